Source: an optimization exercise on an open RTL-to-GDS flow (aim: small area). Production flows keep margins and buffers that such runs may drop.
RTL that was checked went through simulation tests only; none was proved equivalent to the original.
The runs stand in the order in which they began. Some may have run side by side, so a run need not build on the results above it, and the first need not be the original design.
Some runs may be left out. An edit can pass the tests and still lose a function that they never use.
Function not checked in run 1: the RTL went through the layout flow alone.

===== design/flow/design.v =====
module instr_register_pipe #(
  parameter int DEPTH = 32,
  parameter int OP_W  = 8,
  localparam int AW    = $clog2(DEPTH),
  localparam int RES_W = 2 * OP_W
) (
  input  logic                    clk,
  input  logic                    reset,
  input  logic                    load_en,
  input  logic [AW-1:0]           write_pointer,
  input  logic [2:0]              opcode,
  input  logic [OP_W-1:0]         operand_a,
  input  logic [OP_W-1:0]         operand_b,
  input  logic                    clear_en,
  input  logic                    rd_en,
  input  logic [AW-1:0]           read_pointer,
  output logic                    rd_valid,
  output logic                    rd_hit,
  output logic [2:0]              rd_opcode,
  output logic [OP_W-1:0]         rd_operand_a,
  output logic [OP_W-1:0]         rd_operand_b,
  output logic [RES_W-1:0]        rd_result,
  output logic                    rd_div0,
  output logic [AW:0]             entry_count,
  output logic                    full
);
  typedef enum logic [2:0] {
    OP_ZERO  = 3'd0,
    OP_PASSA = 3'd1,
    OP_PASSB = 3'd2,
    OP_ADD   = 3'd3,
    OP_SUB   = 3'd4,
    OP_MULT  = 3'd5,
    OP_DIV   = 3'd6,
    OP_MOD   = 3'd7
  } opcode_e;
  logic            s1_valid;
  logic [AW-1:0]   s1_ptr;
  logic [2:0]      s1_opcode;
  logic [OP_W-1:0] s1_a;
  logic [OP_W-1:0] s1_b;
  always_ff @(posedge clk) begin
    if (reset) begin
      s1_valid <= 1'b0;
    end else begin
      s1_valid <= load_en;
    end
    if (load_en) begin
      s1_ptr    <= write_pointer;
      s1_opcode <= opcode;
      s1_a      <= operand_a;
      s1_b      <= operand_b;
    end
  end
  logic signed [RES_W-1:0] a_ext;
  logic signed [RES_W-1:0] b_ext;
  logic signed [RES_W-1:0] b_div;
  logic signed [RES_W-1:0] alu_res;
  logic                    alu_div0;
  assign a_ext = {{(RES_W-OP_W){s1_a[OP_W-1]}}, s1_a};
  assign b_ext = {{(RES_W-OP_W){s1_b[OP_W-1]}}, s1_b};
  assign b_div = (b_ext == '0) ? {{(RES_W-1){1'b0}}, 1'b1} : b_ext;
  always_comb begin
    alu_res  = '0;
    alu_div0 = 1'b0;
    case (s1_opcode)
      OP_ZERO:  alu_res = '0;
      OP_PASSA: alu_res = a_ext;
      OP_PASSB: alu_res = b_ext;
      OP_ADD:   alu_res = a_ext + b_ext;
      OP_SUB:   alu_res = a_ext - b_ext;
      OP_MULT:  alu_res = a_ext * b_ext;
      OP_DIV: begin
        if (b_ext == '0) alu_div0 = 1'b1;
        else             alu_res  = a_ext / b_div;
      end
      OP_MOD: begin
        if (b_ext == '0) alu_div0 = 1'b1;
        else             alu_res  = a_ext % b_div;
      end
      default: alu_res = '0;
    endcase
  end
  logic [2:0]       mem_opcode [DEPTH];
  logic [OP_W-1:0]  mem_a      [DEPTH];
  logic [OP_W-1:0]  mem_b      [DEPTH];
  logic [RES_W-1:0] mem_result [DEPTH];
  logic             mem_div0   [DEPTH];
  logic [DEPTH-1:0] valid_q;
  logic [AW:0]      count_q;
  always_ff @(posedge clk) begin
    if (s1_valid) begin
      mem_opcode[s1_ptr] <= s1_opcode;
      mem_a[s1_ptr]      <= s1_a;
      mem_b[s1_ptr]      <= s1_b;
      mem_result[s1_ptr] <= alu_res;
      mem_div0[s1_ptr]   <= alu_div0;
    end
  end
  always_ff @(posedge clk) begin
    if (reset || clear_en) begin
      valid_q <= '0;
      count_q <= '0;
    end else if (s1_valid) begin
      valid_q[s1_ptr] <= 1'b1;
      if (!valid_q[s1_ptr]) begin
        count_q <= count_q + (AW+1)'(1);
      end
    end
  end
  always_ff @(posedge clk) begin
    if (reset) begin
      rd_valid     <= 1'b0;
      rd_hit       <= 1'b0;
      rd_opcode    <= '0;
      rd_operand_a <= '0;
      rd_operand_b <= '0;
      rd_result    <= '0;
      rd_div0      <= 1'b0;
    end else begin
      rd_valid <= rd_en;
      if (rd_en) begin
        rd_hit <= valid_q[read_pointer];
        if (valid_q[read_pointer]) begin
          rd_opcode    <= mem_opcode[read_pointer];
          rd_operand_a <= mem_a[read_pointer];
          rd_operand_b <= mem_b[read_pointer];
          rd_result    <= mem_result[read_pointer];
          rd_div0      <= mem_div0[read_pointer];
        end else begin
          rd_opcode    <= '0;
          rd_operand_a <= '0;
          rd_operand_b <= '0;
          rd_result    <= '0;
          rd_div0      <= 1'b0;
        end
      end
    end
  end
  assign entry_count = count_q;
  assign full        = (count_q == (AW+1)'(DEPTH));
endmodule

===== design/flow/run.sh =====
#!/bin/bash
# synth_recipe.tcl (not shown) runs the flow's synth.tcl, then flattens the netlist and writes it again
# the make line also repeats each setting of config.mk as NAME=value (left out here)
make -C /OpenROAD-flow-scripts/flow DESIGN_CONFIG=/design/flow/config.mk WORK_HOME=/design/flow/orfs CLKGATE_MAP_FILE= SYNTH_SCRIPT=/design/flow/synth_recipe.tcl finish

===== design/flow/config.mk =====
export PLATFORM = sky130hd
export DESIGN_NAME = instr_register_pipe
export DESIGN_NICKNAME = instr_register_pipe
export VERILOG_FILES = /design/flow/design.v
export SDC_FILE = /design/flow/constraint.sdc
export NUM_CORES = 4
export LEC_CHECK = 0
export CAP_MARGIN = 20
export CORE_MARGIN = 2
export CORE_UTILIZATION = 40
export SLEW_MARGIN = 20

===== design/flow/constraint.sdc =====
create_clock -name core_clock -period 30.0 [get_ports {clk}]
set_input_delay 6.0000 -clock core_clock [delete_from_list [all_inputs] [get_ports {clk}]]
set_output_delay 6.0000 -clock core_clock [all_outputs]
set_load 0.01 [all_outputs]

==> results.cfg, run 1 <==
[status]
status = finished clean

[critical_path]
critPathRequiredTime_ps = 30430
cp-start-kind = flop
cpLargestDelayFamily = simple AND/OR/NAND/NOR gates
critPathArrivalTime_ps = 28430
end_kind = flop
cpPeakStageDelay_ps = 490
worst-r2r-setup-slack_ps = 2000
path_buf_inv = 12
cp_max_fo = 32
crit_top_cell = ha_1
crit_type = reg2reg
slowest_stage = a31oi_1

[logic_synthesis]
yosys_warnings = 1
ys.flop_type = edfxtp_1
yosys-top-cells-area = edfxtp_1 (59%), mux4_2 (14%), ha_1 (4.0%), dfxtp_1 (2.6%), fa_1 (1.9%)
yosys_register_bits = 1253
synth.largest_area_cell = edfxtp_1
yosysUniqueCellTypes = 110
synth_top_area_share_pct = 58.9
ys_seq_area_share_pct = 61.4
ys_async_sr_fraction_pct = 0
synthCells = 3778
synth-edff-count = 1176
syn_area_sq_mm = 0.0600
syn_avg_cell_area_sq_um = 15.9

[drt]
drt_iter0_drc = 3175
wl_per_cell_um = 26.3
first_pass_iters = 6
postRouteAntennaNets = 0
drt-total-wl_um = 160000
drt_drc_violations_left = 0
dr_total_vias = 34700
vias_per_cell = 5.69

[cts]
holdBufCountCts = 0
clk_latency_ps = 730
htreeDepth = 3
cts_tree = built
clkSinkCount = 1253
numCtsBuffers = 119
path_clk_slew_ps = 70
cts_root_buffer = clkbuf_16
clockBufferDepth = 3

[place]
placement.io_buffers = 78
hpwl_um = 93300
gp_congestion = 0.921

[grt]
grt_max_degree = 136
grt_pass1_vias = 34900
antenna_found_initial = 2
grt.total_usage_pct = 20.9
grt_pass1_wl_um = 234000
gr-total-overflow = 0

[final_layout]
layout_common_cells = edfxtp_1 (1176), mux4_2 (379), nor2_1 (268), a21oi_1 (198), ha_1 (193)
syn2layout_area_growth_pct = 13.1
drive_gt1_share_pct = 19.8
layout_commonest_cell = edfxtp_1
layout.nets = 4259

[timing]
hold_violations = 0
slew_violations = 0
fin_crit_ps = 28000
fin_skew_ps = 21.5
setup_viol = 0
fin_tns_setup_ps = 0
fin_crit_sh_pct = 93.3
rsz0062_at_grt = false
relSlewSlack_pct = 28.0
fmax_mhz = 35.7
tightestPinTransition_ps = 1080

[floorplanning]
ioPinCount = 79
die_h_um = 391
core_area_sq_mm = 0.149
fp.dieArea_sq_mm = 0.153
fp-row-count = 142
die_x_um = 391
start_util_pct = 40.1

[run]
cap_violations = 0

[min_path]
hp-class = reg2reg
-- per-stage QoR --
step	hold slack, ps	setup slack [ps]	utilization, %	std cells	cell area [sq um]
6_report	456	2000	45.4	6096	67800
5_1_grt	504	22.9	45.4	6094	67800
4_1_cts	456	267	45.3	6087	67600
3_5_place_dp	450	451	42.8	5863	63900
3_3_place_gp	442	964	42.8	5862	63900
2_1_floorplan	448	3450	-	3820	60100
-- logic make-up after synthesis --
kind of cell    Yosys count  share of synthesized area, %
compound gates          600                          6.73
xor+xnor                146                          2.13
fa+ha+maj               251                          5.96
buf+inv                 299                          1.99
flops                  1253                          61.4
mux                     451                          15.5
other cells               2                        0.0125
simple gates            776                          6.24
-- worst min-delay path, stage by stage (launching register included) --
cell and delay, ps:
dfxtp_1 310, nand2_1 50, a21oi_1 50
-- cell usage after synthesis, types with 36 or more instances --
| library cell | n |
|---|---|
| edfxtp_1 | 1176 |
| nand2_1 | 169 |
| a21oi_1 | 199 |
| dfxtp_1 | 77 |
| clkbuf_1 | 101 |
| ha_1 | 193 |
| xnor2_1 | 101 |
| a21o_1 | 36 |
| fa_1 | 58 |
| mux4_2 | 379 |
| nor3_1 | 52 |
| o21ai_0 | 84 |
| nand3_1 | 40 |
| mux2i_1 | 55 |
| xor2_1 | 45 |
| inv_1 | 131 |
| nor2_1 | 302 |
-- final cells by class --
class	instances	area, sq um
Fill cell	13000	81600
Sequential cell	1253	36900
Multi-Input combinational cell	2268	22500
Clock buffer	159	3190
Tap cell	2016	2520
Timing Repair Buffer	196	1700
Clock inverter	65	513
Inverter	136	510
Antenna cell	3	7.51
-- metal layers --
metal | vias up | wire, um | GRT usage, %
li1 | 15300 | - | -
met1 | 18100 | 66200 | 27.4
met2 | 1031 | 81200 | 36.4
met3 | 242 | 8480 | 2.61
met4 | 0 | 4460 | 6.24
met5 | - | 0 | 0
-- flip-flops by register name (all words and copies together) (netlist names), 3 cells and up --
register and cells:
rd_operand_b 8, s1_opcode 3, rd_result 16, rd_operand_a 8
mem_result 512, rd_opcode 3, mem_a 256, mem_b 256
mem_opcode 96, mem_div0 32, count_q 6, valid_q 32
s1_a 8, s1_b 8, s1_ptr 5
-- final timing paths --
path | endpoint | cells after the start | startpoint
min | rd_hit | 2 | rd_hit
min reg2reg | rd_hit | 2 | rd_hit
max reg2reg | mem_result[28][12] | 114 | s1_b[3]
max | mem_result[28][12] | 114 | s1_b[3]
-- what timing repair did --
action | CTS | global route
gates resized for setup | 0 | 28
setup endpoints to repair | 0 | 512
setup buffers | 0 | 5
Power of run 1 is not shown: default switching activity piles up to over one toggle a cycle in this logic, so the estimate is an artifact.
==> inputs of run 2 (changes only) <==
==> design/flow/design.v (replaced) <==
module instr_register_pipe #(
  parameter int DEPTH = 32,
  parameter int OP_W  = 8,
  localparam int AW    = $clog2(DEPTH),
  localparam int RES_W = 2 * OP_W
) (
  input  logic                    clk,
  input  logic                    reset,
  input  logic                    load_en,
  input  logic [AW-1:0]           write_pointer,
  input  logic [2:0]              opcode,
  input  logic [OP_W-1:0]         operand_a,
  input  logic [OP_W-1:0]         operand_b,
  input  logic                    clear_en,
  input  logic                    rd_en,
  input  logic [AW-1:0]           read_pointer,
  output logic                    rd_valid,
  output logic                    rd_hit,
  output logic [2:0]              rd_opcode,
  output logic [OP_W-1:0]         rd_operand_a,
  output logic [OP_W-1:0]         rd_operand_b,
  output logic [RES_W-1:0]        rd_result,
  output logic                    rd_div0,
  output logic [AW:0]             entry_count,
  output logic                    full
);
  localparam int EW = 3 + 2 * OP_W;
  logic            s1_valid;
  logic [AW-1:0]   s1_ptr;
  logic [EW-1:0]   s1_data;
  always_ff @(posedge clk) begin
    if (reset) s1_valid <= 1'b0;
    else       s1_valid <= load_en;
    s1_ptr  <= write_pointer;
    s1_data <= {opcode, operand_a, operand_b};
  end
  logic [EW-1:0]    mem [DEPTH];
  logic [DEPTH-1:0] valid_q;
  logic [AW:0]      count_q;
  always_ff @(posedge clk) begin
    if (s1_valid) mem[s1_ptr] <= s1_data;
  end
  always_ff @(posedge clk) begin
    if (reset || clear_en) begin
      valid_q <= '0;
      count_q <= '0;
    end else if (s1_valid) begin
      valid_q[s1_ptr] <= 1'b1;
      if (!valid_q[s1_ptr]) count_q <= count_q + (AW+1)'(1);
    end
  end
  logic [EW-1:0] rd_q;
  logic          rd_sel_valid;
  assign rd_sel_valid = valid_q[read_pointer];
  always_ff @(posedge clk) begin
    if (reset) begin
      rd_valid <= 1'b0;
      rd_hit   <= 1'b0;
      rd_q     <= '0;
    end else begin
      rd_valid <= rd_en;
      if (rd_en) begin
        rd_hit <= rd_sel_valid;
        rd_q   <= rd_sel_valid ? mem[read_pointer] : '0;
      end
    end
  end
  assign {rd_opcode, rd_operand_a, rd_operand_b} = rd_q;
  logic signed [OP_W:0]    a9, b9;
  logic signed [RES_W-1:0] prod;
  logic signed [OP_W:0]    quo;
  logic signed [OP_W-1:0]  rem;
  logic signed [OP_W:0]    b9d;
  logic                    bz;
  assign a9  = {rd_operand_a[OP_W-1], rd_operand_a};
  assign b9  = {rd_operand_b[OP_W-1], rd_operand_b};
  assign bz  = (rd_operand_b == '0);
  assign b9d = bz ? 9'sd1 : b9;
  assign prod = RES_W'(a9) * RES_W'(b9);
  assign quo  = a9 / b9d;
  assign rem  = OP_W'(a9 % b9d);
  always_comb begin
    rd_result = '0;
    rd_div0   = 1'b0;
    case (rd_opcode)
      3'd1: rd_result = RES_W'(a9);
      3'd2: rd_result = RES_W'(b9);
      3'd3: rd_result = RES_W'(a9 + b9);
      3'd4: rd_result = RES_W'(a9 - b9);
      3'd5: rd_result = prod;
      3'd6: if (bz) rd_div0 = 1'b1; else rd_result = RES_W'(quo);
      3'd7: if (bz) rd_div0 = 1'b1; else rd_result = RES_W'(rem);
      default: rd_result = '0;
    endcase
  end
  assign entry_count = count_q;
  assign full        = count_q[AW];
endmodule
==> run 2 against run 1 <==
  * Worst setup slack better by 4500 ps
  * Wire length is 48% lower
  * Non-clock buffer count shrank 63
  * Design area shrank 45%
  * Critical endpoint is now rd_result[14]
  * Highest routed layer is now met5
==> results.cfg, run 2 <==
[place]
hpwl_um = 50500
placement.io_buffers = 78
gp_congestion = 0.923

[grt]
grt_pass1_wl_um = 124000
grt.total_usage_pct = 20.0
grt_max_degree = 86
grtUsageMet2_pct = 33.2
gr-max-usage-layer = met2
gr-total-overflow = 0
antenna_found_initial = 2
grt_pass1_vias = 19400
grt_util_met3_pct = 2.94
use_met1_pct = 27.3

[logic_synthesis]
syn_avg_cell_area_sq_um = 15.7
yosys-top-cells-area = edfxtp_1 (56%), mux4_2 (14%), dfxtp_1 (5.2%), ha_1 (3.8%), fa_1 (3.6%)
syn_area_sq_mm = 0.0326
yosys_warnings = 1
ys_async_sr_fraction_pct = 0
yosys_register_bits = 692
yosys-top-cells-count = edfxtp_1 (608), mux4_2 (208), nor2_1 (197)
ys.flop_type = edfxtp_1
ys_seq_area_share_pct = 61.1
synth_top_area_share_pct = 55.9
yosysMostFrequentCell = edfxtp_1
synthCells = 2078
yosysUniqueCellTypes = 74
synth.largest_area_cell = edfxtp_1
synth-edff-count = 608

[cts]
holdBufCountCts = 0
path_clk_slew_ps = 60
clkSinkCount = 692
cts_resized = 0
cts_root_buffer = clkbuf_16
clk_latency_ps = 620
clockBufferDepth = 3
htreeDepth = 3
cts_tree = built
numCtsBuffers = 73
cts_setup_buffers = 0

[timing]
timing.hold.ws_ps = 493
tightestPinTransition_ps = 1120
fin_crit_sh_pct = 78.2
hold_violations = 0
setup_viol = 0
fmax_mhz = 42.6
relSlewSlack_pct = 24.5
fin_skew_ps = 31.5
fin_tns_setup_ps = 0
fin_crit_ps = 23470
slew_violations = 0
rsz0062_at_grt = false

[final_layout]
nFillCells = 6945
layout_commonest_cell = edfxtp_1
top_regs = mem (608), valid_q (32)
drive_gt1_share_pct = 19.8
syn2layout_area_growth_pct = 14.2
antenna_cells = 0
layout_common_cells = edfxtp_1 (608), mux4_2 (208), nor2_1 (165), a21oi_1 (107), ha_1 (100)
layout.nets = 2374
largest_register_ffs = 608
max_flop_register = mem

[drt]
dr_total_vias = 18700
drt-total-wl_um = 83000
drt_iter0_drc = 1694
vias_per_cell = 5.66
first_pass_iters = 5
wl_per_cell_um = 25.1
drt_drc_violations_left = 0
postRouteAntennaNets = 0

[critical_path]
crit_type = reg2out
cp_max_fo = 19
critPathRequiredTime_ps = 24000
critPathArrivalTime_ps = 17470
end_kind = primary output
cpPeakStageDelay_ps = 840
cpLargestDelayFamily = compound AO/OA/AOI/OAI gates
path_buf_inv = 6
cp-start-kind = flop
crit_top_cell = ha_1
slowest_stage = dfxtp_1

[status]
status = finished clean

[floorplanning]
start_util_pct = 40.5
die_x_um = 290
fp.dieArea_sq_mm = 0.0839
die_h_um = 290
fp-row-count = 104
core_area_sq_mm = 0.0807
ioPinCount = 79

[min_path]
hp-class = reg2reg

[run]
cap_violations = 0
[run 2: cell count changes after synthesis, sizes merged, moves of 39 or more]
cell | before | now
a21oi | 202 | 107
edfxtp | 1176 | 608
ha | 193 | 100
mux4 | 379 | 208
nand2 | 172 | 77
nor2 | 304 | 198
nor3 | 56 | 17
o21ai | 96 | 39
xnor2 | 101 | 62
[run 2: logic make-up after synthesis]
logic type               Yosys count  share of synthesized area (%)
flip-flops                       692                           61.1
AND/OR/NAND/NOR                  419                           5.90
AO/OA/AOI/OAI                    266                           5.14
multiplexers                     253                           15.8
buffers and inverters            206                           2.46
adder cells (fa/ha/maj)          158                           7.39
XOR/XNOR                          82                           2.20
other                              2                         0.0230
[run 2: worst register-to-register path, delay by kind of cell, from the launching register on]
kind | cells | cell delay (ps)
flip-flops | 1 | 870
multiplexers | 2 | 880
AO/OA/AOI/OAI | 2 | 330
AND/OR/NAND/NOR | 4 | 1720
[run 2: final timing paths]
| path | start | slack, ps | cells past startpoint | end |
|---|---|---|---|---|
| worst max-delay path | rd_q[0] | 6530 | 56 | rd_result[14] |
| worst min register to register | rd_hit | 490 | 2 | rd_hit |
| worst min-delay path | rd_hit | 490 | 2 | rd_hit |
| worst max register to register | s1_ptr[0] | 26120 | 8 | count_q[5] |
[run 2: layout make-up]
| class | instances | area [sq um] | area share, % |
|---|---|---|---|
| Clock inverter | 47 | 503 | 1.35 |
| Sequential cell | 692 | 19900 | 53.5 |
| Multi-Input combinational cell | 1180 | 12000 | 32.1 |
| Clock buffer | 88 | 1930 | 5.19 |
| Timing Repair Buffer | 133 | 1220 | 3.27 |
| Tap cell | 1060 | 1330 | 3.56 |
| Inverter | 102 | 383 | 1.03 |
[run 2: routing by layer]
metal	wire (um)	up-vias
li1	-	8226
met1	35500	9752
met2	40600	587
met3	4350	137
met4	2560	2
met5	13	-
[run 2: stage by stage]
step	instances	setup WS, ps	instance area [sq um]	util (%)
after floorplan	2078	10130	32600	-
after global placement	3166	7860	34800	43.2
after detailed placement	3166	7350	34800	43.2
after CTS	3301	6660	37300	46.2
after global routing	3302	5410	37300	46.2
final	3302	6530	37300	46.2
Power of run 2 is not shown: the default activity estimate is doubtful for this run.
==> inputs of run 3 (changes only) <==
--- a/design/flow/config.mk
+++ b/design/flow/config.mk
@@ -8,4 +8,5 @@
 export CAP_MARGIN = 20
 export CORE_MARGIN = 2
 export CORE_UTILIZATION = 40
+export CTS_BUF_LIST = sky130_fd_sc_hd__clkbuf_4
 export SLEW_MARGIN = 20
==> run 3 against run 2 <==
  * Final cell count increased by 5.4%
  * First-iteration DRC count is 6.0% higher
  * Non-clock buffer count stayed put
  * Die area unchanged
  * Hold slack worse by 4.0 ps
  * Global-route usage rose by 0.39 points
  * Worst setup slack worse by 390 ps
  * Critical path depth unchanged
  * Maximum frequency down 1.6%
  * Largest cell class unchanged
  * Highest routed layer unchanged
==> results.cfg, run 3 <==
[status]
status = finished clean

[cts]
htreeDepth = 4
cts_root_buffer = clkbuf_4
holdBufCountCts = 0
path_clk_slew_ps = 80
cts_resized = 0
clockBufferDepth = 3
clkSinkCount = 692
numCtsBuffers = 173
cts_setup_buffers = 0
clk_latency_ps = 1010
cts_tree = built

[final_layout]
top_regs = mem (608), valid_q (32)
nFillCells = 7110
multiInputGateArea_sq_mm = 0.0120
largest_register_ffs = 608
max_flop_register = mem
layout_common_cells = edfxtp_1 (608), clkbuf_4 (274), mux4_2 (208), nor2_1 (165), a21oi_1 (107)
final_core_utilization_pct = 46.0
layout_commonest_cell = edfxtp_1
layout.nets = 2474
syn2layout_area_growth_pct = 13.8
regArea_sq_mm = 0.0199
drive_gt1_share_pct = 25.9
final_cell_area_sq_mm = 0.0371

[logic_synthesis]
synth_top_area_share_pct = 55.9
yosys_warnings = 1
synth-adder-area-share_pct = 7.39
yosys.area_share.simple_pct = 5.90
ys_async_sr_fraction_pct = 0
yosysUniqueCellTypes = 74
synth_comb_area_leader = multiplexers
ys.flop_type = edfxtp_1
synth_xor_area_share_pct = 2.20
syn_area_sq_mm = 0.0326
synth.largest_area_cell = edfxtp_1
yosysMostFrequentCell = edfxtp_1
synthCells = 2078
ys_seq_area_share_pct = 61.1
synth.mux.area_fraction_pct = 15.8
synth_compound_area_share_pct = 5.14
yosys-top-cells-area = edfxtp_1 (56%), mux4_2 (14%), dfxtp_1 (5.2%), ha_1 (3.8%), fa_1 (3.6%)
yosys_register_bits = 692
syn_avg_cell_area_sq_um = 15.7
synth-edff-count = 608
yosys-top-cells-count = edfxtp_1 (608), mux4_2 (208), nor2_1 (197)

[critical_path]
crit_top_cell = ha_1
slowest_stage = dfxtp_1
cp-start-kind = flop
crit_type = reg2out
cp_max_fo = 19
worst-r2r-setup-slack_ps = 26160
end_kind = primary output
critPathRequiredTime_ps = 24000
cpPeakStageDelay_ps = 880
critPathArrivalTime_ps = 17850

[floorplanning]
fp-row-count = 104
ioPinCount = 79
start_util_pct = 40.5
die_x_um = 290
die_h_um = 290
core_area_sq_mm = 0.0807
fp.dieArea_sq_mm = 0.0839

[drt]
first_pass_iters = 7
wl_per_cell_um = 24.1
drt_iter0_drc = 1796
dr_total_vias = 19400
vias_per_cell = 5.57
drt_drc_violations_left = 0
postRouteAntennaNets = 0
drt-total-wl_um = 83800

[timing]
fin_tns_setup_ps = 0
setup_viol = 0
fin_crit_ps = 23850
relSlewSlack_pct = 24.9
timing.hold.ws_ps = 489
slew_violations = 0
rsz0062_at_grt = false
fin_skew_ps = 72.1
fin_crit_sh_pct = 79.5
fmax_mhz = 41.9
tightestPinTransition_ps = 1120
hold_violations = 0

[grt]
grt.total_usage_pct = 20.4
antenna_found_initial = 4
grt_max_degree = 86
gr-total-overflow = 0
grt_pass1_wl_um = 125000
grt_pass1_vias = 20300

[place]
placed_cell_area_sq_mm = 0.0348
placement.io_buffers = 78
gp_congestion = 0.923
hpwl_um = 50500

[run]
cap_violations = 0

[min_path]
hp-class = reg2reg
[run 3: cell counts after synthesis]
Identical to the previous run, type by type.
[run 3: metal layers]
layer	track usage (%)	vias up	part of all wire, %	wire [um]
met3	4.64	157	6.3	5310
met5	0	-	0.016	13
li1	-	8555	-	-
met2	33.5	659	49	41100
met4	7.35	2	2.8	2340
met1	26.7	10000	42	35000
[run 3: worst paths after layout]
check | from | end | cells past startpoint
worst max-delay path | rd_q[0] | rd_result[14] | 56
worst max register to register | s1_ptr[0] | count_q[5] | 8
worst min register to register | rd_hit | rd_hit | 2
worst min-delay path | rd_hit | rd_hit | 2
[run 3: cell type report]
type / count / area share (%)
Clock inverter: 36 / 0.613
Antenna cell: 3 / 0.0202
Multi-Input combinational cell: 1180 / 32.3
Tap cell: 1060 / 3.57
Timing Repair Buffer: 133 / 3.28
Inverter: 102 / 1.03
Sequential cell: 692 / 53.7
Clock buffer: 274 / 5.54
[run 3: worst max-delay path, delay by kind of cell (launching register included)]
family                     cells  cell delay (ps)
DFF                            1              880
AOI/OAI and AO/OA             27             6770
adders and majority gates      8             2320
muxes                          3             1080
and+or+nand+nor               12             4130
buffers and inverters          6             1670
[run 3: kinds of logic (layout without fill, tap and decap cells)]
| kind of cell | after synthesis | after routing |
|---|---|---|
| other | 2 | 5 |
| adders and majority gates | 158 | 158 |
| DFF | 692 | 692 |
| xor gates and xnor gates | 82 | 82 |
| buffers and inverters | 206 | 545 |
| muxes | 253 | 253 |
| and+or+nand+nor | 419 | 419 |
| AOI/OAI and AO/OA | 266 | 266 |
[run 3: metrics by stage]
step	cells	setup slack [ps]
6_report	3480	6150
4_1_cts	3476	6200
2_1_floorplan	2078	10130
3_3_place_gp	3166	7860
5_1_grt	3480	4980
3_5_place_dp	3166	7350
Power of run 3 is not shown: the default activity estimate is doubtful for this run.
==> inputs of run 4 (changes only) <==
--- a/design/flow/design.v
+++ b/design/flow/design.v
@@ -49,9 +49,18 @@
       if (!valid_q[s1_ptr]) count_q <= count_q + (AW+1)'(1);
     end
   end
+  logic [DEPTH-1:0] rsel;
+  logic [EW-1:0]    rdata;
+  logic             rhit;
+  always_comb begin
+    rdata = '0;
+    for (int k = 0; k < DEPTH; k++) begin
+      rsel[k] = valid_q[k] && (read_pointer == AW'(k));
+      rdata   = rdata | ({EW{rsel[k]}} & mem[k]);
+    end
+    rhit = |rsel;
+  end
   logic [EW-1:0] rd_q;
-  logic          rd_sel_valid;
-  assign rd_sel_valid = valid_q[read_pointer];
   always_ff @(posedge clk) begin
     if (reset) begin
       rd_valid <= 1'b0;
@@ -60,39 +69,113 @@
     end else begin
       rd_valid <= rd_en;
       if (rd_en) begin
-        rd_hit <= rd_sel_valid;
-        rd_q   <= rd_sel_valid ? mem[read_pointer] : '0;
+        rd_hit <= rhit;
+        rd_q   <= rdata;
       end
     end
   end
   assign {rd_opcode, rd_operand_a, rd_operand_b} = rd_q;
-  logic signed [OP_W:0]    a9, b9;
-  logic signed [RES_W-1:0] prod;
-  logic signed [OP_W:0]    quo;
-  logic signed [OP_W-1:0]  rem;
-  logic signed [OP_W:0]    b9d;
-  logic                    bz;
-  assign a9  = {rd_operand_a[OP_W-1], rd_operand_a};
-  assign b9  = {rd_operand_b[OP_W-1], rd_operand_b};
-  assign bz  = (rd_operand_b == '0);
-  assign b9d = bz ? 9'sd1 : b9;
-  assign prod = RES_W'(a9) * RES_W'(b9);
-  assign quo  = a9 / b9d;
-  assign rem  = OP_W'(a9 % b9d);
-  always_comb begin
-    rd_result = '0;
-    rd_div0   = 1'b0;
-    case (rd_opcode)
-      3'd1: rd_result = RES_W'(a9);
-      3'd2: rd_result = RES_W'(b9);
-      3'd3: rd_result = RES_W'(a9 + b9);
-      3'd4: rd_result = RES_W'(a9 - b9);
-      3'd5: rd_result = prod;
-      3'd6: if (bz) rd_div0 = 1'b1; else rd_result = RES_W'(quo);
-      3'd7: if (bz) rd_div0 = 1'b1; else rd_result = RES_W'(rem);
-      default: rd_result = '0;
-    endcase
-  end
+  alu_unit u_alu (
+    .op   (rd_opcode),
+    .a    (rd_operand_a),
+    .b    (rd_operand_b),
+    .res  (rd_result),
+    .div0 (rd_div0)
+  );
   assign entry_count = count_q;
   assign full        = count_q[AW];
 endmodule
+module alu_unit (
+  input  logic [2:0]  op,
+  input  logic [7:0]  a,
+  input  logic [7:0]  b,
+  output logic [15:0] res,
+  output logic        div0
+);
+  genvar i, j;
+  logic [7:0] pp [8];
+  always_comb begin
+    for (int r = 0; r < 8; r++)
+      for (int c = 0; c < 8; c++)
+        pp[r][c] = ((r == 7) ^ (c == 7)) ? ~(a[c] & b[r]) : (a[c] & b[r]);
+  end
+  logic [8:0] macc [8];
+  logic [7:0] mc   [8];
+  assign macc[0] = {1'b1, pp[0]};
+  generate for (i = 1; i < 8; i++) begin : mrow
+    for (j = 0; j < 8; j++) begin : mcol
+      logic x, y, ci;
+      assign x  = macc[i-1][j+1];
+      assign y  = pp[i][j];
+      assign ci = (j == 0) ? 1'b0 : mc[i][j-1];
+      assign macc[i][j] = x ^ y ^ ci;
+      assign mc[i][j]   = (x & y) | (ci & (x ^ y));
+    end
+    assign macc[i][8] = mc[i][7];
+  end endgenerate
+  logic [15:0] prod;
+  always_comb begin
+    for (int k = 0; k < 7; k++) prod[k] = macc[k][0];
+    prod[15:7] = macc[7];
+    prod[15]   = ~macc[7][8];
+  end
+  logic       sa, sb, bz;
+  logic [7:0] ma, mb;
+  assign sa = a[7];
+  assign sb = b[7];
+  assign bz = (b == 8'd0);
+  assign ma = sa ? (~a + 8'd1) : a;
+  assign mb = sb ? (~b + 8'd1) : b;
+  logic [8:0] dhz;
+  assign dhz[8] = 1'b1;
+  generate for (i = 7; i >= 1; i--) begin : hz
+    assign dhz[i] = dhz[i+1] & ~mb[i];
+  end endgenerate
+  logic [7:0] rem  [9];
+  logic [7:0] q;
+  assign rem[8] = 8'd0;
+  generate for (i = 7; i >= 0; i--) begin : drow
+    localparam int W = 8 - i;
+    logic [W-1:0] t, d, diff;
+    logic [W:0]   bw;
+    if (W == 1) begin : w1
+      assign t = ma[i];
+    end else begin : wn
+      assign t = {rem[i+1][W-2:0], ma[i]};
+    end
+    assign d = mb[W-1:0];
+    assign bw[0] = 1'b0;
+    for (j = 0; j < W; j++) begin : dcol
+      assign diff[j]  = t[j] ^ d[j] ^ bw[j];
+      assign bw[j+1]  = (~t[j] & d[j]) | (~(t[j] ^ d[j]) & bw[j]);
+    end
+    assign q[i] = dhz[W] & ~bw[W];
+    assign rem[i] = 8'(q[i] ? diff : t);
+  end endgenerate
+  logic [8:0] dsel, dval;
+  logic       dneg;
+  assign dsel = op[0] ? {1'b0, rem[0]} : {1'b0, q};
+  assign dneg = op[0] ? sa : (sa ^ sb);
+  assign dval = dneg ? (~dsel + 9'd1) : dsel;
+  logic [8:0] a9, b9, sum9, dif9;
+  assign a9   = {a[7], a};
+  assign b9   = {b[7], b};
+  assign sum9 = a9 + b9;
+  assign dif9 = a9 - b9;
+  always_comb begin
+    res  = 16'd0;
+    div0 = 1'b0;
+    case (op)
+      3'd1: res = {{8{a[7]}}, a};
+      3'd2: res = {{8{b[7]}}, b};
+      3'd3: res = {{7{sum9[8]}}, sum9};
+      3'd4: res = {{7{dif9[8]}}, dif9};
+      3'd5: res = prod;
+      3'd6, 3'd7: begin
+        if (bz) div0 = 1'b1;
+        else    res  = {{7{dval[8]}}, dval};
+      end
+      default: res = 16'd0;
+    endcase
+  end
+endmodule
--- a/design/flow/config.mk
+++ b/design/flow/config.mk
@@ -8,5 +8,4 @@
 export CAP_MARGIN = 20
 export CORE_MARGIN = 2
 export CORE_UTILIZATION = 40
-export CTS_BUF_LIST = sky130_fd_sc_hd__clkbuf_4
 export SLEW_MARGIN = 20
==> run 4 against run 3 <==
  * Synthesized area decreased by 9.0%
  * Register-to-register slack improved by 520 ps
  * Sequential share of layout area rose by 5.3 points
  * Core utilization is 0.17 points higher
  * Worst setup slack worse by 3300 ps
  * Critical path depth up 18
  * First-iteration DRC count rose by 53%
  * Critical endpoint is now rd_result[7]
  * Still clean on timing, DRC and antenna
  * Global-route usage is 4.4 points higher
  * Design area decreased by 8.9%
==> results.cfg, run 4 <==
[timing]
relSlewSlack_pct = 24.0
rsz0062_at_grt = false
hold_violations = 0
fin_crit_ps = 27130
fin_crit_sh_pct = 90.4
tightestPinTransition_ps = 1130
fmax_mhz = 36.9
slew_violations = 0
timing.hold.ws_ps = 479
fin_skew_ps = 21.7
setup_viol = 0
fin_tns_setup_ps = 0

[logic_synthesis]
synth_xor_area_share_pct = 0.590
ys_async_sr_fraction_pct = 0
yosys.area_share.simple_pct = 9.18
yosys-top-cells-area = edfxtp_1 (61%), dfxtp_1 (5.7%), fa_1 (5.2%), a221oi_1 (3.0%), a22o_1 (2.9%)
synth_top_area_share_pct = 61.5
synth.mux.area_fraction_pct = 1.28
syn_avg_cell_area_sq_um = 14.6
synth_compound_area_share_pct = 12.5
yosys_warnings = 6
yosys-top-cells-count = edfxtp_1 (608), nor2_1 (144), nand2_1 (109)
synth-adder-area-share_pct = 6.88
synth_comb_area_leader = compound AO/OA/AOI/OAI gates
syn_area_sq_mm = 0.0297
yosysUniqueCellTypes = 82
yosysMostFrequentCell = edfxtp_1
ys_seq_area_share_pct = 67.1
synth-edff-count = 608
yosys_register_bits = 692
synthCells = 2038
ys.flop_type = edfxtp_1
synth.largest_area_cell = edfxtp_1

[final_layout]
layout.nets = 2276
layout_common_cells = edfxtp_1 (608), nor2_1 (112), nand2_1 (109), a221oi_1 (102), a22o_1 (97)
drive_gt1_share_pct = 11.0
antenna_cells = 0
largest_register_ffs = 608
final_cell_area_sq_mm = 0.0338
layout_commonest_cell = edfxtp_1
syn2layout_area_growth_pct = 13.9
top_regs = mem (608), valid_q (32)
max_flop_register = mem

[run]
cap_violations = 0

[cts]
numCtsBuffers = 67
clkSinkCount = 692
holdBufCountCts = 0
cts_resized = 0
cts_root_buffer = clkbuf_16
clockBufferDepth = 3
htreeDepth = 3
cts_tree = built
cts_setup_buffers = 0
path_clk_slew_ps = 60
clk_latency_ps = 610

[critical_path]
worst-r2r-setup-slack_ps = 26680
end_kind = primary output
crit_type = reg2out
cp-start-kind = flop
critPathArrivalTime_ps = 21130
r2r-start = s1_ptr[0]
cpPeakStageDelay_ps = 640
crit_top_cell = fa_1
cp_max_fo = 14
slowest_stage = dfxtp_1
critPathRequiredTime_ps = 24000
r2r-end = valid_q[22]
rr_worst_depth = 8

[min_path]
hp-class = reg2reg
min_from = rd_hit
min_to = rd_hit
holdPathStages = 2

[floorplanning]
die_x_um = 276
fp.dieArea_sq_mm = 0.0764
ioPinCount = 79
core_area_sq_mm = 0.0732
die_h_um = 276
start_util_pct = 40.6
fp-row-count = 99

[drt]
drt-total-wl_um = 96400
first_pass_iters = 6
vias_per_cell = 6.25
dr_total_vias = 19600
wl_per_cell_um = 30.8
postRouteAntennaNets = 0
drt_iter0_drc = 2754
drt_drc_violations_left = 0

[place]
placed_cell_area_sq_mm = 0.0318
hpwl_um = 54500
gp_congestion = 0.907
placement.io_buffers = 78

[status]
status = finished clean

[grt]
grt.total_usage_pct = 24.8
grt_max_degree = 42
grt_pass1_wl_um = 137000
gr-total-overflow = 0
grt_pass1_vias = 19100
antenna_found_initial = 0
==> run 4: changes by cell type after synthesis, moves of 37 or more <==
cell	previous run	this run
mux4_2	208	8
a21oi_1	107	55
a22o_1	0	97
a221oi_1	2	102
a22oi_1	4	82
and3_1	2	39
nand4_1	18	61
xnor2_1	62	10
nor2_1	197	144
ha_1	100	40
==> run 4: through the flow <==
stage	setup slack (ps)	cells	utilization (%)
after floorplan	5770	2038	-
after global placement	3870	3014	43.3
after detailed placement	3570	3015	43.4
after CTS	2880	3135	46.2
after global routing	1450	3135	46.2
final	2870	3135	46.2
==> run 4: worst max-delay path, delay by kind of cell (launching register included) <==
family,cells,cell delay [ps]
fa+ha+maj,29,10250
flops,1,640
mux,4,1260
simple gates,17,3810
compound gates,8,2690
buf+inv,16,1880
==> run 4: worst max-delay path by stage <==
stage | to | from | depth (start not counted)
global route | rd_result[9] | rd_q[1] | 75
detailed placement | rd_result[7] | rd_q[1] | 74
global placement | rd_result[7] | rd_q[1] | 74
floorplan | rd_result[5] | rd_q[1] | 76
finish | rd_result[7] | rd_q[1] | 74
CTS | rd_result[7] | rd_q[1] | 74
==> run 4: final cells by class <==
class	count	area, sq um
Fill cell	6330	39400
Sequential cell	692	19900
Multi-Input combinational cell	1159	9130
Clock buffer	89	1830
Timing Repair Buffer	133	1200
Tap cell	959	1200
Inverter	72	270
Clock inverter	31	254
==> run 4: cells by family (layout without fill, tap and decap cells) <==
logic type,Yosys count,count (layout)
compound gates,465,465
xor+xnor,20,20
fa+ha+maj,117,117
buf+inv,187,325
flops,692,692
mux,27,27
simple gates,530,530
==> run 4: per-layer routing <==
metal | up-vias | global-route usage [%] | routed length, um
li1 | 8202 | - | -
met1 | 9944 | 32.6 | 37500
met2 | 1217 | 40.6 | 45600
met3 | 229 | 4.83 | 9830
met4 | 0 | 9.75 | 3530
met5 | - | 0 | 0
Power of run 4 is not shown: the default activity estimate is doubtful for this run.
==> inputs of run 5 (changes only) <==
--- a/design/flow/design.v
+++ b/design/flow/design.v
@@ -94,11 +94,15 @@
 );
   genvar i, j;
   logic [7:0] pp [8];
-  always_comb begin
-    for (int r = 0; r < 8; r++)
-      for (int c = 0; c < 8; c++)
-        pp[r][c] = ((r == 7) ^ (c == 7)) ? ~(a[c] & b[r]) : (a[c] & b[r]);
-  end
+  generate for (i = 0; i < 8; i++) begin : ppr
+    for (j = 0; j < 8; j++) begin : ppc
+      if ((i == 7) ^ (j == 7)) begin : inv
+        assign pp[i][j] = ~(a[j] & b[i]);
+      end else begin : pos
+        assign pp[i][j] = a[j] & b[i];
+      end
+    end
+  end endgenerate
   logic [8:0] macc [8];
   logic [7:0] mc   [8];
   assign macc[0] = {1'b1, pp[0]};
@@ -107,75 +111,70 @@
       logic x, y, ci;
       assign x  = macc[i-1][j+1];
       assign y  = pp[i][j];
-      assign ci = (j == 0) ? 1'b0 : mc[i][j-1];
+      if (j == 0) begin : c0
+        assign ci = 1'b0;
+      end else begin : cn
+        assign ci = mc[i][j-1];
+      end
       assign macc[i][j] = x ^ y ^ ci;
       assign mc[i][j]   = (x & y) | (ci & (x ^ y));
     end
     assign macc[i][8] = mc[i][7];
   end endgenerate
   logic [15:0] prod;
-  always_comb begin
-    for (int k = 0; k < 7; k++) prod[k] = macc[k][0];
-    prod[15:7] = macc[7];
-    prod[15]   = ~macc[7][8];
-  end
+  assign prod = {~macc[7][8], macc[7][7:0], macc[6][0], macc[5][0], macc[4][0],
+                 macc[3][0], macc[2][0], macc[1][0], macc[0][0]};
   logic       sa, sb, bz;
-  logic [7:0] ma, mb;
+  logic [7:0] ma, dd;
   assign sa = a[7];
   assign sb = b[7];
   assign bz = (b == 8'd0);
-  assign ma = sa ? (~a + 8'd1) : a;
-  assign mb = sb ? (~b + 8'd1) : b;
-  logic [8:0] dhz;
-  assign dhz[8] = 1'b1;
+  assign ma = (a ^ {8{sa}}) + {7'd0, sa};
+  assign dd = b ^ {8{~sb}};
+  logic [8:0] dh1;
+  assign dh1[8] = 1'b1;
   generate for (i = 7; i >= 1; i--) begin : hz
-    assign dhz[i] = dhz[i+1] & ~mb[i];
+    assign dh1[i] = dh1[i+1] & dd[i];
   end endgenerate
-  logic [7:0] rem  [9];
+  logic [7:0] rem [9];
   logic [7:0] q;
   assign rem[8] = 8'd0;
   generate for (i = 7; i >= 0; i--) begin : drow
     localparam int W = 8 - i;
-    logic [W-1:0] t, d, diff;
-    logic [W:0]   bw;
+    logic [W-1:0] t, s;
+    logic [W:0]   cy;
     if (W == 1) begin : w1
       assign t = ma[i];
     end else begin : wn
       assign t = {rem[i+1][W-2:0], ma[i]};
     end
-    assign d = mb[W-1:0];
-    assign bw[0] = 1'b0;
+    assign cy[0] = ~sb;
     for (j = 0; j < W; j++) begin : dcol
-      assign diff[j]  = t[j] ^ d[j] ^ bw[j];
-      assign bw[j+1]  = (~t[j] & d[j]) | (~(t[j] ^ d[j]) & bw[j]);
+      assign s[j]    = t[j] ^ dd[j] ^ cy[j];
+      assign cy[j+1] = (t[j] & dd[j]) | (cy[j] & (t[j] ^ dd[j]));
     end
-    assign q[i] = dhz[W] & ~bw[W];
-    assign rem[i] = 8'(q[i] ? diff : t);
+    assign q[i] = dh1[W] & cy[W];
+    if (W == 8) begin : wf
+      assign rem[i] = q[i] ? s : t;
+    end else begin : wp
+      assign rem[i] = {{(8-W){1'b0}}, (q[i] ? s : t)};
+    end
   end endgenerate
-  logic [8:0] dsel, dval;
-  logic       dneg;
-  assign dsel = op[0] ? {1'b0, rem[0]} : {1'b0, q};
-  assign dneg = op[0] ? sa : (sa ^ sb);
-  assign dval = dneg ? (~dsel + 9'd1) : dsel;
-  logic [8:0] a9, b9, sum9, dif9;
-  assign a9   = {a[7], a};
-  assign b9   = {b[7], b};
-  assign sum9 = a9 + b9;
-  assign dif9 = a9 - b9;
+  logic       is_div, is_sub, use_a, dneg;
+  logic [8:0] x9, y9, s9, dsel;
+  assign is_div = op[2] & op[1];
+  assign is_sub = (op == 3'd4);
+  assign use_a  = (op == 3'd1) | (op == 3'd3) | (op == 3'd4);
+  assign dsel   = op[0] ? {1'b0, rem[0]} : {1'b0, q};
+  assign dneg   = is_div & ~bz & (op[0] ? sa : (sa ^ sb));
   always_comb begin
-    res  = 16'd0;
-    div0 = 1'b0;
-    case (op)
-      3'd1: res = {{8{a[7]}}, a};
-      3'd2: res = {{8{b[7]}}, b};
-      3'd3: res = {{7{sum9[8]}}, sum9};
-      3'd4: res = {{7{dif9[8]}}, dif9};
-      3'd5: res = prod;
-      3'd6, 3'd7: begin
-        if (bz) div0 = 1'b1;
-        else    res  = {{7{dval[8]}}, dval};
-      end
-      default: res = 16'd0;
-    endcase
+    x9 = use_a ? {a[7], a} : 9'd0;
+    if (is_div)                        y9 = bz ? 9'd0 : (dsel ^ {9{dneg}});
+    else if (is_sub)                   y9 = ~{b[7], b};
+    else if (op == 3'd2 || op == 3'd3) y9 = {b[7], b};
+    else                               y9 = 9'd0;
   end
+  assign s9 = x9 + y9 + {8'd0, is_sub | dneg};
+  assign res  = (op == 3'd5) ? prod : {{7{s9[8]}}, s9};
+  assign div0 = is_div & bz;
 endmodule
==> design/flow/flow/run.sh (new file) <==
#!/bin/bash
# Own layout flow: the standard ORFS flow (standard.sh) with
#  - synthesis identical to synth_recipe.tcl except for the ABC mapping script
#    (area-oriented mapping; registers are mapped before ABC, so their names
#    and cell types are those of the standard synthesis),
#  - small port buffers,
#  - a clock tree built from smaller clock buffers without dummy loads.
# Each tool's full output goes to a log file in the work folder.
set -euo pipefail
WORK=$(pwd)
FLOWDIR=$WORK/flow

# Synthesis script: synth_recipe.tcl with ORFS synth.tcl patched to use our ABC script
cp "$FLOW_HOME/scripts/synth_preamble.tcl" "$WORK/my_preamble.tcl"
echo "set abc_args [lreplace \$abc_args 1 1 $FLOWDIR/abc_area.script]" >> "$WORK/my_preamble.tcl"
sed "s#source \$::env(SCRIPTS_DIR)/synth_preamble.tcl#source $WORK/my_preamble.tcl#" "$FLOW_HOME/scripts/synth.tcl" > "$WORK/my_synth_core.tcl"
sed "s#source \$::env(SCRIPTS_DIR)/synth.tcl#source $WORK/my_synth_core.tcl#" "$WORK/synth_recipe.tcl" > "$WORK/my_synth.tcl"
grep -q my_synth_core "$WORK/my_synth.tcl"
grep -q abc_area.script "$WORK/my_preamble.tcl"
sed "s#SYNTH_SCRIPT=[^ ]*#SYNTH_SCRIPT=$WORK/my_synth.tcl#" "$WORK/standard.sh" > "$WORK/my_standard.sh"
grep -q "SYNTH_SCRIPT=$WORK/my_synth.tcl" "$WORK/my_standard.sh"

export BUFFER_PORTS_ARGS="-buffer_cell sky130_fd_sc_hd__buf_1"
export CTS_ARGS="-sink_clustering_enable -repair_clock_nets -dont_use_dummy_load -buf_list sky130_fd_sc_hd__clkbuf_8 -sink_clustering_size 16 -sink_clustering_max_diameter 60"

bash "$WORK/my_standard.sh" synth > "$WORK/log_synth.txt" 2>&1
bash "$WORK/my_standard.sh" > "$WORK/log_layout.txt" 2>&1
==> design/flow/flow/abc_area.script (new file) <==
strash
dc2
dch -f
amap
topo
buffer -c
dnsize -c
==> design/flow/standard.sh (new file) <==
#!/bin/bash
# synth_recipe.tcl (not shown) runs the flow's synth.tcl, then flattens the netlist and writes it again
# the make line also repeats each setting of config.mk as NAME=value (left out here)
make -C /OpenROAD-flow-scripts/flow DESIGN_CONFIG=/design/flow/config.mk WORK_HOME=/design/flow/orfs CLKGATE_MAP_FILE= SYNTH_SCRIPT=/design/flow/synth_recipe.tcl "${@:-finish}"
removed: design/flow/run.sh
==> run 5 against run 4 <==
  * Critical path depth rose by 12
  * Clock-buffer cell count down 36
  * Hold slack hardly changed
  * Core utilization is 2.2 points lower
  * Highest routed layer unchanged
  * Synthesized area shrank 4.2%
  * Flip-flop and latch count unchanged
  * First-iteration DRC count decreased by 0.54%
  * Synthesized cell count down 3.9%
  * Register-to-register slack worse by 270 ps
  * Non-clock buffer count unchanged
  * Clock skew increased by 58 ps
==> results.cfg, run 5 <==
[timing]
relSlewSlack_pct = 21.9
rsz0062_at_grt = false
slew_violations = 0
hold_violations = 0
fin_skew_ps = 80.2
fin_crit_sh_pct = 93.5
fin_crit_ps = 28050
setup_viol = 0
layout_setup_ws_ps = 1950
tightestPinTransition_ps = 1170
fin_tns_setup_ps = 0
fmax_mhz = 35.7
timing.hold.ws_ps = 480

[logic_synthesis]
synth-edff-count = 608
yosysMostFrequentCell = edfxtp_1
synthCells = 1959
ys.flop_type = edfxtp_1
ys_async_sr_fraction_pct = 0
syn_area_sq_mm = 0.0285
ys_seq_area_share_pct = 70.1
synth_top_area_share_pct = 64.2
syn_avg_cell_area_sq_um = 14.5
yosys_register_bits = 692
yosys-top-cells-count = edfxtp_1 (608), nor2_1 (269), a222oi_1 (131)
yosys-top-cells-area = edfxtp_1 (64%), dfxtp_1 (5.9%), fa_1 (5.4%), a222oi_1 (4.6%), nor2_1 (3.5%)
yosysUniqueCellTypes = 55
synth.largest_area_cell = edfxtp_1
yosys_warnings = 6

[drt]
first_pass_iters = 7
drt-total-wl_um = 84100
postRouteAntennaNets = 0
vias_per_cell = 6.08
wl_per_cell_um = 28.1
dr_total_vias = 18200
drt_drc_violations_left = 0
drt_iter0_drc = 2739

[cts]
clk_latency_ps = 710
path_clk_slew_ps = 80
cts_tree = built
htreeDepth = 2
holdBufCountCts = 0
clockBufferDepth = 3
cts_root_buffer = clkbuf_8
clkSinkCount = 692
numCtsBuffers = 53

[grt]
antenna_found_initial = 3
grt_pass1_wl_um = 122000
grt.total_usage_pct = 22.7
gr-total-overflow = 0
grt_max_degree = 38
grt_pass1_vias = 18200

[final_layout]
final_cell_area_sq_mm = 0.0309
largest_register_ffs = 608
top_regs = mem (608), valid_q (32)
layout_common_cells = edfxtp_1 (608), nor2_1 (228), a222oi_1 (131), inv_1 (117), nand2_1 (83)
drive_gt1_share_pct = 9.81
layout.nets = 2187
layout_commonest_cell = edfxtp_1
max_flop_register = mem
syn2layout_area_growth_pct = 8.77

[place]
hpwl_um = 51400
preCtsSetupSlack_ps = 2380
placed_cell_area_sq_mm = 0.0302
placement.io_buffers = 78
gp_congestion = 0.908

[critical_path]
slowest_stage = o22ai_1
cpPeakStageDelay_ps = 890
cp_max_fo = 16
critPathArrivalTime_ps = 22050
cpLargestDelayFamily = adder cells
cp-start-kind = flop
r2r-end = count_q[5]
end_kind = primary output
crit_type = reg2out
crit_top_cell = fa_1
path_buf_inv = 18
rr_worst_depth = 12
worst-r2r-setup-slack_ps = 26410
r2r-start = s1_ptr[0]
critPathRequiredTime_ps = 24000

[floorplanning]
fp-row-count = 97
ioPinCount = 79
core_area_sq_mm = 0.0703
fp.dieArea_sq_mm = 0.0733
die_h_um = 271
start_util_pct = 40.5
die_x_um = 271

[status]
status = finished clean

[min_path]
hp-class = reg2reg
min_from = valid_q[27]
min_to = valid_q[27]
holdPathStages = 2

[run]
cap_violations = 0
run 5: cell count changes after synthesis, sizes merged, moves of 34 or more:
cell and change:
nor2 +125, a222oi +112, a221oi -75, a22o -61, inv +48, a22oi -46, and3 -34
run 5: tightest hold or removal path: stages, from the launching register on:
cell and delay, ps:
dfxtp_1 330, nor2_1 50, nor2_1 70
run 5: kinds of logic (layout without fill, tap and decap cells):
group                    count (synthesis)  count (layout)  synth area share, %
AO/OA/AOI/OAI                          412             412                 11.8
adder cells (fa/ha/maj)                102             102                 6.52
buffers and inverters                  224             314                 3.20
flip-flops                             692             692                 70.1
other                                    0               1                    0
AND/OR/NAND/NOR                        529             529                 8.45
run 5: metrics by stage:
| step | std cells | util [%] |
|---|---|---|
| floorplan | 1959 | - |
| global placement | 2936 | 43.0 |
| detailed placement | 2936 | 43.0 |
| CTS | 2989 | 44.0 |
| global route | 2990 | 44.0 |
| finish | 2990 | 44.0 |
run 5: timing repair:
item                                    4_1_cts  5_1_grt
resized for setup                             0        1
endpoints found under the setup margin        0        8
setup buffers                                 0        0
run 5: cell type report:
cell class / instances / area, sq um
tap: 940 / 1180
inverter: 128 / 480
sequential: 692 / 20000
clock buffer: 53 / 729
timing repair buffer: 133 / 706
antenna: 1 / 2.50
multi-input combinational: 1043 / 7900
fill: 6246 / 39300
run 5: layer usage:
metal / part of all wire [%] / wire (um) / GRT usage (%)
met5: 0 / 0 / 0
met4: 2.9 / 2410 / 7.02
met3: 9.8 / 8230 / 3.49
met2: 48 / 40100 / 37.8
met1: 40 / 33300 / 30.7
run 5: worst max-delay path by stage:
stage / start / endpoint / slack [ps] / cells past startpoint
after floorplan: rd_q[6] / rd_result[10] / 5050 / 86
after global placement: rd_q[7] / rd_result[14] / 3130 / 86
after detailed placement: rd_q[7] / rd_result[11] / 2380 / 86
after CTS: rd_q[7] / rd_result[11] / 1720 / 86
after global routing: rd_q[15] / rd_result[9] / 10 / 88
final: rd_q[7] / rd_result[11] / 1950 / 86
Power of run 5 is not shown: the default activity estimate is doubtful for this run.
==> inputs of run 6 (changes only) <==
==> design/flow/flow/abc_area.script (replaced) <==
strash
dc2
dch -f
amap
topo
dnsize -c
==> run 6 against run 5 <==
  * Still clean on timing, DRC and antenna
  * Global-route usage increased by 1.1 points
  * Non-clock buffer count increased by 12
  * Via count increased by 0.43%
  * Sequential share of layout area decreased by 0.28 points
  * Flip-flop and latch count unchanged
  * Final cell count increased by 0.37%
  * Critical endpoint is now rd_result[9]
==> results.cfg, run 6 <==
[run]
cap_violations = 0

[logic_synthesis]
synth-edff-count = 608
yosys_warnings = 6
ys_async_sr_fraction_pct = 0
synth.largest_area_cell = edfxtp_1
yosysUniqueCellTypes = 44
ys_seq_area_share_pct = 71.1
syn_avg_cell_area_sq_um = 15.0
ys.flop_type = edfxtp_1
syn_area_sq_mm = 0.0280
yosysMostFrequentCell = edfxtp_1
synthCells = 1866
yosys-top-cells-count = edfxtp_1 (608), nor2_1 (269), a222oi_1 (131)
yosys_register_bits = 692
yosys-top-cells-area = edfxtp_1 (65%), dfxtp_1 (6.0%), fa_1 (5.5%), a222oi_1 (4.7%), nor2_1 (3.6%)
synth_top_area_share_pct = 65.1

[final_layout]
max_flop_register = mem
layout_commonest_cell = edfxtp_1
layout_common_cells = edfxtp_1 (608), nor2_1 (228), a222oi_1 (131), clkinv_1 (127), nand2_1 (83)
layout.nets = 2197
largest_register_ffs = 608
nFillCells = 6222
top_regs = mem (608), valid_q (32)
syn2layout_area_growth_pct = 10.8
drive_gt1_share_pct = 9.47

[timing]
fin_tns_setup_ps = 0
fin_crit_ps = 28330
setup_viol = 0
relSlewSlack_pct = 17.4
slew_violations = 0
tightestPinTransition_ps = 1230
timing.hold.ws_ps = 485
fin_skew_ps = 32.9
rsz0062_at_grt = false
hold_violations = 0
fmax_mhz = 35.3
fin_crit_sh_pct = 94.4

[place]
placement.io_buffers = 78
hpwl_um = 51400
gp_congestion = 0.889

[critical_path]
crit_type = reg2out
critPathArrivalTime_ps = 22330
slowest_stage = dfxtp_1
cpPeakStageDelay_ps = 780
critPathRequiredTime_ps = 24000
cp-start-kind = flop
cpLargestDelayFamily = adder cells
crit_top_cell = fa_1
end_kind = primary output
path_buf_inv = 19
cp_max_fo = 16

[cts]
cts_root_buffer = clkbuf_8
clockBufferDepth = 3
clkSinkCount = 692
clk_latency_ps = 670
numCtsBuffers = 51
holdBufCountCts = 0
cts_setup_buffers = 0
path_clk_slew_ps = 100
cts_tree = built
htreeDepth = 2

[drt]
postRouteAntennaNets = 0
dr_total_vias = 18300
wl_per_cell_um = 28.6
drt_drc_violations_left = 0
vias_per_cell = 6.09
drt-total-wl_um = 85800
first_pass_iters = 8
drt_iter0_drc = 2961

[floorplanning]
start_util_pct = 40.2
die_x_um = 269
fp-row-count = 97
fp.dieArea_sq_mm = 0.0722
core_area_sq_mm = 0.0697
die_h_um = 269
ioPinCount = 79

[grt]
gr-total-overflow = 0
antenna_found_initial = 2
grt_pass1_wl_um = 123000
grt_pass1_vias = 17500
grt_max_degree = 38
grt.total_usage_pct = 23.8

[status]
status = finished clean

[min_path]
hp-class = reg2reg
## run 6: changes by cell type in the layout (fill, tap and decap cells not counted), sizes merged
| cell | previous run | this run |
|---|---|---|
| clkbuf | 53 | 51 |
| clkinv | 9 | 127 |
| diode | 1 | 2 |
| clkinvlp | 0 | 1 |
| inv | 119 | 0 |
| buf | 133 | 145 |
## run 6: cells by family (layout without fill, tap and decap cells)
kind of cell | Yosys count | count (layout) | synth area share (%)
DFF | 692 | 692 | 71.1
and+or+nand+nor | 529 | 529 | 8.56
AOI/OAI and AO/OA | 412 | 412 | 11.9
buffers and inverters | 131 | 324 | 1.79
adders and majority gates | 102 | 102 | 6.61
other | 0 | 2 | 0
## run 6: per-layer routing
layer,routed length (um),track usage [%],vias up
met3,8200,4.14,123
met1,34200,32.3,9330
met2,41300,39.7,997
met5,0,0,-
li1,-,-,7815
met4,2140,5.95,0
## run 6: worst reg2reg max path, delay by kind of cell, from the launching register on
kind                   cells  cell delay (ps)
AO/OA/AOI/OAI              5              890
buffers and inverters      3             1050
AND/OR/NAND/NOR            5             1660
flip-flops                 1              320
## run 6: path summary, 6_finish.rpt
path | slack [ps] | depth (start not counted) | endpoint | from
max | 1670 | 86 | rd_result[9] | rd_q[7]
min | 490 | 2 | valid_q[18] | valid_q[18]
max reg2reg | 26000 | 13 | count_q[5] | s1_ptr[0]
min reg2reg | 490 | 2 | valid_q[18] | valid_q[18]
## run 6: metrics by stage
stage	instances	instance area (sq um)	utilization, %	worst slack [ps]
after global routing	3000	31100	44.6	23.6
after detailed placement	2947	30300	43.5	1160
after floorplan	1866	28000	-	4320
after global placement	2947	30300	43.5	2030
after CTS	2998	31000	44.5	335
final	3001	31100	44.6	1670
## run 6: cell type report
class / count / area, sq um / area share, %
Antenna cell: 2 / 5.00 / 0.0161
Tap cell: 940 / 1180 / 3.78
Timing Repair Buffer: 145 / 816 / 2.63
Clock buffer: 51 / 702 / 2.26
Sequential cell: 692 / 19900 / 64.2
Inverter: 128 / 484 / 1.56
Multi-Input combinational cell: 1043 / 7940 / 25.6
## run 6: timing repair
item                       4_1_cts  5_1_grt
hold endpoints to repair         0        0
setup endpoints to repair        0       13
resized for setup                0        9
Power of run 6 is not shown: the default activity estimate is doubtful for this run.
==> inputs of run 7 (changes only) <==
--- a/design/flow/design.v
+++ b/design/flow/design.v
@@ -49,30 +49,46 @@
       if (!valid_q[s1_ptr]) count_q <= count_q + (AW+1)'(1);
     end
   end
-  logic [DEPTH-1:0] rsel;
-  logic [EW-1:0]    rdata;
-  logic             rhit;
+  logic          rd_go, rd_hold;
+  logic [EW-1:0] rd_q, rd_d;
+  logic          rd_hit_d;
+  assign rd_go   = rd_en & ~reset;
+  assign rd_hold = ~rd_en & ~reset;
+  localparam int NG = (DEPTH + 1 + 2) / 3;
+  logic [EW-1:0] rin [NG*3];
+  logic [NG*3-1:0] rs;
   always_comb begin
-    rdata = '0;
-    for (int k = 0; k < DEPTH; k++) begin
-      rsel[k] = valid_q[k] && (read_pointer == AW'(k));
-      rdata   = rdata | ({EW{rsel[k]}} & mem[k]);
-    end
-    rhit = |rsel;
-  end
-  logic [EW-1:0] rd_q;
-  always_ff @(posedge clk) begin
-    if (reset) begin
-      rd_valid <= 1'b0;
-      rd_hit   <= 1'b0;
-      rd_q     <= '0;
-    end else begin
-      rd_valid <= rd_en;
-      if (rd_en) begin
-        rd_hit <= rhit;
-        rd_q   <= rdata;
+    for (int k = 0; k < NG*3; k++) begin
+      if (k < DEPTH) begin
+        rs[k]  = rd_go & valid_q[k] & (read_pointer == AW'(k));
+        rin[k] = mem[k];
+      end else if (k == DEPTH) begin
+        rs[k]  = rd_hold;
+        rin[k] = rd_q;
+      end else begin
+        rs[k]  = 1'b0;
+        rin[k] = '0;
       end
     end
+  end
+  genvar gb, gg;
+  generate for (gb = 0; gb < EW; gb++) begin : g_rbit
+    logic [NG-1:0] grp_n;
+    for (gg = 0; gg < NG; gg++) begin : g_grp
+      irp_aoi222 u_aoi (
+        .s0 (rs[3*gg]),   .d0 (rin[3*gg][gb]),
+        .s1 (rs[3*gg+1]), .d1 (rin[3*gg+1][gb]),
+        .s2 (rs[3*gg+2]), .d2 (rin[3*gg+2][gb]),
+        .y  (grp_n[gg])
+      );
+    end
+    assign rd_d[gb] = ~&grp_n;
+  end endgenerate
+  assign rd_hit_d = (rd_hold & rd_hit) | (|rs[DEPTH-1:0]);
+  always_ff @(posedge clk) begin
+    rd_valid <= rd_go;
+    rd_hit   <= rd_hit_d;
+    rd_q     <= rd_d;
   end
   assign {rd_opcode, rd_operand_a, rd_operand_b} = rd_q;
   alu_unit u_alu (
@@ -178,3 +194,11 @@
   assign res  = (op == 3'd5) ? prod : {{7{s9[8]}}, s9};
   assign div0 = is_div & bz;
 endmodule
+module irp_aoi222 (
+  input  logic s0, d0,
+  input  logic s1, d1,
+  input  logic s2, d2,
+  output logic y
+);
+  assign y = ~((s0 & d0) | (s1 & d1) | (s2 & d2));
+endmodule
--- a/design/flow/config.mk
+++ b/design/flow/config.mk
@@ -9,3 +9,5 @@
 export CORE_MARGIN = 2
 export CORE_UTILIZATION = 40
 export SLEW_MARGIN = 20
+export SYNTH_HIERARCHICAL = 1
+export SYNTH_MINIMUM_KEEP_SIZE = 0
==> run 7 against run 6 <==
  * Still clean
  * Hold slack worse by 40 ps
  * Maximum frequency rose by 1.6%
  * Synthesized area is 1.6% lower
  * Core utilization is 0.15 points higher
  * Via count is 4.0% lower
  * Global-route usage shrank 2.0 points
  * First-iteration DRC count shrank 6.1%
  * Final cell count fell by 4.6%
  * Die area decreased by 1.6%
  * Clock skew increased by 84 ps
  * Critical path depth grew 1
  * Critical path type unchanged
  * Critical endpoint is now rd_result[8]
==> results.cfg, run 7 <==
[status]
status = finished clean

[drt]
vias_per_cell = 6.12
drt_iter0_drc = 2780
dr_total_vias = 17500
drt_drc_violations_left = 0
drt-total-wl_um = 77800
wl_per_cell_um = 27.2
first_pass_iters = 7
postRouteAntennaNets = 0

[cts]
cts_resized = 0
clkSinkCount = 692
clk_latency_ps = 690
numCtsBuffers = 55
holdBufCountCts = 0
cts_root_buffer = clkbuf_8
path_clk_slew_ps = 100
cts_tree = built
htreeDepth = 2
cts_setup_buffers = 0
clockBufferDepth = 3

[logic_synthesis]
synth-edff-count = 608
ys_seq_area_share_pct = 72.3
yosys-top-cells-count = edfxtp_1 (608), nor2_1 (262), a222oi_1 (209)
synthCells = 1768
yosysUniqueCellTypes = 39
yosysMostFrequentCell = edfxtp_1
yosys_register_bits = 692
syn_area_sq_mm = 0.0276
synth.largest_area_cell = edfxtp_1
syn_avg_cell_area_sq_um = 15.6
yosys-top-cells-area = edfxtp_1 (66%), a222oi_1 (7.6%), dfxtp_1 (6.1%), fa_1 (5.6%), nor2_1 (3.6%)
synth_top_area_share_pct = 66.2
ys_async_sr_fraction_pct = 0
ys.flop_type = edfxtp_1
yosys_warnings = 14

[final_layout]
layout_common_cells = edfxtp_1 (608), nor2_1 (230), a222oi_1 (209), clkinv_1 (123), buf_4 (80)
syn2layout_area_growth_pct = 11.1
largest_register_ffs = 608
nFillCells = 6008
antenna_cells = 0
layout.nets = 2118
max_flop_register = mem
drive_gt1_share_pct = 10.9
layout_commonest_cell = edfxtp_1
top_regs = mem (608), valid_q (32)

[grt]
grt_pass1_vias = 17300
gr-total-overflow = 0
grt_max_degree = 33
grt_pass1_wl_um = 114000
antenna_found_initial = 1
grt.total_usage_pct = 21.8

[place]
gp_congestion = 0.908
preCtsSetupSlack_ps = 2210
placement.io_buffers = 78
hpwl_um = 48500

[timing]
tightestPinTransition_ps = 1040
relSlewSlack_pct = 31.0
layout_setup_ws_ps = 2120
fin_tns_setup_ps = 0
rsz0062_at_grt = false
fin_skew_ps = 117
hold_violations = 0
slew_violations = 0
timing.hold.ws_ps = 445
fin_crit_ps = 27880
fmax_mhz = 35.9
fin_crit_sh_pct = 92.9
setup_viol = 0

[critical_path]
r2r-start = s1_ptr[0]
end_kind = primary output
cpPeakStageDelay_ps = 690
critPathArrivalTime_ps = 21880
crit_top_cell = fa_1
critPathRequiredTime_ps = 24000
worst-r2r-setup-slack_ps = 26770
rr_worst_depth = 10
crit_type = reg2out
r2r-end = count_q[5]
cp-start-kind = flop
slowest_stage = dfxtp_1
cp_max_fo = 16

[floorplanning]
fp-row-count = 96
core_area_sq_mm = 0.0685
die_h_um = 267
die_x_um = 267
ioPinCount = 79
start_util_pct = 40.3
fp.dieArea_sq_mm = 0.0711

[min_path]
hp-class = reg2reg
min_to = rd_q[3]
holdPathStages = 2
min_from = mem[27][3]

[run]
cap_violations = 0
## run 7: per-layer routing
metal  global-route usage, %  wire (um)
met3                    3.52       6990
met2                    36.6      37300
met4                    5.98       2090
met1                    29.4      31400
met5                       0          0
## run 7: Yosys stat by module, one instance, submodules excluded
module / cell area [sq um] / flip-flops and latches
instr_register_pipe: 22000 / 692
alu_unit: 3490 / 0
irp_aoi222: 10.0 / 0
## run 7: how the worst max path moves through the flow
stage | start | to | slack, ps | depth (start not counted)
after global routing | rd_q[15] | rd_result[8] | 240 | 87
after detailed placement | rd_q[7] | rd_result[8] | 2210 | 86
final | rd_q[15] | rd_result[8] | 2120 | 87
after CTS | rd_q[7] | rd_result[8] | 1480 | 86
after floorplan | rd_q[15] | rd_result[10] | 5220 | 86
after global placement | rd_q[7] | rd_result[8] | 2900 | 85
## run 7: per-stage QoR
stage | area, sq um | util [%] | std cells
floorplan | 27600 | - | 1768
global placement | 29800 | 43.6 | 2807
detailed placement | 29900 | 43.6 | 2807
CTS | 30600 | 44.7 | 2862
global route | 30600 | 44.8 | 2863
finish | 30600 | 44.8 | 2863
## run 7: critical path: cells and delay by family (launching register included)
kind            cells  cell delay [ps]
fa+ha+maj          29            10190
compound gates     17             3910
simple gates       22             3780
buf+inv            19             2610
flops               1              690
## run 7: final cells by class
type                       instances  area, sq um  share of cell area (%)
sequential                       692        20000                    65.1
multi-input combinational        952         7460                    24.4
tap                              882         1100                    3.60
timing repair buffer             159          901                    2.94
clock buffer                      55          757                    2.47
inverter                         123          462                    1.51
## run 7: cells by family after synthesis
logic type	share of synthesized area, %
buf+inv	1.70
flops	72.3
simple gates	8.11
fa+ha+maj	6.68
compound gates	11.2
Power of run 7 is not shown: the default activity estimate is doubtful for this run.
==> inputs of run 8 (changes only) <==
==> design/flow/config.mk (replaced) <==
export PLATFORM = sky130hd
export DESIGN_NAME = instr_register_pipe
export DESIGN_NICKNAME = instr_register_pipe
export VERILOG_FILES = /design/flow/design.v
export SDC_FILE = /design/flow/constraint.sdc
export NUM_CORES = 4
export LEC_CHECK = 0
export CAP_MARGIN = 0
export CORE_MARGIN = 2
export CORE_UTILIZATION = 60
export SLEW_MARGIN = 0
export SYNTH_HIERARCHICAL = 1
export SYNTH_MINIMUM_KEEP_SIZE = 0
==> run 8 against run 7 <==
  * Still clean
  * Design area decreased by 1.5%
  * Die area decreased by 33%
  * Non-clock buffer count decreased by 5
  * Synthesized cell count unchanged
  * Wire length decreased by 4.1%
  * Critical path type unchanged
  * Largest cell class unchanged
==> results.cfg, run 8 <==
[logic_synthesis]
yosysMostFrequentCell = edfxtp_1
ys.flop_type = edfxtp_1
synth.largest_area_cell = edfxtp_1
ys_seq_area_share_pct = 72.3
yosysUniqueCellTypes = 39
syn_avg_cell_area_sq_um = 15.6
yosys-top-cells-count = edfxtp_1 (608), nor2_1 (262), a222oi_1 (209)
syn_area_sq_mm = 0.0276
yosys-top-cells-area = edfxtp_1 (66%), a222oi_1 (7.6%), dfxtp_1 (6.1%), fa_1 (5.6%), nor2_1 (3.6%)
yosys_warnings = 14
ys_async_sr_fraction_pct = 0
synth-edff-count = 608
yosys_register_bits = 692
synthCells = 1768
synth_top_area_share_pct = 66.2

[grt]
use_met1_pct = 45.5
gr-total-overflow = 0
grtUsageMet2_pct = 48.8
grt_util_met3_pct = 7.54
gr-max-usage-layer = met2
antenna_found_initial = 1
grt_pass1_wl_um = 110000
grt_pass1_vias = 17200
grt.total_usage_pct = 31.9
grt_max_degree = 39

[timing]
tightestPinTransition_ps = 1320
timing.hold.ws_ps = 477
fin_crit_sh_pct = 92.8
setup_viol = 0
rsz0062_at_grt = false
fmax_mhz = 35.9
slew_violations = 0
fin_skew_ps = 111
fin_crit_ps = 27830
hold_violations = 0
relSlewSlack_pct = 12.1
fin_tns_setup_ps = 0

[final_layout]
syn2layout_area_growth_pct = 9.39
layoutNonFillerInstCount = 2572
layout_common_cells = edfxtp_1 (608), nor2_1 (230), a222oi_1 (209), clkinv_1 (123), dfxtp_1 (84)
largest_register_ffs = 608
layout_commonest_cell = edfxtp_1
top_regs = mem (608), valid_q (32)
layout.nets = 2109
drive_gt1_share_pct = 9.74
antenna_cells = 0
max_flop_register = mem

[cts]
clk_latency_ps = 690
cts_setup_buffers = 0
clkSinkCount = 692
cts_tree = built
clockBufferDepth = 3
path_clk_slew_ps = 100
numCtsBuffers = 51
cts_root_buffer = clkbuf_8
htreeDepth = 2

[drt]
dr_total_vias = 17700
drt-total-wl_um = 74600
drt_drc_violations_left = 0
wl_per_cell_um = 29.0
first_pass_iters = 7
vias_per_cell = 6.89
drt_iter0_drc = 2953
postRouteAntennaNets = 0

[floorplanning]
ioPinCount = 79
die_x_um = 218
core_area_sq_mm = 0.0454
fp.dieArea_sq_mm = 0.0477
start_util_pct = 60.8
fp-row-count = 78
die_h_um = 218

[min_path]
hp-class = reg2reg
holdPathStages = 2

[place]
hpwl_um = 46200
placement.io_buffers = 78
gp_congestion = 0.969
placedCellCount = 2521

[critical_path]
cp-start-kind = flop
r2r-start = s1_ptr[0]
crit_top_cell = fa_1
end_kind = primary output
crit_type = reg2out
slowest_stage = o22ai_1
critPathLaunch = rd_q[7]
critPathArrivalTime_ps = 21830
r2r-end = valid_q[8]
cpPeakStageDelay_ps = 960
cp_max_fo = 19
worst-r2r-setup-slack_ps = 25700
endpoint = rd_result[15]
rr_worst_depth = 8
critPathRequiredTime_ps = 24000

[run]
cap_violations = 0

[status]
status = finished clean
[run 8: cell counts after synthesis]
Identical to the previous run, type by type.
[run 8: worst min-delay path by stage]
stage / from / to / slack, ps
6_report: mem[27][0] / rd_q[0] / 480
5_1_grt: valid_q[8] / valid_q[8] / 500
4_1_cts: valid_q[9] / valid_q[9] / 480
3_5_place_dp: mem[27][0] / rd_q[0] / 460
3_3_place_gp: valid_q[27] / valid_q[27] / 460
2_1_floorplan: valid_q[0] / valid_q[0] / 430
[run 8: repair_timing]
action,4_1_cts,5_1_grt
hold buffers,0,0
setup endpoints to repair,0,8
resized for setup,0,2
[run 8: kinds of logic (layout without fill, tap and decap cells)]
logic type	count (synthesis)	count (layout)	synth area share [%]
flops	692	692	72.3
fa+ha+maj	101	101	6.68
simple gates	492	492	8.11
buf+inv	124	328	1.70
compound gates	359	359	11.2
[run 8: worst max-delay path: cells and delay by family (launching register included)]
kind	cells	cell delay, ps
buf+inv	18	2420
fa+ha+maj	28	9990
compound gates	15	4390
simple gates	24	3640
flops	1	790
[run 8: final cells by class]
type	instances	area [sq um]
Clock buffer	51	702
Sequential cell	692	19900
Timing Repair Buffer	154	863
Tap cell	600	751
Multi-Input combinational cell	952	7450
Inverter	123	462
Fill cell	3262	15200
[run 8: per-module statistics from Yosys (local to each module, per instance)]
module               cells inside  area [sq um]  flops+latches
alu_unit                      456          3490              0
instr_register_pipe          1103         22000            692
irp_aoi222                      1          10.0              0
[run 8: stage by stage]
step / setup WS (ps) / cell area [sq um] / util [%]
2_1_floorplan: 5220 / 27600 / -
3_3_place_gp: 3370 / 29500 / 64.9
3_5_place_dp: 2580 / 29500 / 64.9
4_1_cts: 1900 / 30200 / 66.5
5_1_grt: 302 / 30200 / 66.5
6_report: 2170 / 30200 / 66.5
[run 8: per-layer routing]
metal,vias up,wire length [um]
met4,0,2290
met2,1073,34300
met5,-,0
met1,8865,29100
met3,153,8890
li1,7619,-
Power of run 8 is not shown: the default activity estimate is doubtful for this run.
==> inputs of run 9 (changes only) <==
--- a/design/flow/flow/run.sh
+++ b/design/flow/flow/run.sh
@@ -21,7 +21,7 @@
 grep -q "SYNTH_SCRIPT=$WORK/my_synth.tcl" "$WORK/my_standard.sh"
 
 export BUFFER_PORTS_ARGS="-buffer_cell sky130_fd_sc_hd__buf_1"
-export CTS_ARGS="-sink_clustering_enable -repair_clock_nets -dont_use_dummy_load -buf_list sky130_fd_sc_hd__clkbuf_8 -sink_clustering_size 16 -sink_clustering_max_diameter 60"
+export CTS_ARGS="-sink_clustering_enable -repair_clock_nets -dont_use_dummy_load -buf_list sky130_fd_sc_hd__clkbuf_8 -sink_clustering_size 20 -sink_clustering_max_diameter 50"
 
 bash "$WORK/my_standard.sh" synth > "$WORK/log_synth.txt" 2>&1
 bash "$WORK/my_standard.sh" > "$WORK/log_layout.txt" 2>&1
--- a/design/flow/config.mk
+++ b/design/flow/config.mk
@@ -7,7 +7,8 @@
 export LEC_CHECK = 0
 export CAP_MARGIN = 0
 export CORE_MARGIN = 2
-export CORE_UTILIZATION = 60
+export CORE_UTILIZATION = 70
+export PLACE_DENSITY = 0.8
 export SLEW_MARGIN = 0
 export SYNTH_HIERARCHICAL = 1
 export SYNTH_MINIMUM_KEEP_SIZE = 0
==> run 9 against run 8 <==
  * Design area decreased by 0.81%
  * Hold slack got worse by 6.3 ps
  * Die area decreased by 14%
  * Via count increased by 1.8%
  * Critical path type unchanged
==> results.cfg, run 9 <==
[status]
status = finished clean

[critical_path]
path_buf_inv = 19
crit_top_cell = fa_1
cpPeakStageDelay_ps = 680
critPathRequiredTime_ps = 24000
critPathArrivalTime_ps = 22100
slowest_stage = dfxtp_1
cp-start-kind = flop
cp_max_fo = 16
cpLargestDelayFamily = adder cells
crit_type = reg2out
end_kind = primary output
rr_worst_depth = 8
r2r-start = s1_ptr[0]
critPathLaunch = rd_q[15]
r2r-end = valid_q[30]
worst-r2r-setup-slack_ps = 26080

[grt]
grt_pass1_wl_um = 109000
grt_pass1_vias = 17700
gr-total-overflow = 0
grt_max_degree = 39
grt.total_usage_pct = 36.3
antenna_found_initial = 4

[cts]
clockBufferDepth = 3
clk_latency_ps = 700
cts_resized = 0
path_clk_slew_ps = 90
holdBufCountCts = 0
cts_tree = built
numCtsBuffers = 46
cts_root_buffer = clkbuf_8
cts_setup_buffers = 0
clkSinkCount = 692
htreeDepth = 2

[final_layout]
syn2layout_area_growth_pct = 8.50
layout_common_cells = edfxtp_1 (608), nor2_1 (233), a222oi_1 (209), clkinv_1 (123), dfxtp_1 (84)
drive_gt1_share_pct = 8.89
top_regs = mem (608), valid_q (32)
largest_register_ffs = 608
layout_commonest_cell = edfxtp_1
layout.nets = 2095
final_cell_area_sq_mm = 0.0299
max_flop_register = mem
nFillCells = 2274

[logic_synthesis]
yosysUniqueCellTypes = 39
ys_async_sr_fraction_pct = 0
synth_top_area_share_pct = 66.2
syn_area_sq_mm = 0.0276
yosysMostFrequentCell = edfxtp_1
yosys-top-cells-count = edfxtp_1 (608), nor2_1 (262), a222oi_1 (209)
ys_seq_area_share_pct = 72.3
yosys_register_bits = 692
synth.largest_area_cell = edfxtp_1
synthCells = 1768
yosys-top-cells-area = edfxtp_1 (66%), a222oi_1 (7.6%), dfxtp_1 (6.1%), fa_1 (5.6%), nor2_1 (3.6%)
syn_avg_cell_area_sq_um = 15.6
synth-edff-count = 608
yosys_warnings = 14
ys.flop_type = edfxtp_1

[drt]
drt-total-wl_um = 72900
dr_total_vias = 18000
wl_met3_um = 10200
wl_per_cell_um = 29.4
drt-met1-wl_um = 25100
wl_met2_um = 33300
vias_per_cell = 7.28
postRouteAntennaNets = 0
top_layer = met5
drt_iter0_drc = 3329
drt_drc_violations_left = 0
first_pass_iters = 11

[place]
placement.io_buffers = 78
hpwl_um = 46000
placed_cell_area_sq_mm = 0.0293
gp_congestion = 0.949
preCtsSetupSlack_ps = 2680

[floorplanning]
die_h_um = 202
ioPinCount = 79
fp.dieArea_sq_mm = 0.0410
fp-row-count = 72
start_util_pct = 71.2
die_x_um = 202
core_area_sq_mm = 0.0387

[timing]
rsz0062_at_grt = false
fin_crit_sh_pct = 93.7
slew_violations = 0
layout_setup_ws_ps = 1900
fin_crit_ps = 28100
setup_viol = 0
fmax_mhz = 35.6
hold_violations = 0
fin_skew_ps = 110
tightestPinTransition_ps = 1350
fin_tns_setup_ps = 0
relSlewSlack_pct = 10.1

[min_path]
holdPathStages = 2
min_from = mem[27][3]
min_to = rd_q[3]
hp-class = reg2reg

[run]
cap_violations = 0
-- run 9: cell types whose count changed in the layout (fill, tap and decap cells not counted) --
cell | previous run | this run
nor3_2 | 6 | 4
a2111oi_0 | 3 | 4
clkbuf_8 | 51 | 46
nor2_1 | 230 | 233
nor3_4 | 0 | 1
diode_2 | 0 | 1
nor3_1 | 13 | 14
buf_4 | 76 | 67
nor2_2 | 32 | 29
a2111oi_1 | 1 | 0
-- run 9: kinds of logic after synthesis --
kind of cell,count (synthesis),share of synthesized area [%]
fa+ha+maj,101,6.68
buf+inv,124,1.70
compound gates,359,11.2
flops,692,72.3
simple gates,492,8.11
-- run 9: Yosys stat by module, one instance, submodules excluded --
module,cells,area [sq um],times used
instr_register_pipe,1103,22000,1
alu_unit,456,3490,1
irp_aoi222,1,10.0,209
-- run 9: how the worst max path moves through the flow --
stage	to	slack (ps)	depth (start not counted)
2_1_floorplan	rd_result[10]	5220	86
3_3_place_gp	rd_result[14]	3210	86
3_5_place_dp	rd_result[10]	2680	86
4_1_cts	rd_result[10]	2020	87
5_1_grt	rd_result[10]	70	87
6_report	rd_result[10]	1900	87
-- run 9: worst min-delay path, stage by stage, from the launching register on --
cell and delay (ps):
edfxtp_1 330, a222oi_1 60, nand4_1 60
-- run 9: layout make-up --
| class | instances | area, sq um | area share, % |
|---|---|---|---|
| Sequential cell | 692 | 19900 | 66.6 |
| Timing Repair Buffer | 145 | 796 | 2.66 |
| Antenna cell | 1 | 2.50 | 0.00836 |
| Tap cell | 518 | 648 | 2.17 |
| Multi-Input combinational cell | 952 | 7440 | 24.9 |
| Inverter | 123 | 462 | 1.54 |
| Clock buffer | 46 | 633 | 2.12 |
-- run 9: through the flow --
step	hold slack (ps)	util [%]	std cells
floorplan	434	-	1768
global placement	453	75.6	2430
detailed placement	455	75.6	2430
CTS	474	77.2	2476
global route	503	77.2	2476
finish	471	77.2	2477
-- run 9: per-layer routing --
metal	track usage, %	vias up
li1	-	7598
met1	50.6	8704
met2	55.1	1460
met3	7.69	258
met4	19.6	4
met5	0	-
Power of run 9 is not shown: the default activity estimate is doubtful for this run.
==> inputs of run 10 (changes only) <==
--- a/design/flow/flow/run.sh
+++ b/design/flow/flow/run.sh
@@ -21,7 +21,7 @@
 grep -q "SYNTH_SCRIPT=$WORK/my_synth.tcl" "$WORK/my_standard.sh"
 
 export BUFFER_PORTS_ARGS="-buffer_cell sky130_fd_sc_hd__buf_1"
-export CTS_ARGS="-sink_clustering_enable -repair_clock_nets -dont_use_dummy_load -buf_list sky130_fd_sc_hd__clkbuf_8 -sink_clustering_size 20 -sink_clustering_max_diameter 50"
+export CTS_ARGS="-sink_clustering_enable -repair_clock_nets -dont_use_dummy_load -buf_list sky130_fd_sc_hd__clkbuf_8 -sink_clustering_size 16 -sink_clustering_max_diameter 60"
 
 bash "$WORK/my_standard.sh" synth > "$WORK/log_synth.txt" 2>&1
 bash "$WORK/my_standard.sh" > "$WORK/log_layout.txt" 2>&1
==> design/flow/flow/abc_area.script (replaced) <==
strash
dc2
dch -f
amap
topo
buffer -c
dnsize -c
--- a/design/flow/config.mk
+++ b/design/flow/config.mk
@@ -7,8 +7,7 @@
 export LEC_CHECK = 0
 export CAP_MARGIN = 0
 export CORE_MARGIN = 2
-export CORE_UTILIZATION = 70
-export PLACE_DENSITY = 0.8
+export CORE_UTILIZATION = 60
 export SLEW_MARGIN = 0
 export SYNTH_HIERARCHICAL = 1
 export SYNTH_MINIMUM_KEEP_SIZE = 0
==> run 10 against run 9 <==
  * Global-route usage fell by 4.8 points
  * Core utilization fell by 11 points
  * Register-to-register slack improved by 90 ps
  * Wire length rose by 1.5%
  * Flip-flop and latch count did not move
  * Design area rose by 0.64%
  * Final cell count rose by 3.6%
  * Synthesized area rose by 0.44%
  * Clock-buffer cell count rose by 5
  * Hold slack barely moved
  * Largest cell class unchanged
  * Highest routed layer is now met4
==> results.cfg, run 10 <==
[cts]
numCtsBuffers = 51
cts_root_buffer = clkbuf_8
cts_resized = 0
clkSinkCount = 692
path_clk_slew_ps = 100
holdBufCountCts = 0
cts_tree = built
cts_setup_buffers = 0
clk_latency_ps = 700
htreeDepth = 2
clockBufferDepth = 3

[critical_path]
crit_top_cell = fa_1
cp_max_fo = 19
slowest_stage = o22ai_1
critPathArrivalTime_ps = 21620
cpPeakStageDelay_ps = 950
r2r-start = s1_ptr[0]
critPathRequiredTime_ps = 24000
critPathLaunch = rd_q[7]
end_kind = primary output
crit_type = reg2out
cp-start-kind = flop

[logic_synthesis]
synth_top_area_share_pct = 65.9
synth.mux.area_fraction_pct = 0
synth_comb_area_leader = compound AO/OA/AOI/OAI gates
synth_xor_area_share_pct = 0
syn_avg_cell_area_sq_um = 15.4
yosys.area_share.simple_pct = 8.07
yosys_warnings = 14
yosys_register_bits = 692
syn_area_sq_mm = 0.0277
yosysUniqueCellTypes = 45
yosys-top-cells-count = edfxtp_1 (608), nor2_1 (262), a222oi_1 (209)
yosys-top-cells-area = edfxtp_1 (66%), a222oi_1 (7.6%), dfxtp_1 (6.1%), fa_1 (5.6%), nor2_1 (3.6%)
synthCells = 1800
ys.flop_type = edfxtp_1
synth-edff-count = 608
synth_compound_area_share_pct = 11.2
yosysMostFrequentCell = edfxtp_1
synth-adder-area-share_pct = 6.65
ys_seq_area_share_pct = 72.0
ys_async_sr_fraction_pct = 0
synth.largest_area_cell = edfxtp_1

[floorplanning]
fp-row-count = 78
die_h_um = 219
ioPinCount = 79
core_area_sq_mm = 0.0455
die_x_um = 219
start_util_pct = 60.9
fp.dieArea_sq_mm = 0.0479

[place]
gp_congestion = 0.923
placement.io_buffers = 78
hpwl_um = 45900

[grt]
grt_pass1_wl_um = 110000
gr-total-overflow = 0
antenna_found_initial = 0
grt_max_degree = 39
grt_pass1_vias = 17200
grt.total_usage_pct = 31.5

[final_layout]
antenna_cells = 0
top_regs = mem (608), valid_q (32)
largest_register_ffs = 608
layout.nets = 2103
max_flop_register = mem
drive_gt1_share_pct = 9.82
layout_common_cells = edfxtp_1 (608), nor2_1 (230), a222oi_1 (209), inv_1 (113), dfxtp_1 (84)
layout_commonest_cell = edfxtp_1
syn2layout_area_growth_pct = 8.72

[drt]
drt-total-wl_um = 74000
postRouteAntennaNets = 0
drt_iter0_drc = 2756
wl_per_cell_um = 28.8
dr_total_vias = 17500
first_pass_iters = 8
vias_per_cell = 6.83
drt_drc_violations_left = 0

[min_path]
min_from = mem[30][10]
hp-class = reg2reg

[timing]
fin_crit_sh_pct = 92.1
tightestPinTransition_ps = 1290
fmax_mhz = 36.2
fin_tns_setup_ps = 0
slew_violations = 0
hold_violations = 0
relSlewSlack_pct = 14.2
rsz0062_at_grt = false
fin_crit_ps = 27620
setup_viol = 0
fin_skew_ps = 147

[run]
cap_violations = 0

[status]
status = finished clean
[run 10: cell type report]
type                       instances  area, sq um
multi-input combinational        952         7440
sequential                       692        19900
tap                              600          751
fill                            3295        15400
inverter                         123          462
timing repair buffer             148          818
clock buffer                      51          702
[run 10: worst paths after layout]
| path | endpoint | slack (ps) | depth (start not counted) |
|---|---|---|---|
| worst max-delay path | rd_result[8] | 2380 | 85 |
| worst min-delay path | rd_q[10] | 470 | 2 |
| worst max register to register | count_q[5] | 26170 | 9 |
| worst min register to register | rd_q[10] | 470 | 2 |
[run 10: critical path: cells and delay by family (launching register included)]
family | cells | cell delay, ps
compound gates | 15 | 4540
fa+ha+maj | 28 | 9820
buf+inv | 18 | 2090
flops | 1 | 750
simple gates | 24 | 3840
[run 10: metal layers]
layer,vias up,global-route usage (%),routed length [um]
li1,7599,-,-
met1,8836,43.1,28900
met2,947,50.4,34900
met3,137,7.18,7820
met4,0,11.0,2410
met5,-,0,0
[run 10: Yosys stat by module (local to each module, per instance)]
module	area [sq um]	cells	copies in the design	flip-flops and latches
alu_unit	3530	469	1	0
instr_register_pipe	22100	1122	1	692
irp_aoi222	10.0	1	209	0
[run 10: through the flow]
stage / utilization, % / cell area [sq um] / cells / hold WS (ps) / setup slack [ps]
floorplan: - / 27700 / 1800 / 440 / 6000
global placement: 64.7 / 29400 / 2515 / 451 / 3660
detailed placement: 64.7 / 29400 / 2515 / 461 / 3050
CTS: 66.2 / 30100 / 2566 / 455 / 2420
global route: 66.2 / 30100 / 2566 / 484 / 455
finish: 66.2 / 30100 / 2566 / 471 / 2380
[run 10: kinds of logic (layout without fill, tap and decap cells)]
family | Yosys count | after routing
AO/OA/AOI/OAI | 359 | 359
adder cells (fa/ha/maj) | 101 | 101
buffers and inverters | 156 | 322
flip-flops | 692 | 692
AND/OR/NAND/NOR | 492 | 492
Power of run 10 is not shown: the default activity estimate is doubtful for this run.
==> inputs of run 11 (changes only) <==
--- a/design/flow/design.v
+++ b/design/flow/design.v
@@ -40,13 +40,33 @@
   always_ff @(posedge clk) begin
     if (s1_valid) mem[s1_ptr] <= s1_data;
   end
+  logic [DEPTH-1:0] wsel;
+  localparam int NW = (DEPTH + 2) / 3;
+  logic [NW*3-1:0] wsel_x, wval_x;
+  logic [NW-1:0]   wgrp_n;
+  logic            w_was_valid;
+  always_comb begin
+    for (int k = 0; k < DEPTH; k++) wsel[k] = s1_valid && (s1_ptr == AW'(k));
+    wsel_x = {{(NW*3-DEPTH){1'b0}}, wsel};
+    wval_x = {{(NW*3-DEPTH){1'b0}}, valid_q};
+  end
+  genvar gw;
+  generate for (gw = 0; gw < NW; gw++) begin : g_wgrp
+    irp_aoi222 u_aoi (
+      .s0 (wsel_x[3*gw]),   .d0 (wval_x[3*gw]),
+      .s1 (wsel_x[3*gw+1]), .d1 (wval_x[3*gw+1]),
+      .s2 (wsel_x[3*gw+2]), .d2 (wval_x[3*gw+2]),
+      .y  (wgrp_n[gw])
+    );
+  end endgenerate
+  assign w_was_valid = ~&wgrp_n;
   always_ff @(posedge clk) begin
     if (reset || clear_en) begin
       valid_q <= '0;
       count_q <= '0;
-    end else if (s1_valid) begin
-      valid_q[s1_ptr] <= 1'b1;
-      if (!valid_q[s1_ptr]) count_q <= count_q + (AW+1)'(1);
+    end else begin
+      valid_q <= valid_q | wsel;
+      if (s1_valid && !w_was_valid) count_q <= count_q + (AW+1)'(1);
     end
   end
   logic          rd_go, rd_hold;
--- a/design/flow/flow/run.sh
+++ b/design/flow/flow/run.sh
@@ -21,7 +21,7 @@
 grep -q "SYNTH_SCRIPT=$WORK/my_synth.tcl" "$WORK/my_standard.sh"
 
 export BUFFER_PORTS_ARGS="-buffer_cell sky130_fd_sc_hd__buf_1"
-export CTS_ARGS="-sink_clustering_enable -repair_clock_nets -dont_use_dummy_load -buf_list sky130_fd_sc_hd__clkbuf_8 -sink_clustering_size 16 -sink_clustering_max_diameter 60"
+export CTS_ARGS="-sink_clustering_enable -repair_clock_nets -dont_use_dummy_load -buf_list sky130_fd_sc_hd__clkbuf_8 -sink_clustering_size 17 -sink_clustering_max_diameter 50"
 
 bash "$WORK/my_standard.sh" synth > "$WORK/log_synth.txt" 2>&1
 bash "$WORK/my_standard.sh" > "$WORK/log_layout.txt" 2>&1
--- a/design/flow/config.mk
+++ b/design/flow/config.mk
@@ -7,7 +7,8 @@
 export LEC_CHECK = 0
 export CAP_MARGIN = 0
 export CORE_MARGIN = 2
-export CORE_UTILIZATION = 60
+export CORE_UTILIZATION = 70
+export PLACE_DENSITY = 0.8
 export SLEW_MARGIN = 0
 export SYNTH_HIERARCHICAL = 1
 export SYNTH_MINIMUM_KEEP_SIZE = 0
==> run 11 against run 10 <==
  * Register-to-register slack hardly changed
  * Die area down 15%
  * Sequential share of layout area is 1.2 points higher
  * Clock-buffer cell count decreased by 2
  * Worst setup slack gained 270 ps
  * Non-clock buffer count is 3 higher
  * Final cell count is 7.6% lower
  * Synthesized area is 1.3% lower
==> results.cfg, run 11 <==
[status]
status = finished clean

[final_layout]
syn2layout_area_growth_pct = 8.16
layout_commonest_cell = edfxtp_1
drive_gt1_share_pct = 10.6
max_flop_register = mem
top_regs = mem (608), valid_q (32)
layout_common_cells = edfxtp_1 (608), a222oi_1 (220), nor2_1 (192), dfxtp_1 (84), inv_1 (81)
largest_register_ffs = 608
antenna_cells = 0
layout.nets = 1986

[logic_synthesis]
syn_avg_cell_area_sq_um = 16.0
ys_async_sr_fraction_pct = 0
ys.flop_type = edfxtp_1
yosys_register_bits = 692
ys_seq_area_share_pct = 72.9
synthCells = 1707
synth.largest_area_cell = edfxtp_1
yosys_warnings = 14
yosysMostFrequentCell = edfxtp_1
yosys-top-cells-count = edfxtp_1 (608), nor2_1 (224), a222oi_1 (220)
yosys-top-cells-area = edfxtp_1 (67%), a222oi_1 (8.1%), dfxtp_1 (6.2%), fa_1 (5.6%), nor2_1 (3.1%)
yosysUniqueCellTypes = 42
syn_area_sq_mm = 0.0273
synth-edff-count = 608
synth_top_area_share_pct = 66.8

[floorplanning]
core_area_sq_mm = 0.0386
ioPinCount = 79
die_h_um = 202
fp-row-count = 72
start_util_pct = 70.9
fp.dieArea_sq_mm = 0.0407
die_x_um = 202

[drt]
postRouteAntennaNets = 0
wl_per_cell_um = 30.5
vias_per_cell = 7.28
drt_iter0_drc = 3177
drt-total-wl_um = 72400
drt_drc_violations_left = 0
dr_total_vias = 17300
first_pass_iters = 7

[cts]
clkSinkCount = 692
numCtsBuffers = 49
cts_root_buffer = clkbuf_8
cts_resized = 0
htreeDepth = 2
cts_tree = built
cts_setup_buffers = 0
clockBufferDepth = 3
clk_latency_ps = 660
holdBufCountCts = 0
path_clk_slew_ps = 100

[run]
cap_violations = 0

[timing]
fin_tns_setup_ps = 0
fmax_mhz = 36.6
fin_crit_ps = 27350
rsz0062_at_grt = false
relSlewSlack_pct = 9.12
fin_skew_ps = 71.6
slew_violations = 0
fin_crit_sh_pct = 91.2
setup_viol = 0
hold_violations = 0
tightestPinTransition_ps = 1360

[min_path]
hp-class = reg2reg

[critical_path]
crit_type = reg2out
crit_top_cell = fa_1
cpPeakStageDelay_ps = 700
critPathRequiredTime_ps = 24000
path_buf_inv = 19
cp-start-kind = flop
cpLargestDelayFamily = adder cells
cp_max_fo = 16
critPathArrivalTime_ps = 21350
end_kind = primary output
slowest_stage = dfxtp_1

[grt]
grt_util_met3_pct = 6.59
gr-max-usage-layer = met2
grt_pass1_wl_um = 107000
grt_pass1_vias = 17200
use_met1_pct = 48.3
grt_max_degree = 38
gr-total-overflow = 0
antenna_found_initial = 1
grtUsageMet2_pct = 59.1
grt.total_usage_pct = 36.4

[place]
placement.io_buffers = 78
hpwl_um = 46100
gp_congestion = 0.984
==> run 11: changes by cell type in the layout (fill, tap and decap cells not counted), sizes merged, moves of 7 or more <==
cell    delta
inv       -31
nor3       -9
o22ai      -7
nor2      -38
nor4b     +15
nor4      -25
nand2     -13
a222oi    +11
a21oi     -12
nor3b     +16
==> run 11: final timing paths <==
| path | startpoint | to | slack (ps) | cells past startpoint |
|---|---|---|---|---|
| setup reg to reg | s1_ptr[0] | count_q[5] | 26180 | 13 |
| hold / removal | mem[27][3] | rd_q[3] | 490 | 2 |
| hold reg to reg | mem[27][3] | rd_q[3] | 490 | 2 |
| setup / recovery | rd_q[15] | rd_result[11] | 2650 | 87 |
==> run 11: tightest hold or removal path, cell delays in order, from the launching register on <==
cell and delay (ps):
edfxtp_1 350, a222oi_1 70, nand4_1 70
==> run 11: layer usage <==
| metal | wire (um) | up-vias |
|---|---|---|
| li1 | - | 7254 |
| met1 | 24600 | 8549 |
| met2 | 35200 | 1270 |
| met3 | 9080 | 198 |
| met4 | 3560 | 0 |
| met5 | 0 | - |
==> run 11: final cells by class <==
cell class              count  area, sq um
clock buffers              49          674
fillers                  2255         8990
inverters                  92          345
multi-input cells         869         7120
flip-flops and latches    692        19900
well taps                 518          648
repair buffers            151          841
==> run 11: stage by stage <==
step / instances / cell area [sq um] / hold slack (ps) / utilization, % / setup slack, ps
2_1_floorplan: 1708 / 27300 / 443 / - / 6290
3_3_place_gp: 2322 / 28900 / 456 / 74.9 / 4170
3_5_place_dp: 2322 / 28900 / 481 / 74.9 / 3350
4_1_cts: 2371 / 29600 / 496 / 76.7 / 2600
5_1_grt: 2371 / 29600 / 496 / 76.7 / 611
6_report: 2371 / 29600 / 492 / 76.7 / 2650
==> run 11: Yosys stat by module (local to each module, per instance) <==
module / flops+latches / times used / cell area, sq um
alu_unit: 0 / 1 / 3540
instr_register_pipe: 692 / 1 / 21600
irp_aoi222: 0 / 220 / 10.0
==> run 11: cells by family after synthesis <==
logic type	Yosys count	share of synthesized area (%)
DFF	692	72.9
and+or+nand+nor	432	7.53
AOI/OAI and AO/OA	338	10.9
buffers and inverters	147	2.03
adders and majority gates	97	6.55
other	1	0.0137
Power of run 11 is not shown: the default activity estimate is doubtful for this run.
==> inputs of run 12 (changes only) <==
--- a/design/flow/design.v
+++ b/design/flow/design.v
@@ -37,20 +37,25 @@
   logic [EW-1:0]    mem [DEPTH];
   logic [DEPTH-1:0] valid_q;
   logic [AW:0]      count_q;
-  always_ff @(posedge clk) begin
-    if (s1_valid) mem[s1_ptr] <= s1_data;
-  end
-  logic [DEPTH-1:0] wsel;
+  logic [DEPTH-1:0] wsel, wsel_n;
   localparam int NW = (DEPTH + 2) / 3;
   logic [NW*3-1:0] wsel_x, wval_x;
   logic [NW-1:0]   wgrp_n;
   logic            w_was_valid;
   always_comb begin
-    for (int k = 0; k < DEPTH; k++) wsel[k] = s1_valid && (s1_ptr == AW'(k));
+    for (int k = 0; k < DEPTH; k++) wsel_n[k] = !(s1_valid && (s1_ptr == AW'(k)));
     wsel_x = {{(NW*3-DEPTH){1'b0}}, wsel};
     wval_x = {{(NW*3-DEPTH){1'b0}}, valid_q};
   end
   genvar gw;
+  generate for (gw = 0; gw < DEPTH; gw++) begin : g_went
+    logic [EW-1:0] ent;
+    irp_inv u_wdrv (.a(wsel_n[gw]), .y(wsel[gw]));
+    always_ff @(posedge clk) begin
+      if (wsel[gw]) ent <= s1_data;
+    end
+    assign mem[gw] = ent;
+  end endgenerate
   generate for (gw = 0; gw < NW; gw++) begin : g_wgrp
     irp_aoi222 u_aoi (
       .s0 (wsel_x[3*gw]),   .d0 (wval_x[3*gw]),
@@ -77,10 +82,16 @@
   localparam int NG = (DEPTH + 1 + 2) / 3;
   logic [EW-1:0] rin [NG*3];
   logic [NG*3-1:0] rs;
+  logic [DEPTH-1:0] rs_n, rs_drv;
+  genvar gr;
+  generate for (gr = 0; gr < DEPTH; gr++) begin : g_rsel
+    assign rs_n[gr] = !(rd_go && valid_q[gr] && (read_pointer == AW'(gr)));
+    irp_inv u_rdrv (.a(rs_n[gr]), .y(rs_drv[gr]));
+  end endgenerate
   always_comb begin
     for (int k = 0; k < NG*3; k++) begin
       if (k < DEPTH) begin
-        rs[k]  = rd_go & valid_q[k] & (read_pointer == AW'(k));
+        rs[k]  = rs_drv[k];
         rin[k] = mem[k];
       end else if (k == DEPTH) begin
         rs[k]  = rd_hold;
@@ -222,3 +233,9 @@
 );
   assign y = ~((s0 & d0) | (s1 & d1) | (s2 & d2));
 endmodule
+module irp_inv (
+  input  logic a,
+  output logic y
+);
+  assign y = ~a;
+endmodule
==> run 12 against run 11 <==
  * Clock skew up 56 ps
  * Flip-flop and latch count unchanged
  * Wire length decreased by 5.0%
  * Via count up 0.40%
  * Worst setup slack better by 240 ps
  * Final cell count grew 0.30%
  * Maximum frequency grew 0.90%
  * Largest cell class unchanged
  * Critical path depth down 1
  * Highest routed layer unchanged
  * Clock-buffer cell count is the same
==> results.cfg, run 12 <==
[floorplanning]
ioPinCount = 79
die_h_um = 203
start_util_pct = 71.2
fp.dieArea_sq_mm = 0.0411
die_x_um = 203
core_area_sq_mm = 0.0388
fp-row-count = 72

[final_layout]
top_regs = g_went.ent (608), valid_q (32)
layout_commonest_cell = edfxtp_1
largest_register_ffs = 608
nFillCells = 2361
antenna_cells = 0
drive_gt1_share_pct = 5.38
regArea_sq_mm = 0.0199
max_flop_register = g_went.ent
syn2layout_area_growth_pct = 5.77
layout.nets = 1993
multiInputGateArea_sq_mm = 0.00698
layout_common_cells = edfxtp_1 (608), a222oi_1 (220), nor2_1 (186), inv_1 (146), nand4_1 (92)

[drt]
first_pass_iters = 9
postRouteAntennaNets = 0
dr_total_vias = 17300
wl_per_cell_um = 28.9
vias_per_cell = 7.29
drt_iter0_drc = 3127
drt-total-wl_um = 68800
drt_drc_violations_left = 0

[critical_path]
cp-start-kind = flop
cpPeakStageDelay_ps = 830
r2r-end = count_q[5]
end_kind = primary output
rr_worst_depth = 10
crit_top_cell = fa_1
path_buf_inv = 18
crit_type = reg2out
critPathRequiredTime_ps = 24000
r2r-start = s1_ptr[3]
slowest_stage = dfxtp_1
cp_max_fo = 19
critical_path_cell_count = 86
worst-r2r-setup-slack_ps = 25990
critPathArrivalTime_ps = 21110
cpLargestDelayFamily = adder cells

[logic_synthesis]
ys.flop_type = edfxtp_1
synth_top_area_share_pct = 66.1
yosys-top-cells-count = edfxtp_1 (608), a222oi_1 (220), nor2_1 (186)
yosys_warnings = 16
synth-edff-count = 608
syn_avg_cell_area_sq_um = 15.8
ys_seq_area_share_pct = 72.2
yosysUniqueCellTypes = 40
yosys-top-cells-area = edfxtp_1 (66%), a222oi_1 (8.0%), dfxtp_1 (6.1%), fa_1 (5.6%), nor2_1 (2.5%)
ys_async_sr_fraction_pct = 0
syn_area_sq_mm = 0.0276
synth.largest_area_cell = edfxtp_1
yosysMostFrequentCell = edfxtp_1
yosys_register_bits = 692
synthCells = 1752

[cts]
cts_resized = 0
cts_tree = built
numCtsBuffers = 49
clk_latency_ps = 680
clkSinkCount = 692
holdBufCountCts = 0
htreeDepth = 2
cts_setup_buffers = 0
clockBufferDepth = 3
cts_root_buffer = clkbuf_8
path_clk_slew_ps = 100

[run]
cap_violations = 0

[timing]
fin_crit_ps = 27110
fin_crit_sh_pct = 90.4
relSlewSlack_pct = 10.8
tightestPinTransition_ps = 1330
slew_violations = 0
rsz0062_at_grt = false
fin_skew_ps = 128
fmax_mhz = 36.9
fin_tns_setup_ps = 0
setup_viol = 0
hold_violations = 0

[min_path]
min_to = rd_q[7]
hp-class = reg2reg
holdPathStages = 2
min_from = g_went[31].ent[7]

[grt]
gr-total-overflow = 0
antenna_found_initial = 1
grt_max_degree = 39
grt_pass1_vias = 17000
grt.total_usage_pct = 34.1
grt_pass1_wl_um = 102000

[place]
gp_congestion = 0.958
hpwl_um = 42500
placement.io_buffers = 78

[status]
status = finished clean
-- run 12: cell count changes after synthesis, sizes merged, moves of 16 or more --
cell    change
nand4      +22
nand4b     +33
or2        +27
clkbuf     -18
inv        +64
nor2       -38
nor3b      -16
nor4b      -16
-- run 12: worst max path at each step --
stage	startpoint	slack (ps)	endpoint
2_1_floorplan	rd_q[7]	6380	rd_result[10]
3_3_place_gp	rd_q[7]	4380	rd_result[15]
3_5_place_dp	rd_q[7]	3710	rd_result[15]
6_report	rd_q[7]	2890	rd_result[15]
4_1_cts	rd_q[7]	2970	rd_result[15]
5_1_grt	rd_q[7]	1250	rd_result[13]
-- run 12: worst register-to-register path: cells and delay by family, from the launching register on --
family / cells / cell delay [ps]
AND/OR/NAND/NOR: 6 / 1870
AO/OA/AOI/OAI: 2 / 920
buffers and inverters: 2 / 660
flip-flops: 1 / 500
-- run 12: modules after synthesis (local to each module, per instance) --
module / cells inside / area (sq um) / flops+latches
alu_unit: 467 / 3530 / 0
instr_register_pipe: 1001 / 21700 / 692
irp_aoi222: 1 / 10.0 / 0
irp_inv: 1 / 3.75 / 0
-- run 12: routing by layer --
metal	vias to the layer above	track usage, %	wire length (um)
met5	-	0	0
met4	0	13.7	2520
met3	159	6.57	9370
met2	1397	53.6	32700
met1	8472	48.2	24200
li1	7312	-	-
-- run 12: cell type report --
type / instances / area share (%)
clock buffer: 49 / 2.31
inverter: 155 / 1.99
multi-input combinational: 872 / 23.9
sequential: 692 / 68.2
tap: 518 / 2.22
timing repair buffer: 92 / 1.36
-- run 12: per-stage QoR --
| step | setup slack (ps) | util [%] | area (sq um) | hold WS [ps] | instances |
|---|---|---|---|---|---|
| finish | 2890 | 75.3 | 29200 | 396 | 2378 |
| global route | 1250 | 75.3 | 29200 | 432 | 2378 |
| CTS | 2970 | 75.3 | 29200 | 393 | 2378 |
| detailed placement | 3710 | 73.5 | 28600 | 475 | 2329 |
| global placement | 4380 | 73.5 | 28600 | 462 | 2329 |
| floorplan | 6380 | - | 27600 | 443 | 1753 |
-- run 12: kinds of logic (layout without fill, tap and decap cells) --
group | count (synthesis) | in the layout | share of synthesized area, %
DFF | 692 | 692 | 72.2
and+or+nand+nor | 435 | 435 | 7.95
AOI/OAI and AO/OA | 338 | 338 | 10.8
buffers and inverters | 189 | 296 | 2.58
adders and majority gates | 97 | 97 | 6.48
other | 1 | 2 | 0.0136
Power of run 12 is not shown: the default activity estimate is doubtful for this run.
==> inputs of run 13 (changes only) <==
--- a/design/flow/design.v
+++ b/design/flow/design.v
@@ -37,20 +37,25 @@
   logic [EW-1:0]    mem [DEPTH];
   logic [DEPTH-1:0] valid_q;
   logic [AW:0]      count_q;
-  logic [DEPTH-1:0] wsel, wsel_n;
+  logic [DEPTH-1:0] wsel;
+  logic [3:0]       wpa;
+  logic [7:0]       wpb;
+  always_comb begin
+    for (int i = 0; i < 4; i++) wpa[i] = s1_valid && (s1_ptr[1:0] == 2'(i));
+    for (int j = 0; j < 8; j++) wpb[j] = (s1_ptr[4:2] == 3'(j));
+  end
   localparam int NW = (DEPTH + 2) / 3;
   logic [NW*3-1:0] wsel_x, wval_x;
   logic [NW-1:0]   wgrp_n;
   logic            w_was_valid;
   always_comb begin
-    for (int k = 0; k < DEPTH; k++) wsel_n[k] = !(s1_valid && (s1_ptr == AW'(k)));
     wsel_x = {{(NW*3-DEPTH){1'b0}}, wsel};
     wval_x = {{(NW*3-DEPTH){1'b0}}, valid_q};
   end
   genvar gw;
   generate for (gw = 0; gw < DEPTH; gw++) begin : g_went
     logic [EW-1:0] ent;
-    irp_inv u_wdrv (.a(wsel_n[gw]), .y(wsel[gw]));
+    irp_and2 u_wdrv (.a(wpa[gw % 4]), .b(wpb[gw / 4]), .y(wsel[gw]));
     always_ff @(posedge clk) begin
       if (wsel[gw]) ent <= s1_data;
     end
@@ -82,11 +87,16 @@
   localparam int NG = (DEPTH + 1 + 2) / 3;
   logic [EW-1:0] rin [NG*3];
   logic [NG*3-1:0] rs;
-  logic [DEPTH-1:0] rs_n, rs_drv;
+  logic [DEPTH-1:0] rs_drv;
+  logic [3:0]       rpa;
+  logic [7:0]       rpb;
+  always_comb begin
+    for (int i = 0; i < 4; i++) rpa[i] = rd_go && (read_pointer[1:0] == 2'(i));
+    for (int j = 0; j < 8; j++) rpb[j] = (read_pointer[4:2] == 3'(j));
+  end
   genvar gr;
   generate for (gr = 0; gr < DEPTH; gr++) begin : g_rsel
-    assign rs_n[gr] = !(rd_go && valid_q[gr] && (read_pointer == AW'(gr)));
-    irp_inv u_rdrv (.a(rs_n[gr]), .y(rs_drv[gr]));
+    irp_and3 u_rdrv (.a(rpa[gr % 4]), .b(rpb[gr / 4]), .c(valid_q[gr]), .y(rs_drv[gr]));
   end endgenerate
   always_comb begin
     for (int k = 0; k < NG*3; k++) begin
@@ -233,9 +243,15 @@
 );
   assign y = ~((s0 & d0) | (s1 & d1) | (s2 & d2));
 endmodule
-module irp_inv (
-  input  logic a,
+module irp_and2 (
+  input  logic a, b,
   output logic y
 );
-  assign y = ~a;
-endmodule
+  assign y = a & b;
+endmodule
+module irp_and3 (
+  input  logic a, b, c,
+  output logic y
+);
+  assign y = a & b & c;
+endmodule
==> run 13 against run 12 <==
  * Synthesized area shrank 1.7%
  * Non-clock buffer count up 13
  * Die area decreased by 1.7%
  * Maximum frequency shrank 2.1%
  * Global-route usage is 0.51 points higher
  * Critical path type unchanged
  * Critical path depth unchanged
  * Core utilization fell by 0.062 points
  * Still clean on timing, DRC and antenna
  * Register-to-register slack improved by 110 ps
  * Design area is 1.0% lower
  * Worst setup slack worse by 570 ps
  * Largest cell class unchanged
  * Highest routed layer unchanged
  * Sequential share of layout area up 0.70 points
==> results.cfg, run 13 <==
[critical_path]
end_kind = primary output
cp-start-kind = flop
crit_type = reg2out
critPathArrivalTime_ps = 21680
cpPeakStageDelay_ps = 890
path_buf_inv = 18
critPathRequiredTime_ps = 24000
cpLargestDelayFamily = adder cells
slowest_stage = o22ai_1
cp_max_fo = 18
crit_top_cell = fa_1

[drt]
wl_per_cell_um = 29.8
postRouteAntennaNets = 0
drt_drc_violations_left = 0
vias_per_cell = 7.33
dr_total_vias = 17000
drt_iter0_drc = 3144
drt-total-wl_um = 69200
first_pass_iters = 10

[logic_synthesis]
synth_top_area_share_pct = 67.2
yosysMostFrequentCell = edfxtp_1
syn_area_sq_mm = 0.0272
yosys_register_bits = 692
ys_async_sr_fraction_pct = 0
synth.largest_area_cell = edfxtp_1
synthCells = 1662
syn_avg_cell_area_sq_um = 16.3
yosys-top-cells-count = edfxtp_1 (608), a222oi_1 (220), nor2_1 (190)
synth-edff-count = 608
yosysUniqueCellTypes = 42
ys_seq_area_share_pct = 73.4
yosys_warnings = 16
ys.flop_type = edfxtp_1
yosys-top-cells-area = edfxtp_1 (67%), a222oi_1 (8.1%), dfxtp_1 (6.2%), fa_1 (5.7%), nor2_1 (2.6%)

[final_layout]
largest_register_ffs = 608
antenna_cells = 0
syn2layout_area_growth_pct = 6.53
layout.nets = 1935
top_regs = g_went.ent (608), valid_q (32)
drive_gt1_share_pct = 4.83
layout_commonest_cell = edfxtp_1
max_flop_register = g_went.ent
layout_common_cells = edfxtp_1 (608), a222oi_1 (220), nor2_1 (189), dfxtp_1 (84), inv_1 (80)
final_core_utilization_pct = 75.2
nFillCells = 2349
final_cell_area_sq_mm = 0.0289

[floorplanning]
fp.dieArea_sq_mm = 0.0404
ioPinCount = 79
core_area_sq_mm = 0.0385
die_h_um = 201
fp-row-count = 72
die_x_um = 201
start_util_pct = 70.6

[grt]
gr-total-overflow = 0
grt_pass1_vias = 16900
antenna_found_initial = 1
grt.total_usage_pct = 34.6
grt_pass1_wl_um = 103000
grt_max_degree = 39

[timing]
fin_crit_sh_pct = 92.3
fin_tns_setup_ps = 0
rsz0062_at_grt = false
relSlewSlack_pct = 7.73
setup_viol = 0
fin_skew_ps = 64.9
fmax_mhz = 36.1
tightestPinTransition_ps = 1380
timing.hold.ws_ps = 485
fin_crit_ps = 27680
hold_violations = 0
slew_violations = 0

[place]
hpwl_um = 41800
placed_cell_area_sq_mm = 0.0282
placement.io_buffers = 78
gp_congestion = 0.899

[cts]
numCtsBuffers = 50
clkSinkCount = 692
cts_setup_buffers = 0
cts_root_buffer = clkbuf_8
holdBufCountCts = 0
clk_latency_ps = 670
cts_resized = 0
htreeDepth = 2
cts_tree = built
clockBufferDepth = 3
path_clk_slew_ps = 100

[min_path]
hp-class = reg2reg

[status]
status = finished clean

[run]
cap_violations = 0
[run 13: changes by cell type after synthesis, moves of 5 or more]
cell,before,now
and3_1,4,35
clkbuf_1,32,15
or3_1,8,1
inv_1,146,80
o221ai_1,7,1
or2_2,35,7
and2_1,0,32
a31oi_1,7,2
nor3_1,8,29
nand4b_1,33,1
nand4_1,92,60
[run 13: area by class of cell]
cell class / count / area (sq um) / share of cell area (%)
Sequential cell: 692 / 19900 / 68.9
Multi-Input combinational cell: 865 / 6820 / 23.6
Clock buffer: 50 / 688 / 2.38
Tap cell: 518 / 648 / 2.24
Timing Repair Buffer: 105 / 495 / 1.71
Inverter: 90 / 338 / 1.17
[run 13: path summary, 6_finish.rpt]
check                  endpoint  slack (ps)  depth (start not counted)               from
setup / recovery  rd_result[13]        2320                         86            rd_q[7]
hold / removal          rd_q[0]         480                          2  g_went[27].ent[0]
setup reg to reg     count_q[5]       26100                          9           s1_valid
hold reg to reg         rd_q[0]         480                          2  g_went[27].ent[0]
[run 13: per-layer routing]
metal  track usage, %  wire length [um]  vias to the layer above
met4             14.4              2650                        0
li1                 -                 -                     7111
met1             47.7             24400                     8414
met3             6.96              9330                      180
met5                0                 0                        -
met2             55.1             32900                     1302
[run 13: cells by family (layout without fill, tap and decap cells)]
kind of cell / Yosys count / after routing / share of synthesized area, %
simple gates: 424 / 424 / 7.41
fa+ha+maj: 97 / 97 / 6.60
flops: 692 / 692 / 73.4
compound gates: 342 / 342 / 11.1
buf+inv: 106 / 245 / 1.48
other cells: 1 / 2 / 0.0138
[run 13: worst register-to-register path, cell delays in order, from the launching register on]
cell	delay, ps
dfxtp_1	340
inv_1	110
nor3_1	160
and2_1	660
a222oi_1	580
nand3_1	210
nor4_1	1010
and3_1	350
nand4_1	140
a211oi_1	260
[run 13: modules after synthesis (local to each module, per instance)]
module / cells inside / area, sq um
irp_and2: 1 / 6.26
irp_and3: 1 / 6.26
irp_aoi222: 1 / 10.0
instr_register_pipe: 913 / 21000
alu_unit: 465 / 3520
[run 13: per-stage QoR]
stage / std cells / setup slack, ps
3_3_place_gp: 2270 / 4200
4_1_cts: 2320 / 2570
5_1_grt: 2320 / 699
2_1_floorplan: 1663 / 6040
3_5_place_dp: 2270 / 3300
6_report: 2320 / 2320
Power of run 13 is not shown: the default activity estimate is doubtful for this run.
==> inputs of run 14 (changes only) <==
--- a/design/flow/config.mk
+++ b/design/flow/config.mk
@@ -7,8 +7,8 @@
 export LEC_CHECK = 0
 export CAP_MARGIN = 0
 export CORE_MARGIN = 2
-export CORE_UTILIZATION = 70
-export PLACE_DENSITY = 0.8
+export CORE_UTILIZATION = 75
+export PLACE_DENSITY = 0.85
 export SLEW_MARGIN = 0
 export SYNTH_HIERARCHICAL = 1
 export SYNTH_MINIMUM_KEEP_SIZE = 0
==> run 14 against run 13 <==
  * Synthesized area is the same
  * Final cell count shrank 2.5%
  * Via count grew 1.5%
  * Register-to-register slack gained 50 ps
  * Worst setup slack gained 82 ps
  * Global-route usage grew 2.9 points
  * Hold slack lost 5.5 ps
  * Non-clock buffer count is the same
  * Critical path depth is the same
  * Clock-buffer cell count shrank 1
  * Die area shrank 6.5%
  * Maximum frequency grew 0.30%
  * Largest cell class unchanged
==> results.cfg, run 14 <==
[timing]
rsz0062_at_grt = false
setup_viol = 0
fin_skew_ps = 55.3
relSlewSlack_pct = 9.37
fin_crit_ps = 27600
hold_violations = 0
fin_tns_setup_ps = 0
fin_crit_sh_pct = 92.0
layout_setup_ws_ps = 2400
fmax_mhz = 36.2
tightestPinTransition_ps = 1360
slew_violations = 0

[critical_path]
crit_type = reg2out
end_kind = primary output
cpLargestDelayFamily = adder cells
critPathArrivalTime_ps = 21600
cpPeakStageDelay_ps = 880
cp_max_fo = 18
critPathRequiredTime_ps = 24000
slowest_stage = o22ai_1
crit_top_cell = fa_1
cp-start-kind = flop
path_buf_inv = 18

[run]
cap_violations = 0

[floorplanning]
start_util_pct = 76.2
ioPinCount = 79
fp.dieArea_sq_mm = 0.0377
die_h_um = 194
die_x_um = 194
fp-row-count = 69
core_area_sq_mm = 0.0357

[status]
status = finished clean

[grt]
grt_pass1_vias = 17500
gr-total-overflow = 0
grt.total_usage_pct = 37.5
grt_max_degree = 39
antenna_found_initial = 0
grt_pass1_wl_um = 104000

[drt]
dr_total_vias = 17300
drt-total-wl_um = 69300
wl_per_cell_um = 30.6
drt_iter0_drc = 3461
drt_drc_violations_left = 0
first_pass_iters = 25
postRouteAntennaNets = 0
vias_per_cell = 7.63

[final_layout]
layout.nets = 1934
regArea_sq_mm = 0.0199
largest_register_ffs = 608
nFillCells = 1913
antenna_cells = 0
drive_gt1_share_pct = 4.72
layout_commonest_cell = edfxtp_1
syn2layout_area_growth_pct = 6.21
layout_common_cells = edfxtp_1 (608), a222oi_1 (220), nor2_1 (190), dfxtp_1 (84), inv_1 (80)
max_flop_register = g_went.ent
multiInputGateArea_sq_mm = 0.00682
top_regs = g_went.ent (608), valid_q (32)

[cts]
numCtsBuffers = 49
htreeDepth = 2
path_clk_slew_ps = 100
holdBufCountCts = 0
cts_root_buffer = clkbuf_8
cts_resized = 0
clk_latency_ps = 630
clkSinkCount = 692
cts_tree = built
clockBufferDepth = 3
cts_setup_buffers = 0

[logic_synthesis]
yosys_register_bits = 692
yosys-top-cells-area = edfxtp_1 (67%), a222oi_1 (8.1%), dfxtp_1 (6.2%), fa_1 (5.7%), nor2_1 (2.6%)
synth.largest_area_cell = edfxtp_1
synth_top_area_share_pct = 67.2
yosys-top-cells-count = edfxtp_1 (608), a222oi_1 (220), nor2_1 (190)
synth-edff-count = 608
yosysMostFrequentCell = edfxtp_1
yosys_warnings = 16
ys_seq_area_share_pct = 73.4
synthCells = 1662
ys_async_sr_fraction_pct = 0
yosysUniqueCellTypes = 42
syn_avg_cell_area_sq_um = 16.3
syn_area_sq_mm = 0.0272
ys.flop_type = edfxtp_1

[place]
preCtsSetupSlack_ps = 3250
hpwl_um = 42900
gp_congestion = 0.920
placement.io_buffers = 78

[min_path]
hp-class = reg2reg
run 14: routing by layer:
layer	global-route usage, %	up-vias	wire [um]
li1	-	7109	-
met1	49.2	8370	22600
met2	59.9	1534	33200
met3	8.19	252	9630
met4	20.4	0	3890
met5	0	-	0
run 14: cell families (layout without fill, tap and decap cells):
logic type	count (synthesis)	in the layout	share of synthesized area, %
fa+ha+maj	97	97	6.60
other cells	1	2	0.0138
simple gates	424	424	7.41
flops	692	692	73.4
buf+inv	106	244	1.48
compound gates	342	342	11.1
run 14: area by class of cell:
type                            instances  share of cell area [%]
Clock buffer                           49                    2.34
Multi-Input combinational cell        865                    23.6
Timing Repair Buffer                  105                    1.72
Sequential cell                       692                    69.1
Inverter                               90                    1.17
Tap cell                              461                    2.00
run 14: worst paths after layout:
kind	startpoint	to	slack, ps	depth (start not counted)
min	g_went[24].ent[6]	rd_q[6]	480	2
max reg2reg	s1_valid	count_q[5]	26150	9
max	rd_q[7]	rd_result[12]	2400	86
min reg2reg	g_went[24].ent[6]	rd_q[6]	480	2
run 14: metrics by stage:
| step | cells | util [%] | cell area [sq um] | hold slack [ps] |
|---|---|---|---|---|
| floorplan | 1663 | - | 27200 | 443 |
| global placement | 2213 | 79.0 | 28200 | 457 |
| detailed placement | 2213 | 79.0 | 28200 | 455 |
| CTS | 2262 | 80.9 | 28800 | 477 |
| global route | 2262 | 80.9 | 28800 | 507 |
| finish | 2262 | 80.9 | 28800 | 479 |
run 14: worst reg2reg max path: stages, from the launching register on:
cell and delay [ps]:
dfxtp_1 350, inv_1 130, nor3_1 160, and2_1 600
a222oi_1 530, nand3_1 200, nor4_1 1040, and3_1 350
nand4_1 140, a211oi_1 270
run 14: modules after synthesis, one instance, submodules excluded:
module	cell area, sq um	cells	copies in the design
instr_register_pipe	21000	913	1
alu_unit	3520	465	1
irp_aoi222	10.0	1	220
irp_and2	6.26	1	32
irp_and3	6.26	1	32
Power of run 14 is not shown: the default activity estimate is doubtful for this run.
==> inputs of run 15 (changes only) <==
--- a/design/flow/design.v
+++ b/design/flow/design.v
@@ -55,7 +55,7 @@
   genvar gw;
   generate for (gw = 0; gw < DEPTH; gw++) begin : g_went
     logic [EW-1:0] ent;
-    irp_and2 u_wdrv (.a(wpa[gw % 4]), .b(wpb[gw / 4]), .y(wsel[gw]));
+    irp_inv u_wdrv (.a(~(wpa[gw % 4] & wpb[gw / 4])), .y(wsel[gw]));
     always_ff @(posedge clk) begin
       if (wsel[gw]) ent <= s1_data;
     end
@@ -243,11 +243,11 @@
 );
   assign y = ~((s0 & d0) | (s1 & d1) | (s2 & d2));
 endmodule
-module irp_and2 (
-  input  logic a, b,
+module irp_inv (
+  input  logic a,
   output logic y
 );
-  assign y = a & b;
+  assign y = ~a;
 endmodule
 module irp_and3 (
   input  logic a, b, c,
--- a/design/flow/config.mk
+++ b/design/flow/config.mk
@@ -7,8 +7,8 @@
 export LEC_CHECK = 0
 export CAP_MARGIN = 0
 export CORE_MARGIN = 2
-export CORE_UTILIZATION = 75
-export PLACE_DENSITY = 0.85
+export CORE_UTILIZATION = 70
+export PLACE_DENSITY = 0.8
 export SLEW_MARGIN = 0
 export SYNTH_HIERARCHICAL = 1
 export SYNTH_MINIMUM_KEEP_SIZE = 0
==> run 15 against run 14 <==
  * Worst setup slack improved by 420 ps
  * Wire length decreased by 2.8%
  * Critical path type unchanged
  * Clock-buffer cell count unchanged
  * Still clean on timing, DRC and antenna
  * Critical path depth stayed put
  * First-iteration DRC count fell by 15%
  * Critical endpoint is now rd_result[11]
  * Register-to-register slack worse by 80 ps
  * Die area up 7.4%
  * Synthesized cell count grew 1.8%
==> results.cfg, run 15 <==
[status]
status = finished clean

[cts]
path_clk_slew_ps = 90
cts_resized = 0
cts_setup_buffers = 0
clk_latency_ps = 670
htreeDepth = 2
cts_tree = built
cts_root_buffer = clkbuf_8
clockBufferDepth = 3
numCtsBuffers = 49
clkSinkCount = 692
holdBufCountCts = 0

[critical_path]
cpPeakStageDelay_ps = 810
end_kind = primary output
critPathLaunch = rd_q[7]
path_buf_inv = 18
critPathRequiredTime_ps = 24000
slowest_stage = dfxtp_1
critPathArrivalTime_ps = 21180
r2r-start = s1_ptr[0]
cpLargestDelayFamily = adder cells
crit_top_cell = fa_1
cp-start-kind = flop
cp_max_fo = 19
crit_type = reg2out

[logic_synthesis]
syn_area_sq_mm = 0.0273
syn_avg_cell_area_sq_um = 16.1
yosys_warnings = 16
synthCells = 1692
yosysMostFrequentCell = edfxtp_1
synth-edff-count = 608
synth_top_area_share_pct = 67.0
synth.largest_area_cell = edfxtp_1
yosys_register_bits = 692
ys_seq_area_share_pct = 73.1
yosys-top-cells-count = edfxtp_1 (608), a222oi_1 (220), nor2_1 (193)
ys.flop_type = edfxtp_1
yosys-top-cells-area = edfxtp_1 (67%), a222oi_1 (8.1%), dfxtp_1 (6.2%), fa_1 (5.7%), nor2_1 (2.7%)
yosysUniqueCellTypes = 39
ys_async_sr_fraction_pct = 0

[run]
cap_violations = 0

[drt]
postRouteAntennaNets = 0
vias_per_cell = 7.26
drt-total-wl_um = 67400
first_pass_iters = 6
wl_per_cell_um = 29.0
dr_total_vias = 16900
drt_iter0_drc = 2931
drt_drc_violations_left = 0

[floorplanning]
start_util_pct = 70.7
die_h_um = 201
fp.dieArea_sq_mm = 0.0405
core_area_sq_mm = 0.0386
die_x_um = 201
ioPinCount = 79
fp-row-count = 72

[grt]
gr-total-overflow = 0
antenna_found_initial = 0
grt.total_usage_pct = 33.7
grt_pass1_wl_um = 101000
grt_pass1_vias = 16700
grt_max_degree = 39

[place]
hpwl_um = 41500
gp_congestion = 0.940
placement.io_buffers = 78
placed_cell_area_sq_mm = 0.0282

[min_path]
min_from = g_went[24].ent[18]
hp-class = reg2reg

[final_layout]
syn2layout_area_growth_pct = 5.85
layout_commonest_cell = edfxtp_1
max_flop_register = g_went.ent
top_regs = g_went.ent (608), valid_q (32)
final_cell_area_sq_mm = 0.0289
layout.nets = 1942
layout_common_cells = edfxtp_1 (608), a222oi_1 (220), nor2_1 (192), inv_1 (113), dfxtp_1 (84)
final_core_utilization_pct = 74.8
largest_register_ffs = 608
antenna_cells = 0
drive_gt1_share_pct = 5.09

[timing]
fin_crit_sh_pct = 90.6
tightestPinTransition_ps = 1340
setup_viol = 0
fin_tns_setup_ps = 0
slew_violations = 0
hold_violations = 0
fin_crit_ps = 27180
relSlewSlack_pct = 10.6
rsz0062_at_grt = false
fmax_mhz = 36.8
fin_skew_ps = 69.3
[run 15: area by class of cell]
| type | instances | area, sq um |
|---|---|---|
| Sequential cell | 692 | 19900 |
| Fill cell | 2380 | 9700 |
| Multi-Input combinational cell | 863 | 6810 |
| Clock buffer | 49 | 674 |
| Tap cell | 518 | 648 |
| Inverter | 122 | 458 |
| Timing Repair Buffer | 83 | 330 |
[run 15: layer usage]
layer	up-vias	wire, um	global-route usage [%]	part of all wire, %
met4	0	3320	17.7	4.9
met5	-	0	0	0
li1	7129	-	-	-
met1	8283	23500	45.3	35
met2	1294	32100	53.5	48
met3	183	8510	6.59	13
[run 15: path summary, 6_finish.rpt]
| check | end | slack, ps | cells after the start |
|---|---|---|---|
| setup / recovery | rd_result[11] | 2820 | 86 |
| hold / removal | rd_q[18] | 480 | 2 |
| setup reg to reg | count_q[5] | 26070 | 10 |
| hold reg to reg | rd_q[18] | 480 | 2 |
[run 15: cells by family after synthesis]
| family | after synthesis | share of synthesized area [%] |
|---|---|---|
| adders and majority gates | 97 | 6.57 |
| DFF | 692 | 73.1 |
| other | 1 | 0.0138 |
| and+or+nand+nor | 423 | 7.36 |
| buffers and inverters | 138 | 1.91 |
| AOI/OAI and AO/OA | 341 | 11.0 |
[run 15: Yosys stat by module (local to each module, per instance)]
module,flip-flops and latches,cell area (sq um),cells
instr_register_pipe,692,21200,944
alu_unit,0,3510,464
irp_aoi222,0,10.0,1
irp_and3,0,6.26,1
irp_inv,0,3.75,1
[run 15: worst reg2reg max path, stage by stage (launching register included)]
cell and delay, ps:
dfxtp_1 400, inv_1 80, nand3_1 260, or2_2 180, inv_1 440, a222oi_1 830, nand3_1 160, nor4_1 810
and3_1 330, nand4_1 120, a211oi_1 250
[run 15: stage by stage]
step                std cells  worst slack [ps]  hold WS (ps)
floorplan                1693              6290           443
global placement         2278              4380           455
detailed placement       2278              3700           458
CTS                      2327              2930           474
global route             2327               964           501
finish                   2327              2820           484
Power of run 15 is not shown: the default activity estimate is doubtful for this run.
==> inputs of run 16 (changes only) <==
--- a/design/flow/flow/run.sh
+++ b/design/flow/flow/run.sh
@@ -21,7 +21,7 @@
 grep -q "SYNTH_SCRIPT=$WORK/my_synth.tcl" "$WORK/my_standard.sh"
 
 export BUFFER_PORTS_ARGS="-buffer_cell sky130_fd_sc_hd__buf_1"
-export CTS_ARGS="-sink_clustering_enable -repair_clock_nets -dont_use_dummy_load -buf_list sky130_fd_sc_hd__clkbuf_8 -sink_clustering_size 17 -sink_clustering_max_diameter 50"
+export CTS_ARGS="-sink_clustering_enable -repair_clock_nets -dont_use_dummy_load -buf_list sky130_fd_sc_hd__clkbuf_8 -sink_clustering_size 20 -sink_clustering_max_diameter 35"
 
 bash "$WORK/my_standard.sh" synth > "$WORK/log_synth.txt" 2>&1
 bash "$WORK/my_standard.sh" > "$WORK/log_layout.txt" 2>&1
==> run 16 against run 15 <==
  * Design area increased by 1.8%
  * Maximum frequency increased by 0.33%
  * Critical path depth increased by 1
  * Critical endpoint unchanged
  * Critical path type unchanged
  * Synthesized area unchanged
==> results.cfg, run 16 <==
[status]
status = finished clean

[drt]
vias_per_cell = 7.23
drt_iter0_drc = 2875
first_pass_iters = 7
wl_per_cell_um = 28.9
postRouteAntennaNets = 0
drt-total-wl_um = 68200
drt_drc_violations_left = 0
dr_total_vias = 17100

[grt]
grt.total_usage_pct = 34.1
grt_max_degree = 39
grt_pass1_wl_um = 102000
use_met1_pct = 45.8
gr-max-usage-layer = met2
grt_pass1_vias = 17000
grt_util_met3_pct = 7.34
antenna_found_initial = 0
gr-total-overflow = 0
grtUsageMet2_pct = 53.5

[cts]
htreeDepth = 3
holdBufCountCts = 0
cts_resized = 0
clkSinkCount = 692
path_clk_slew_ps = 80
clk_latency_ps = 660
cts_setup_buffers = 0
numCtsBuffers = 87
cts_root_buffer = clkbuf_8
clockBufferDepth = 3
cts_tree = built

[place]
hpwl_um = 41500
placement.io_buffers = 78
placedCellCount = 2278
gp_congestion = 0.940
placed_cell_area_sq_mm = 0.0282

[final_layout]
syn2layout_area_growth_pct = 7.77
nFillCells = 2322
layoutNonFillerInstCount = 2365
drive_gt1_share_pct = 7.04
multiInputGateArea_sq_mm = 0.00681
top_regs = g_went.ent (608), valid_q (32)
regArea_sq_mm = 0.0199
max_flop_register = g_went.ent
largest_register_ffs = 608
antenna_cells = 0
final_cell_area_sq_mm = 0.0294
layout_commonest_cell = edfxtp_1
layout_common_cells = edfxtp_1 (608), a222oi_1 (220), nor2_1 (192), inv_1 (113), clkbuf_8 (87)
layout.nets = 1980

[floorplanning]
ioPinCount = 79
fp-row-count = 72
start_util_pct = 70.7
fp.dieArea_sq_mm = 0.0405
die_h_um = 201
die_x_um = 201
core_area_sq_mm = 0.0386

[logic_synthesis]
yosys_register_bits = 692
syn_area_sq_mm = 0.0273
syn_avg_cell_area_sq_um = 16.1
synth_top_area_share_pct = 67.0
yosys-top-cells-count = edfxtp_1 (608), a222oi_1 (220), nor2_1 (193)
yosysUniqueCellTypes = 39
yosys_warnings = 16
ys.flop_type = edfxtp_1
ys_seq_area_share_pct = 73.1
synthCells = 1692
ys_async_sr_fraction_pct = 0
synth-edff-count = 608
synth.largest_area_cell = edfxtp_1
yosys-top-cells-area = edfxtp_1 (67%), a222oi_1 (8.1%), dfxtp_1 (6.2%), fa_1 (5.7%), nor2_1 (2.7%)
yosysMostFrequentCell = edfxtp_1

[run]
cap_violations = 0

[timing]
fin_crit_sh_pct = 90.3
rsz0062_at_grt = false
slew_violations = 0
hold_violations = 0
tightestPinTransition_ps = 1330
fin_skew_ps = 59.4
fin_tns_setup_ps = 0
relSlewSlack_pct = 11.2
fin_crit_ps = 27090
setup_viol = 0
fmax_mhz = 36.9

[critical_path]
critPathRequiredTime_ps = 24000
r2r-start = s1_ptr[1]
cpLargestDelayFamily = adder cells
slowest_stage = dfxtp_1
cp_max_fo = 16
worst-r2r-setup-slack_ps = 26100
critPathLaunch = rd_q[15]
critPathArrivalTime_ps = 21090
cpPeakStageDelay_ps = 660
crit_type = reg2out
rr_worst_depth = 10
crit_top_cell = fa_1
r2r-end = count_q[5]
end_kind = primary output
path_buf_inv = 19
cp-start-kind = flop

[min_path]
holdPathStages = 2
hp-class = reg2reg
min_from = g_went[27].ent[16]
min_to = rd_q[16]
[run 16: cell counts after synthesis]
No cell type changed its count.
[run 16: cell families (layout without fill, tap and decap cells)]
| group | count (synthesis) | in the layout | share of synthesized area (%) |
|---|---|---|---|
| DFF | 692 | 692 | 73.1 |
| and+or+nand+nor | 423 | 423 | 7.36 |
| AOI/OAI and AO/OA | 341 | 341 | 11.0 |
| buffers and inverters | 138 | 292 | 1.91 |
| adders and majority gates | 97 | 97 | 6.57 |
| other | 1 | 2 | 0.0138 |
[run 16: layout make-up]
| type | instances | area share, % |
|---|---|---|
| Sequential cell | 692 | 67.9 |
| Multi-Input combinational cell | 863 | 23.2 |
| Clock buffer | 87 | 4.08 |
| Tap cell | 518 | 2.21 |
| Inverter | 122 | 1.56 |
| Timing Repair Buffer | 83 | 1.12 |
[run 16: worst max path at each step]
stage	endpoint	slack [ps]	depth (start not counted)
4_1_cts	rd_result[11]	2990	87
5_1_grt	rd_result[11]	1020	86
2_1_floorplan	rd_result[10]	6290	85
3_3_place_gp	rd_result[14]	4380	86
3_5_place_dp	rd_result[11]	3700	86
6_report	rd_result[11]	2910	87
[run 16: per-stage QoR]
stage                     hold WS [ps]  utilization (%)  setup slack [ps]
final                              468             76.2              2910
after global routing               492             76.2              1020
after CTS                          466             76.2              2990
after detailed placement           458             73.1              3700
after global placement             455             73.1              4380
after floorplan                    443                -              6290
[run 16: Yosys stat by module (local to each module, per instance)]
module / cells inside / cell area, sq um / times used / flip-flops and latches
instr_register_pipe: 944 / 21200 / 1 / 692
irp_aoi222: 1 / 10.0 / 220 / 0
irp_inv: 1 / 3.75 / 32 / 0
irp_and3: 1 / 6.26 / 32 / 0
alu_unit: 464 / 3510 / 1 / 0
[run 16: layer usage]
layer | share of wire [%] | vias to the layer above
met2 | 47 | 1361
li1 | - | 7200
met3 | 13 | 164
met4 | 4.7 | 0
met5 | 0 | -
met1 | 35 | 8363
[run 16: worst min-delay path: stages, from the launching register on]
cell and delay (ps):
edfxtp_1 320, a222oi_1 60, nand4_1 80
Power of run 16 is not shown: the default activity estimate is doubtful for this run.
==> inputs of run 17 (changes only) <==
--- a/design/flow/flow/run.sh
+++ b/design/flow/flow/run.sh
@@ -21,7 +21,7 @@
 grep -q "SYNTH_SCRIPT=$WORK/my_synth.tcl" "$WORK/my_standard.sh"
 
 export BUFFER_PORTS_ARGS="-buffer_cell sky130_fd_sc_hd__buf_1"
-export CTS_ARGS="-sink_clustering_enable -repair_clock_nets -dont_use_dummy_load -buf_list sky130_fd_sc_hd__clkbuf_8 -sink_clustering_size 20 -sink_clustering_max_diameter 35"
+export CTS_ARGS="-sink_clustering_enable -repair_clock_nets -dont_use_dummy_load -buf_list sky130_fd_sc_hd__clkbuf_8 -sink_clustering_size 17 -sink_clustering_max_diameter 50"
 
 bash "$WORK/my_standard.sh" synth > "$WORK/log_synth.txt" 2>&1
 bash "$WORK/my_standard.sh" > "$WORK/log_layout.txt" 2>&1
==> design/flow/flow/abc_area.script (replaced) <==
strash
dc2
dch -f
amap
topo
dnsize -c
==> run 17 against run 16 <==
  * Sequential share of layout area rose by 1.2 points
  * Register-to-register slack got worse by 660 ps
  * Non-clock buffer count up 2
  * Maximum frequency down 3.3%
  * Clock-buffer cell count shrank 38
  * Still clean on timing, DRC and antenna
  * Final cell count down 1.5%
  * Via count down 0.68%
  * Critical path type unchanged
  * Hold slack got worse by 8.3 ps
  * Flip-flop and latch count is the same
  * Worst setup slack lost 920 ps
  * Wire length shrank 0.20%
  * Core utilization fell by 1.1 points
==> results.cfg, run 17 <==
[drt]
postRouteAntennaNets = 0
wl_per_cell_um = 29.2
drt_drc_violations_left = 0
vias_per_cell = 7.29
drt-total-wl_um = 68100
dr_total_vias = 17000
drt_iter0_drc = 3072
first_pass_iters = 11

[cts]
cts_root_buffer = clkbuf_8
cts_setup_buffers = 0
cts_resized = 0
clockBufferDepth = 3
path_clk_slew_ps = 100
htreeDepth = 2
holdBufCountCts = 0
clkSinkCount = 692
clk_latency_ps = 670
cts_tree = built
numCtsBuffers = 49

[grt]
gr-total-overflow = 0
grt_max_degree = 39
antenna_found_initial = 0
grt.total_usage_pct = 34.0
grt_pass1_wl_um = 101000
grt_pass1_vias = 16400

[logic_synthesis]
synth-edff-count = 608
ys_seq_area_share_pct = 73.3
yosysUniqueCellTypes = 36
syn_avg_cell_area_sq_um = 16.2
yosys-top-cells-count = edfxtp_1 (608), a222oi_1 (220), nor2_1 (193)
synth_top_area_share_pct = 67.1
yosys_warnings = 16
syn_area_sq_mm = 0.0272
yosys_register_bits = 692
yosysMostFrequentCell = edfxtp_1
synthCells = 1677
synth.largest_area_cell = edfxtp_1
ys_async_sr_fraction_pct = 0
yosys-top-cells-area = edfxtp_1 (67%), a222oi_1 (8.1%), dfxtp_1 (6.2%), fa_1 (5.7%), nor2_1 (2.7%)
ys.flop_type = edfxtp_1

[place]
placed_cell_area_sq_mm = 0.0282
placement.io_buffers = 78
gp_congestion = 0.918
hpwl_um = 41000

[final_layout]
layout_commonest_cell = edfxtp_1
top_regs = g_went.ent (608), valid_q (32)
syn2layout_area_growth_pct = 6.12
drive_gt1_share_pct = 3.09
antenna_cells = 0
layout.nets = 1944
layout_common_cells = edfxtp_1 (608), a222oi_1 (220), nor2_1 (193), clkinv_1 (122), dfxtp_1 (84)
largest_register_ffs = 608
final_cell_area_sq_mm = 0.0289
max_flop_register = g_went.ent
final_core_utilization_pct = 75.1

[timing]
fmax_mhz = 35.7
tightestPinTransition_ps = 1340
fin_skew_ps = 45.9
fin_tns_setup_ps = 0
setup_viol = 0
rsz0062_at_grt = false
relSlewSlack_pct = 10.5
fin_crit_sh_pct = 93.4
slew_violations = 0
fin_crit_ps = 28010
hold_violations = 0

[critical_path]
path_buf_inv = 18
slowest_stage = o22ai_1
cp-start-kind = flop
cp_max_fo = 19
cpPeakStageDelay_ps = 950
critPathRequiredTime_ps = 24000
crit_top_cell = fa_1
end_kind = primary output
critPathArrivalTime_ps = 22010
crit_type = reg2out
cpLargestDelayFamily = adder cells

[floorplanning]
core_area_sq_mm = 0.0385
fp-row-count = 72
start_util_pct = 70.7
ioPinCount = 79
die_h_um = 201
die_x_um = 201
fp.dieArea_sq_mm = 0.0405

[min_path]
hp-class = reg2reg

[run]
cap_violations = 0

[status]
status = finished clean
[run 17: final timing paths]
kind | end | slack, ps | from | depth (start not counted)
max | rd_result[8] | 1990 | rd_q[7] | 85
min | rd_q[14] | 460 | g_went[27].ent[14] | 2
max reg2reg | count_q[5] | 25440 | s1_ptr[0] | 10
min reg2reg | rd_q[14] | 460 | g_went[27].ent[14] | 2
[run 17: per-stage QoR]
stage	instances	hold WS (ps)	setup WS, ps
2_1_floorplan	1678	443	5500
3_3_place_gp	2280	455	3850
3_5_place_dp	2280	465	2880
4_1_cts	2329	470	2130
5_1_grt	2329	488	207
6_report	2329	460	1990
[run 17: Yosys stat by module, one instance, submodules excluded]
module	flops+latches	cells inside	area, sq um
irp_inv	0	1	3.75
alu_unit	0	453	3470
irp_aoi222	0	1	10.0
instr_register_pipe	692	940	21200
irp_and3	0	1	6.26
[run 17: cell families (layout without fill, tap and decap cells)]
family	Yosys count	count (layout)	synth area share, %
AO/OA/AOI/OAI	341	341	11.0
flip-flops	692	692	73.3
AND/OR/NAND/NOR	423	423	7.38
adder cells (fa/ha/maj)	97	97	6.59
other	1	2	0.0138
buffers and inverters	123	256	1.71
[run 17: worst min-delay path, cell delays in order, from the launching register on]
cell      delay (ps)
edfxtp_1         320
a222oi_1          60
nand4_1           70
[run 17: layout make-up]
type	count	area [sq um]
clock buffers	49	674
fillers	2318	9600
inverters	122	458
multi-input cells	863	6810
flip-flops and latches	692	19900
well taps	518	648
repair buffers	85	345
[run 17: layer usage]
metal,GRT usage (%),vias to the layer above,share of wire [%]
li1,-,7141,-
met4,14.8,0,4.5
met5,0,-,0
met2,53.1,1322,47
met1,47.3,8300,35
met3,7.45,208,13
Power of run 17 is not shown: the default activity estimate is doubtful for this run.

what the ideal ports hide:
Ports are ideal in the flow. The routed layouts listed here were re-timed in OpenROAD. Step 1, drivers: a clkbuf_16 drives clk and a buf_2 each remaining input, both assumed. Step 2 adds t to the input delays and takes it off the output delays; t is the mean of the earliest and latest rising clock arrival at the registers after step 1. Input paths then give back, and output paths get back, about the clock's delay inside the block. a / b / c = ideal / step 1 / step 2; a / b = the first two.
run	t, ns	slack for setup (ns)	slew at the worst register clock pin (ns)	worst data-port slew with drivers (ns)	pins driven straight from the clock port
run 1	0.803	2.001 / 2.001 / 2.001	0.07 / 0.07	0.17	1
run 2	0.668	6.534 / 6.473 / 7.141	0.06 / 0.06	0.09	1
run 3	1.032	6.146 / 6.087 / 7.119	0.08 / 0.08	0.09	1
run 4	0.659	2.871 / 2.808 / 3.468	0.07 / 0.07	0.07	1
run 5	0.717	1.951 / 1.893 / 2.609	0.11 / 0.11	0.04	1
run 6	0.711	1.669 / 1.615 / 2.326	0.10 / 0.10	0.06	1
run 7	0.694	2.120 / 2.063 / 2.756	0.10 / 0.10	0.06	1
run 8	0.692	2.166 / 2.112 / 2.804	0.10 / 0.10	0.04	1
run 9	0.696	1.902 / 1.853 / 2.549	0.12 / 0.12	0.09	1
run 10	0.675	2.376 / 2.322 / 2.998	0.10 / 0.10	0.05	1
run 11	0.683	2.645 / 2.594 / 3.277	0.10 / 0.10	0.06	1
run 12	0.665	2.889 / 2.840 / 3.505	0.10 / 0.10	0.04	1
run 13	0.684	2.317 / 2.268 / 2.953	0.11 / 0.11	0.07	1
run 14	0.650	2.399 / 2.352 / 3.002	0.10 / 0.10	0.07	1
run 15	0.688	2.821 / 2.767 / 3.454	0.11 / 0.11	0.05	1
run 16	0.681	2.911 / 2.858 / 3.540	0.10 / 0.10	0.05	1
run 17	0.699	1.986 / 1.937 / 2.636	0.10 / 0.10	0.04	1
After both steps every run listed still meets setup and hold.
